Source: an optimization exercise on an open RTL-to-GDS flow (aim: small area). Production flows keep margins and buffers that such runs may drop. Where RTL was checked, it was by simulation tests only, not by an equivalence proof against the original. Order is by start time. A run may have started before the one above it ended, and the first run may already hold edits. Not every run is shown, and edits may drop behaviour that the tests do not exercise. Function not checked in runs 20 to 22: the RTL went through the layout flow alone. No activity file was given, so power comes from the tool's default toggle rates.

==> design/flow/design.v <==
package branch_chkpt_ctrl_pkg;
    localparam int PREGS       = 64;
    localparam int PREG_W      = 6;
    localparam int COUNT_W     = $clog2(PREGS) + 1;
    localparam int NUM_ARCH    = 32;
    localparam int MAP_W       = NUM_ARCH * PREG_W;
    localparam int NUM_CHKPT   = 4;
    localparam int CHKPT_TAG_W = 4;
    typedef enum logic {
        ST_IDLE,
        ST_RECOVER
    } chkpt_state_e;
    typedef struct packed {
        logic [MAP_W-1:0]   rat_map;
        logic [PREG_W-1:0]  fl_head;
        logic [COUNT_W-1:0] fl_count;
        logic [COUNT_W-1:0] free_since;
        logic               valid;
        logic               resolved;
    } chkpt_slot_t;
endpackage
module branch_chkpt_ctrl #(
    parameter int NUM_CHKPT = branch_chkpt_ctrl_pkg::NUM_CHKPT,
    parameter int TAG_W     = branch_chkpt_ctrl_pkg::CHKPT_TAG_W
) (
    input  logic                                        clk_i,
    input  logic                                        rst_i,
    input  logic                                        chkpt_we_i,
    input  logic [branch_chkpt_ctrl_pkg::MAP_W-1:0]     chkpt_rat_map_i,
    input  logic [branch_chkpt_ctrl_pkg::PREG_W-1:0]    chkpt_fl_head_i,
    input  logic [branch_chkpt_ctrl_pkg::COUNT_W-1:0]   chkpt_fl_free_count_i,
    output logic [TAG_W-1:0]                            chkpt_tag_o,
    output logic                                        chkpt_avail_o,
    input  logic                                        commit_free_valid_i,
    input  logic [branch_chkpt_ctrl_pkg::PREG_W-1:0]    fl_live_tail_i,
    input  logic                                        resolve_valid_i,
    input  logic [TAG_W-1:0]                            resolve_tag_i,
    input  logic                                        resolve_mispredict_i,
    output logic                                        rat_recover_o,
    output logic [branch_chkpt_ctrl_pkg::MAP_W-1:0]     rat_recover_map_o,
    output logic                                        fl_recover_o,
    output logic [branch_chkpt_ctrl_pkg::PREG_W-1:0]    fl_recover_head_o,
    output logic [branch_chkpt_ctrl_pkg::PREG_W-1:0]    fl_recover_tail_o,
    output logic [branch_chkpt_ctrl_pkg::COUNT_W-1:0]   fl_recover_free_count_o,
    output logic                                        flush_o,
    output logic                                        busy_o
);
    localparam int PTR_W   = $clog2(NUM_CHKPT);
    localparam int MAP_W   = branch_chkpt_ctrl_pkg::MAP_W;
    localparam int PREG_W  = branch_chkpt_ctrl_pkg::PREG_W;
    localparam int COUNT_W = branch_chkpt_ctrl_pkg::COUNT_W;
    localparam logic ST_IDLE    = 1'b0;
    localparam logic ST_RECOVER = 1'b1;
    logic [MAP_W-1:0]   slot_rat_map    [NUM_CHKPT];
    logic [PREG_W-1:0]  slot_fl_head    [NUM_CHKPT];
    logic [COUNT_W-1:0] slot_fl_count   [NUM_CHKPT];
    logic [COUNT_W-1:0] slot_free_since [NUM_CHKPT];
    logic [NUM_CHKPT-1:0] slot_valid;
    logic [NUM_CHKPT-1:0] slot_resolved;
    logic [PTR_W-1:0]   oldest_q;
    logic [PTR_W-1:0]   alloc_q;
    logic [PTR_W-1:0]   rec_tag_q;
    logic               state_q;
    logic               state_d;
    logic               full;
    logic               tag_in_range;
    logic               tag_hit;
    logic               mispredict;
    logic               resolve_ok;
    logic               capture;
    logic               retire;
    logic [PTR_W-1:0]   res_idx;
    logic [PTR_W-1:0]   res_dist;
    logic [NUM_CHKPT-1:0] younger_mask;
    assign full          = slot_valid[alloc_q];
    assign res_idx       = resolve_tag_i[PTR_W-1:0];
    assign tag_in_range  = {1'b0, resolve_tag_i} < (TAG_W+1)'(NUM_CHKPT);
    assign tag_hit       = resolve_valid_i && tag_in_range && slot_valid[res_idx]
                           && (state_q == ST_IDLE);
    assign mispredict    = tag_hit && resolve_mispredict_i;
    assign resolve_ok    = tag_hit && !resolve_mispredict_i;
    assign chkpt_avail_o = !full && (state_q == ST_IDLE)
                           && !(resolve_valid_i && resolve_mispredict_i);
    assign capture       = chkpt_we_i && chkpt_avail_o;
    assign retire        = slot_valid[oldest_q] && slot_resolved[oldest_q];
    assign res_dist      = res_idx - oldest_q;
    assign chkpt_tag_o   = TAG_W'(alloc_q);
    assign busy_o        = (state_q != ST_IDLE);
    always_comb begin
        younger_mask = '0;
        for (int i = 0; i < NUM_CHKPT; i++) begin
            younger_mask[i] = (PTR_W'(i) - oldest_q) >= res_dist;
        end
    end
    always_ff @(posedge clk_i or posedge rst_i) begin
        if (rst_i) begin
            state_q   <= ST_IDLE;
            oldest_q  <= '0;
            alloc_q   <= '0;
            rec_tag_q <= '0;
            for (int i = 0; i < NUM_CHKPT; i++) begin
                slot_rat_map[i]    <= '0;
                slot_fl_head[i]    <= '0;
                slot_fl_count[i]   <= '0;
                slot_free_since[i] <= '0;
                slot_valid[i]      <= 1'b0;
                slot_resolved[i]   <= 1'b0;
            end
        end else begin
            state_q <= state_d;
            for (int i = 0; i < NUM_CHKPT; i++) begin
                if (commit_free_valid_i && slot_valid[i]) begin
                    slot_free_since[i] <= slot_free_since[i] + 1'b1;
                end
            end
            if (retire) begin
                slot_valid[oldest_q] <= 1'b0;
                oldest_q             <= oldest_q + 1'b1;
            end
            if (resolve_ok) begin
                slot_resolved[res_idx] <= 1'b1;
            end
            if (capture) begin
                slot_rat_map[alloc_q]    <= chkpt_rat_map_i;
                slot_fl_head[alloc_q]    <= chkpt_fl_head_i;
                slot_fl_count[alloc_q]   <= chkpt_fl_free_count_i;
                slot_free_since[alloc_q] <= '0;
                slot_valid[alloc_q]      <= 1'b1;
                slot_resolved[alloc_q]   <= 1'b0;
                alloc_q                  <= alloc_q + 1'b1;
            end
            if (mispredict) begin
                for (int i = 0; i < NUM_CHKPT; i++) begin
                    if (younger_mask[i]) begin
                        slot_valid[i] <= 1'b0;
                    end
                end
                alloc_q   <= res_idx;
                rec_tag_q <= res_idx;
            end
        end
    end
    always_comb begin
        state_d = state_q;
        case (state_q)
            ST_IDLE:    if (mispredict) state_d = ST_RECOVER;
            ST_RECOVER: state_d = ST_IDLE;
            default:    state_d = ST_IDLE;
        endcase
    end
    always_comb begin
        rat_recover_o           = 1'b0;
        fl_recover_o            = 1'b0;
        flush_o                 = 1'b0;
        rat_recover_map_o       = '0;
        fl_recover_head_o       = '0;
        fl_recover_tail_o       = '0;
        fl_recover_free_count_o = '0;
        if (state_q == ST_RECOVER) begin
            rat_recover_o           = 1'b1;
            fl_recover_o            = 1'b1;
            flush_o                 = 1'b1;
            rat_recover_map_o       = slot_rat_map[rec_tag_q];
            fl_recover_head_o       = slot_fl_head[rec_tag_q];
            fl_recover_tail_o       = fl_live_tail_i;
            fl_recover_free_count_o = slot_fl_count[rec_tag_q] + slot_free_since[rec_tag_q]
                                      + COUNT_W'(commit_free_valid_i);
        end
    end
endmodule
==> design/flow/run.sh <==
#!/bin/bash
# synth_recipe.tcl (not shown) runs the flow's synth.tcl, then flattens the netlist and writes it again
# the make line also repeats each setting of config.mk as NAME=value (left out here)
make -C /OpenROAD-flow-scripts/flow DESIGN_CONFIG=/design/flow/config.mk WORK_HOME=/design/flow/orfs CLKGATE_MAP_FILE= SYNTH_SCRIPT=/design/flow/synth_recipe.tcl finish
==> design/flow/config.mk <==
export PLATFORM = sky130hd
export DESIGN_NAME = branch_chkpt_ctrl
export DESIGN_NICKNAME = branch_chkpt_ctrl
export VERILOG_FILES = /design/flow/design.v
export SDC_FILE = /design/flow/constraint.sdc
export NUM_CORES = 4
export LEC_CHECK = 0
export CAP_MARGIN = 20
export CORE_MARGIN = 2
export CORE_UTILIZATION = 40
export SLEW_MARGIN = 20
==> design/flow/constraint.sdc <==
create_clock -name core_clock -period 5.5 [get_ports {clk_i}]
set_input_delay 1.1000 -clock core_clock [delete_from_list [all_inputs] [get_ports {clk_i}]]
set_output_delay 1.1000 -clock core_clock [all_outputs]
set_load 0.01 [all_outputs]
==> results.yml, run 1 <==
status:
  outcome: "complete, no violations"
route:
  vias_per_cell: 5.27
  wire_per_inst_um: 23.8
  drc: 0
  wl_mm: 104
  vias: 23100
  drt_iter0_drc: 1220
  ant_nets: 0
  first_pass_iters: 5
sta:
  min_period_over_period: 0.929
  tightestPinTransition_ps: 1050
  fmax_mhz: 196
  rsz0062_at_grt: "false"
  max_slew_margin: 0.303
  whs_ps: 488
  setup_ws_ps: 390
  slew_violations: 0
  setup_violations: 0
  finClkSkew_ps: 16.2
  period_needed_ps: 5110
  hold_viol: 0
floorplanning:
  dieArea_um2: 106000
  start_util: 0.404
  core_area_um2: 102000
  die_x_um: 325
  io_pins: 441
  rows: 117
  die_h_um: 325
clocking:
  path_clk_slew_ps: 60
  htree_levels: 3
  cts-buffers-inserted: 98
  cts_buffer_depth: 3
  postCtsSetupRepairBufs: 0
  clockRootBuffer: "clkbuf_16"
  cts_tree: "built"
  clkSinkCount: 863
  clkLatencyLatePin_ps: 680
finish:
  fin_nets: 3174
  syn_to_final_growth_pct: 21.9
  fin_util: 0.493
  mostFrequentLayoutCell: "dfrtp_1"
  final_cell_mix: "860 x dfrtp_1, 452 x mux2_4, 438 x clkdlybuf4s50_1, 367 x mux2_2, 213 x mux4_2"
  drive_above_1_share: 0.417
  fin_cells: 4383
  finish.instance_area_um2: 50400
worst_hold_path:
  hold_class: "flip-flop to flip-flop"
  worst_hold_path.num_cells: 1
  min_to: "slot_rat_map[1][0]$_DFFE_PP0P_"
  hp-start: "slot_rat_map[1][0]$_DFFE_PP0P_"
placed_design:
  place.gp.congestion: 0.777
  place_ws_ps: 600
  dpl.hpwl_mm: 66.0
  place_area_um2: 47000
  io_buffers: 438
  placedCellCount: 4195
yosys:
  ys_warn_count: 5
  avgSynthCellArea_um2: 16.5
  synth_cell_types: 46
  synth_ff_type: "dfrtp_1"
  yosysSeqAreaShare: 0.523
  synth_fa_ha_area_frac: 0.00860
  synthArstFlopShare: 1.00
  ys_seq_elements: 863
  synth_comb_area_leader: "multiplexers"
  synth-edff-count: 0
  synth-simple-area-share: 0.0436
  netlist_instances: 2502
  synth_area_um2: 41300
  synth_mux_area_frac: 0.382
  synth-xor-area-share: 0.00594
  synth_compound_area_frac: 0.00672
setup_path:
  rr_startpoint: "state_q$_DFF_PP0_"
  worstRegToRegCells: 6
  max_stage_delay_ps: 760
  crit_fanout: 27
  critical_path_depth: 9
  critPathTopFamily: "buffers and inverters"
  critical_path_buf_inv_count: 2
  critical_path.reg2reg.endpoint: "slot_fl_head[1][4]$_DFFE_PP0P_"
  critPathArrivalTime_ps: 4010
  crit_required_ps: 4400
  crit_path_top_delay_cell: "dfrtp_4"
  rrSetupSlack_ps: 2240
  start_kind: "flip-flop"
  crit_chain: "buf_4, mux4_2, ha_1, nor2b_1, o31ai_1, a21oi_1, xnor2_1, and2_1, clkdlybuf4s50_1"
  endpoint_kind: "primary output"
  path_class: "flip-flop to primary output"
global_routing:
  antenna_found_initial: 20
  grt_max_degree: 153
  grt_pass1_vias: 26300
  overflow: 0
  grt_pass1_wl_mm: 163
  track_usage: 0.198
pwr:
  p_leak_uw: 0.0214
  ir_worst_vdd_uv: 351
  p_per_area_nw_per_um2: 560
flow_run:
  maxCapViolations: 0
## logic make-up (layout without fill, tap and decap cells)
kind of cell             count (synthesis)  after routing
multiplexers                          1037           1037
AND/OR/NAND/NOR                        312            312
AO/OA/AOI/OAI                           42             42
other                                    1             10
buffers and inverters                  193            697
XOR/XNOR                                28             28
flip-flops                             863            863
adder cells (fa/ha/maj)                 26             26
## routing by layer
metal,track usage,part of all wire,vias to the layer above
met5,0,0.0015,-
met3,0.0455,0.049,166
met4,0.0540,0.022,24
met1,0.261,0.44,12500
li1,-,-,9958
met2,0.327,0.49,466
## flip-flops by register name (all words and copies together) (netlist names), 4 cells and up
register / cells
slot_free_since: 28
slot_rat_map: 768
slot_fl_head: 24
slot_resolved: 4
slot_fl_count: 28
slot_valid: 4
## timing repair
| action | 4_1_cts | 5_1_grt |
|---|---|---|
| endpoints found under the setup margin | 0 | 1 |
| hold buffers | 0 | 0 |
| gates resized for setup | 0 | 1 |
## per-stage QoR
stage               setup TNS, ps  total power (uW)
floorplan                -6439660             19200
finish                          0             28200
global placement                0             21000
detailed placement              0             21600
CTS                             0             28600
global route                    0             29800
## Yosys cell counts, drive strengths merged, types with 2 or more instances
cell / number / area (um2)
o21ai: 6 / 30.0
a21boi: 4 / 30.0
ha: 22 / 275
o21a: 3 / 22.5
nor2: 34 / 130
nand3: 13 / 65.1
inv: 19 / 71.3
and2: 210 / 1310
mux2: 820 / 10900
a21oi: 12 / 60.1
xnor2: 9 / 78.8
xor2: 19 / 166
a41oi: 2 / 17.5
mux2i: 4 / 40.0
nand4: 6 / 37.5
nand2b: 2 / 12.5
and3: 9 / 56.3
a31oi: 3 / 18.8
buf: 138 / 1060
o31ai: 2 / 15.0
dfrtp: 863 / 21600
fa: 4 / 80.1
nor2b: 7 / 43.8
nand2: 25 / 93.8
o22a: 3 / 26.3
clkbuf: 36 / 135
nor4bb: 2 / 20.0
mux4: 213 / 4800
## layout make-up
cell class / instances / area [um2]
clock inverters: 31 / 452
inverters: 19 / 75.1
diodes: 8 / 20.0
repair buffers: 498 / 5140
well taps: 1368 / 1710
flip-flops and latches: 863 / 21600
fillers: 8623 / 51800
multi-input cells: 1447 / 18500
clock buffers: 149 / 2890
## how the worst max path moves through the flow
| stage | start | to | slack, ps |
|---|---|---|---|
| after floorplan | rst_i | alloc_q[0]$_DFFE_PP0P_ | -7460 |
| after global placement | commit_free_valid_i | fl_recover_free_count_o[6] | 590 |
| after detailed placement | commit_free_valid_i | fl_recover_free_count_o[6] | 600 |
| after CTS | rec_tag_q[0]$_DFFE_PP0P_ | fl_recover_free_count_o[6] | 200 |
| after global routing | rec_tag_q[0]$_DFFE_PP0P_ | fl_recover_free_count_o[6] | 100 |
| final | rec_tag_q[0]$_DFFE_PP0P_ | fl_recover_free_count_o[6] | 390 |
## where the power goes
group	leakage (uW)	internal, uW	switching (uW)	total (uW)
Combinational	0.00925	6660	3460	10100
Clock	0.00164	4080	2670	6750
Sequential	0.0105	9490	1850	11300
==> inputs of run 2 (changes only) <==
==> design/flow/design.v (replaced) <==
package branch_chkpt_ctrl_pkg;
    localparam int PREGS       = 64;
    localparam int PREG_W      = 6;
    localparam int COUNT_W     = $clog2(PREGS) + 1;
    localparam int NUM_ARCH    = 32;
    localparam int MAP_W       = NUM_ARCH * PREG_W;
    localparam int NUM_CHKPT   = 4;
    localparam int CHKPT_TAG_W = 4;
    typedef enum logic {
        ST_IDLE,
        ST_RECOVER
    } chkpt_state_e;
    typedef struct packed {
        logic [MAP_W-1:0]   rat_map;
        logic [PREG_W-1:0]  fl_head;
        logic [COUNT_W-1:0] fl_count;
        logic [COUNT_W-1:0] free_since;
        logic               valid;
        logic               resolved;
    } chkpt_slot_t;
endpackage
module branch_chkpt_ctrl #(
    parameter int NUM_CHKPT = branch_chkpt_ctrl_pkg::NUM_CHKPT,
    parameter int TAG_W     = branch_chkpt_ctrl_pkg::CHKPT_TAG_W
) (
    input  logic                                        clk_i,
    input  logic                                        rst_i,
    input  logic                                        chkpt_we_i,
    input  logic [branch_chkpt_ctrl_pkg::MAP_W-1:0]     chkpt_rat_map_i,
    input  logic [branch_chkpt_ctrl_pkg::PREG_W-1:0]    chkpt_fl_head_i,
    input  logic [branch_chkpt_ctrl_pkg::COUNT_W-1:0]   chkpt_fl_free_count_i,
    output logic [TAG_W-1:0]                            chkpt_tag_o,
    output logic                                        chkpt_avail_o,
    input  logic                                        commit_free_valid_i,
    input  logic [branch_chkpt_ctrl_pkg::PREG_W-1:0]    fl_live_tail_i,
    input  logic                                        resolve_valid_i,
    input  logic [TAG_W-1:0]                            resolve_tag_i,
    input  logic                                        resolve_mispredict_i,
    output logic                                        rat_recover_o,
    output logic [branch_chkpt_ctrl_pkg::MAP_W-1:0]     rat_recover_map_o,
    output logic                                        fl_recover_o,
    output logic [branch_chkpt_ctrl_pkg::PREG_W-1:0]    fl_recover_head_o,
    output logic [branch_chkpt_ctrl_pkg::PREG_W-1:0]    fl_recover_tail_o,
    output logic [branch_chkpt_ctrl_pkg::COUNT_W-1:0]   fl_recover_free_count_o,
    output logic                                        flush_o,
    output logic                                        busy_o
);
    localparam int PTR_W   = $clog2(NUM_CHKPT);
    localparam int MAP_W   = branch_chkpt_ctrl_pkg::MAP_W;
    localparam int PREG_W  = branch_chkpt_ctrl_pkg::PREG_W;
    localparam int COUNT_W = branch_chkpt_ctrl_pkg::COUNT_W;
    localparam int DATA_W  = MAP_W + PREG_W;
    logic [DATA_W-1:0]  slot_data  [NUM_CHKPT];
    logic [COUNT_W-1:0] slot_count [NUM_CHKPT];
    logic [NUM_CHKPT-1:0] slot_valid;
    logic [NUM_CHKPT-1:0] slot_resolved;
    logic [PTR_W-1:0]   oldest_q;
    logic [PTR_W-1:0]   alloc_q;
    logic [NUM_CHKPT-1:0] rec_sel_q;     
    logic               recover_q;
    logic               full;
    logic               tag_hit;
    logic               mispredict;
    logic               resolve_ok;
    logic               capture;
    logic               retire;
    logic [PTR_W-1:0]   res_idx;
    logic [PTR_W-1:0]   res_dist;
    logic [NUM_CHKPT-1:0] younger_mask;
    logic [NUM_CHKPT-1:0] wr_en;
    assign full          = slot_valid[alloc_q];
    assign res_idx       = resolve_tag_i[PTR_W-1:0];
    assign tag_hit       = resolve_valid_i && (resolve_tag_i[TAG_W-1:PTR_W] == '0)
                           && slot_valid[res_idx] && !recover_q;
    assign mispredict    = tag_hit && resolve_mispredict_i;
    assign resolve_ok    = tag_hit && !resolve_mispredict_i;
    assign chkpt_avail_o = !full && !recover_q && !(resolve_valid_i && resolve_mispredict_i);
    assign capture       = chkpt_we_i && chkpt_avail_o;
    assign retire        = slot_valid[oldest_q] && slot_resolved[oldest_q];
    assign res_dist      = res_idx - oldest_q;
    assign chkpt_tag_o   = TAG_W'(alloc_q);
    always_comb begin
        for (int i = 0; i < NUM_CHKPT; i++) begin
            younger_mask[i] = (PTR_W'(i) - oldest_q) >= res_dist;
            wr_en[i]        = capture && (alloc_q == PTR_W'(i));
        end
    end
    always_ff @(posedge clk_i or posedge rst_i) begin
        if (rst_i) begin
            recover_q     <= 1'b0;
            oldest_q      <= '0;
            alloc_q       <= '0;
            slot_valid    <= '0;
            slot_resolved <= '0;
        end else begin
            recover_q <= mispredict;
            if (retire) begin
                slot_valid[oldest_q] <= 1'b0;
                oldest_q             <= oldest_q + 1'b1;
            end
            if (resolve_ok) begin
                slot_resolved[res_idx] <= 1'b1;
            end
            if (capture) begin
                slot_valid[alloc_q]    <= 1'b1;
                slot_resolved[alloc_q] <= 1'b0;
                alloc_q                <= alloc_q + 1'b1;
            end
            if (mispredict) begin
                for (int i = 0; i < NUM_CHKPT; i++) begin
                    if (younger_mask[i]) begin
                        slot_valid[i] <= 1'b0;
                    end
                end
                alloc_q <= res_idx;
            end
        end
    end
    always_ff @(posedge clk_i) begin
        if (mispredict) begin
            for (int i = 0; i < NUM_CHKPT; i++) begin
                rec_sel_q[i] <= (res_idx == PTR_W'(i));
            end
        end
        for (int i = 0; i < NUM_CHKPT; i++) begin
            if (wr_en[i]) begin
                slot_data[i]  <= {chkpt_fl_head_i, chkpt_rat_map_i};
                slot_count[i] <= chkpt_fl_free_count_i;
            end else if (commit_free_valid_i && slot_valid[i]) begin
                slot_count[i] <= slot_count[i] + 1'b1;
            end
        end
    end
    logic [DATA_W-1:0]  rec_data;
    logic [COUNT_W-1:0] rec_count;
    always_comb begin
        rec_data  = '0;
        rec_count = '0;
        for (int i = 0; i < NUM_CHKPT; i++) begin
            rec_data  = rec_data  | ({DATA_W{rec_sel_q[i]}}  & slot_data[i]);
            rec_count = rec_count | ({COUNT_W{rec_sel_q[i]}} & slot_count[i]);
        end
    end
    assign rat_recover_o           = recover_q;
    assign fl_recover_o            = recover_q;
    assign flush_o                 = recover_q;
    assign busy_o                  = recover_q;
    assign rat_recover_map_o       = rec_data[MAP_W-1:0];
    assign fl_recover_head_o       = rec_data[DATA_W-1:MAP_W];
    assign fl_recover_tail_o       = fl_live_tail_i;
    assign fl_recover_free_count_o = rec_count + COUNT_W'(commit_free_valid_i);
endmodule
--- a/design/flow/config.mk
+++ b/design/flow/config.mk
@@ -7,2 +7,3 @@
 export LEC_CHECK = 0
+export ABC_AREA = 1
 export CAP_MARGIN = 20
==> run 2 against run 1 <==
Against the previous run:
- highest routed layer unchanged
- still clean
- clock skew increased by 6.9 ps
- hold slack improved by 78 ps
- setup slack improved by 790 ps
- count of clock-buffer cells in the layout decreased by 46
- critical path depth decreased by 4
- sequential power decreased by 26%
==> results.yml, run 2 <==
setup_path:
  critical_path.reg2reg.endpoint: "slot_data[3][132]$_DFFE_PP_"
  crit_required_ps: 4400
  start_kind: "flip-flop"
  rr_startpoint: "alloc_q[1]$_DFFE_PP0P_"
  endpoint_kind: "primary output"
  path_class: "flip-flop to primary output"
  worstRegToRegCells: 5
  crit_fanout: 51
  critPathArrivalTime_ps: 3220
  rrSetupSlack_ps: 2590
yosys:
  synth_area_leaders: "edfxtp_1 78%, nand2_1 11%, nand4_1 4.0%"
  synthMostInstantiatedCell: "nand2_1"
  avgSynthCellArea_um2: 13.9
  synth_cell_types: 30
  ys_seq_elements: 837
  synth.largest_area_cell: "edfxtp_1"
  synth_ff_type: "edfxtp_1"
  synth_area_um2: 31700
  netlist_instances: 2279
  synthArstFlopShare: 0.0155
  synth_top_area_share: 0.781
  yosysSeqAreaShare: 0.792
  synth.top_cells.by_count: "910 x nand2_1, 824 x edfxtp_1, 204 x nand4_1, 50 x inv_1, 49 x buf_2"
  ys_warn_count: 3
  synth-edff-count: 824
pwr:
  p_leak_uw: 0.0141
  p_per_area_nw_per_um2: 413
  ir_worst_vdd_uv: 283
  p_sw_frac: 0.252
  power_switching_uw: 4160
  power_frac_seq: 0.504
  combPwrFrac: 0.141
  p_clk_frac: 0.355
  power.internal_uw: 12300
sta:
  slew_violations: 0
  setup_violations: 0
  hold_viol: 0
  final.setup.tns_ps: 0
  finClkSkew_ps: 23.1
  fmax_mhz: 231
  min_period_over_period: 0.786
  max_slew_margin: 0.230
  period_needed_ps: 4320
  tightestPinTransition_ps: 1150
  rsz0062_at_grt: "false"
floorplanning:
  die_x_um: 285
  core_area_um2: 78700
  die_h_um: 285
  dieArea_um2: 81400
  rows: 103
  start_util: 0.402
  io_pins: 441
clocking:
  cts_tree: "built"
  cts_resized: 0
  htree_levels: 3
  cts_buffer_depth: 3
  path_clk_slew_ps: 60
  postCtsHoldBufs: 0
  cts-buffers-inserted: 88
  clkSinkCount: 837
  clkLatencyLatePin_ps: 630
  postCtsSetupRepairBufs: 0
  clockRootBuffer: "clkbuf_16"
placed_design:
  place.gp.congestion: 0.810
  place_area_um2: 37100
  placedCellCount: 3667
  dpl.hpwl_mm: 43.5
  io_buffers: 426
route:
  ant_nets: 0
  wl_mm: 77.2
  first_pass_iters: 6
  vias_per_cell: 5.02
  drt_iter0_drc: 1248
  vias: 19200
  drc: 0
  wire_per_inst_um: 20.1
finish:
  fin_util: 0.508
  syn_to_final_growth_pct: 26.2
  reg.largest.list: "slot_data x792, slot_count x28"
  mostFrequentLayoutCell: "nand2_1"
  final_cell_mix: "910 x nand2_1, 824 x edfxtp_1, 426 x clkdlybuf4s50_1, 204 x nand4_1, 89 x clkbuf_16"
  drive_above_1_share: 0.0637
  fin_cells: 3833
  largest_reg_flops: 792
  regMostFlops: "slot_data"
  fin_nets: 2951
  finish.instance_area_um2: 40000
worst_hold_path:
  hold_class: "flip-flop to flip-flop"
  min_to: "slot_resolved[1]$_DFF_PP0_"
  hp-start: "slot_resolved[1]$_DFF_PP0_"
  worst_hold_path.num_cells: 3
global_routing:
  antenna_found_initial: 13
  grt_pass1_vias: 19400
  overflow: 0
  grt_max_degree: 137
  grt_pass1_wl_mm: 115
  track_usage: 0.185
status:
  outcome: "complete, no violations"
flow_run:
  maxCapViolations: 0
==> run 2: critical path: stages (launching register included) <==
cell	delay, ps
edfxtp_1	420
buf_4	620
buf_4	660
nand2_1	110
nand4_1	120
clkdlybuf4s50_1	620
==> run 2: power by group through the flow <==
| stage | sequential (uW) | clock [uW] | combinational [uW] |
|---|---|---|---|
| 3_3_place_gp | 8410 | 0 | 2330 |
| 5_1_grt | 8380 | 6270 | 2580 |
| 3_5_place_dp | 8440 | 0 | 2360 |
| 2_1_floorplan | 8520 | 0 | 1250 |
| 6_report | 8310 | 5850 | 2330 |
| 4_1_cts | 8310 | 6020 | 2380 |
==> run 2: per-layer routing <==
metal  global-route usage  wire, um
met1                0.226     30700
met3               0.0529      5810
met2                0.317     38700
met4               0.0624      1910
met5                    0        90
==> run 2: worst max path at each step <==
stage | cells after the start | slack, ps | from | end
4_1_cts | 5 | 1070 | rec_sel_q[3]$_DFFE_PP_ | rat_recover_map_o[58]
6_report | 5 | 1180 | rec_sel_q[3]$_DFFE_PP_ | rat_recover_map_o[23]
5_1_grt | 5 | 980 | rec_sel_q[3]$_DFFE_PP_ | rat_recover_map_o[49]
3_3_place_gp | 8 | 1380 | commit_free_valid_i | fl_recover_free_count_o[4]
2_1_floorplan | 4 | -1880 | chkpt_we_i | slot_count[1][0]$_DFFE_PP_
3_5_place_dp | 8 | 1310 | commit_free_valid_i | fl_recover_free_count_o[4]
==> run 2: cell type report <==
| class | instances | area (um2) |
|---|---|---|
| Antenna cell | 6 | 15.0 |
| Clock buffer | 103 | 2280 |
| Clock inverter | 57 | 618 |
| Fill cell | 6534 | 38800 |
| Inverter | 54 | 203 |
| Multi-Input combinational cell | 1280 | 5890 |
| Sequential cell | 837 | 25100 |
| Tap cell | 1050 | 1310 |
| Timing Repair Buffer | 446 | 4580 |
==> run 2: per-stage QoR <==
step	hold WS [ps]	total power (uW)	worst slack, ps
4_1_cts	571	16700	1070
6_report	566	16500	1180
3_5_place_dp	557	10800	1310
5_1_grt	607	17200	983
2_1_floorplan	523	9770	-1880
3_3_place_gp	555	10700	1380
==> run 2: cells by family after synthesis <==
| group | after synthesis | share of synthesized area |
|---|---|---|
| XOR/XNOR | 24 | 0.00664 |
| AND/OR/NAND/NOR | 1182 | 0.160 |
| AO/OA/AOI/OAI | 49 | 0.00905 |
| other | 1 | 0.000118 |
| buffers and inverters | 163 | 0.0235 |
| flip-flops | 837 | 0.792 |
| adder cells (fa/ha/maj) | 23 | 0.00909 |
==> inputs of run 3 (changes only) <==
--- a/design/flow/config.mk
+++ b/design/flow/config.mk
@@ -11,2 +11,5 @@
 export CORE_UTILIZATION = 40
+export CTS_BUF_LIST = sky130_fd_sc_hd__clkbuf_4 sky130_fd_sc_hd__clkbuf_8
+export CTS_CLUSTER_DIAMETER = 50
+export CTS_CLUSTER_SIZE = 20
 export SLEW_MARGIN = 20
==> run 3 against run 2 <==
Against the previous run:
- setup slack got worse by 74 ps
- global-route usage decreased by 0.22 points
- via count decreased by 0.71%
- sequential share of layout area increased by 1.3 points
- cell count about the same
- critical path type unchanged
- highest routed layer unchanged
==> results.yml, run 3 <==
global_routing:
  grt_max_degree: 137
  track_usage: 0.183
  grt_pass1_vias: 19300
  antenna_found_initial: 13
  grt_pass1_wl_mm: 114
  overflow: 0
yosys:
  synth.top_cells.by_count: "910 x nand2_1, 824 x edfxtp_1, 204 x nand4_1, 50 x inv_1, 49 x buf_2"
  yosysSeqAreaShare: 0.792
  synth_top_area_share: 0.781
  ys_warn_count: 3
  avgSynthCellArea_um2: 13.9
  netlist_instances: 2279
  synthMostInstantiatedCell: "nand2_1"
  synth_cell_types: 30
  synth.largest_area_cell: "edfxtp_1"
  synth_area_um2: 31700
  synth-edff-count: 824
  synth_ff_type: "edfxtp_1"
  ys_seq_elements: 837
  synthArstFlopShare: 0.0155
  synth_area_leaders: "edfxtp_1 78%, nand2_1 11%, nand4_1 4.0%"
finish:
  fin_cells: 3834
  syn_to_final_growth_pct: 23.6
  fin_nets: 2949
  seqCellArea_um2: 25100
  reg.largest.list: "slot_data x792, slot_count x28"
  drive_above_1_share: 0.0735
  regMostFlops: "slot_data"
  finish.instance_area_um2: 39200
  fill_cells: 6591
  multi_input_area_um2: 5890
  largest_reg_flops: 792
  final_cell_mix: "910 x nand2_1, 824 x edfxtp_1, 426 x clkdlybuf4s50_1, 204 x nand4_1, 87 x clkbuf_8"
  mostFrequentLayoutCell: "nand2_1"
floorplanning:
  rows: 103
  dieArea_um2: 81400
  start_util: 0.402
  die_h_um: 285
  io_pins: 441
  core_area_um2: 78700
  die_x_um: 285
placed_design:
  placedCellCount: 3667
  dpl.hpwl_mm: 43.5
  place.gp.congestion: 0.810
  io_buffers: 426
  place_area_um2: 37100
setup_path:
  rrSetupSlack_ps: 2620
  crit_path_top_delay_cell: "buf_4"
  start_kind: "flip-flop"
  critical_path.reg2reg.endpoint: "slot_data[3][135]$_DFFE_PP_"
  endpoint_kind: "primary output"
  critPathArrivalTime_ps: 3300
  crit_required_ps: 4400
  crit_path_frequent_cell: "buf_4"
  max_stage_delay_ps: 650
  path_class: "flip-flop to primary output"
  endpoint: "rat_recover_map_o[58]"
  crit_chain: "buf_4, buf_4, nand2_1, nand4_1, clkdlybuf4s50_1"
  crit_fanout: 51
  crit_path_start: "rec_sel_q[3]$_DFFE_PP_"
  rr_startpoint: "alloc_q[1]$_DFFE_PP0P_"
  worstRegToRegCells: 5
sta:
  hold_viol: 0
  setup_violations: 0
  whs_ps: 573
  min_period_over_period: 0.799
  slew_violations: 0
  fmax_mhz: 227
  period_needed_ps: 4400
  max_slew_margin: 0.267
  finClkSkew_ps: 46.7
  rsz0062_at_grt: "false"
  tightestPinTransition_ps: 1100
route:
  vias: 19100
  wire_per_inst_um: 19.9
  drc: 0
  drt_iter0_drc: 1115
  wl_mm: 76.4
  ant_nets: 0
  vias_per_cell: 4.98
  first_pass_iters: 6
clocking:
  postCtsHoldBufs: 0
  cts_buffer_depth: 3
  clkSinkCount: 837
  htree_levels: 3
  cts_tree: "built"
  cts_resized: 0
  path_clk_slew_ps: 90
  cts-buffers-inserted: 86
  postCtsSetupRepairBufs: 0
  clkLatencyLatePin_ps: 720
  clockRootBuffer: "clkbuf_8"
flow_run:
  maxCapViolations: 0
pwr:
  p_per_area_nw_per_um2: 386
  ir_worst_vdd_uv: 276
  p_leak_uw: 0.0137
worst_hold_path:
  hold_class: "flip-flop to flip-flop"
status:
  outcome: "complete, no violations"
run 3: worst max-delay path, delay by kind of cell, from the launching register on:
family | cells | cell delay [ps]
flops | 1 | 430
simple gates | 2 | 280
buf+inv | 3 | 1840
run 3: metrics by stage:
| stage | total power (uW) | worst slack (ps) | setup TNS [ps] | utilization |
|---|---|---|---|---|
| 2_1_floorplan | 9770 | -1880 | -1429640 | - |
| 3_5_place_dp | 10800 | 1310 | 0 | 0.471 |
| 3_3_place_gp | 10700 | 1380 | 0 | 0.471 |
| 6_report | 15100 | 1100 | 0 | 0.497 |
| 5_1_grt | 15800 | 859 | 0 | 0.497 |
| 4_1_cts | 15300 | 952 | 0 | 0.497 |
run 3: cell families after synthesis:
group	synth area share
AO/OA/AOI/OAI	0.00905
XOR/XNOR	0.00664
adder cells (fa/ha/maj)	0.00909
buffers and inverters	0.0235
flip-flops	0.792
other	0.000118
AND/OR/NAND/NOR	0.160
run 3: worst min path at each step:
stage | from | end | depth (start not counted)
final | slot_resolved[2]$_DFF_PP0_ | slot_resolved[2]$_DFF_PP0_ | 3
after global routing | slot_resolved[2]$_DFF_PP0_ | slot_resolved[2]$_DFF_PP0_ | 3
after floorplan | slot_resolved[0]$_DFF_PP0_ | slot_resolved[0]$_DFF_PP0_ | 3
after global placement | slot_resolved[3]$_DFF_PP0_ | slot_resolved[3]$_DFF_PP0_ | 3
after CTS | slot_resolved[2]$_DFF_PP0_ | slot_resolved[2]$_DFF_PP0_ | 3
after detailed placement | slot_resolved[2]$_DFF_PP0_ | slot_resolved[2]$_DFF_PP0_ | 3
run 3: where the power goes:
part | switching (uW) | internal, uW
Clock | 2470 | 2030
Sequential | 267 | 8030
Combinational | 1460 | 866
Total | 4190 | 10900
run 3: final cells by class:
type                    count  share of cell area
multi-input cells        1280               0.150
clock inverters            69              0.0219
inverters                  54             0.00518
diodes                      7            0.000447
clock buffers              91              0.0313
repair buffers            446               0.117
well taps                1050              0.0336
flip-flops and latches    837               0.640
run 3: per-layer routing:
metal | vias up | track usage | routed length (um)
met5 | - | 0 | 83
met4 | 14 | 0.0618 | 1980
met3 | 134 | 0.0537 | 5620
met2 | 542 | 0.313 | 38400
met1 | 9423 | 0.223 | 30300
li1 | 8987 | - | -
==> inputs of run 4 (changes only) <==
==> design/flow/flow/run.sh (new file) <==
#!/bin/bash
# Own layout flow: the standard synthesis, then a re-mapping of the snapshot datapath's
# combinational logic (registers untouched), then the standard layout steps with the ports
# buffered by the smallest buffer.
set -euo pipefail
W=$(pwd)
R=$W/orfs/results/${FLOW_PLATFORM}/branch_chkpt_ctrl/base
bash standard.sh synth > $W/flow_synth.log 2>&1
cp $R/1_2_yosys.v $W/1_2_yosys.standard.v
rm -f $R/1_synth.odb $R/1_synth.sdc
export BUFFER_PORTS_ARGS="-buffer_cell sky130_fd_sc_hd__buf_1"
bash standard.sh finish > $W/flow_finish.log 2>&1
==> design/flow/standard.sh (new file) <==
#!/bin/bash
# synth_recipe.tcl (not shown) runs the flow's synth.tcl, then flattens the netlist and writes it again
# the make line also repeats each setting of config.mk as NAME=value (left out here)
make -C /OpenROAD-flow-scripts/flow DESIGN_CONFIG=/design/flow/config.mk WORK_HOME=/design/flow/orfs CLKGATE_MAP_FILE= SYNTH_SCRIPT=/design/flow/synth_recipe.tcl "${@:-finish}"
--- a/design/flow/config.mk
+++ b/design/flow/config.mk
@@ -11,5 +11,2 @@
 export CORE_UTILIZATION = 40
-export CTS_BUF_LIST = sky130_fd_sc_hd__clkbuf_4 sky130_fd_sc_hd__clkbuf_8
-export CTS_CLUSTER_DIAMETER = 50
-export CTS_CLUSTER_SIZE = 20
 export SLEW_MARGIN = 20
removed: design/flow/run.sh
==> run 4 against run 3 <==
Against the previous run:
- still clean on timing, DRC and antenna
- clock power is 27% higher
- flip-flop and latch count unchanged
- cell count rose by 0.26%
- non-clock buffer count grew 12
- clock skew fell by 22 ps
- hold slack worse by 96 ps
- first-iteration DRC count increased by 13%
- sequential share of layout area rose by 3.2 points
- routed wire length shrank 1.0%
- combinational power down 13%
- sequential power hardly changed
- critical endpoint is now rat_recover_map_o[14]
==> results.yml, run 4 <==
clocking:
  cts_resized: 0
  postCtsHoldBufs: 0
  htree_levels: 3
  clockRootBuffer: "clkbuf_16"
  cts_buffer_depth: 3
  cts-buffers-inserted: 87
  postCtsSetupRepairBufs: 0
  path_clk_slew_ps: 60
  cts_tree: "built"
  clkLatencyLatePin_ps: 650
  clkSinkCount: 837
placed_design:
  io_buffers: 426
  place_area_um2: 34400
  dpl.hpwl_mm: 44.6
  place.gp.congestion: 0.872
finish:
  fin_util: 0.474
  regMostFlops: "slot_data"
  syn_to_final_growth_pct: 17.8
  fin_nets: 2962
  largest_reg_flops: 792
  fill_cells: 6803
  final_cell_mix: "910 x nand2_1, 824 x edfxtp_1, 426 x buf_1, 204 x nand4_1, 88 x clkbuf_16"
  mostFrequentLayoutCell: "nand2_1"
  reg.largest.list: "slot_data x792, slot_count x28"
  drive_above_1_share: 0.0639
  finish.instance_area_um2: 37300
global_routing:
  track_usage: 0.181
  grt_pass1_wl_mm: 113
  grt_max_degree: 181
  overflow: 0
  grt_pass1_vias: 19000
  antenna_found_initial: 13
sta:
  min_period_over_period: 0.743
  hold_viol: 0
  period_needed_ps: 4090
  fmax_mhz: 245
  finClkSkew_ps: 24.2
  setup_violations: 0
  final.setup.tns_ps: 0
  max_slew_margin: 0.223
  rsz0062_at_grt: "false"
  tightestPinTransition_ps: 1150
  slew_violations: 0
route:
  first_pass_iters: 5
  ant_nets: 0
  vias_per_cell: 5.02
  drt_iter0_drc: 1260
  wl_mm: 75.6
  wire_per_inst_um: 19.7
  drc: 0
  vias: 19300
pwr:
  power_frac_seq: 0.518
  combPwrFrac: 0.126
  p_sw_frac: 0.259
  ir_worst_vdd_uv: 296
  p_per_area_nw_per_um2: 430
  power.internal_uw: 11900
  power_switching_uw: 4170
  p_clk_frac: 0.356
  p_leak_uw: 0.0129
flow_run:
  maxCapViolations: 0
yosys:
  synth_cell_types: 30
  synth.largest_area_cell: "edfxtp_1"
  avgSynthCellArea_um2: 13.9
  synth.top_cells.by_count: "910 x nand2_1, 824 x edfxtp_1, 204 x nand4_1, 50 x inv_1, 49 x buf_2"
  synth_area_um2: 31700
  synthMostInstantiatedCell: "nand2_1"
  synth-edff-count: 824
  synth_area_leaders: "edfxtp_1 78%, nand2_1 11%, nand4_1 4.0%"
  netlist_instances: 2279
  ys_seq_elements: 837
  synth_ff_type: "edfxtp_1"
  synthArstFlopShare: 0.0155
  synth_top_area_share: 0.781
  ys_warn_count: 3
  yosysSeqAreaShare: 0.792
setup_path:
  crit_required_ps: 4400
  rr_startpoint: "alloc_q[0]$_DFFE_PP0P_"
  crit_fanout: 66
  rrSetupSlack_ps: 2580
  critPathArrivalTime_ps: 2990
  worstRegToRegCells: 6
  critical_path.reg2reg.endpoint: "slot_data[1][103]$_DFFE_PP_"
  start_kind: "flip-flop"
  endpoint_kind: "primary output"
  crit_path_start: "rec_sel_q[1]$_DFFE_PP_"
  path_class: "flip-flop to primary output"
floorplanning:
  dieArea_um2: 81400
  start_util: 0.402
  rows: 103
  core_area_um2: 78700
  io_pins: 441
  die_h_um: 285
  die_x_um: 285
worst_hold_path:
  hold_class: "input pin to async pin"
status:
  outcome: "complete, no violations"
-- run 4: cell count changes in the layout (fill, tap and decap cells not counted), sizes merged --
| cell | change |
|---|---|
| buf | +438 |
| bufinv | -1 |
| clkbuf | +17 |
| clkdlybuf4s50 | -426 |
| clkinv | +9 |
| clkinvlp | -11 |
| inv | -16 |
-- run 4: logic make-up (layout without fill, tap and decap cells) --
group | after synthesis | after routing | share of synthesized area
buf+inv | 163 | 670 | 0.0235
compound gates | 49 | 49 | 0.00905
fa+ha+maj | 23 | 23 | 0.00909
flops | 837 | 837 | 0.792
xor+xnor | 24 | 24 | 0.00664
other cells | 1 | 9 | 0.000118
simple gates | 1182 | 1182 | 0.160
-- run 4: worst max path at each step --
stage / end / slack, ps / depth (start not counted)
detailed placement: slot_data[3][143]$_DFFE_PP_ / 1610 / 4
floorplan: slot_count[1][0]$_DFFE_PP_ / -1880 / 4
CTS: rat_recover_map_o[97] / 1340 / 5
finish: rat_recover_map_o[14] / 1410 / 5
global placement: slot_data[3][143]$_DFFE_PP_ / 1640 / 4
global route: rat_recover_map_o[121] / 1200 / 5
-- run 4: routing by layer --
| layer | track usage | routed length [um] | part of all wire | vias up |
|---|---|---|---|---|
| met5 | 0 | 107 | 0.0014 | - |
| met4 | 0.0690 | 2070 | 0.027 | 16 |
| met3 | 0.0434 | 5260 | 0.070 | 132 |
| met2 | 0.295 | 36600 | 0.48 | 571 |
| met1 | 0.234 | 31600 | 0.42 | 9571 |
| li1 | - | - | - | 9020 |
-- run 4: layout make-up --
class / instances / area (um2) / area share
inverter: 54 / 203 / 0.00543
multi-input combinational: 1280 / 5890 / 0.158
sequential: 837 / 25100 / 0.672
antenna: 7 / 17.5 / 0.000469
clock inverter: 50 / 503 / 0.0135
timing repair buffer: 458 / 2020 / 0.0541
clock buffer: 108 / 2300 / 0.0616
tap: 1050 / 1310 / 0.0352
-- run 4: through the flow --
step           setup slack, ps  hold slack (ps)  power, uW  std cells
2_1_floorplan            -1880              523       9770       2280
3_3_place_gp              1640              545      10400       3677
3_5_place_dp              1610              553      10500       3677
4_1_cts                   1340              448      16200       3835
5_1_grt                   1200              482      16700       3841
6_report                  1410              477      16100       3844
-- run 4: critical path, cell delays in order, from the launching register on --
cell	delay, ps
edfxtp_1	360
buf_4	590
buf_4	770
nand2_1	110
nand4_1	140
buf_1	230
-- run 4: power groups by stage --
stage | clock network, uW | registers, uW | logic [uW]
2_1_floorplan | 0 | 8520 | 1250
3_3_place_gp | 0 | 8410 | 2010
3_5_place_dp | 0 | 8440 | 2050
4_1_cts | 5870 | 8310 | 2060
5_1_grt | 6110 | 8380 | 2260
6_report | 5720 | 8310 | 2020
==> inputs of run 5 (changes only) <==
==> design/flow/run.sh (new file) <==
#!/bin/bash
# synth_recipe.tcl (not shown) runs the flow's synth.tcl, then flattens the netlist and writes it again
# the make line also repeats each setting of config.mk as NAME=value (left out here)
make -C /OpenROAD-flow-scripts/flow DESIGN_CONFIG=/design/flow/config.mk WORK_HOME=/design/flow/orfs CLKGATE_MAP_FILE= SYNTH_SCRIPT=/design/flow/synth_recipe.tcl finish
--- a/design/flow/config.mk
+++ b/design/flow/config.mk
@@ -11,2 +11,5 @@
 export CORE_UTILIZATION = 40
+export CTS_BUF_LIST = sky130_fd_sc_hd__clkbuf_8
+export CTS_CLUSTER_DIAMETER = 50
+export CTS_CLUSTER_SIZE = 24
 export SLEW_MARGIN = 20
removed: design/flow/flow/run.sh
removed: design/flow/standard.sh
==> run 5 against run 4 <==
Against the previous run:
- sequential power about the same
- cell count down 0.26%
- synthesized area unchanged
- utilization up 2.3 points
- first-iteration DRC count down 9.8%
- via count down 1.3%
- flip-flop and latch count unchanged
- total power down 6.0%
- combinational power up 15%
- register-to-register slack better by 30 ps
- routed wire length up 1.1%
- maximum frequency down 7.2%
- critical path type unchanged
- largest power group unchanged
==> results.yml, run 5 <==
status:
  outcome: "complete, no violations"
clocking:
  htree_levels: 3
  cts-buffers-inserted: 86
  clkSinkCount: 837
  postCtsSetupRepairBufs: 0
  clkLatencyLatePin_ps: 700
  cts_buffer_depth: 3
  clockRootBuffer: "clkbuf_8"
  cts_tree: "built"
  postCtsHoldBufs: 0
  cts_resized: 0
  path_clk_slew_ps: 90
yosys:
  synth_area_leaders: "edfxtp_1 78%, nand2_1 11%, nand4_1 4.0%"
  synth_mux_area_frac: 0
  synth_compound_area_frac: 0.00905
  avgSynthCellArea_um2: 13.9
  synth_ff_type: "edfxtp_1"
  synth_comb_area_leader: "simple AND/OR/NAND/NOR gates"
  synth_top_area_share: 0.781
  ys_seq_elements: 837
  netlist_instances: 2279
  synth.top_cells.by_count: "910 x nand2_1, 824 x edfxtp_1, 204 x nand4_1, 50 x inv_1, 49 x buf_2"
  synthArstFlopShare: 0.0155
  synth-edff-count: 824
  ys_warn_count: 3
  synth.largest_area_cell: "edfxtp_1"
  synthMostInstantiatedCell: "nand2_1"
  synth_area_um2: 31700
  synth-xor-area-share: 0.00664
  synth_cell_types: 30
  yosysSeqAreaShare: 0.792
  synth_fa_ha_area_frac: 0.00909
  synth-simple-area-share: 0.160
global_routing:
  grt_pass1_vias: 19300
  antenna_found_initial: 12
  grt_pass1_wl_mm: 114
  overflow: 0
  track_usage: 0.183
  grt_max_degree: 137
finish:
  largest_reg_flops: 792
  final_cell_mix: "910 x nand2_1, 824 x edfxtp_1, 426 x clkdlybuf4s50_1, 204 x nand4_1, 87 x clkbuf_8"
  regMostFlops: "slot_data"
  reg.largest.list: "slot_data x792, slot_count x28"
  fin_nets: 2949
  syn_to_final_growth_pct: 23.6
  fin_util: 0.497
  drive_above_1_share: 0.0720
  mostFrequentLayoutCell: "nand2_1"
floorplanning:
  die_x_um: 285
  dieArea_um2: 81400
  io_pins: 441
  rows: 103
  start_util: 0.402
  core_area_um2: 78700
  die_h_um: 285
sta:
  setup_violations: 0
  hold_viol: 0
  max_slew_margin: 0.256
  period_needed_ps: 4400
  rsz0062_at_grt: "false"
  slew_violations: 0
  fmax_mhz: 227
  tightestPinTransition_ps: 1120
  setup_ws_ps: 1100
  min_period_over_period: 0.801
  finClkSkew_ps: 42.0
pwr:
  ir_worst_vdd_uv: 256
  p_leak_uw: 0.0137
  p_per_area_nw_per_um2: 385
route:
  vias: 19100
  first_pass_iters: 5
  vias_per_cell: 4.97
  wire_per_inst_um: 19.9
  ant_nets: 0
  drt_iter0_drc: 1136
  drc: 0
  wl_mm: 76.4
flow_run:
  maxCapViolations: 0
worst_hold_path:
  hold_class: "flip-flop to flip-flop"
setup_path:
  path_class: "flip-flop to primary output"
  crit_required_ps: 4400
  endpoint_kind: "primary output"
  critPathArrivalTime_ps: 3300
  crit_fanout: 51
  start_kind: "flip-flop"
placed_design:
  io_buffers: 426
  place.gp.congestion: 0.810
  dpl.hpwl_mm: 43.5
  place_ws_ps: 1310
run 5: cell type report:
type / count / area [um2]
antenna: 7 / 17.5
clock buffer: 87 / 1200
clock inverter: 73 / 867
fill: 6592 / 39600
inverter: 54 / 203
multi-input combinational: 1280 / 5890
sequential: 837 / 25100
tap: 1050 / 1310
timing repair buffer: 446 / 4580
run 5: logic make-up (layout without fill, tap and decap cells):
group | count (synthesis) | count (layout)
buffers and inverters | 163 | 660
AND/OR/NAND/NOR | 1182 | 1182
AO/OA/AOI/OAI | 49 | 49
other | 1 | 9
adder cells (fa/ha/maj) | 23 | 23
XOR/XNOR | 24 | 24
flip-flops | 837 | 837
run 5: through the flow:
step	setup TNS (ps)	cells	power (uW)	hold slack, ps	area (um2)
6_report	0	3834	15100	573	39100
5_1_grt	0	3833	15800	614	39100
4_1_cts	0	3827	15300	575	39100
3_5_place_dp	0	3667	10800	557	37100
3_3_place_gp	0	3667	10700	555	37100
2_1_floorplan	-1429640	2280	9770	523	31700
run 5: routing by layer:
metal | global-route usage | wire length (um)
met5 | 0 | 76
met4 | 0.0620 | 1970
met3 | 0.0531 | 5450
met2 | 0.312 | 38300
met1 | 0.224 | 30600
run 5: final timing paths:
| path | startpoint | endpoint | slack [ps] | cells past startpoint |
|---|---|---|---|---|
| setup / recovery | rec_sel_q[3]$_DFFE_PP_ | rat_recover_map_o[25] | 1100 | 5 |
| hold / removal | slot_resolved[2]$_DFF_PP0_ | slot_resolved[2]$_DFF_PP0_ | 570 | 3 |
| setup reg to reg | alloc_q[1]$_DFFE_PP0P_ | slot_data[3][125]$_DFFE_PP_ | 2610 | 5 |
| hold reg to reg | slot_resolved[2]$_DFF_PP0_ | slot_resolved[2]$_DFF_PP0_ | 570 | 3 |
| max in group asynchronous | rst_i | oldest_q[0]$_DFFE_PP0N_ | 4420 | 2 |
| min in group asynchronous | rst_i | slot_resolved[1]$_DFF_PP0_ | 720 | 2 |
run 5: report_power, final:
group	total [uW]	switching, uW	internal, uW
sequential	8300	268	8030
clock	4470	2470	2000
combinational	2320	1460	866
total	15100	4190	10900
run 5: critical path, stage by stage, from the launching register on:
cell and delay, ps:
edfxtp_1 430, buf_4 630, buf_4 650, nand2_1 120
nand4_1 150, clkdlybuf4s50_1 580
==> inputs of run 6 (changes only) <==
--- a/design/flow/design.v
+++ b/design/flow/design.v
@@ -70,2 +70,3 @@
     logic [NUM_CHKPT-1:0] wr_en;
+    logic [NUM_CHKPT-1:0] wr_hold;
     assign full          = slot_valid[alloc_q];
@@ -85,2 +86,4 @@
             wr_en[i]        = capture && (alloc_q == PTR_W'(i));
+            wr_hold[i]      = !chkpt_we_i || full || recover_q || (resolve_valid_i && resolve_mispredict_i)
+                              || (alloc_q != PTR_W'(i));
         end
@@ -125,4 +128,5 @@
         for (int i = 0; i < NUM_CHKPT; i++) begin
+            slot_data[i] <= ({DATA_W{wr_en[i]}} & {chkpt_fl_head_i, chkpt_rat_map_i})
+                          | ({DATA_W{wr_hold[i]}} & slot_data[i]);
             if (wr_en[i]) begin
-                slot_data[i]  <= {chkpt_fl_head_i, chkpt_rat_map_i};
                 slot_count[i] <= chkpt_fl_free_count_i;
==> design/flow/flow/run.sh (new file) <==
#!/bin/bash
# Own layout flow: the standard synthesis, then a re-mapping of the snapshot datapath's
# combinational logic (registers untouched), then the standard layout steps with the ports
# buffered by the smallest buffer.
set -euo pipefail
W=$(pwd)
R=$W/orfs/results/${FLOW_PLATFORM}/branch_chkpt_ctrl/base
bash standard.sh synth > $W/flow_synth.log 2>&1
cp $R/1_2_yosys.v $W/1_2_yosys.standard.v
python3 $W/flow/remap.py $R/1_2_yosys.v > $W/flow_remap.log 2>&1
rm -f $R/1_synth.odb $R/1_synth.sdc
export BUFFER_PORTS_ARGS="-buffer_cell sky130_fd_sc_hd__buf_1"
bash standard.sh finish > $W/flow_finish.log 2>&1
==> design/flow/flow/remap.py (new file) <==
#!/usr/bin/env python3
"""Re-map the snapshot datapath of the synthesised netlist onto compact sky130hd cells.

The registers are left exactly as synthesis made them (same instances, names and cell types);
only combinational logic changes:
  * each slot_data register's D input becomes a22o(wr_en, in, wr_hold, q), a 2:1 hold mux
    without an inverter, with wr_en/wr_hold decoded once per slot;
  * each recovery-map / head output becomes the one-hot select
    nand2(a222oi(s0,q0,s1,q1,s2,q2), nand2(s3,q3)) of the four slots.
The logic these replace is swept as dead.

usage: remap.py NETLIST   (rewrites NETLIST in place)
"""
import re
import sys
from collections import defaultdict

P = "sky130_fd_sc_hd__"
NUM = 4
MAP_W = 192
HEAD_W = 6
DATA_W = MAP_W + HEAD_W
OUT_PINS = {"X", "Y", "Q", "Q_N", "SUM", "COUT", "HI", "LO"}

path = sys.argv[1]
text = open(path).read()

m = re.search(r"^(.*?\);\n)(.*)^(\s*endmodule.*)$", text, re.S | re.M)
header_and_decl, body, tail = m.group(1), m.group(2), m.group(3)

inst_re = re.compile(r"^\s*(" + P + r"\w+)\s+(\S+)\s*\((.*?)\);\s*$", re.S | re.M)
pin_re = re.compile(r"\.(\w+)\(\s*([^()]*?)\s*\)")

decls = []
cells = []  # [type, name, {pin: net}]
pos = 0
for mm in inst_re.finditer(body):
    decls.append(body[pos:mm.start()])
    pos = mm.end()
    pins = {p: n.strip() for p, n in pin_re.findall(mm.group(3))}
    cells.append([mm.group(1), mm.group(2), pins])
rest = body[pos:]
decl_text = "".join(decls) + rest
assert "assign" not in decl_text, "unexpected assign in netlist"

port_names = set(re.findall(r"^\s*(?:input|output)\s+(?:\[[^\]]*\]\s*)?(\S+?);",
                             header_and_decl + decl_text, re.M))
ports_out = set(re.findall(r"^\s*output\s+(?:\[[^\]]*\]\s*)?(\S+?);", header_and_decl + decl_text, re.M))


def base(net):
    return net.split("[")[0].lstrip("\\").strip()


def is_port_out(net):
    return base(net) in ports_out


def is_flop(ctype):
    return "df" in ctype[len(P):]


def norm(n):
    return n.strip()


flops = {}
for c in cells:
    if is_flop(c[0]):
        flops[c[1]] = c


def flop(prefix):
    hits = [c for n, c in flops.items() if n.startswith(prefix + "$")]
    assert len(hits) == 1, (prefix, len(hits))
    return hits[0]


def qnet(prefix):
    return flop(prefix)[2]["Q"]


new_wires = []
counter = [0]


def wire(tag):
    counter[0] += 1
    n = f"rm_{tag}_{counter[0]}"
    new_wires.append(n)
    return n


def add(ctype, pins, tag):
    counter[0] += 1
    cells.append([P + ctype, f"rm_{tag}_{counter[0]}", pins])


# Write enables and holds, one pair per slot.
a0 = qnet(r"\alloc_q[0]")
a1 = qnet(r"\alloc_q[1]")
cap = wire("cap")
add("and2_1", {"A": "chkpt_we_i", "B": "chkpt_avail_o", "X": cap}, "cap")
dec = [wire(f"dec{i}") for i in range(NUM)]
add("nor2_1", {"A": a0, "B": a1, "Y": dec[0]}, "dec")
add("nor2b_1", {"A": a1, "B_N": a0, "Y": dec[1]}, "dec")
add("nor2b_1", {"A": a0, "B_N": a1, "Y": dec[2]}, "dec")
add("and2_1", {"A": a0, "B": a1, "X": dec[3]}, "dec")
en = [wire(f"en{i}") for i in range(NUM)]
hold = [wire(f"hold{i}") for i in range(NUM)]
for i in range(NUM):
    add("and2_1", {"A": cap, "B": dec[i], "X": en[i]}, "en")
    add("nand2_1", {"A": cap, "B": dec[i], "Y": hold[i]}, "hold")


def data_in(b):
    return f"chkpt_rat_map_i[{b}]" if b < MAP_W else f"chkpt_fl_head_i[{b - MAP_W}]"


def data_out(b):
    return f"rat_recover_map_o[{b}]" if b < MAP_W else f"fl_recover_head_o[{b - MAP_W}]"


# Storage: D = wr_en ? in : q.
for i in range(NUM):
    for b in range(DATA_W):
        f = flop(rf"\slot_data[{i}][{b}]")
        assert f[0] == P + "dfxtp_1", f[0]
        d = wire("d")
        f[2]["D"] = d
        add("a22o_1", {"A1": en[i], "A2": data_in(b), "B1": hold[i], "B2": f[2]["Q"], "X": d}, "st")

# Read: one-hot select of the recovering slot.
sel = [qnet(rf"\rec_sel_q[{i}]") for i in range(NUM)]
for b in range(DATA_W):
    out = data_out(b)
    drivers = [c for c in cells if any(p in OUT_PINS and n == out for p, n in c[2].items())]
    assert len(drivers) == 1, (out, len(drivers))
    drv = drivers[0]
    assert not is_flop(drv[0]), out
    for p, n in drv[2].items():
        if p in OUT_PINS and n == out:
            drv[2][p] = wire("dead")
    q = [qnet(rf"\slot_data[{i}][{b}]") for i in range(NUM)]
    n1 = wire("rd")
    n2 = wire("rd")
    add("a222oi_1", {"A1": sel[0], "A2": q[0], "B1": sel[1], "B2": q[1], "C1": sel[2], "C2": q[2],
                     "Y": n1}, "rd")
    add("nand2_1", {"A": sel[3], "B": q[3], "Y": n2}, "rd")
    add("nand2_1", {"A": n1, "B": n2, "Y": out}, "rd")

# Sweep combinational cells that drive nothing.
removed = 0
while True:
    loads = defaultdict(int)
    for c in cells:
        for p, n in c[2].items():
            if p not in OUT_PINS:
                loads[n] += 1
    keep = []
    for c in cells:
        outs = [n for p, n in c[2].items() if p in OUT_PINS]
        dead = (not is_flop(c[0])) and outs and all(loads[n] == 0 and not is_port_out(n) for n in outs)
        if dead:
            removed += 1
        else:
            keep.append(c)
    if len(keep) == len(cells):
        break
    cells = keep

# Drop declarations of wires no longer used.
used = set()
for c in cells:
    used.update(c[2].values())
out_lines = []
for line in decl_text.splitlines():
    mm = re.match(r"^\s*wire\s+(\\\S+\s|\S+);\s*$", line)
    if mm:
        n = mm.group(1).strip()
        if n not in used and n not in port_names:
            continue
    out_lines.append(line)

with open(path, "w") as fo:
    fo.write(header_and_decl)
    fo.write("\n".join(out_lines).rstrip() + "\n")
    for n in new_wires:
        if n in used:
            fo.write(f"  wire {n};\n")
    for t, n, pins in cells:
        pl = ",\n".join(f"    .{p}({v} )" if v.startswith("\\") else f"    .{p}({v})"
                         for p, v in pins.items())
        fo.write(f"  {t} {n} (\n{pl}\n  );\n")
    fo.write(tail if tail.endswith("\n") else tail + "\n")

cnt = defaultdict(int)
for c in cells:
    cnt[c[0]] += 1
print(f"remap: removed {removed} dead cells, {len(cells)} cells now")
for t in sorted(cnt):
    print(f"  {cnt[t]:6d} {t}")
==> design/flow/standard.sh (new file) <==
#!/bin/bash
# synth_recipe.tcl (not shown) runs the flow's synth.tcl, then flattens the netlist and writes it again
# the make line also repeats each setting of config.mk as NAME=value (left out here)
make -C /OpenROAD-flow-scripts/flow DESIGN_CONFIG=/design/flow/config.mk WORK_HOME=/design/flow/orfs CLKGATE_MAP_FILE= SYNTH_SCRIPT=/design/flow/synth_recipe.tcl "${@:-finish}"
--- a/design/flow/config.mk
+++ b/design/flow/config.mk
@@ -10,6 +10,6 @@
 export CORE_MARGIN = 2
-export CORE_UTILIZATION = 40
-export CTS_BUF_LIST = sky130_fd_sc_hd__clkbuf_8
+export CORE_UTILIZATION = 30
+export CTS_BUF_LIST = sky130_fd_sc_hd__clkbuf_4 sky130_fd_sc_hd__clkbuf_8
 export CTS_CLUSTER_DIAMETER = 50
-export CTS_CLUSTER_SIZE = 24
+export CTS_CLUSTER_SIZE = 20
 export SLEW_MARGIN = 20
removed: design/flow/run.sh
==> run 6 against run 5 <==
Against the previous run:
- utilization is 14 points lower
- hold slack worse by 240 ps
- total power is 54% higher
- flip-flop and latch count stayed put
- sequential power is 29% higher
- synthesized area is 6.6% lower
- combinational power grew to 3.2 times the previous value
- global-route usage is 0.18 points lower
- clock power is 12% higher
- first-iteration DRC count grew to 2.7 times the previous value
- critical path type unchanged
- critical endpoint is now rat_recover_map_o[1]
==> results.yml, run 6 <==
sta:
  max_slew_margin: 0.249
  period_needed_ps: 4240
  final.setup.tns_ps: 0
  fmax_mhz: 236
  tightestPinTransition_ps: 1130
  hold_viol: 0
  slew_violations: 0
  min_period_over_period: 0.771
  setup_violations: 0
  rsz0062_at_grt: "false"
  whs_ps: 332
  finClkSkew_ps: 45.1
placed_design:
  placedCellCount: 4318
  place_area_um2: 33200
  dpl.hpwl_mm: 54.2
  place.gp.congestion: 0.812
  io_buffers: 426
route:
  first_pass_iters: 9
  vias: 24900
  drc: 0
  drt_iter0_drc: 3089
  ant_nets: 0
  wire_per_inst_um: 21.5
  wl_mm: 96.7
  vias_per_cell: 5.54
finish:
  regMostFlops: "slot_data"
  fill_cells: 9724
  finish.instance_area_um2: 35500
  reg.largest.list: "slot_data x792, slot_count x28"
  final_cell_mix: "794 x a22o_1, 792 x dfxtp_1, 502 x nand2_1, 426 x buf_1, 198 x a222oi_1"
  drive_above_1_share: 0.0737
  largest_reg_flops: 792
  fin_nets: 3364
  syn_to_final_growth_pct: 20.1
  fin_cells: 4498
  mostFrequentLayoutCell: "a22o_1"
pwr:
  combPwrFrac: 0.323
  p_per_area_nw_per_um2: 656
  power_frac_seq: 0.461
  power_switching_uw: 8050
  power.internal_uw: 15200
  p_sw_frac: 0.346
  p_leak_uw: 0.0154
  p_clk_frac: 0.216
  ir_worst_vdd_uv: 321
clocking:
  clkSinkCount: 837
  htree_levels: 3
  postCtsHoldBufs: 0
  path_clk_slew_ps: 90
  cts_buffer_depth: 3
  cts-buffers-inserted: 90
  cts_resized: 0
  postCtsSetupRepairBufs: 0
  clockRootBuffer: "clkbuf_8"
  cts_tree: "built"
  clkLatencyLatePin_ps: 760
setup_path:
  endpoint_kind: "primary output"
  critPathTopFamily: "flip-flops"
  crit_path_top_delay_cell: "edfxtp_1"
  max_stage_delay_ps: 1000
  crit_required_ps: 4400
  path_class: "flip-flop to primary output"
  crit_fanout: 132
  crit_chain: "buf_12, a222oi_1, nand2_1, buf_1"
  critPathArrivalTime_ps: 3140
  start_kind: "flip-flop"
  critical_path_buf_inv_count: 2
floorplanning:
  io_pins: 441
  die_x_um: 318
  start_util: 0.302
  rows: 115
  core_area_um2: 98100
  dieArea_um2: 101000
  die_h_um: 318
worst_hold_path:
  hold_class: "input pin to async pin"
status:
  outcome: "complete, no violations"
yosys:
  netlist_instances: 2607
  ys_warn_count: 3
  synth_area_um2: 29600
  avgSynthCellArea_um2: 11.3
flow_run:
  maxCapViolations: 0
global_routing:
  antenna_found_initial: 9
  overflow: 0
  grt_pass1_vias: 24400
  grt_pass1_wl_mm: 148
  grt_max_degree: 136
  track_usage: 0.181
-- run 6: cell count changes in the layout (fill, tap and decap cells not counted), moves of 195 or more --
cell	delta
a222oi_1	+198
a22o_1	+793
buf_1	+426
clkdlybuf4s50_1	-426
dfxtp_1	+792
edfxtp_1	-792
nand2_1	-408
nand4_1	-195
-- run 6: worst reg2reg max path, cell delays in order (launching register included) --
cell and delay [ps]:
dfrtp_1 630, inv_1 210, nand3_2 150, inv_1 70, nor2_4 260, and2_1 490
nand2_4 660, buf_12 480, a22o_1 340
-- run 6: power groups by stage --
stage,registers [uW],logic (uW),clock network [uW]
2_1_floorplan,10400,5430,0
3_3_place_gp,10800,7320,0
3_5_place_dp,10700,7510,0
4_1_cts,10700,7540,5150
5_1_grt,11000,8230,5390
6_report,10700,7530,5020
-- run 6: final timing paths --
path                                            from                   endpoint  slack, ps  cells after the start
setup / recovery              rec_sel_q[2]$_DFFE_PP_       rat_recover_map_o[1]       1260                      4
hold / removal                                 rst_i     alloc_q[1]$_DFFE_PP0P_        330                      2
setup reg to reg              alloc_q[1]$_DFFE_PP0P_   slot_data[2][61]$_DFF_P_       2060                      8
hold reg to reg            slot_data[3][136]$_DFF_P_  slot_data[3][136]$_DFF_P_        480                      1
max in group asynchronous                      rst_i    oldest_q[0]$_DFFE_PP0N_       4800                      2
min in group core_clock    slot_data[3][136]$_DFF_P_  slot_data[3][136]$_DFF_P_        480                      1
-- run 6: through the flow --
step | power (uW) | setup slack (ps) | utilization
6_report | 23300 | 1260 | 0.362
5_1_grt | 24700 | 1110 | 0.362
4_1_cts | 23400 | 1240 | 0.362
3_5_place_dp | 18200 | 1590 | 0.338
3_3_place_gp | 18100 | 1620 | 0.338
2_1_floorplan | 15800 | 5.44 | -
-- run 6: routing by layer --
| layer | track usage | part of all wire |
|---|---|---|
| met5 | 0 | 0.00019 |
| met4 | 0.0620 | 0.026 |
| met3 | 0.0370 | 0.069 |
| met2 | 0.297 | 0.46 |
| met1 | 0.238 | 0.44 |
-- run 6: layout make-up --
type,count,area [um2],area share
Antenna cell,10,25.0,0.000704
Clock buffer,103,1390,0.0392
Clock inverter,67,902,0.0254
Inverter,50,188,0.00528
Multi-Input combinational cell,1677,12100,0.340
Sequential cell,837,17100,0.483
Tap cell,1287,1610,0.0453
Timing Repair Buffer,467,2180,0.0614
==> inputs of run 7 (changes only) <==
--- a/design/flow/design.v
+++ b/design/flow/design.v
@@ -53,3 +53,3 @@
     logic [DATA_W-1:0]  slot_data  [NUM_CHKPT];
-    logic [COUNT_W-1:0] slot_count [NUM_CHKPT];
+    logic [COUNT_W-1:0] slot_cbase [NUM_CHKPT];
     logic [NUM_CHKPT-1:0] slot_valid;
@@ -58,4 +58,6 @@
     logic [PTR_W-1:0]   alloc_q;
-    logic [NUM_CHKPT-1:0] rec_sel_q;     
+    logic [PTR_W-1:0]   rec_tag_q;     
     logic               recover_q;
+    logic [COUNT_W-1:0] free_cnt_q;
+    logic [COUNT_W-1:0] free_cnt_d;
     logic               full;
@@ -70,3 +72,4 @@
     logic [NUM_CHKPT-1:0] wr_en;
-    logic [NUM_CHKPT-1:0] wr_hold;
+    logic [NUM_CHKPT-1:0] wr_hold;       
+    logic [COUNT_W-1:0] cbase_in;
     assign full          = slot_valid[alloc_q];
@@ -82,2 +85,4 @@
     assign chkpt_tag_o   = TAG_W'(alloc_q);
+    assign free_cnt_d    = free_cnt_q + COUNT_W'(commit_free_valid_i);
+    assign cbase_in      = chkpt_fl_free_count_i - free_cnt_d;
     always_comb begin
@@ -97,4 +102,6 @@
             slot_resolved <= '0;
+            free_cnt_q    <= '0;
         end else begin
-            recover_q <= mispredict;
+            recover_q  <= mispredict;
+            free_cnt_q <= free_cnt_d;
             if (retire) begin
@@ -122,25 +129,20 @@
     always_ff @(posedge clk_i) begin
-        if (mispredict) begin
-            for (int i = 0; i < NUM_CHKPT; i++) begin
-                rec_sel_q[i] <= (res_idx == PTR_W'(i));
-            end
-        end
+        rec_tag_q <= res_idx;
         for (int i = 0; i < NUM_CHKPT; i++) begin
-            slot_data[i] <= ({DATA_W{wr_en[i]}} & {chkpt_fl_head_i, chkpt_rat_map_i})
-                          | ({DATA_W{wr_hold[i]}} & slot_data[i]);
-            if (wr_en[i]) begin
-                slot_count[i] <= chkpt_fl_free_count_i;
-            end else if (commit_free_valid_i && slot_valid[i]) begin
-                slot_count[i] <= slot_count[i] + 1'b1;
-            end
+            slot_data[i]  <= ({DATA_W{wr_en[i]}} & {chkpt_fl_head_i, chkpt_rat_map_i})
+                           | ({DATA_W{wr_hold[i]}} & slot_data[i]);
+            slot_cbase[i] <= ({COUNT_W{wr_en[i]}} & cbase_in)
+                           | ({COUNT_W{wr_hold[i]}} & slot_cbase[i]);
         end
     end
-    logic [DATA_W-1:0]  rec_data;
-    logic [COUNT_W-1:0] rec_count;
+    logic [NUM_CHKPT-1:0] rec_sel;
+    logic [DATA_W-1:0]    rec_data;
+    logic [COUNT_W-1:0]   rec_cbase;
     always_comb begin
         rec_data  = '0;
-        rec_count = '0;
+        rec_cbase = '0;
         for (int i = 0; i < NUM_CHKPT; i++) begin
-            rec_data  = rec_data  | ({DATA_W{rec_sel_q[i]}}  & slot_data[i]);
-            rec_count = rec_count | ({COUNT_W{rec_sel_q[i]}} & slot_count[i]);
+            rec_sel[i] = (rec_tag_q == PTR_W'(i));
+            rec_data   = rec_data  | ({DATA_W{rec_sel[i]}}  & slot_data[i]);
+            rec_cbase  = rec_cbase | ({COUNT_W{rec_sel[i]}} & slot_cbase[i]);
         end
@@ -154,3 +156,3 @@
     assign fl_recover_tail_o       = fl_live_tail_i;
-    assign fl_recover_free_count_o = rec_count + COUNT_W'(commit_free_valid_i);
+    assign fl_recover_free_count_o = rec_cbase + free_cnt_d;
 endmodule
==> design/flow/flow/run.sh (replaced) <==
#!/bin/bash
# Own layout flow: the standard synthesis, then a re-mapping of the datapath's
# combinational logic (registers untouched, see remap.py), then the standard layout steps
# with the ports buffered by the smallest buffer and a clock tree of small buffers without
# dummy loads.
set -euo pipefail
W=$(pwd)
R=$W/orfs/results/${FLOW_PLATFORM}/branch_chkpt_ctrl/base
bash standard.sh synth > $W/flow_synth.log 2>&1
cp $R/1_2_yosys.v $W/1_2_yosys.standard.v
python3 $W/flow/remap.py $R/1_2_yosys.v > $W/flow_remap.log 2>&1
rm -f $R/1_synth.odb $R/1_synth.sdc
export BUFFER_PORTS_ARGS="-buffer_cell sky130_fd_sc_hd__buf_1"
export CTS_ARGS="-sink_clustering_enable -repair_clock_nets -dont_use_dummy_load -sink_clustering_size 20 -sink_clustering_max_diameter 50 -buf_list {sky130_fd_sc_hd__clkbuf_4 sky130_fd_sc_hd__clkbuf_8}"
bash standard.sh finish > $W/flow_finish.log 2>&1
--- a/design/flow/flow/remap.py
+++ b/design/flow/flow/remap.py
@@ -7,4 +7,6 @@
     without an inverter, with wr_en/wr_hold decoded once per slot;
-  * each recovery-map / head output becomes the one-hot select
-    nand2(a222oi(s0,q0,s1,q1,s2,q2), nand2(s3,q3)) of the four slots.
+  * each recovery-map / head output becomes the select, with inverted one-hot selects ns,
+    nor2(o22ai(ns0,q0,ns1,q1), o22ai(ns2,q2,ns3,q3)) of the four slots.
+  * the free-count path (running count, capture-time base, recovery sum) is rebuilt from
+    half/full adders, with the bases stored and selected like the snapshot bits.
 The logic these replace is swept as dead.
@@ -133,3 +135,10 @@
 # Read: one-hot select of the recovering slot.
-sel = [qnet(rf"\rec_sel_q[{i}]") for i in range(NUM)]
+r0 = qnet(r"\rec_tag_q[0]")
+r1 = qnet(r"\rec_tag_q[1]")
+# Inverted one-hot selects: nsel[i] is 0 only for the recovering slot.
+nsel = [wire(f"nsel{i}") for i in range(NUM)]
+add("or2_1", {"A": r0, "B": r1, "X": nsel[0]}, "nsel")
+add("nand2b_1", {"A_N": r1, "B": r0, "Y": nsel[1]}, "nsel")
+add("nand2b_1", {"A_N": r0, "B": r1, "Y": nsel[2]}, "nsel")
+add("nand2_1", {"A": r0, "B": r1, "Y": nsel[3]}, "nsel")
 for b in range(DATA_W):
@@ -146,6 +155,84 @@
     n2 = wire("rd")
-    add("a222oi_1", {"A1": sel[0], "A2": q[0], "B1": sel[1], "B2": q[1], "C1": sel[2], "C2": q[2],
-                     "Y": n1}, "rd")
-    add("nand2_1", {"A": sel[3], "B": q[3], "Y": n2}, "rd")
-    add("nand2_1", {"A": n1, "B": n2, "Y": out}, "rd")
+    # out = AND over slots of (nsel | q), which is the selected slot's bit.
+    add("o22ai_1", {"A1": nsel[0], "A2": q[0], "B1": nsel[1], "B2": q[1], "Y": n1}, "rd")
+    add("o22ai_1", {"A1": nsel[2], "A2": q[2], "B1": nsel[3], "B2": q[3], "Y": n2}, "rd")
+    add("nor2_1", {"A": n1, "B": n2, "Y": out}, "rd")
+
+# Free count: the running count G (free_cnt_q) with Gn = G + free, each slot's base
+# cbase = count_in - Gn on capture, and at recovery cbase[slot] + Gn.
+CW = 7
+cfv = "commit_free_valid_i"
+G = [flop(rf"\free_cnt_q[{k}]") for k in range(CW)]
+Gq = [f[2]["Q"] for f in G]
+Gn = [wire("gn") for k in range(CW)]
+c = cfv
+for k in range(CW):
+    if k < CW - 1:
+        cn = wire("gc")
+        add("ha_1", {"A": Gq[k], "B": c, "SUM": Gn[k], "COUT": cn}, "ginc")
+        c = cn
+    else:
+        add("xor2_1", {"A": Gq[k], "B": c, "X": Gn[k]}, "ginc")
+for k in range(CW):
+    G[k][2]["D"] = Gn[k]
+
+cnt_in = [f"chkpt_fl_free_count_i[{k}]" for k in range(CW)]
+cb_in = [wire("cbi") for k in range(CW)]
+# cnt_in + ~Gn + 1
+c = None
+for k in range(CW):
+    if k == 0:
+        add("xor2_1", {"A": cnt_in[0], "B": Gn[0], "X": cb_in[0]}, "csub")
+        c = wire("cc")
+        add("or2b_1", {"A": cnt_in[0], "B_N": Gn[0], "X": c}, "csub")
+    elif k < CW - 1:
+        ng = wire("ngn")
+        add("inv_1", {"A": Gn[k], "Y": ng}, "csub")
+        cn = wire("cc")
+        add("fa_1", {"A": cnt_in[k], "B": ng, "CIN": c, "SUM": cb_in[k], "COUT": cn}, "csub")
+        c = cn
+    else:
+        x = wire("cx")
+        add("xor2_1", {"A": cnt_in[k], "B": Gn[k], "X": x}, "csub")
+        add("xnor2_1", {"A": x, "B": c, "Y": cb_in[k]}, "csub")
+
+for i in range(NUM):
+    for k in range(CW):
+        f = flop(rf"\slot_cbase[{i}][{k}]")
+        assert f[0] == P + "dfxtp_1", f[0]
+        d = wire("d")
+        f[2]["D"] = d
+        add("a22o_1", {"A1": en[i], "A2": cb_in[k], "B1": hold[i], "B2": f[2]["Q"], "X": d}, "cst")
+
+rc = []
+for k in range(CW):
+    q = [qnet(rf"\slot_cbase[{i}][{k}]") for i in range(NUM)]
+    n1 = wire("rd")
+    n2 = wire("rd")
+    r = wire("rc")
+    add("o22ai_1", {"A1": nsel[0], "A2": q[0], "B1": nsel[1], "B2": q[1], "Y": n1}, "rd")
+    add("o22ai_1", {"A1": nsel[2], "A2": q[2], "B1": nsel[3], "B2": q[3], "Y": n2}, "rd")
+    add("nor2_1", {"A": n1, "B": n2, "Y": r}, "rd")
+    rc.append(r)
+
+outs = [f"fl_recover_free_count_o[{k}]" for k in range(CW)]
+for out in outs:
+    drivers = [cc for cc in cells if any(p in OUT_PINS and n == out for p, n in cc[2].items())]
+    assert len(drivers) == 1, (out, len(drivers))
+    for p, n in drivers[0][2].items():
+        if p in OUT_PINS and n == out:
+            drivers[0][2][p] = wire("dead")
+c = None
+for k in range(CW):
+    if k == 0:
+        c = wire("ac")
+        add("ha_1", {"A": rc[0], "B": Gn[0], "SUM": outs[0], "COUT": c}, "cadd")
+    elif k < CW - 1:
+        cn = wire("ac")
+        add("fa_1", {"A": rc[k], "B": Gn[k], "CIN": c, "SUM": outs[k], "COUT": cn}, "cadd")
+        c = cn
+    else:
+        x = wire("ax")
+        add("xor2_1", {"A": rc[k], "B": Gn[k], "X": x}, "cadd")
+        add("xor2_1", {"A": x, "B": c, "X": outs[k]}, "cadd")
 
--- a/design/flow/config.mk
+++ b/design/flow/config.mk
@@ -11,5 +11,2 @@
 export CORE_UTILIZATION = 30
-export CTS_BUF_LIST = sky130_fd_sc_hd__clkbuf_4 sky130_fd_sc_hd__clkbuf_8
-export CTS_CLUSTER_DIAMETER = 50
-export CTS_CLUSTER_SIZE = 20
 export SLEW_MARGIN = 20
==> run 7 against run 6 <==
Against the previous run:
- cell count down 4.4%
- first-iteration DRC count down 34%
- routed wire length down 3.3%
- register-to-register slack worse by 200 ps
- total power down 11%
- critical path type unchanged
- count of clock-buffer cells in the layout down 10
- largest cell class unchanged
- still clean
- critical endpoint is now fl_recover_free_count_o[6]
==> results.yml, run 7 <==
status:
  outcome: "complete, no violations"
floorplanning:
  rows: 113
  io_pins: 441
  die_x_um: 313
  core_area_um2: 94900
  dieArea_um2: 98200
  die_h_um: 313
  start_util: 0.303
route:
  drt_iter0_drc: 2029
  first_pass_iters: 5
  ant_nets: 0
  drc: 0
  wire_per_inst_um: 21.8
  vias_per_cell: 5.64
  vias: 24300
  wl_mm: 93.5
placed_design:
  place_area_um2: 32400
  dpl.hpwl_mm: 51.7
  io_buffers: 426
  place.gp.congestion: 0.784
setup_path:
  crit_required_ps: 4400
  endpoint_kind: "primary output"
  path_class: "flip-flop to primary output"
  rrSetupSlack_ps: 1860
  rr_startpoint: "free_cnt_q[0]$_DFF_PP0_"
  critical_path.reg2reg.endpoint: "slot_cbase[3][6]$_DFF_P_"
  crit_path_start: "rec_tag_q[0]$_DFF_P_"
  endpoint: "fl_recover_free_count_o[6]"
  critPathArrivalTime_ps: 4140
  start_kind: "flip-flop"
  crit_fanout: 6
  worstRegToRegCells: 10
sta:
  finClkSkew_ps: 61.5
  setup_violations: 0
  hold_viol: 0
  period_needed_ps: 5240
  rsz0062_at_grt: "false"
  min_period_over_period: 0.953
  slew_violations: 0
  fmax_mhz: 191
  max_slew_margin: 0.327
  final.setup.tns_ps: 0
  tightestPinTransition_ps: 1010
global_routing:
  grt_use_met3: 0.0385
  top_usage_layer: "met2"
  antenna_found_initial: 17
  grt_pass1_wl_mm: 143
  track_usage: 0.181
  grt_pass1_vias: 24400
  use_met1: 0.245
  use_met2: 0.285
  grt_max_degree: 108
  overflow: 0
finish:
  regMostFlops: "slot_data"
  fill_cells: 9506
  drive_above_1_share: 0.0566
  largest_reg_flops: 792
  reg.largest.list: "slot_data x792, slot_cbase x28, free_cnt_q x7"
  syn_to_final_growth_pct: 17.8
  fin_nets: 3277
  seqCellArea_um2: 17000
  final_cell_mix: "820 x a22o_1, 820 x dfxtp_1, 425 x buf_1, 410 x o22ai_1, 217 x nor2_1"
  finish.instance_area_um2: 33800
  fin_util: 0.357
  multi_input_area_um2: 11600
yosys:
  netlist_instances: 2455
  ys_warn_count: 3
  avgSynthCellArea_um2: 11.7
  synth_area_um2: 28700
clocking:
  clkLatencyLatePin_ps: 730
  clkSinkCount: 842
  cts_tree: "built"
  clockRootBuffer: "clkbuf_8"
  path_clk_slew_ps: 60
  cts_buffer_depth: 3
  cts-buffers-inserted: 93
  htree_levels: 3
worst_hold_path:
  hp-start: "slot_data[3][33]$_DFF_P_"
  hold_class: "flip-flop to flip-flop"
pwr:
  p_leak_uw: 0.0143
  ir_worst_vdd_uv: 337
  power_uw: 20600
  p_per_area_nw_per_um2: 610
flow_run:
  maxCapViolations: 0
==> run 7: per-layer routing <==
| layer | routed length, um | up-vias | share of wire |
|---|---|---|---|
| met5 | 69 | - | 0.00074 |
| met4 | 2610 | 10 | 0.028 |
| met3 | 6490 | 175 | 0.069 |
| met2 | 42400 | 949 | 0.45 |
| met1 | 42000 | 12100 | 0.45 |
| li1 | - | 11100 | - |
==> run 7: area by class of cell <==
type,instances,area share
Antenna cell,14,0.00104
Clock buffer,93,0.0378
Inverter,34,0.00377
Multi-Input combinational cell,1568,0.343
Sequential cell,842,0.501
Tap cell,1265,0.0468
Timing Repair Buffer,484,0.0657
==> run 7: metrics by stage <==
step,std cells,setup slack (ps),hold slack [ps]
6_report,4300,257,472
5_1_grt,4299,1.64,485
4_1_cts,4279,5.61,416
3_5_place_dp,4186,401,455
3_3_place_gp,4186,371,456
2_1_floorplan,2456,89.9,443
==> run 7: worst max-delay path: stages, from the launching register on <==
cell and delay, ps:
dfxtp_4 400, or2_4 270, buf_12 130, o22ai_1 180
nor2_1 110, fa_1 460, fa_1 400, fa_1 400
fa_1 390, fa_1 380, xor2_1 140, clkbuf_2 150
==> run 7: how the worst min path moves through the flow <==
stage | endpoint | slack (ps) | cells past startpoint
after floorplan | slot_data[1][0]$_DFF_P_ | 440 | 1
after global placement | slot_data[2][27]$_DFF_P_ | 460 | 1
after detailed placement | slot_data[3][23]$_DFF_P_ | 460 | 1
after CTS | free_cnt_q[2]$_DFF_PP0_ | 420 | 2
after global routing | slot_cbase[3][2]$_DFF_P_ | 480 | 1
final | slot_data[3][33]$_DFF_P_ | 470 | 1
==> run 7: timing repair <==
action / CTS / global route
endpoints found under the hold margin: 0 / 0
gates cloned: 0 / 1
setup endpoints to repair: 1 / 2
gates resized for setup: 0 / 5
setup buffers: 0 / 6
pin swaps: 1 / 2
hold buffers: 0 / 0
==> run 7: where the power goes <==
| group | internal [uW] | switching (uW) |
|---|---|---|
| Clock | 1500 | 2070 |
| Sequential | 8960 | 1520 |
| Combinational | 3290 | 3290 |
| Total | 13800 | 6870 |
==> inputs of run 8 (changes only) <==
--- a/design/flow/flow/run.sh
+++ b/design/flow/flow/run.sh
@@ -13,3 +13,3 @@
 export BUFFER_PORTS_ARGS="-buffer_cell sky130_fd_sc_hd__buf_1"
-export CTS_ARGS="-sink_clustering_enable -repair_clock_nets -dont_use_dummy_load -sink_clustering_size 20 -sink_clustering_max_diameter 50 -buf_list {sky130_fd_sc_hd__clkbuf_4 sky130_fd_sc_hd__clkbuf_8}"
+export CTS_ARGS="-sink_clustering_enable -repair_clock_nets -dont_use_dummy_load -sink_clustering_size 30 -sink_clustering_max_diameter 80 -buf_list {sky130_fd_sc_hd__clkbuf_8 sky130_fd_sc_hd__clkbuf_16}"
 bash standard.sh finish > $W/flow_finish.log 2>&1
==> run 8 against run 7 <==
Against the previous run:
- count of clock-buffer cells in the layout decreased by 52
- still clean on timing, DRC and antenna
- critical path depth unchanged
- sequential power about the same
- synthesized cell count unchanged
- largest cell class unchanged
- die area unchanged
==> results.yml, run 8 <==
pwr:
  power.internal_uw: 13600
  ir_worst_vdd_uv: 340
  p_sw_frac: 0.332
  power_frac_seq: 0.515
  power_uw: 20300
  p_per_area_nw_per_um2: 607
  combPwrFrac: 0.323
  p_leak_uw: 0.0141
  p_clk_frac: 0.162
  power_switching_uw: 6750
clocking:
  postCtsHoldBufs: 0
  cts_tree: "built"
  clockRootBuffer: "clkbuf_16"
  clkLatencyLatePin_ps: 620
  clkSinkCount: 842
  cts_resized: 0
  path_clk_slew_ps: 50
  cts-buffers-inserted: 41
  postCtsSetupRepairBufs: 0
  cts_buffer_depth: 3
  htree_levels: 2
finish:
  regMostFlops: "slot_data"
  reg.largest.list: "slot_data x792, slot_cbase x28, free_cnt_q x7"
  fin_nets: 3218
  multi_input_area_um2: 11600
  largest_reg_flops: 792
  fin_util: 0.353
  fill_cells: 9516
  drive_above_1_share: 0.0368
  mostFrequentLayoutCell: "dfxtp_1"
  syn_to_final_growth_pct: 16.6
  final_cell_mix: "822 x dfxtp_1, 820 x a22o_1, 426 x buf_1, 410 x o22ai_1, 217 x nor2_1"
  finish.instance_area_um2: 33500
  seqCellArea_um2: 17000
setup_path:
  crit_required_ps: 4400
  endpoint_kind: "primary output"
  start_kind: "flip-flop"
  crit_path_frequent_cell: "fa_1"
  path_class: "flip-flop to primary output"
  crit_path_top_delay_cell: "dfxtp_1"
  max_stage_delay_ps: 510
  rrSetupSlack_ps: 1920
  critPathArrivalTime_ps: 4110
  crit_chain: "nand2_8, o22ai_1, nor2_1, ha_1, fa_1, fa_1, fa_1, fa_1, fa_1, xor2_1, buf_1"
  crit_fanout: 39
floorplanning:
  io_pins: 441
  start_util: 0.303
  die_x_um: 313
  core_area_um2: 94900
  die_h_um: 313
  rows: 113
  dieArea_um2: 98200
route:
  vias_per_cell: 5.68
  ant_nets: 0
  drc: 0
  wire_per_inst_um: 21.8
  first_pass_iters: 5
  drt_iter0_drc: 2220
  wl_mm: 92.4
  vias: 24100
sta:
  hold_viol: 0
  final.setup.tns_ps: 0
  rsz0062_at_grt: "false"
  tightestPinTransition_ps: 1010
  fmax_mhz: 192
  finClkSkew_ps: 61.5
  setup_ws_ps: 286
  max_slew_margin: 0.324
  setup_violations: 0
  period_needed_ps: 5210
  slew_violations: 0
  min_period_over_period: 0.948
placed_design:
  place_area_um2: 32400
  place_ws_ps: 401
  io_buffers: 426
  dpl.hpwl_mm: 51.7
  place.gp.congestion: 0.784
yosys:
  synth_area_um2: 28700
  netlist_instances: 2455
  avgSynthCellArea_um2: 11.7
  ys_warn_count: 3
status:
  outcome: "complete, no violations"
global_routing:
  grt_pass1_wl_mm: 141
  grt_max_degree: 108
  overflow: 0
  grt_pass1_vias: 23900
  track_usage: 0.177
  antenna_found_initial: 14
worst_hold_path:
  hold_class: "flip-flop to flip-flop"
flow_run:
  maxCapViolations: 0
[run 8: cell type report]
type | instances | share of cell area
Inverter | 34 | 0.00381
Timing Repair Buffer | 478 | 0.0646
Sequential cell | 842 | 0.506
Clock buffer | 41 | 0.0306
Tap cell | 1265 | 0.0473
Multi-Input combinational cell | 1567 | 0.347
Antenna cell | 10 | 0.000747
[run 8: layer usage]
metal | GRT usage | vias up | wire length, um
met4 | 0.0556 | 10 | 2250
met3 | 0.0284 | 130 | 5680
met2 | 0.283 | 855 | 42200
li1 | - | 11000 | -
met1 | 0.244 | 12100 | 42200
met5 | 0 | - | 69
[run 8: final timing paths]
kind                                              end  cells after the start                 startpoint
max reg2reg                  slot_cbase[3][6]$_DFF_P_                     10    free_cnt_q[0]$_DFF_PP0_
max                        fl_recover_free_count_o[6]                     11       rec_tag_q[0]$_DFF_P_
max in group asynchronous     oldest_q[0]$_DFFE_PP0N_                      2                      rst_i
min reg2reg                 slot_data[0][189]$_DFF_P_                      1  slot_data[0][189]$_DFF_P_
min in group asynchronous     free_cnt_q[1]$_DFF_PP0_                      2                      rst_i
min                         slot_data[0][189]$_DFF_P_                      1  slot_data[0][189]$_DFF_P_
[run 8: per-stage QoR]
step / hold WS (ps) / std cells
final: 474 / 4237
after global routing: 483 / 4236
after CTS: 474 / 4227
after detailed placement: 455 / 4186
after global placement: 456 / 4186
after floorplan: 443 / 2456
[run 8: critical path, delay by kind of cell, from the launching register on]
| kind | cells | cell delay (ps) |
|---|---|---|
| adder cells (fa/ha/maj) | 6 | 2170 |
| flip-flops | 1 | 510 |
| AND/OR/NAND/NOR | 2 | 360 |
| AO/OA/AOI/OAI | 1 | 210 |
| buffers and inverters | 1 | 160 |
| XOR/XNOR | 1 | 130 |
[run 8: power groups by stage]
stage | Combinational [uW] | Sequential [uW] | Clock [uW]
5_1_grt | 7180 | 10800 | 3580
3_5_place_dp | 6550 | 10500 | 0
3_3_place_gp | 6390 | 10500 | 0
4_1_cts | 6570 | 10400 | 3380
6_report | 6570 | 10500 | 3290
2_1_floorplan | 4830 | 10100 | 0
==> inputs of run 9 (changes only) <==
--- a/design/flow/flow/run.sh
+++ b/design/flow/flow/run.sh
@@ -13,3 +13,3 @@
 export BUFFER_PORTS_ARGS="-buffer_cell sky130_fd_sc_hd__buf_1"
-export CTS_ARGS="-sink_clustering_enable -repair_clock_nets -dont_use_dummy_load -sink_clustering_size 30 -sink_clustering_max_diameter 80 -buf_list {sky130_fd_sc_hd__clkbuf_8 sky130_fd_sc_hd__clkbuf_16}"
+export CTS_ARGS="-sink_clustering_enable -repair_clock_nets -dont_use_dummy_load -sink_clustering_size 20 -sink_clustering_max_diameter 65 -buf_list {sky130_fd_sc_hd__clkbuf_8}"
 bash standard.sh finish > $W/flow_finish.log 2>&1
==> run 9 against run 8 <==
Against the previous run:
- combinational power barely moved
- sequential power barely moved
- flip-flop and latch count did not move
- clock power decreased by 12%
- non-clock buffer count increased by 5
- maximum frequency down 1.1%
- setup slack got worse by 60 ps
- clock skew fell by 13 ps
- hold slack got worse by 0.69 ps
- synthesized cell count did not move
- critical path type unchanged
- largest cell class unchanged
- highest routed layer unchanged
==> results.yml, run 9 <==
route:
  drt-met1-wl_mm: 42.0
  wl_mm: 92.8
  drc: 0
  vias_per_cell: 5.66
  met3WireLength_mm: 6.04
  first_pass_iters: 5
  vias: 24100
  drt_iter0_drc: 2127
  ant_nets: 0
  top_layer: "met5"
  wl_met2_mm: 42.4
  wire_per_inst_um: 21.8
global_routing:
  overflow: 0
  track_usage: 0.178
  grt_max_degree: 108
  antenna_found_initial: 14
  grt_pass1_wl_mm: 142
  grt_pass1_vias: 24100
placed_design:
  placedCellCount: 4186
  dpl.hpwl_mm: 51.7
  place.gp.congestion: 0.784
  io_buffers: 426
finish:
  fin_util: 0.352
  fin_nets: 3243
  drive_above_1_share: 0.0455
  largest_reg_flops: 792
  final_cell_mix: "820 x a22o_1, 820 x dfxtp_1, 426 x buf_1, 410 x o22ai_1, 217 x nor2_1"
  fin_cells: 4262
  reg.largest.list: "slot_data x792, slot_cbase x28, free_cnt_q x7"
  syn_to_final_growth_pct: 16.2
  regMostFlops: "slot_data"
worst_hold_path:
  hold_class: "flip-flop to flip-flop"
clocking:
  clkSinkCount: 842
  cts_buffer_depth: 3
  htree_levels: 2
  clockRootBuffer: "clkbuf_8"
  clkLatencyLatePin_ps: 750
  path_clk_slew_ps: 90
  cts-buffers-inserted: 60
  postCtsHoldBufs: 0
  cts_tree: "built"
floorplanning:
  die_x_um: 313
  rows: 113
  core_area_um2: 94900
  dieArea_um2: 98200
  die_h_um: 313
  io_pins: 441
  start_util: 0.303
setup_path:
  path_class: "flip-flop to primary output"
  crit_fanout: 6
  start_kind: "flip-flop"
  critPathArrivalTime_ps: 4170
  endpoint_kind: "primary output"
  crit_required_ps: 4400
sta:
  setup_violations: 0
  tightestPinTransition_ps: 1020
  finClkSkew_ps: 48.4
  fmax_mhz: 190
  final.setup.tns_ps: 0
  max_slew_margin: 0.317
  hold_viol: 0
  slew_violations: 0
  rsz0062_at_grt: "false"
  period_needed_ps: 5270
  min_period_over_period: 0.959
pwr:
  ir_worst_vdd_uv: 345
  p_leak_uw: 0.0140
  p_per_area_nw_per_um2: 598
  power_uw: 19900
status:
  outcome: "complete, no violations"
yosys:
  netlist_instances: 2455
  synth_area_um2: 28700
  ys_warn_count: 3
  avgSynthCellArea_um2: 11.7
flow_run:
  maxCapViolations: 0
[run 9: cell count changes in the layout (fill, tap and decap cells not counted), sizes merged]
| cell | change |
|---|---|
| clkbuf | +19 |
| nand2 | +1 |
| buf | +5 |
[run 9: worst paths after layout]
path | startpoint | to | slack, ps | depth (start not counted)
max | rec_tag_q[1]$_DFF_P_ | fl_recover_free_count_o[6] | 230 | 11
min | slot_data[2][111]$_DFF_P_ | slot_data[2][111]$_DFF_P_ | 470 | 1
max reg2reg | free_cnt_q[0]$_DFF_PP0_ | slot_cbase[3][6]$_DFF_P_ | 1880 | 10
min reg2reg | slot_data[2][111]$_DFF_P_ | slot_data[2][111]$_DFF_P_ | 470 | 1
max in group asynchronous | rst_i | slot_resolved[1]$_DFF_PP0_ | 4460 | 2
min in group asynchronous | rst_i | slot_resolved[0]$_DFF_PP0_ | 500 | 2
[run 9: per-layer routing]
metal,vias to the layer above,GRT usage
met2,889,0.284
li1,11000,-
met3,138,0.0309
met4,10,0.0576
met1,12100,0.245
met5,-,0
[run 9: what timing repair did]
action / 4_1_cts / 5_1_grt
pin swaps: 1 / 2
setup buffers: 0 / 5
setup endpoints to repair: 1 / 2
gates resized for setup: 0 / 4
cloned: 0 / 1
[run 9: area by class of cell]
class | count | area [um2]
Clock buffer | 60 | 826
Timing Repair Buffer | 483 | 2210
Multi-Input combinational cell | 1568 | 11600
Sequential cell | 842 | 17000
Inverter | 34 | 128
Antenna cell | 10 | 25.0
Fill cell | 9544 | 61500
Tap cell | 1265 | 1580
[run 9: per-stage QoR]
stage	instance area [um2]	setup WS, ps	hold slack, ps
floorplan	28700	89.9	443
global placement	32400	371	456
detailed placement	32400	401	455
CTS	33300	8.46	418
global route	33400	13.3	488
finish	33400	226	474
[run 9: power by group]
part / switching (uW) / leakage [uW] / internal (uW)
Combinational: 3280 / 0.00649 / 3290
Clock: 1920 / 0.000431 / 973
Sequential: 1520 / 0.00713 / 8950
[run 9: critical path, stage by stage, from the launching register on]
cell	delay, ps
dfxtp_4	410
or2_4	290
buf_12	130
o22ai_1	180
nor2_1	110
fa_1	460
fa_1	400
fa_1	400
fa_1	390
fa_1	380
xor2_1	130
buf_1	170
==> inputs of run 10 (changes only) <==
--- a/design/flow/flow/run.sh
+++ b/design/flow/flow/run.sh
@@ -13,3 +13,3 @@
 export BUFFER_PORTS_ARGS="-buffer_cell sky130_fd_sc_hd__buf_1"
-export CTS_ARGS="-sink_clustering_enable -repair_clock_nets -dont_use_dummy_load -sink_clustering_size 20 -sink_clustering_max_diameter 65 -buf_list {sky130_fd_sc_hd__clkbuf_8}"
+export CTS_ARGS="-sink_clustering_enable -repair_clock_nets -dont_use_dummy_load -sink_clustering_size 16 -sink_clustering_max_diameter 80 -buf_list {sky130_fd_sc_hd__clkbuf_8}"
 bash standard.sh finish > $W/flow_finish.log 2>&1
==> run 10 against run 9 <==
Against the previous run:
- count of clock-buffer cells in the layout rose by 1
- global-route usage grew 0.068 points
- largest cell class unchanged
- critical path type unchanged
- utilization is essentially flat
- die area unchanged
- cell count about the same
- cell area is essentially flat
- critical path depth unchanged
==> results.yml, run 10 <==
clocking:
  clockRootBuffer: "clkbuf_8"
  clkLatencyLatePin_ps: 740
  cts_tree: "built"
  postCtsHoldBufs: 0
  path_clk_slew_ps: 110
  clkSinkCount: 842
  htree_levels: 2
  cts-buffers-inserted: 61
  cts_buffer_depth: 3
pwr:
  p_per_area_nw_per_um2: 599
  p_leak_uw: 0.0141
  p_sw_frac: 0.338
  ir_worst_vdd_uv: 335
  power_frac_seq: 0.523
  combPwrFrac: 0.329
  power_switching_uw: 6760
  power.internal_uw: 13200
  p_clk_frac: 0.148
setup_path:
  critPathArrivalTime_ps: 4150
  crit_path_frequent_cell: "fa_1"
  crit_fanout: 6
  crit_required_ps: 4400
  path_class: "flip-flop to primary output"
  critical_path.reg2reg.endpoint: "slot_cbase[1][6]$_DFF_P_"
  critical_path_buf_inv_count: 2
  max_stage_delay_ps: 460
  critPathTopFamily: "adder cells"
  rrSetupSlack_ps: 1890
  worstRegToRegCells: 10
  endpoint_kind: "primary output"
  crit_chain: "or2_4, buf_12, o22ai_1, nor2_1, fa_1, fa_1, fa_1, fa_1, fa_1, xor2_1, clkbuf_2"
  crit_path_top_delay_cell: "fa_1"
  start_kind: "flip-flop"
  rr_startpoint: "free_cnt_q[0]$_DFF_PP0_"
sta:
  finClkSkew_ps: 42.4
  rsz0062_at_grt: "false"
  fmax_mhz: 190
  period_needed_ps: 5250
  max_slew_margin: 0.320
  setup_violations: 0
  hold_viol: 0
  slew_violations: 0
  min_period_over_period: 0.955
  final.setup.tns_ps: 0
  setup_ws_ps: 249
  tightestPinTransition_ps: 1020
finish:
  fin_nets: 3245
  reg.largest.list: "slot_data x792, slot_cbase x28, free_cnt_q x7"
  regMostFlops: "slot_data"
  fin_util: 0.352
  final_cell_mix: "820 x a22o_1, 820 x dfxtp_1, 425 x buf_1, 410 x o22ai_1, 217 x nor2_1"
  fill_cells: 9531
  finish.instance_area_um2: 33400
  syn_to_final_growth_pct: 16.3
  drive_above_1_share: 0.0465
  fin_cells: 4266
  largest_reg_flops: 792
global_routing:
  track_usage: 0.179
  grt_pass1_wl_mm: 142
  grt_pass1_vias: 24200
  antenna_found_initial: 15
  grt_max_degree: 108
  overflow: 0
route:
  vias: 24100
  wire_per_inst_um: 21.8
  vias_per_cell: 5.65
  wl_mm: 93.0
  drt_iter0_drc: 2045
  first_pass_iters: 5
  ant_nets: 0
  drc: 0
floorplanning:
  start_util: 0.303
  core_area_um2: 94900
  dieArea_um2: 98200
  die_x_um: 313
  io_pins: 441
  rows: 113
  die_h_um: 313
placed_design:
  placedCellCount: 4186
  place_area_um2: 32400
  io_buffers: 426
  place.gp.congestion: 0.784
  place_ws_ps: 401
  dpl.hpwl_mm: 51.7
worst_hold_path:
  hold_class: "input pin to async pin"
status:
  outcome: "complete, no violations"
yosys:
  netlist_instances: 2455
  synth_area_um2: 28700
  ys_warn_count: 3
  avgSynthCellArea_um2: 11.7
flow_run:
  maxCapViolations: 0
run 10: area by class of cell:
class | count | area [um2] | share of cell area
well taps | 1265 | 1580 | 0.0474
clock buffers | 61 | 840 | 0.0251
repair buffers | 484 | 2220 | 0.0666
flip-flops and latches | 842 | 17000 | 0.508
multi-input cells | 1568 | 11600 | 0.348
inverters | 34 | 128 | 0.00382
diodes | 12 | 30.0 | 0.000899
run 10: how the worst max path moves through the flow:
stage                          from                         end  slack [ps]  depth (start not counted)
2_1_floorplan  rec_tag_q[0]$_DFF_P_  fl_recover_free_count_o[6]          90                         10
6_report       rec_tag_q[0]$_DFF_P_  fl_recover_free_count_o[6]         250                         11
3_5_place_dp    commit_free_valid_i  fl_recover_free_count_o[6]         400                         10
4_1_cts        rec_tag_q[0]$_DFF_P_  fl_recover_free_count_o[6]           7                         11
3_3_place_gp    commit_free_valid_i  fl_recover_free_count_o[6]         370                         10
5_1_grt        rec_tag_q[0]$_DFF_P_  fl_recover_free_count_o[6]          10                         11
run 10: what timing repair did:
| item | 4_1_cts | 5_1_grt |
|---|---|---|
| resized for setup | 0 | 5 |
| setup buffers | 0 | 6 |
| endpoints found under the setup margin | 0 | 2 |
| endpoints found under the hold margin | 0 | 0 |
run 10: power groups by stage:
| stage | logic, uW | registers [uW] | clock network [uW] |
|---|---|---|---|
| global route | 7190 | 10800 | 3280 |
| detailed placement | 6550 | 10500 | 0 |
| global placement | 6390 | 10500 | 0 |
| CTS | 6570 | 10400 | 3060 |
| finish | 6580 | 10500 | 2950 |
| floorplan | 4830 | 10100 | 0 |
run 10: worst reg2reg max path, cell delays in order (launching register included):
cell and delay [ps]:
dfrtp_1 370, ha_1 200, ha_1 330, inv_1 80
fa_1 450, fa_1 400, fa_1 400, fa_1 400
fa_1 390, xnor2_1 340, a22o_1 210
run 10: layer usage:
layer / track usage / vias to the layer above / wire (um)
met3: 0.0349 / 139 / 6170
li1: - / 11000 / -
met1: 0.245 / 12100 / 42300
met4: 0.0557 / 10 / 2450
met5: 0 / - / 69
met2: 0.284 / 892 / 42000
run 10: through the flow:
step / total power [uW] / hold slack, ps
detailed placement: 17000 / 455
CTS: 20000 / 411
global placement: 16900 / 456
global route: 21200 / 489
floorplan: 15000 / 443
finish: 20000 / 472
==> inputs of run 11 (changes only) <==
--- a/design/flow/design.v
+++ b/design/flow/design.v
@@ -69,4 +69,7 @@
     logic [PTR_W-1:0]   res_idx;
-    logic [PTR_W-1:0]   res_dist;
+    logic [1:0]         res_dist;
+    logic [1:0]         slot_dist [NUM_CHKPT];
     logic [NUM_CHKPT-1:0] younger_mask;
+    logic [1:0]         oldest_inc;
+    logic [1:0]         alloc_inc;
     logic [NUM_CHKPT-1:0] wr_en;
@@ -83,3 +86,5 @@
     assign retire        = slot_valid[oldest_q] && slot_resolved[oldest_q];
-    assign res_dist      = res_idx - oldest_q;
+    assign res_dist      = {res_idx[1] ^ oldest_q[1] ^ (~res_idx[0] & oldest_q[0]), res_idx[0] ^ oldest_q[0]};
+    assign oldest_inc    = {oldest_q[1] ^ oldest_q[0], ~oldest_q[0]};
+    assign alloc_inc     = {alloc_q[1] ^ alloc_q[0], ~alloc_q[0]};
     assign chkpt_tag_o   = TAG_W'(alloc_q);
@@ -89,3 +94,6 @@
         for (int i = 0; i < NUM_CHKPT; i++) begin
-            younger_mask[i] = (PTR_W'(i) - oldest_q) >= res_dist;
+            slot_dist[i]    = {PTR_W'(i) ^ oldest_q};
+            slot_dist[i][1] = slot_dist[i][1] ^ (PTR_W'(i) == PTR_W'(0) || PTR_W'(i) == PTR_W'(2) ? oldest_q[0] : 1'b0);
+            younger_mask[i] = (slot_dist[i][1] & ~res_dist[1])
+                              | (~(slot_dist[i][1] ^ res_dist[1]) & (slot_dist[i][0] | ~res_dist[0]));
             wr_en[i]        = capture && (alloc_q == PTR_W'(i));
@@ -108,3 +116,3 @@
                 slot_valid[oldest_q] <= 1'b0;
-                oldest_q             <= oldest_q + 1'b1;
+                oldest_q             <= oldest_inc;
             end
@@ -116,3 +124,3 @@
                 slot_resolved[alloc_q] <= 1'b0;
-                alloc_q                <= alloc_q + 1'b1;
+                alloc_q                <= alloc_inc;
             end
==> run 11 against run 10 <==
Against the previous run:
- via count fell by 1.4%
- total power up 0.11%
- first-iteration DRC count is 5.6% lower
- register-to-register slack better by 30 ps
- maximum frequency increased by 1.3%
- sequential share of layout area rose by 0.25 points
- routed wire length is 2.1% lower
- highest routed layer unchanged
- flip-flop and latch count stayed put
- die area is 0.40% lower
- sequential power barely moved
==> results.yml, run 11 <==
status:
  outcome: "complete, no violations"
pwr:
  p_per_area_nw_per_um2: 603
  p_leak_uw: 0.0140
  ir_worst_vdd_uv: 271
  power_uw: 20000
setup_path:
  path_class: "flip-flop to primary output"
  rr_startpoint: "free_cnt_q[0]$_DFF_PP0_"
  endpoint_kind: "primary output"
  start_kind: "flip-flop"
  critPathArrivalTime_ps: 4090
  max_stage_delay_ps: 400
  crit_chain: "or2_4, o22ai_1, nor2_1, ha_1, fa_1, fa_1, fa_1, fa_1, fa_1, xor2_1, buf_1"
  crit_path_start: "rec_tag_q[0]$_DFF_P_"
  crit_path_frequent_cell: "fa_1"
  crit_path_top_delay_cell: "fa_1"
  crit_required_ps: 4400
  crit_fanout: 4
finish:
  fin_util: 0.351
  syn_to_final_growth_pct: 16.1
  fin_nets: 3210
  drive_above_1_share: 0.0423
  reg.largest.list: "slot_data x792, slot_cbase x28, free_cnt_q x7"
  regMostFlops: "slot_data"
  fill_cells: 9535
  multi_input_area_um2: 11500
  fin_cells: 4229
  seqCellArea_um2: 17000
  largest_reg_flops: 792
  final_cell_mix: "820 x a22o_1, 820 x dfxtp_1, 426 x buf_1, 410 x o22ai_1, 213 x nor2_1"
global_routing:
  grt_pass1_vias: 23400
  use_met1: 0.241
  track_usage: 0.175
  grt_max_degree: 112
  grt_use_met3: 0.0353
  grt_pass1_wl_mm: 139
  overflow: 0
  use_met2: 0.277
  top_usage_layer: "met2"
  antenna_found_initial: 12
sta:
  slew_violations: 0
  period_needed_ps: 5190
  setup_violations: 0
  whs_ps: 475
  max_slew_margin: 0.334
  tightestPinTransition_ps: 986
  finClkSkew_ps: 49.5
  fmax_mhz: 193
  min_period_over_period: 0.943
  rsz0062_at_grt: "false"
  final.setup.tns_ps: 0
  hold_viol: 0
clocking:
  clkSinkCount: 842
  path_clk_slew_ps: 110
  cts_buffer_depth: 3
  postCtsHoldBufs: 0
  clockRootBuffer: "clkbuf_8"
  cts-buffers-inserted: 60
  cts_resized: 0
  cts_tree: "built"
  postCtsSetupRepairBufs: 0
  clkLatencyLatePin_ps: 720
  htree_levels: 2
floorplanning:
  die_x_um: 313
  io_pins: 441
  die_h_um: 313
  rows: 113
  core_area_um2: 94700
  start_util: 0.302
  dieArea_um2: 97800
route:
  drt_iter0_drc: 1931
  vias: 23800
  first_pass_iters: 5
  wire_per_inst_um: 21.5
  vias_per_cell: 5.62
  ant_nets: 0
  wl_mm: 91.0
  drc: 0
placed_design:
  place.gp.congestion: 0.785
  io_buffers: 426
  dpl.hpwl_mm: 50.9
  placedCellCount: 4162
worst_hold_path:
  hp-start: "slot_data[2][157]$_DFF_P_"
  hold_class: "flip-flop to flip-flop"
yosys:
  ys_warn_count: 4
  netlist_instances: 2432
  synth_area_um2: 28600
  avgSynthCellArea_um2: 11.8
flow_run:
  maxCapViolations: 0
run 11: cell types whose count changed in the layout (fill, tap and decap cells not counted), moves of 3 or more:
cell | before | now
buf_4 | 43 | 31
a21oi_1 | 14 | 3
inv_1 | 32 | 25
nand3_1 | 2 | 9
diode_2 | 12 | 7
nor2_1 | 217 | 213
o21ai_0 | 12 | 8
buf_12 | 15 | 18
ha_1 | 21 | 18
run 11: worst paths after layout:
check                           depth (start not counted)                    endpoint  slack [ps]
worst min register to register                          1   slot_data[2][157]$_DFF_P_         470
worst max register to register                         10    slot_cbase[0][6]$_DFF_P_        1920
min in group asynchronous                               2     free_cnt_q[0]$_DFF_PP0_         510
max in group asynchronous                               2     free_cnt_q[2]$_DFF_PP0_        4470
worst max-delay path                                   11  fl_recover_free_count_o[6]         310
worst min-delay path                                    1   slot_data[2][157]$_DFF_P_         470
run 11: through the flow:
stage               setup slack (ps)  cell area [um2]
finish                           314            33200
global route                    71.9            33200
CTS                             93.6            33200
detailed placement               399            32400
global placement                 437            32400
floorplan                       89.9            28600
run 11: area by class of cell:
type / instances / area share
diodes: 7 / 0.000527
clock buffers: 60 / 0.0249
inverters: 25 / 0.00283
multi-input cells: 1555 / 0.347
flip-flops and latches: 842 / 0.511
well taps: 1265 / 0.0477
repair buffers: 475 / 0.0660
run 11: critical path: cells and delay by family (launching register included):
| kind | cells | cell delay [ps] |
|---|---|---|
| xor+xnor | 1 | 130 |
| flops | 1 | 390 |
| compound gates | 1 | 170 |
| simple gates | 2 | 340 |
| buf+inv | 1 | 160 |
| fa+ha+maj | 6 | 2170 |
run 11: routing by layer:
layer | vias to the layer above | wire length (um) | part of all wire
met4 | 12 | 1940 | 0.021
li1 | 10900 | - | -
met5 | - | 79 | 0.00087
met1 | 12000 | 41800 | 0.46
met2 | 777 | 41300 | 0.45
met3 | 128 | 5910 | 0.065
run 11: where the power goes:
part,total (uW),internal (uW),switching (uW)
Combinational,6550,3310,3240
Sequential,10600,9010,1550
Clock,2900,973,1930
==> inputs of run 12 (changes only) <==
--- a/design/flow/config.mk
+++ b/design/flow/config.mk
@@ -10,3 +10,3 @@
 export CORE_MARGIN = 2
-export CORE_UTILIZATION = 30
+export CORE_UTILIZATION = 36
 export SLEW_MARGIN = 20
==> run 12 against run 11 <==
Against the previous run:
- total power grew 1.9%
- first-iteration DRC count up 28%
- register-to-register slack barely moved
- routed wire length is 8.2% higher
- count of clock-buffer cells in the layout is the same
- synthesized area did not move
- clock skew grew 17 ps
==> results.yml, run 12 <==
route:
  ant_nets: 0
  wl_mm: 98.4
  first_pass_iters: 8
  vias_per_cell: 6.19
  drc: 0
  wire_per_inst_um: 24.4
  vias: 25000
  drt_iter0_drc: 2475
floorplanning:
  rows: 103
  die_x_um: 286
  core_area_um2: 78900
  die_h_um: 286
  dieArea_um2: 81700
  io_pins: 441
  start_util: 0.363
clocking:
  clkSinkCount: 842
  path_clk_slew_ps: 70
  clkLatencyLatePin_ps: 710
  cts_tree: "built"
  clockRootBuffer: "clkbuf_8"
  cts_buffer_depth: 3
  htree_levels: 2
  cts-buffers-inserted: 60
  postCtsSetupRepairBufs: 0
setup_path:
  crit_path_start: "rec_tag_q[1]$_DFF_P_"
  crit_path_frequent_cell: "fa_1"
  critical_path_buf_inv_count: 1
  endpoint_kind: "primary output"
  path_class: "flip-flop to primary output"
  crit_path_top_delay_cell: "dfxtp_1"
  worstRegToRegCells: 10
  rr_startpoint: "free_cnt_q[0]$_DFF_PP0_"
  start_kind: "flip-flop"
  critPathTopFamily: "adder cells"
  crit_fanout: 37
  crit_required_ps: 4400
  critPathArrivalTime_ps: 4200
  max_stage_delay_ps: 530
  critical_path_depth: 11
  crit_chain: "nand2_8, o22ai_1, nor2_1, ha_1, fa_1, fa_1, fa_1, fa_1, fa_1, xor2_1, buf_1"
yosys:
  avgSynthCellArea_um2: 11.8
  synth_area_um2: 28600
  netlist_instances: 2432
  ys_warn_count: 4
sta:
  min_period_over_period: 0.964
  fmax_mhz: 189
  rsz0062_at_grt: "false"
  hold_viol: 0
  max_slew_margin: 0.328
  tightestPinTransition_ps: 1010
  slew_violations: 0
  period_needed_ps: 5300
  finClkSkew_ps: 66.7
  final.setup.tns_ps: 0
  setup_violations: 0
placed_design:
  dpl.hpwl_mm: 56.3
  io_buffers: 426
  place.gp.congestion: 0.804
pwr:
  p_leak_uw: 0.0141
  ir_worst_vdd_uv: 438
  p_per_area_nw_per_um2: 616
finish:
  regMostFlops: "slot_data"
  mostFrequentLayoutCell: "dfxtp_1"
  fill_cells: 7491
  fin_nets: 3227
  fin_util: 0.420
  syn_to_final_growth_pct: 15.9
  final_cell_mix: "821 x dfxtp_1, 820 x a22o_1, 426 x buf_1, 410 x o22ai_1, 213 x nor2_1"
  largest_reg_flops: 792
  reg.largest.list: "slot_data x792, slot_cbase x28, free_cnt_q x7"
  drive_above_1_share: 0.0474
global_routing:
  track_usage: 0.228
  antenna_found_initial: 15
  grt_pass1_wl_mm: 150
  grt_max_degree: 69
  overflow: 0
  grt_pass1_vias: 25800
worst_hold_path:
  hold_class: "flip-flop to flip-flop"
  worst_hold_path.num_cells: 1
  hp-start: "slot_data[2][186]$_DFF_P_"
flow_run:
  maxCapViolations: 0
status:
  outcome: "complete, no violations"
==> run 12: where the power goes <==
part           internal (uW)  switching, uW
clock network            973           1900
registers               9020           1660
logic                   3390           3450
total                  13400           7010
==> run 12: cell type report <==
type,instances,area [um2],area share
Antenna cell,13,32.5,0.000982
Timing Repair Buffer,492,2370,0.0716
Multi-Input combinational cell,1555,11500,0.348
Clock buffer,60,826,0.0249
Inverter,25,93.8,0.00283
Tap cell,1050,1310,0.0396
Sequential cell,842,17000,0.512
==> run 12: path summary, 6_finish.rpt <==
path	end	slack, ps
setup / recovery	fl_recover_free_count_o[6]	200
hold / removal	slot_data[2][186]$_DFF_P_	480
setup reg to reg	slot_cbase[0][6]$_DFF_P_	1910
hold reg to reg	slot_data[2][186]$_DFF_P_	480
max in group asynchronous	slot_resolved[2]$_DFF_PP0_	4430
min in group asynchronous	free_cnt_q[6]$_DFF_PP0_	530
==> run 12: metrics by stage <==
stage	area (um2)	hold slack, ps	setup WS (ps)	instances	power (uW)
floorplan	28600	443	89.9	2433	15100
global placement	32300	456	332	3964	17000
detailed placement	32300	455	294	3964	17400
CTS	33100	481	7.74	4024	20400
global route	33100	496	7.81	4033	21500
finish	33100	480	199	4037	20400
==> run 12: what timing repair did <==
| item | 4_1_cts | 5_1_grt |
|---|---|---|
| hold buffers | 0 | 0 |
| endpoints found under the setup margin | 0 | 2 |
| gates resized for setup | 0 | 2 |
==> run 12: routing by layer <==
layer	wire, um	track usage
met4	2410	0.0795
met1	41500	0.305
met2	46400	0.368
met5	69	0
met3	8030	0.0447
==> inputs of run 13 (changes only) <==
--- a/design/flow/config.mk
+++ b/design/flow/config.mk
@@ -10,3 +10,4 @@
 export CORE_MARGIN = 2
-export CORE_UTILIZATION = 36
+export CORE_UTILIZATION = 30
+export PLACE_DENSITY = 0.75
 export SLEW_MARGIN = 20
==> run 13 against run 12 <==
Against the previous run:
- largest cell class unchanged
- flip-flop and latch count did not move
- clock skew shrank 8.5 ps
- count of clock-buffer cells in the layout up 1
==> results.yml, run 13 <==
status:
  outcome: "complete, no violations"
sta:
  slew_violations: 0
  tightestPinTransition_ps: 979
  period_needed_ps: 5320
  max_slew_margin: 0.348
  min_period_over_period: 0.968
  finClkSkew_ps: 58.2
  setup_ws_ps: 178
  rsz0062_at_grt: "false"
  fmax_mhz: 188
  hold_viol: 0
  setup_violations: 0
  final.setup.tns_ps: 0
finish:
  reg.largest.list: "slot_data x792, slot_cbase x28, free_cnt_q x7"
  final_cell_mix: "821 x dfxtp_1, 820 x a22o_1, 426 x buf_1, 410 x o22ai_1, 213 x nor2_1"
  syn_to_final_growth_pct: 16.0
  fill_cells: 9439
  fin_nets: 3211
  multi_input_area_um2: 11500
  seqCellArea_um2: 17000
  largest_reg_flops: 792
  regMostFlops: "slot_data"
  drive_above_1_share: 0.0423
  mostFrequentLayoutCell: "dfxtp_1"
floorplanning:
  rows: 113
  dieArea_um2: 97800
  die_x_um: 313
  io_pins: 441
  core_area_um2: 94700
  start_util: 0.302
  die_h_um: 313
route:
  first_pass_iters: 5
  met3WireLength_mm: 7.35
  wl_mm: 89.4
  drt_iter0_drc: 2599
  top_layer: "met5"
  wl_met2_mm: 40.8
  vias_per_cell: 5.83
  vias: 24700
  wire_per_inst_um: 21.1
  drc: 0
  ant_nets: 0
  drt-met1-wl_mm: 38.9
clocking:
  clkSinkCount: 842
  clockRootBuffer: "clkbuf_8"
  path_clk_slew_ps: 90
  cts_buffer_depth: 3
  postCtsHoldBufs: 0
  clkLatencyLatePin_ps: 740
  cts_tree: "built"
  cts-buffers-inserted: 61
  htree_levels: 2
setup_path:
  endpoint_kind: "primary output"
  start_kind: "flip-flop"
  path_class: "flip-flop to primary output"
  critPathArrivalTime_ps: 4220
  rr_startpoint: "free_cnt_q[0]$_DFF_PP0_"
  rrSetupSlack_ps: 1940
  crit_required_ps: 4400
  critical_path.reg2reg.endpoint: "slot_cbase[2][6]$_DFF_P_"
  worstRegToRegCells: 10
  endpoint: "fl_recover_free_count_o[6]"
  crit_path_start: "rec_tag_q[1]$_DFF_P_"
  crit_fanout: 4
global_routing:
  track_usage: 0.171
  antenna_found_initial: 8
  grt_max_degree: 149
  overflow: 0
  grt_pass1_wl_mm: 138
  grt_pass1_vias: 24500
yosys:
  netlist_instances: 2432
  synth_area_um2: 28600
  ys_warn_count: 4
  avgSynthCellArea_um2: 11.8
pwr:
  p_per_area_nw_per_um2: 607
  p_leak_uw: 0.0140
  ir_worst_vdd_uv: 310
placed_design:
  place.gp.congestion: 0.809
  place_ws_ps: 358
  io_buffers: 426
  dpl.hpwl_mm: 49.9
flow_run:
  maxCapViolations: 0
worst_hold_path:
  hold_class: "flip-flop to flip-flop"
-- run 13: worst min path at each step --
stage / from / end / slack, ps / cells after the start
after floorplan: slot_data[1][0]$_DFF_P_ / slot_data[1][0]$_DFF_P_ / 440 / 1
after global placement: slot_data[1][182]$_DFF_P_ / slot_data[1][182]$_DFF_P_ / 460 / 1
after detailed placement: slot_data[1][100]$_DFF_P_ / slot_data[1][100]$_DFF_P_ / 460 / 1
after CTS: rst_i / free_cnt_q[4]$_DFF_PP0_ / 450 / 2
after global routing: slot_data[0][107]$_DFF_P_ / slot_data[0][107]$_DFF_P_ / 490 / 1
final: slot_data[1][60]$_DFF_P_ / slot_data[1][60]$_DFF_P_ / 470 / 1
-- run 13: per-stage QoR --
stage | instance area [um2] | hold slack [ps] | total power (uW) | utilization | std cells
after floorplan | 28600 | 443 | 15100 | - | 2433
after global placement | 32300 | 456 | 16900 | 0.341 | 4162
after detailed placement | 32300 | 455 | 17100 | 0.341 | 4162
after CTS | 33200 | 454 | 20000 | 0.350 | 4223
after global routing | 33200 | 491 | 21200 | 0.350 | 4226
final | 33200 | 474 | 20100 | 0.350 | 4227
-- run 13: critical path, cell delays in order (launching register included) --
cell and delay (ps):
dfxtp_1 410, or2_4 280, o22ai_1 200, nor2_1 80, ha_1 210, fa_1 390, fa_1 420, fa_1 400
fa_1 400, fa_1 410, xor2_1 150, buf_1 170
-- run 13: layout make-up --
cell class	count	share of cell area
diodes	4	0.000302
flip-flops and latches	842	0.511
repair buffers	475	0.0646
clock buffers	61	0.0253
inverters	25	0.00283
multi-input cells	1555	0.348
well taps	1265	0.0477
-- run 13: power by group --
group	leakage [uW]	total [uW]	switching, uW	internal, uW
logic	0.00641	6600	3280	3320
registers	0.00713	10600	1600	9020
clock network	0.000439	2900	1910	988
total	0.0140	20100	6800	13300
-- run 13: timing repair --
item | CTS | global route
endpoints found under the setup margin | 0 | 1
setup buffers | 0 | 0
resized for setup | 0 | 1
-- run 13: metal layers --
layer / GRT usage / vias up
met4: 0.0542 / 6
met5: 0 / -
met1: 0.230 / 12400
met2: 0.274 / 1197
li1: - / 10900
met3: 0.0361 / 158
==> inputs of run 14 (changes only) <==
--- a/design/flow/config.mk
+++ b/design/flow/config.mk
@@ -11,2 +11,3 @@
 export CORE_UTILIZATION = 30
+export GPL_TIMING_DRIVEN = 0
 export PLACE_DENSITY = 0.75
==> run 14 against run 13 <==
Against the previous run:
- still clean on timing, DRC and antenna
- clock skew rose by 20 ps
- maximum frequency rose by 0.28%
- synthesized cell count stayed put
- count of clock-buffer cells in the layout grew 5
- routed wire length rose by 3.6%
- clock power grew 4%
- utilization rose by 1.0 points
- hold slack got worse by 2.2 ps
- cell area rose by 3.0%
- register-to-register slack worse by 60 ps
- largest power group unchanged
==> results.yml, run 14 <==
setup_path:
  crit_path_frequent_cell: "fa_1"
  crit_path_top_delay_cell: "fa_1"
  path_class: "flip-flop to primary output"
  crit_chain: "or2_4, buf_16, o22ai_1, nor2_1, ha_1, fa_1, fa_1, fa_1, fa_2, fa_1, xor2_1, buf_2"
  max_stage_delay_ps: 400
  start_kind: "flip-flop"
  crit_required_ps: 4400
  crit_path_start: "rec_tag_q[1]$_DFF_P_"
  critPathArrivalTime_ps: 4210
  critPathTopFamily: "adder cells"
  rr_startpoint: "free_cnt_q[0]$_DFF_PP0_"
  crit_fanout: 24
  endpoint_kind: "primary output"
  critical_path_buf_inv_count: 2
yosys:
  avgSynthCellArea_um2: 11.8
  netlist_instances: 2432
  ys_warn_count: 4
  synth_area_um2: 28600
clocking:
  htree_levels: 3
  clockRootBuffer: "clkbuf_8"
  cts_buffer_depth: 3
  clkLatencyLatePin_ps: 690
  clkSinkCount: 842
  path_clk_slew_ps: 70
  cts-buffers-inserted: 66
  cts_tree: "built"
  postCtsHoldBufs: 0
floorplanning:
  die_h_um: 313
  dieArea_um2: 97800
  core_area_um2: 94700
  start_util: 0.302
  io_pins: 441
  rows: 113
  die_x_um: 313
route:
  wl_met2_mm: 42.3
  wire_per_inst_um: 21.8
  ant_nets: 0
  vias_per_cell: 5.86
  top_layer: "met5"
  drc: 0
  vias: 24900
  first_pass_iters: 5
  met3WireLength_mm: 8.08
  drt_iter0_drc: 2665
  drt-met1-wl_mm: 39.1
  wl_mm: 92.6
sta:
  tightestPinTransition_ps: 892
  period_needed_ps: 5310
  max_slew_margin: 0.398
  min_period_over_period: 0.965
  finClkSkew_ps: 78.0
  fmax_mhz: 188
  slew_violations: 0
  hold_viol: 0
  setup_ws_ps: 193
  rsz0062_at_grt: "false"
  setup_violations: 0
global_routing:
  grt_pass1_vias: 25000
  antenna_found_initial: 8
  overflow: 0
  grt_max_degree: 89
  track_usage: 0.177
  grt_pass1_wl_mm: 142
placed_design:
  io_buffers: 432
  place_ws_ps: 392
  dpl.hpwl_mm: 53.1
  place.gp.congestion: 0.759
  placedCellCount: 4175
finish:
  fin_nets: 3239
  largest_reg_flops: 792
  final_cell_mix: "820 x a22o_1, 820 x dfxtp_1, 431 x buf_1, 410 x o22ai_1, 213 x nor2_1"
  reg.largest.list: "slot_data x792, slot_cbase x28, free_cnt_q x7"
  syn_to_final_growth_pct: 19.4
  drive_above_1_share: 0.0502
  fin_cells: 4255
  regMostFlops: "slot_data"
worst_hold_path:
  hold_class: "flip-flop to flip-flop"
  hp-start: "slot_data[3][197]$_DFF_P_"
pwr:
  power_uw: 20500
  p_leak_uw: 0.0144
  p_per_area_nw_per_um2: 601
  ir_worst_vdd_uv: 400
status:
  outcome: "complete, no violations"
flow_run:
  maxCapViolations: 0
run 14: changes by cell type in the layout (fill, tap and decap cells not counted), sizes merged:
cell,before,now
buf,475,494
clkbuf,61,66
nand2b,2,3
bufbuf,0,2
nand2,29,30
run 14: area by class of cell:
class,count,area (um2)
Clock buffer,66,908
Antenna cell,4,10.0
Fill cell,9319,60600
Inverter,25,93.8
Buffer,11,82.6
Timing Repair Buffer,485,2940
Sequential cell,842,17000
Tap cell,1265,1580
Multi-Input combinational cell,1557,11600
run 14: worst register-to-register path: cells and delay by family (launching register included):
kind            cells  cell delay (ps)
compound gates      1              210
xor+xnor            1              360
fa+ha+maj           7             2550
buf+inv             1               70
flops               1              380
run 14: layer usage:
layer	vias up	track usage
met3	191	0.0400
met5	-	0
met2	1299	0.282
met4	8	0.0764
met1	12400	0.231
li1	11000	-
run 14: report_power, final:
part	switching, uW	leakage (uW)	total [uW]	internal [uW]
logic	3380	0.00682	6850	3470
registers	1610	0.00713	10600	9020
clock network	1950	0.000475	3030	1080
total	6940	0.0144	20500	13600
run 14: metrics by stage:
step | util | hold WS [ps] | instance area, um2 | TNS [ps]
after global placement | 0.336 | 456 | 31800 | -2935660
after floorplan | - | 443 | 28600 | 0
after global routing | 0.360 | 493 | 34100 | 0
final | 0.360 | 472 | 34100 | 0
after CTS | 0.360 | 426 | 34100 | 0
after detailed placement | 0.349 | 455 | 33100 | 0
run 14: worst paths after layout:
kind	to	slack (ps)	cells past startpoint
setup / recovery	fl_recover_free_count_o[6]	190	12
hold / removal	slot_data[3][197]$_DFF_P_	470	1
setup reg to reg	slot_cbase[2][6]$_DFF_P_	1880	10
hold reg to reg	slot_data[3][197]$_DFF_P_	470	1
max in group asynchronous	slot_valid[2]$_DFF_PP0_	4440	2
min in group asynchronous	free_cnt_q[5]$_DFF_PP0_	510	2
run 14: what timing repair did:
item,in CTS,in global routing
setup buffers,4,2
endpoints found under the setup margin,2,2
pin swaps,2,1
gates resized for setup,4,2
gates cloned,3,1
==> inputs of run 15 (changes only) <==
--- a/design/flow/flow/remap.py
+++ b/design/flow/flow/remap.py
@@ -113,4 +113,9 @@
 for i in range(NUM):
-    add("and2_1", {"A": cap, "B": dec[i], "X": en[i]}, "en")
-    add("nand2_1", {"A": cap, "B": dec[i], "Y": hold[i]}, "hold")
+    en_raw = wire(f"enr{i}")
+    hold_raw = wire(f"holdr{i}")
+    add("and2_1", {"A": cap, "B": dec[i], "X": en_raw}, "en")
+    add("nand2_1", {"A": cap, "B": dec[i], "Y": hold_raw}, "hold")
+    # One strong driver for each slot-wide net.
+    add("clkbuf_16", {"A": en_raw, "X": en[i]}, "enbuf")
+    add("clkbuf_16", {"A": hold_raw, "X": hold[i]}, "holdbuf")
 
@@ -139,6 +144,9 @@
 nsel = [wire(f"nsel{i}") for i in range(NUM)]
-add("or2_1", {"A": r0, "B": r1, "X": nsel[0]}, "nsel")
-add("nand2b_1", {"A_N": r1, "B": r0, "Y": nsel[1]}, "nsel")
-add("nand2b_1", {"A_N": r0, "B": r1, "Y": nsel[2]}, "nsel")
-add("nand2_1", {"A": r0, "B": r1, "Y": nsel[3]}, "nsel")
+nselr = [wire(f"nselr{i}") for i in range(NUM)]
+add("or2_1", {"A": r0, "B": r1, "X": nselr[0]}, "nsel")
+add("nand2b_1", {"A_N": r1, "B": r0, "Y": nselr[1]}, "nsel")
+add("nand2b_1", {"A_N": r0, "B": r1, "Y": nselr[2]}, "nsel")
+add("nand2_1", {"A": r0, "B": r1, "Y": nselr[3]}, "nsel")
+for i in range(NUM):
+    add("clkbuf_16", {"A": nselr[i], "X": nsel[i]}, "nselbuf")
 for b in range(DATA_W):
--- a/design/flow/config.mk
+++ b/design/flow/config.mk
@@ -11,4 +11,2 @@
 export CORE_UTILIZATION = 30
-export GPL_TIMING_DRIVEN = 0
-export PLACE_DENSITY = 0.75
 export SLEW_MARGIN = 20
==> run 15 against run 14 <==
Against the previous run:
- routed wire length up 0.29%
- synthesized cell count rose by 0.49%
- critical path depth decreased by 1
- cell area down 2.9%
- total power down 2.0%
- register-to-register slack better by 20 ps
- utilization is 1.3 points lower
- largest cell class unchanged
- count of clock-buffer cells in the layout shrank 5
- sequential power hardly changed
- synthesized area is 1.1% higher
- clock skew shrank 15 ps
==> results.yml, run 15 <==
setup_path:
  rrSetupSlack_ps: 1900
  endpoint_kind: "primary output"
  critical_path.reg2reg.endpoint: "slot_cbase[2][6]$_DFF_P_"
  start_kind: "flip-flop"
  path_class: "flip-flop to primary output"
  rr_startpoint: "free_cnt_q[0]$_DFF_PP0_"
  crit_fanout: 11
  crit_required_ps: 4400
  critPathArrivalTime_ps: 4190
  worstRegToRegCells: 10
route:
  wl_mm: 92.9
  drt_iter0_drc: 2047
  vias_per_cell: 5.70
  first_pass_iters: 5
  wire_per_inst_um: 22.0
  drc: 0
  ant_nets: 0
  vias: 24100
clocking:
  cts_buffer_depth: 3
  clockRootBuffer: "clkbuf_8"
  cts_tree: "built"
  htree_levels: 2
  path_clk_slew_ps: 100
  clkLatencyLatePin_ps: 720
  cts-buffers-inserted: 61
  clkSinkCount: 842
placed_design:
  io_buffers: 426
  dpl.hpwl_mm: 52.1
  place_area_um2: 32300
  place.gp.congestion: 0.770
floorplanning:
  core_area_um2: 95300
  rows: 113
  dieArea_um2: 98800
  start_util: 0.303
  die_x_um: 314
  die_h_um: 314
  io_pins: 441
pwr:
  p_leak_uw: 0.0140
  p_per_area_nw_per_um2: 606
  ir_worst_vdd_uv: 367
  combPwrFrac: 0.330
  power_frac_seq: 0.525
  power.internal_uw: 13300
  power_switching_uw: 6770
  p_sw_frac: 0.337
  p_clk_frac: 0.145
worst_hold_path:
  min_to: "slot_data[3][178]$_DFF_P_"
  worst_hold_path.num_cells: 1
  hp-start: "slot_data[3][178]$_DFF_P_"
  hold_class: "flip-flop to flip-flop"
finish:
  final_cell_mix: "820 x a22o_1, 820 x dfxtp_1, 425 x buf_1, 410 x o22ai_1, 213 x nor2_1"
  fill_cells: 9593
  fin_util: 0.348
  drive_above_1_share: 0.0413
  syn_to_final_growth_pct: 14.7
  largest_reg_flops: 792
  reg.largest.list: "slot_data x792, slot_cbase x28, free_cnt_q x7"
  regMostFlops: "slot_data"
  fin_nets: 3206
  finish.instance_area_um2: 33100
sta:
  tightestPinTransition_ps: 1120
  max_slew_margin: 0.255
  fmax_mhz: 189
  hold_viol: 0
  period_needed_ps: 5290
  slew_violations: 0
  min_period_over_period: 0.963
  final.setup.tns_ps: 0
  setup_violations: 0
  finClkSkew_ps: 63.0
global_routing:
  grt_max_degree: 131
  antenna_found_initial: 9
  grt_pass1_wl_mm: 141
  overflow: 0
  grt_pass1_vias: 23600
  track_usage: 0.177
yosys:
  synth_area_um2: 28900
  ys_warn_count: 4
  netlist_instances: 2444
  avgSynthCellArea_um2: 11.8
flow_run:
  maxCapViolations: 0
status:
  outcome: "complete, no violations"
run 15: area by class of cell:
cell class,instances,area (um2),area share
Timing Repair Buffer,470,2130,0.0643
Sequential cell,842,17000,0.512
Antenna cell,5,12.5,0.000377
Multi-Input combinational cell,1555,11500,0.348
Inverter,25,93.8,0.00283
Tap cell,1265,1580,0.0477
Clock buffer,61,840,0.0253
run 15: power by group through the flow:
stage,sequential [uW],combinational (uW),clock (uW)
detailed placement,10500,6560,0
global route,10800,7210,3250
floorplan,10200,4710,0
finish,10600,6630,2910
CTS,10500,6600,3030
global placement,10600,6410,0
run 15: repair_timing:
item,4_1_cts,5_1_grt
endpoints found under the setup margin,0,1
resized for setup,0,3
hold buffers,0,0
setup buffers,0,0
run 15: worst max path at each step:
stage / from / end / slack, ps
after floorplan: commit_free_valid_i / fl_recover_free_count_o[6] / 680
after global placement: commit_free_valid_i / fl_recover_free_count_o[6] / 320
after detailed placement: commit_free_valid_i / fl_recover_free_count_o[6] / 300
after CTS: rec_tag_q[0]$_DFF_P_ / fl_recover_free_count_o[6] / 50
after global routing: rec_tag_q[1]$_DFF_P_ / fl_recover_free_count_o[6] / -0.6
final: rec_tag_q[1]$_DFF_P_ / fl_recover_free_count_o[6] / 210
run 15: routing by layer:
layer  share of wire  track usage
met4           0.026       0.0611
met5         0.00070            0
met1            0.46        0.245
met2            0.45        0.273
met3           0.073       0.0375
run 15: per-stage QoR:
stage	std cells	setup WS [ps]	power [uW]	hold WS, ps
floorplan	2445	677	14900	443
global placement	4157	320	17000	456
detailed placement	4157	298	17100	455
CTS	4218	45.8	20100	441
global route	4221	-0.576	21300	483
finish	4223	206	20100	473
run 15: worst max-delay path, cell delays in order (launching register included):
cell	delay (ps)
dfxtp_2	370
or2_4	320
o22ai_1	170
nor2_1	80
ha_1	210
fa_1	380
fa_1	410
fa_1	390
fa_1	390
fa_1	390
xor2_1	200
clkbuf_2	170
==> inputs of run 16 (changes only) <==
--- a/design/flow/flow/run.sh
+++ b/design/flow/flow/run.sh
@@ -13,3 +13,3 @@
 export BUFFER_PORTS_ARGS="-buffer_cell sky130_fd_sc_hd__buf_1"
-export CTS_ARGS="-sink_clustering_enable -repair_clock_nets -dont_use_dummy_load -sink_clustering_size 16 -sink_clustering_max_diameter 80 -buf_list {sky130_fd_sc_hd__clkbuf_8}"
+export CTS_ARGS="-sink_clustering_enable -repair_clock_nets -dont_use_dummy_load -sink_clustering_size 16 -sink_clustering_max_diameter 80 -buf_list {sky130_fd_sc_hd__clkbuf_4 sky130_fd_sc_hd__clkbuf_8}"
 bash standard.sh finish > $W/flow_finish.log 2>&1
--- a/design/flow/flow/remap.py
+++ b/design/flow/flow/remap.py
@@ -113,9 +113,4 @@
 for i in range(NUM):
-    en_raw = wire(f"enr{i}")
-    hold_raw = wire(f"holdr{i}")
-    add("and2_1", {"A": cap, "B": dec[i], "X": en_raw}, "en")
-    add("nand2_1", {"A": cap, "B": dec[i], "Y": hold_raw}, "hold")
-    # One strong driver for each slot-wide net.
-    add("clkbuf_16", {"A": en_raw, "X": en[i]}, "enbuf")
-    add("clkbuf_16", {"A": hold_raw, "X": hold[i]}, "holdbuf")
+    add("and2_1", {"A": cap, "B": dec[i], "X": en[i]}, "en")
+    add("nand2_1", {"A": cap, "B": dec[i], "Y": hold[i]}, "hold")
 
@@ -144,9 +139,6 @@
 nsel = [wire(f"nsel{i}") for i in range(NUM)]
-nselr = [wire(f"nselr{i}") for i in range(NUM)]
-add("or2_1", {"A": r0, "B": r1, "X": nselr[0]}, "nsel")
-add("nand2b_1", {"A_N": r1, "B": r0, "Y": nselr[1]}, "nsel")
-add("nand2b_1", {"A_N": r0, "B": r1, "Y": nselr[2]}, "nsel")
-add("nand2_1", {"A": r0, "B": r1, "Y": nselr[3]}, "nsel")
-for i in range(NUM):
-    add("clkbuf_16", {"A": nselr[i], "X": nsel[i]}, "nselbuf")
+add("or2_1", {"A": r0, "B": r1, "X": nsel[0]}, "nsel")
+add("nand2b_1", {"A_N": r1, "B": r0, "Y": nsel[1]}, "nsel")
+add("nand2b_1", {"A_N": r0, "B": r1, "Y": nsel[2]}, "nsel")
+add("nand2_1", {"A": r0, "B": r1, "Y": nsel[3]}, "nsel")
 for b in range(DATA_W):
==> run 16 against run 15 <==
Against the previous run:
- sequential share of layout area is 0.094 points lower
- critical path type unchanged
- die area is 1.0% lower
- flip-flop and latch count stayed put
- setup slack better by 110 ps
- clock skew is 13 ps lower
- sequential power hardly changed
- synthesized area is 1.0% lower
- critical endpoint unchanged
==> results.yml, run 16 <==
status:
  outcome: "complete, no violations"
setup_path:
  rrSetupSlack_ps: 1920
  crit_path_frequent_cell: "fa_1"
  crit_chain: "or2_4, o22ai_1, nor2_1, ha_1, fa_1, fa_1, fa_1, fa_1, fa_1, xor2_1, buf_1"
  endpoint_kind: "primary output"
  max_stage_delay_ps: 400
  crit_fanout: 4
  critical_path_buf_inv_count: 1
  crit_required_ps: 4400
  critPathTopFamily: "adder cells"
  start_kind: "flip-flop"
  crit_path_top_delay_cell: "fa_1"
  critPathArrivalTime_ps: 4090
  path_class: "flip-flop to primary output"
finish:
  finish.instance_area_um2: 33200
  regMostFlops: "slot_data"
  reg.largest.list: "slot_data x792, slot_cbase x28, free_cnt_q x7"
  fill_cells: 9535
  final_cell_mix: "820 x a22o_1, 820 x dfxtp_1, 426 x buf_1, 410 x o22ai_1, 213 x nor2_1"
  multi_input_area_um2: 11500
  fin_nets: 3210
  seqCellArea_um2: 17000
  drive_above_1_share: 0.0423
  syn_to_final_growth_pct: 16.1
  largest_reg_flops: 792
yosys:
  netlist_instances: 2432
  ys_warn_count: 4
  avgSynthCellArea_um2: 11.8
  synth_area_um2: 28600
clocking:
  cts_buffer_depth: 3
  path_clk_slew_ps: 110
  clkLatencyLatePin_ps: 720
  clkSinkCount: 842
  clockRootBuffer: "clkbuf_8"
  cts-buffers-inserted: 60
  postCtsSetupRepairBufs: 0
  postCtsHoldBufs: 0
  htree_levels: 2
  cts_tree: "built"
route:
  ant_nets: 0
  vias: 23800
  vias_per_cell: 5.62
  wire_per_inst_um: 21.5
  drt_iter0_drc: 1931
  drc: 0
  first_pass_iters: 5
  wl_mm: 91.0
pwr:
  power_uw: 20000
  p_leak_uw: 0.0140
  p_per_area_nw_per_um2: 603
  ir_worst_vdd_uv: 271
floorplanning:
  die_h_um: 313
  io_pins: 441
  core_area_um2: 94700
  start_util: 0.302
  rows: 113
  die_x_um: 313
  dieArea_um2: 97800
global_routing:
  grt_pass1_wl_mm: 139
  grt_pass1_vias: 23400
  antenna_found_initial: 12
  overflow: 0
  grt_max_degree: 112
  track_usage: 0.175
sta:
  hold_viol: 0
  slew_violations: 0
  max_slew_margin: 0.334
  final.setup.tns_ps: 0
  period_needed_ps: 5190
  min_period_over_period: 0.943
  finClkSkew_ps: 49.5
  tightestPinTransition_ps: 986
  setup_violations: 0
  fmax_mhz: 193
  whs_ps: 475
  rsz0062_at_grt: "false"
placed_design:
  place.gp.congestion: 0.785
  place_area_um2: 32400
  io_buffers: 426
  dpl.hpwl_mm: 50.9
flow_run:
  maxCapViolations: 0
worst_hold_path:
  hold_class: "flip-flop to flip-flop"
## run 16: area by class of cell
| type | count | area share |
|---|---|---|
| well taps | 1265 | 0.0477 |
| inverters | 25 | 0.00283 |
| repair buffers | 475 | 0.0660 |
| flip-flops and latches | 842 | 0.511 |
| clock buffers | 60 | 0.0249 |
| multi-input cells | 1555 | 0.347 |
| diodes | 7 | 0.000527 |
## run 16: power by group
group	switching, uW	internal (uW)
logic	3240	3310
registers	1550	9010
clock network	1930	973
total	6720	13300
## run 16: layer usage
layer / routed length, um / GRT usage / vias up
met5: 79 / 0 / -
met4: 1940 / 0.0511 / 12
met3: 5910 / 0.0353 / 128
met2: 41300 / 0.277 / 777
met1: 41800 / 0.241 / 12000
li1: - / - / 10900
## run 16: path summary, 6_finish.rpt
check,start,end,depth (start not counted)
max reg2reg,free_cnt_q[0]$_DFF_PP0_,slot_cbase[0][6]$_DFF_P_,10
min reg2reg,slot_data[2][157]$_DFF_P_,slot_data[2][157]$_DFF_P_,1
min,slot_data[2][157]$_DFF_P_,slot_data[2][157]$_DFF_P_,1
max in group asynchronous,rst_i,free_cnt_q[2]$_DFF_PP0_,2
min in group asynchronous,rst_i,free_cnt_q[0]$_DFF_PP0_,2
max,rec_tag_q[0]$_DFF_P_,fl_recover_free_count_o[6],11
## run 16: through the flow
stage	util	setup WS [ps]	instances
final	0.351	314	4229
after floorplan	-	89.9	2433
after global placement	0.342	437	4162
after global routing	0.351	71.9	4228
after CTS	0.350	93.6	4222
after detailed placement	0.342	399	4162
## run 16: what timing repair did
item / 4_1_cts / 5_1_grt
endpoints found under the setup margin: 0 / 1
endpoints found under the hold margin: 0 / 0
resized for setup: 0 / 2
==> inputs of run 17 (changes only) <==
--- a/design/flow/flow/run.sh
+++ b/design/flow/flow/run.sh
@@ -13,3 +13,3 @@
 export BUFFER_PORTS_ARGS="-buffer_cell sky130_fd_sc_hd__buf_1"
-export CTS_ARGS="-sink_clustering_enable -repair_clock_nets -dont_use_dummy_load -sink_clustering_size 16 -sink_clustering_max_diameter 80 -buf_list {sky130_fd_sc_hd__clkbuf_4 sky130_fd_sc_hd__clkbuf_8}"
+export CTS_ARGS="-sink_clustering_enable -repair_clock_nets -dont_use_dummy_load -sink_clustering_size 18 -sink_clustering_max_diameter 70 -buf_list {sky130_fd_sc_hd__clkbuf_8}"
 bash standard.sh finish > $W/flow_finish.log 2>&1
==> run 17 against run 16 <==
Against the previous run:
- still clean
- critical path depth unchanged
- maximum frequency is 0.45% lower
- sequential share of layout area increased by 0.085 points
- clock power decreased by 2%
- cell count about the same
- non-clock buffer count is the same
- total power decreased by 0.39%
- sequential power barely moved
- routed wire length down 0.17%
- die area unchanged
- critical endpoint unchanged
- largest cell class unchanged
==> results.yml, run 17 <==
status:
  outcome: "complete, no violations"
floorplanning:
  rows: 113
  core_area_um2: 94700
  io_pins: 441
  die_x_um: 313
  start_util: 0.302
  dieArea_um2: 97800
  die_h_um: 313
setup_path:
  crit_chain: "or2_4, o22ai_1, nor2_1, ha_1, fa_1, fa_1, fa_1, fa_1, fa_1, xor2_1, buf_1"
  crit_required_ps: 4400
  crit_path_start: "rec_tag_q[0]$_DFF_P_"
  worstRegToRegCells: 10
  endpoint_kind: "primary output"
  start_kind: "flip-flop"
  critical_path_buf_inv_count: 1
  critPathTopFamily: "adder cells"
  max_stage_delay_ps: 400
  endpoint: "fl_recover_free_count_o[6]"
  rrSetupSlack_ps: 1950
  rr_startpoint: "free_cnt_q[0]$_DFF_PP0_"
  path_class: "flip-flop to primary output"
  crit_path_frequent_cell: "fa_1"
  critPathArrivalTime_ps: 4110
  crit_path_top_delay_cell: "fa_1"
  critical_path_depth: 11
  critical_path.reg2reg.endpoint: "slot_cbase[0][6]$_DFF_P_"
  crit_fanout: 4
sta:
  final.setup.tns_ps: 0
  max_slew_margin: 0.322
  setup_violations: 0
  fmax_mhz: 192
  slew_violations: 0
  tightestPinTransition_ps: 1020
  period_needed_ps: 5210
  hold_viol: 0
  rsz0062_at_grt: "false"
  setup_ws_ps: 291
  min_period_over_period: 0.947
  finClkSkew_ps: 66.7
clocking:
  cts-buffers-inserted: 56
  clkSinkCount: 842
  postCtsSetupRepairBufs: 0
  cts_buffer_depth: 3
  clkLatencyLatePin_ps: 730
  cts_tree: "built"
  clockRootBuffer: "clkbuf_8"
  htree_levels: 2
  path_clk_slew_ps: 120
route:
  vias: 23800
  drc: 0
  wire_per_inst_um: 21.5
  drt_iter0_drc: 1884
  first_pass_iters: 5
  vias_per_cell: 5.62
  wl_mm: 90.8
  ant_nets: 0
yosys:
  ys_warn_count: 4
  netlist_instances: 2432
  synth_area_um2: 28600
  avgSynthCellArea_um2: 11.8
global_routing:
  overflow: 0
  track_usage: 0.175
  grt_max_degree: 112
  grt_pass1_vias: 23500
  grt_pass1_wl_mm: 139
  antenna_found_initial: 12
finish:
  regMostFlops: "slot_data"
  reg.largest.list: "slot_data x792, slot_cbase x28, free_cnt_q x7"
  largest_reg_flops: 792
  drive_above_1_share: 0.0410
  syn_to_final_growth_pct: 15.9
  seqCellArea_um2: 17000
  final_cell_mix: "820 x a22o_1, 820 x dfxtp_1, 426 x buf_1, 410 x o22ai_1, 213 x nor2_1"
  fin_nets: 3206
  multi_input_area_um2: 11500
  fill_cells: 9530
flow_run:
  maxCapViolations: 0
pwr:
  ir_worst_vdd_uv: 272
  p_leak_uw: 0.0140
  p_per_area_nw_per_um2: 601
placed_design:
  io_buffers: 426
  place.gp.congestion: 0.785
  place_ws_ps: 399
  dpl.hpwl_mm: 50.9
worst_hold_path:
  worst_hold_path.num_cells: 1
  hold_class: "flip-flop to flip-flop"
run 17: worst min-delay path by stage:
stage	to	start	slack [ps]
after floorplan	slot_data[1][0]$_DFF_P_	slot_data[1][0]$_DFF_P_	440
after global placement	slot_data[0][71]$_DFF_P_	slot_data[0][71]$_DFF_P_	460
after detailed placement	slot_data[3][102]$_DFF_P_	slot_data[3][102]$_DFF_P_	460
after CTS	free_cnt_q[2]$_DFF_PP0_	rst_i	420
after global routing	slot_data[3][112]$_DFF_P_	slot_data[3][112]$_DFF_P_	480
final	slot_data[2][56]$_DFF_P_	slot_data[2][56]$_DFF_P_	480
run 17: per-layer routing:
metal  share of wire  up-vias  global-route usage
met4           0.023       12              0.0522
met3           0.072      137              0.0348
met5         0.00084        -                   0
met2            0.45      877               0.276
met1            0.45    11800               0.240
li1                -    10900                   -
run 17: what timing repair did:
action / in CTS / in global routing
resized for setup: 0 / 2
hold buffers: 0 / 0
endpoints found under the setup margin: 0 / 1
run 17: layout make-up:
class,count,share of cell area
Inverter,25,0.00283
Antenna cell,7,0.000528
Sequential cell,842,0.511
Tap cell,1265,0.0477
Timing Repair Buffer,475,0.0661
Multi-Input combinational cell,1555,0.348
Clock buffer,56,0.0232
run 17: worst register-to-register path, stage by stage, from the launching register on:
cell and delay, ps:
dfrtp_1 370, ha_1 200, ha_1 340, inv_1 70, fa_1 420, fa_1 390
fa_1 390, fa_1 410, fa_1 390, xnor2_1 340, a22o_1 210
run 17: power breakdown:
group | internal, uW | total (uW) | switching (uW)
logic | 3310 | 6560 | 3240
clock network | 912 | 2830 | 1920
registers | 9010 | 10500 | 1540
run 17: through the flow:
stage,area (um2),std cells,utilization,hold slack [ps],total power [uW]
finish,33200,4225,0.350,479,19900
floorplan,28600,2433,-,443,15100
global placement,32400,4162,0.342,456,16900
global route,33200,4224,0.350,481,21100
CTS,33100,4218,0.350,422,20000
detailed placement,32400,4162,0.342,455,17100
==> inputs of run 18 (changes only) <==
==> design/flow/flow/run.sh (replaced) <==
#!/bin/bash
# Own layout flow: the standard synthesis, then a re-mapping of the datapath's
# combinational logic (registers untouched, see remap.py) and a re-synthesis of the remaining
# control logic (ctlopt.py, checked equivalent by SAT), then the standard layout steps
# with the ports buffered by the smallest buffer and a clock tree of small buffers without
# dummy loads.
set -euo pipefail
W=$(pwd)
R=$W/orfs/results/${FLOW_PLATFORM}/branch_chkpt_ctrl/base
bash standard.sh synth > $W/flow_synth.log 2>&1
cp $R/1_2_yosys.v $W/1_2_yosys.standard.v
python3 $W/flow/remap.py $R/1_2_yosys.v > $W/flow_remap.log 2>&1
python3 $W/flow/ctlopt.py $R/1_2_yosys.v $W/ctlopt > $W/flow_ctlopt.log 2>&1
rm -f $R/1_synth.odb $R/1_synth.sdc
export BUFFER_PORTS_ARGS="-buffer_cell sky130_fd_sc_hd__buf_1"
export CTS_ARGS="-sink_clustering_enable -repair_clock_nets -dont_use_dummy_load -sink_clustering_size 16 -sink_clustering_max_diameter 80 -buf_list {sky130_fd_sc_hd__clkbuf_8}"
bash standard.sh finish > $W/flow_finish.log 2>&1
==> design/flow/flow/ctlopt.py (new file) <==
#!/usr/bin/env python3
"""Re-synthesise the control logic of a netlist that remap.py has written.

The control logic is every combinational cell that remap.py did not place (its cells are named
rm_*) and that is not a tie cell. It is cut out as a module whose ports are the nets it shares
with the rest of the design, re-mapped by Yosys/ABC with a stronger area script, checked
equivalent to the cut-out logic by a SAT miter, and stitched back in its place. Registers are
never touched. If any step fails, the netlist is left as it was.

usage: ctlopt.py NETLIST WORKDIR   (rewrites NETLIST in place)
"""
import os
import re
import subprocess
import sys

P = "sky130_fd_sc_hd__"
OUT_PINS = {"X", "Y", "Q", "Q_N", "SUM", "COUT", "HI", "LO"}
LIB = os.path.join(os.environ.get("FLOW_HOME", "/OpenROAD-flow-scripts/flow"),
                   "platforms/sky130hd/lib/sky130_fd_sc_hd__tt_025C_1v80.lib")
ABC_SCRIPT = "+strash; &get -n; &deepsyn -T 20; &put; dch; amap; topo"

path, work = sys.argv[1], sys.argv[2]
os.makedirs(work, exist_ok=True)
text = open(path).read()

inst_re = re.compile(r"^\s*(" + P + r"\w+)\s+(\S+)\s*\((.*?)\);\s*$", re.S | re.M)
pin_re = re.compile(r"\.(\w+)\(\s*([^()]*?)\s*\)")

cells = []
spans = []
for mm in inst_re.finditer(text):
    pins = {p: n.strip() for p, n in pin_re.findall(mm.group(3))}
    cells.append((mm.group(1), mm.group(2), pins))
    spans.append((mm.start(), mm.end()))


def is_flop(ty):
    return "df" in ty[len(P):]


ports_out = set(re.findall(r"^\s*output\s+(?:\[[^\]]*\]\s*)?(\S+?);", text, re.M))


def is_port_out(v):
    return v.split("[")[0].lstrip("\\") in ports_out


sel = [k for k, (ty, n, p) in enumerate(cells)
       if not n.startswith("rm_") and not is_flop(ty) and "conb" not in ty]
sel_set = set(sel)
drv, used = set(), set()
for k in sel:
    for pin, v in cells[k][2].items():
        (drv if pin in OUT_PINS else used).add(v)
outside = set()
for k, (ty, n, p) in enumerate(cells):
    if k in sel_set:
        continue
    for pin, v in p.items():
        if pin not in OUT_PINS:
            outside.add(v)
ins = sorted(used - drv)
outs = sorted(v for v in drv if v in outside or is_port_out(v))

name_of = {}


def nm(v):
    if v not in name_of:
        name_of[v] = "n%d_" % len(name_of) + re.sub(r"[^A-Za-z0-9_]", "_", v)
    return name_of[v]


lines = ["module ctl(%s);" % ", ".join(nm(v) for v in ins + outs)]
lines += ["  input %s;" % nm(v) for v in ins]
lines += ["  output %s;" % nm(v) for v in outs]
lines += ["  wire %s;" % nm(v) for v in sorted(drv - set(outs))]
for k in sel:
    ty, n, p = cells[k]
    lines.append("  %s c%d (%s);" % (ty, k, ", ".join(".%s(%s)" % (a, nm(b)) for a, b in p.items())))
lines.append("endmodule")
open(os.path.join(work, "ctl.v"), "w").write("\n".join(lines) + "\n")

ys = f"""
read_liberty -ignore_miss_func -ignore_miss_dir {LIB}
read_verilog {work}/ctl.v
hierarchy -top ctl
flatten
delete t:$scopeinfo
techmap
opt
abc -liberty {LIB} -dont_use *lpflow* -dont_use *probe* -script "{ABC_SCRIPT}"
opt_clean -purge
setundef -zero
hilomap -singleton -hicell {P}conb_1 HI -locell {P}conb_1 LO
splitnets
opt_clean -purge
insbuf -buf {P}buf_1 A X
tee -o {work}/ctl_opt_stat.txt stat -liberty {LIB}
write_verilog -noattr -noexpr {work}/ctl_opt.v
design -reset
read_liberty -ignore_miss_func -ignore_miss_dir {LIB}
read_verilog {work}/ctl.v
rename ctl gold
read_verilog {work}/ctl_opt.v
rename ctl gate
flatten
delete t:$scopeinfo
miter -equiv -flatten -make_assert gold gate miter
hierarchy -top miter
sat -verify -prove-asserts -show-ports miter
"""
open(os.path.join(work, "ctl.ys"), "w").write(ys)
r = subprocess.run(["yosys", "-s", os.path.join(work, "ctl.ys")], capture_output=True, text=True)
open(os.path.join(work, "ctl_yosys.log"), "w").write(r.stdout + r.stderr)
if r.returncode != 0 or "SAT proof finished - no model found: SUCCESS" not in r.stdout:
    print("ctlopt: yosys or the equivalence proof failed; netlist left unchanged")
    sys.exit(0)

opt = open(os.path.join(work, "ctl_opt.v")).read()
if re.search(r"^\s*assign\b", opt, re.M):
    print("ctlopt: re-mapped logic has assigns; netlist left unchanged")
    sys.exit(0)
back = {v: k for k, v in name_of.items()}
new_cells = []
for mm in inst_re.finditer(opt):
    pins = {}
    for a, b in pin_re.findall(mm.group(3)):
        b = b.strip()
        key = b.lstrip("\\").strip()
        pins[a] = back.get(key, "ctl_" + re.sub(r"[^A-Za-z0-9_]", "_", key))
    new_cells.append((mm.group(1), pins))
if not new_cells:
    print("ctlopt: nothing re-mapped; netlist left unchanged")
    sys.exit(0)
driven = set()
for ty, p in new_cells:
    for a, b in p.items():
        if a in OUT_PINS:
            driven.add(b)
if set(outs) - driven:
    print("ctlopt: some outputs undriven; netlist left unchanged")
    sys.exit(0)

# Stitch: drop the old cells, add the new ones and their internal wires.
out = []
pos = 0
for k, (s, e) in enumerate(spans):
    out.append(text[pos:s])
    if k not in sel_set:
        out.append(text[s:e])
    pos = e
body = "".join(out) + text[pos:]
internal = sorted({b for ty, p in new_cells for b in p.values() if b.startswith("ctl_")})
decl = "".join(f"  wire {w};\n" for w in internal)
inst = ""
for i, (ty, p) in enumerate(new_cells):
    pl = ",\n".join(f"    .{a}({b} )" if b.startswith("\\") else f"    .{a}({b})" for a, b in p.items())
    inst += f"  {ty} ctl_c{i} (\n{pl}\n  );\n"
first = spans[0][0]
idx = body.rindex("endmodule")
body = body[:first] + decl + body[first:idx] + inst + body[idx:]
open(path, "w").write(body)
print(f"ctlopt: replaced {len(sel)} cells with {len(new_cells)}")
print(open(os.path.join(work, "ctl_opt_stat.txt")).read())
==> run 18 against run 17 <==
Against the previous run:
- maximum frequency fell by 1.4%
- clock power rose by 4%
- flip-flop and latch count did not move
- count of clock-buffer cells in the layout rose by 5
- die area fell by 0.90%
- first-iteration DRC count rose by 24%
- critical path type unchanged
- highest routed layer unchanged
==> results.yml, run 18 <==
floorplanning:
  die_h_um: 311
  io_pins: 441
  die_x_um: 311
  core_area_um2: 93500
  dieArea_um2: 96900
  rows: 112
  start_util: 0.303
pwr:
  p_clk_frac: 0.149
  p_sw_frac: 0.333
  p_per_area_nw_per_um2: 599
  ir_worst_vdd_uv: 387
  combPwrFrac: 0.319
  power_frac_seq: 0.532
  power.internal_uw: 13100
  p_leak_uw: 0.0137
  power_switching_uw: 6570
route:
  first_pass_iters: 5
  vias_per_cell: 5.71
  drc: 0
  wire_per_inst_um: 22.3
  ant_nets: 0
  vias: 24000
  wl_mm: 93.3
  drt_iter0_drc: 2334
finish:
  regMostFlops: "slot_data"
  syn_to_final_growth_pct: 16.2
  mostFrequentLayoutCell: "dfxtp_1"
  fin_cells: 4193
  final_cell_mix: "822 x dfxtp_1, 820 x a22o_1, 426 x buf_1, 412 x o22ai_1, 225 x nor2_1"
  finish.instance_area_um2: 32900
  fin_nets: 3173
  drive_above_1_share: 0.0409
  largest_reg_flops: 792
  reg.largest.list: "slot_data x792, slot_cbase x28, free_cnt_q x7"
clocking:
  path_clk_slew_ps: 100
  clockRootBuffer: "clkbuf_8"
  clkLatencyLatePin_ps: 750
  cts-buffers-inserted: 61
  postCtsHoldBufs: 0
  htree_levels: 2
  clkSinkCount: 842
  cts_resized: 0
  cts_tree: "built"
  cts_buffer_depth: 3
  postCtsSetupRepairBufs: 0
sta:
  finClkSkew_ps: 52.3
  period_needed_ps: 5280
  fmax_mhz: 189
  tightestPinTransition_ps: 918
  slew_violations: 0
  hold_viol: 0
  rsz0062_at_grt: "false"
  max_slew_margin: 0.388
  min_period_over_period: 0.961
  setup_violations: 0
placed_design:
  place_area_um2: 32100
  placedCellCount: 4126
  dpl.hpwl_mm: 53.4
  place.gp.congestion: 0.795
  io_buffers: 426
setup_path:
  crit_fanout: 4
  start_kind: "flip-flop"
  endpoint_kind: "primary output"
  crit_required_ps: 4400
  path_class: "flip-flop to primary output"
  critPathArrivalTime_ps: 4180
status:
  outcome: "complete, no violations"
flow_run:
  maxCapViolations: 0
global_routing:
  grt_max_degree: 127
  grt_pass1_vias: 23600
  track_usage: 0.182
  grt_pass1_wl_mm: 142
  overflow: 0
  antenna_found_initial: 16
yosys:
  ys_warn_count: 4
  netlist_instances: 2409
  avgSynthCellArea_um2: 11.8
  synth_area_um2: 28300
worst_hold_path:
  hold_class: "input pin to async pin"
[run 18: cell count changes in the layout (fill, tap and decap cells not counted), moves of 3 or more]
cell / previous run / this run
buf_12: 18 / 15
clkbuf_8: 56 / 61
clkinv_1: 0 / 14
ha_1: 18 / 7
inv_1: 25 / 5
nand2_1: 23 / 10
nand3_1: 9 / 1
nor2_1: 213 / 225
nor3_1: 0 / 6
o21ai_0: 8 / 4
[run 18: worst max-delay path: stages, from the launching register on]
cell and delay, ps:
dfxtp_1 420, or2_4 310, o22ai_1 160, nor2_1 80, ha_1 210, fa_1 390
fa_1 400, fa_1 400, fa_1 400, fa_1 380, xor2_1 150, buf_1 170
[run 18: routing by layer]
layer  share of wire  track usage  up-vias
li1                -            -    10800
met1            0.46        0.255    12000
met2            0.45        0.281      992
met3           0.069       0.0315      145
met4           0.027       0.0620       16
met5          0.0012            0        -
[run 18: per-stage QoR]
| step | TNS (ps) | hold slack, ps | util | setup slack [ps] | power [uW] |
|---|---|---|---|---|---|
| floorplan | -169330 | 443 | - | -208 | 14800 |
| global placement | 0 | 456 | 0.343 | 372 | 16600 |
| detailed placement | 0 | 455 | 0.343 | 378 | 16700 |
| CTS | 0 | 295 | 0.352 | 96.6 | 19700 |
| global route | 0 | 359 | 0.352 | 32.3 | 20800 |
| finish | 0 | 373 | 0.352 | 217 | 19700 |
[run 18: path summary, 6_finish.rpt]
kind,slack [ps],cells after the start,start,to
min,370,2,rst_i,free_cnt_q[3]$_DFF_PP0_
max,220,11,rec_tag_q[0]$_DFF_P_,fl_recover_free_count_o[6]
max reg2reg,1960,10,free_cnt_q[0]$_DFF_PP0_,slot_cbase[0][6]$_DFF_P_
min reg2reg,470,1,slot_data[2][27]$_DFF_P_,slot_data[2][27]$_DFF_P_
min in group core_clock,470,1,slot_data[2][27]$_DFF_P_,slot_data[2][27]$_DFF_P_
max in group asynchronous,4750,2,rst_i,slot_valid[2]$_DFF_PP0_
[run 18: final cells by class]
| cell class | instances | area [um2] |
|---|---|---|
| Inverter | 19 | 71.3 |
| Sequential cell | 842 | 17000 |
| Fill cell | 9427 | 60500 |
| Timing Repair Buffer | 473 | 2140 |
| Tap cell | 1254 | 1570 |
| Antenna cell | 6 | 15.0 |
| Multi-Input combinational cell | 1538 | 11300 |
| Clock buffer | 61 | 840 |
[run 18: power by group through the flow]
stage          combinational [uW]  clock (uW)  sequential [uW]
2_1_floorplan                4610           0            10200
6_report                     6290        2930            10500
4_1_cts                      6270        3040            10400
3_5_place_dp                 6240           0            10500
3_3_place_gp                 6110           0            10500
5_1_grt                      6830        3250            10800
==> inputs of run 19 (changes only) <==
--- a/design/flow/config.mk
+++ b/design/flow/config.mk
@@ -8,5 +8,5 @@
 export ABC_AREA = 1
-export CAP_MARGIN = 20
+export CAP_MARGIN = 5
 export CORE_MARGIN = 2
 export CORE_UTILIZATION = 30
-export SLEW_MARGIN = 20
+export SLEW_MARGIN = 5
==> run 19 against run 18 <==
Against the previous run:
- global-route usage is the same
- flip-flop and latch count did not move
- count of clock-buffer cells in the layout unchanged
==> results.yml, run 19 <==
status:
  outcome: "complete, no violations"
setup_path:
  critical_path_buf_inv_count: 1
  crit_chain: "or2_4, o22ai_1, nor2_1, ha_1, fa_1, fa_1, fa_1, fa_1, fa_1, xor2_1, buf_1"
  crit_path_top_delay_cell: "dfxtp_1"
  start_kind: "flip-flop"
  path_class: "flip-flop to primary output"
  crit_fanout: 4
  crit_required_ps: 4400
  endpoint_kind: "primary output"
  crit_path_frequent_cell: "fa_1"
  critPathArrivalTime_ps: 4180
  max_stage_delay_ps: 420
  critPathTopFamily: "adder cells"
global_routing:
  grt_pass1_wl_mm: 142
  grt_max_degree: 127
  grt_pass1_vias: 23600
  antenna_found_initial: 16
  overflow: 0
  track_usage: 0.182
route:
  vias_per_cell: 5.71
  drc: 0
  first_pass_iters: 5
  wl_mm: 93.3
  ant_nets: 0
  vias: 24000
  wire_per_inst_um: 22.3
  drt_iter0_drc: 2334
pwr:
  p_leak_uw: 0.0137
  power_frac_seq: 0.532
  p_clk_frac: 0.149
  power_switching_uw: 6570
  p_sw_frac: 0.333
  power.internal_uw: 13100
  power_uw: 19700
  ir_worst_vdd_uv: 387
  combPwrFrac: 0.319
  p_per_area_nw_per_um2: 599
sta:
  finClkSkew_ps: 52.3
  whs_ps: 373
  max_slew_margin: 0.388
  setup_violations: 0
  tightestPinTransition_ps: 918
  fmax_mhz: 189
  slew_violations: 0
  hold_viol: 0
  rsz0062_at_grt: "false"
  setup_ws_ps: 217
  period_needed_ps: 5280
  min_period_over_period: 0.961
finish:
  fin_nets: 3173
  regMostFlops: "slot_data"
  mostFrequentLayoutCell: "dfxtp_1"
  syn_to_final_growth_pct: 16.2
  fin_cells: 4193
  finish.instance_area_um2: 32900
  final_cell_mix: "822 x dfxtp_1, 820 x a22o_1, 426 x buf_1, 412 x o22ai_1, 225 x nor2_1"
  reg.largest.list: "slot_data x792, slot_cbase x28, free_cnt_q x7"
  largest_reg_flops: 792
  drive_above_1_share: 0.0409
clocking:
  cts_tree: "built"
  clockRootBuffer: "clkbuf_8"
  postCtsHoldBufs: 0
  clkSinkCount: 842
  cts_resized: 0
  htree_levels: 2
  postCtsSetupRepairBufs: 0
  cts_buffer_depth: 3
  cts-buffers-inserted: 61
  clkLatencyLatePin_ps: 750
  path_clk_slew_ps: 100
worst_hold_path:
  hold_class: "input pin to async pin"
placed_design:
  place_area_um2: 32100
  placedCellCount: 4126
  io_buffers: 426
  place_ws_ps: 378
  place.gp.congestion: 0.795
  dpl.hpwl_mm: 53.4
floorplanning:
  start_util: 0.303
  core_area_um2: 93500
  io_pins: 441
  die_x_um: 311
  dieArea_um2: 96900
  rows: 112
  die_h_um: 311
flow_run:
  maxCapViolations: 0
yosys:
  avgSynthCellArea_um2: 11.8
  netlist_instances: 2409
  ys_warn_count: 4
  synth_area_um2: 28300
## run 19: cell counts in the layout (fill, tap and decap cells not counted)
Identical to the previous run, type by type.
## run 19: final timing paths
kind                                           from                          to  slack (ps)  depth (start not counted)
max                            rec_tag_q[0]$_DFF_P_  fl_recover_free_count_o[6]         220                         11
min                                           rst_i     free_cnt_q[3]$_DFF_PP0_         370                          2
max reg2reg                 free_cnt_q[0]$_DFF_PP0_    slot_cbase[0][6]$_DFF_P_        1960                         10
min reg2reg                slot_data[2][27]$_DFF_P_    slot_data[2][27]$_DFF_P_         470                          1
max in group asynchronous                     rst_i     slot_valid[2]$_DFF_PP0_        4750                          2
min in group core_clock    slot_data[2][27]$_DFF_P_    slot_data[2][27]$_DFF_P_         470                          1
## run 19: layer usage
metal / global-route usage / wire length, um / part of all wire / up-vias
met5: 0 / 113 / 0.0012 / -
met4: 0.0620 / 2480 / 0.027 / 16
met3: 0.0315 / 6440 / 0.069 / 145
met2: 0.281 / 41600 / 0.45 / 992
met1: 0.255 / 42700 / 0.46 / 12000
li1: - / - / - / 10800
## run 19: metrics by stage
| stage | utilization | setup TNS [ps] |
|---|---|---|
| floorplan | - | -169330 |
| global placement | 0.343 | 0 |
| detailed placement | 0.343 | 0 |
| CTS | 0.352 | 0 |
| global route | 0.352 | 0 |
| finish | 0.352 | 0 |
## run 19: cell type report
type / instances / area (um2)
Antenna cell: 6 / 15.0
Tap cell: 1254 / 1570
Multi-Input combinational cell: 1538 / 11300
Timing Repair Buffer: 473 / 2140
Inverter: 19 / 71.3
Sequential cell: 842 / 17000
Clock buffer: 61 / 840
Fill cell: 9427 / 60500
## run 19: power by group through the flow
stage,Combinational [uW],Clock [uW],Sequential [uW]
2_1_floorplan,4610,0,10200
3_3_place_gp,6110,0,10500
3_5_place_dp,6240,0,10500
4_1_cts,6270,3040,10400
5_1_grt,6830,3250,10800
6_report,6290,2930,10500
==> inputs of run 20 (changes only) <==
--- a/design/flow/design.v
+++ b/design/flow/design.v
@@ -58,3 +58,2 @@
     logic [PTR_W-1:0]   alloc_q;
-    logic [PTR_W-1:0]   rec_tag_q;     
     logic               recover_q;
@@ -137,3 +136,2 @@
     always_ff @(posedge clk_i) begin
-        rec_tag_q <= res_idx;
         for (int i = 0; i < NUM_CHKPT; i++) begin
@@ -152,3 +150,3 @@
         for (int i = 0; i < NUM_CHKPT; i++) begin
-            rec_sel[i] = (rec_tag_q == PTR_W'(i));
+            rec_sel[i] = (alloc_q == PTR_W'(i));
             rec_data   = rec_data  | ({DATA_W{rec_sel[i]}}  & slot_data[i]);
--- a/design/flow/flow/remap.py
+++ b/design/flow/flow/remap.py
@@ -135,4 +135,5 @@
 # Read: one-hot select of the recovering slot.
-r0 = qnet(r"\rec_tag_q[0]")
-r1 = qnet(r"\rec_tag_q[1]")
+# While recovering, alloc_q holds the mispredicted tag.
+r0 = a0
+r1 = a1
 # Inverted one-hot selects: nsel[i] is 0 only for the recovering slot.
--- a/design/flow/config.mk
+++ b/design/flow/config.mk
@@ -8,5 +8,5 @@
 export ABC_AREA = 1
-export CAP_MARGIN = 5
+export CAP_MARGIN = 20
 export CORE_MARGIN = 2
 export CORE_UTILIZATION = 30
-export SLEW_MARGIN = 5
+export SLEW_MARGIN = 20
==> run 20 against run 19 <==
Against the previous run:
- via count is 0.65% lower
- hold slack worse by 16 ps
- clock power hardly changed
- largest cell class unchanged
==> results.yml, run 20 <==
status:
  outcome: "complete, no violations"
sta:
  period_needed_ps: 5260
  tightestPinTransition_ps: 989
  finClkSkew_ps: 55.1
  fmax_mhz: 190
  setup_violations: 0
  rsz0062_at_grt: "false"
  slew_violations: 0
  min_period_over_period: 0.957
  hold_viol: 0
  max_slew_margin: 0.340
placed_design:
  io_buffers: 426
  place.gp.congestion: 0.814
  placedCellCount: 4140
  dpl.hpwl_mm: 52.2
  place_area_um2: 32100
route:
  ant_nets: 0
  drc: 0
  wire_per_inst_um: 21.7
  vias_per_cell: 5.66
  vias: 23800
  wl_mm: 91.3
  first_pass_iters: 5
  drt_iter0_drc: 2063
floorplanning:
  die_h_um: 311
  dieArea_um2: 96800
  start_util: 0.303
  io_pins: 441
  core_area_um2: 93500
  rows: 112
  die_x_um: 311
pwr:
  ir_worst_vdd_uv: 575
  p_leak_uw: 0.0138
  p_per_area_nw_per_um2: 731
setup_path:
  crit_required_ps: 4400
  crit_fanout: 5
  endpoint_kind: "primary output"
  rrSetupSlack_ps: 1850
  worstRegToRegCells: 10
  path_class: "flip-flop to primary output"
  rr_startpoint: "free_cnt_q[0]$_DFF_PP0_"
  start_kind: "flip-flop"
  critPathArrivalTime_ps: 4160
  critical_path.reg2reg.endpoint: "slot_cbase[1][6]$_DFF_P_"
finish:
  fin_nets: 3191
  finish.instance_area_um2: 33000
  regMostFlops: "slot_data"
  fin_util: 0.353
  drive_above_1_share: 0.0474
  final_cell_mix: "820 x a22o_1, 820 x dfxtp_1, 425 x buf_1, 410 x o22ai_1, 234 x nor2_1"
  reg.largest.list: "slot_data x792, slot_cbase x28, free_cnt_q x7"
  largest_reg_flops: 792
  fin_cells: 4208
  syn_to_final_growth_pct: 16.6
yosys:
  ys_warn_count: 4
  synth_area_um2: 28300
  netlist_instances: 2411
  avgSynthCellArea_um2: 11.7
clocking:
  clkSinkCount: 840
  cts_buffer_depth: 3
  clkLatencyLatePin_ps: 740
  postCtsHoldBufs: 0
  htree_levels: 2
  cts_tree: "built"
  clockRootBuffer: "clkbuf_8"
  cts-buffers-inserted: 61
  path_clk_slew_ps: 100
global_routing:
  grt_pass1_vias: 23500
  overflow: 0
  grt_max_degree: 104
  antenna_found_initial: 7
  grt_pass1_wl_mm: 140
  track_usage: 0.178
worst_hold_path:
  hold_class: "input pin to async pin"
flow_run:
  maxCapViolations: 0
[run 20: layout make-up]
cell class | instances | area [um2]
Inverter | 19 | 71.3
Timing Repair Buffer | 489 | 2250
Multi-Input combinational cell | 1542 | 11400
Tap cell | 1254 | 1570
Clock buffer | 61 | 840
Fill cell | 9456 | 60500
Sequential cell | 840 | 16900
Antenna cell | 3 | 7.51
[run 20: worst max path at each step]
stage / start / end / slack, ps
after detailed placement: commit_free_valid_i / fl_recover_free_count_o[6] / 360
after global placement: commit_free_valid_i / fl_recover_free_count_o[6] / 420
after floorplan: resolve_valid_i / slot_cbase[0][0]$_DFF_P_ / -210
after global routing: alloc_q[0]$_DFFE_PP0P_ / fl_recover_free_count_o[6] / 50
final: alloc_q[0]$_DFFE_PP0P_ / fl_recover_free_count_o[6] / 240
after CTS: alloc_q[0]$_DFFE_PP0P_ / fl_recover_free_count_o[6] / 70
[run 20: repair_timing]
item,CTS,global route
endpoints found under the setup margin,2,1
resized for setup,2,2
setup buffers,4,0
[run 20: stage by stage]
stage / TNS, ps / hold slack, ps / total power [uW] / setup WS [ps]
finish: 0 / 357 / 24100 / 238
global route: 0 / 345 / 25600 / 48.2
CTS: 0 / 259 / 24200 / 67.4
detailed placement: 0 / 455 / 21100 / 363
global placement: 0 / 456 / 21000 / 424
floorplan: -171130 / 443 / 17400 / -211
[run 20: metal layers]
layer  vias up  share of wire  track usage
li1      10900              -            -
met1     11800           0.46        0.246
met2       952           0.45        0.279
met3       137          0.070       0.0347
met4        10          0.023       0.0550
met5         -        0.00076            0
[run 20: power by group]
part           switching (uW)  total (uW)  internal (uW)
registers                1500       10400           8940
clock network            1920        2910            988
logic                    6170       10800           4620
total                    9600       24100          14500
[run 20: critical path, cell delays in order, from the launching register on]
cell and delay, ps:
dfrtp_2 480, or2_4 280, o22ai_1 170, nor2_1 80
ha_1 210, fa_2 350, fa_1 390, fa_1 390
fa_1 390, fa_1 380, xor2_1 150, clkbuf_2 150
==> inputs of run 21 (changes only) <==
--- a/design/flow/flow/run.sh
+++ b/design/flow/flow/run.sh
@@ -15,3 +15,3 @@
 export BUFFER_PORTS_ARGS="-buffer_cell sky130_fd_sc_hd__buf_1"
-export CTS_ARGS="-sink_clustering_enable -repair_clock_nets -dont_use_dummy_load -sink_clustering_size 16 -sink_clustering_max_diameter 80 -buf_list {sky130_fd_sc_hd__clkbuf_8}"
+export CTS_ARGS="-sink_clustering_enable -repair_clock_nets -dont_use_dummy_load -sink_clustering_size 20 -sink_clustering_max_diameter 60 -buf_list {sky130_fd_sc_hd__clkbuf_8}"
 bash standard.sh finish > $W/flow_finish.log 2>&1
--- a/design/flow/config.mk
+++ b/design/flow/config.mk
@@ -11,2 +11,3 @@
 export CORE_UTILIZATION = 30
+export PLACE_DENSITY = 0.75
 export SLEW_MARGIN = 20
==> run 21 against run 20 <==
Against the previous run:
- critical endpoint unchanged
- clock power rose by 3%
- hold slack improved by 51 ps
- clock skew rose by 14 ps
- synthesized cell count did not move
- largest cell class unchanged
- critical path type unchanged
- combinational power barely moved
- synthesized area did not move
- register-to-register slack improved by 70 ps
==> results.yml, run 21 <==
clocking:
  path_clk_slew_ps: 90
  cts-buffers-inserted: 66
  clockRootBuffer: "clkbuf_8"
  cts_buffer_depth: 3
  clkLatencyLatePin_ps: 700
  htree_levels: 3
  clkSinkCount: 840
  cts_tree: "built"
yosys:
  synth_area_um2: 28300
  ys_warn_count: 4
  netlist_instances: 2411
  avgSynthCellArea_um2: 11.7
finish:
  syn_to_final_growth_pct: 16.9
  regMostFlops: "slot_data"
  reg.largest.list: "slot_data x792, slot_cbase x28, free_cnt_q x7"
  fill_cells: 9249
  drive_above_1_share: 0.0465
  largest_reg_flops: 792
  final_cell_mix: "820 x a22o_1, 820 x dfxtp_1, 425 x buf_1, 410 x o22ai_1, 234 x nor2_1"
  fin_nets: 3188
floorplanning:
  core_area_um2: 93500
  die_h_um: 311
  rows: 112
  io_pins: 441
  die_x_um: 311
  dieArea_um2: 96800
  start_util: 0.303
placed_design:
  io_buffers: 426
  dpl.hpwl_mm: 50.7
  place_ws_ps: 295
  place.gp.congestion: 0.824
sta:
  fmax_mhz: 190
  setup_violations: 0
  rsz0062_at_grt: "false"
  finClkSkew_ps: 69.4
  min_period_over_period: 0.955
  max_slew_margin: 0.328
  whs_ps: 408
  slew_violations: 0
  final.setup.tns_ps: 0
  hold_viol: 0
  tightestPinTransition_ps: 1010
  period_needed_ps: 5250
  setup_ws_ps: 246
setup_path:
  rrSetupSlack_ps: 1920
  critPathArrivalTime_ps: 4150
  crit_fanout: 4
  max_stage_delay_ps: 440
  crit_path_frequent_cell: "fa_1"
  endpoint_kind: "primary output"
  rr_startpoint: "free_cnt_q[0]$_DFF_PP0_"
  worstRegToRegCells: 9
  crit_required_ps: 4400
  crit_path_top_delay_cell: "dfrtp_2"
  crit_chain: "or2_4, o22ai_1, nor2_1, ha_1, fa_1, fa_1, fa_2, fa_1, fa_1, xor2_1, clkbuf_2"
  path_class: "flip-flop to primary output"
  start_kind: "flip-flop"
  critical_path.reg2reg.endpoint: "slot_cbase[2][6]$_DFF_P_"
global_routing:
  track_usage: 0.172
  overflow: 0
  grt_max_degree: 107
  grt_pass1_vias: 24200
  grt_pass1_wl_mm: 137
  antenna_found_initial: 8
pwr:
  ir_worst_vdd_uv: 441
  power_uw: 24400
  p_per_area_nw_per_um2: 736
  p_leak_uw: 0.0139
route:
  first_pass_iters: 5
  ant_nets: 0
  drc: 0
  wire_per_inst_um: 21.1
  vias_per_cell: 5.79
  drt_iter0_drc: 2545
  met3WireLength_mm: 7.31
  drt-met1-wl_mm: 38.3
  vias: 24400
  wl_mm: 88.7
  top_layer: "met5"
  wl_met2_mm: 40.2
flow_run:
  maxCapViolations: 0
status:
  outcome: "complete, no violations"
worst_hold_path:
  hold_class: "input pin to async pin"
run 21: worst max path at each step:
stage	startpoint	to	slack (ps)	cells after the start
6_report	alloc_q[0]$_DFFE_PP0P_	fl_recover_free_count_o[6]	250	11
5_1_grt	alloc_q[0]$_DFFE_PP0P_	fl_recover_free_count_o[6]	30	11
4_1_cts	alloc_q[0]$_DFFE_PP0P_	fl_recover_free_count_o[6]	70	11
3_5_place_dp	commit_free_valid_i	fl_recover_free_count_o[6]	290	10
3_3_place_gp	commit_free_valid_i	fl_recover_free_count_o[6]	320	10
2_1_floorplan	resolve_valid_i	slot_cbase[0][0]$_DFF_P_	-210	4
run 21: worst max-delay path: cells and delay by family (launching register included):
family	cells	cell delay, ps
xor gates and xnor gates	1	180
DFF	1	440
buffers and inverters	1	160
adders and majority gates	6	2140
and+or+nand+nor	2	350
AOI/OAI and AO/OA	1	180
run 21: cell type report:
| cell class | count | area, um2 | share of cell area |
|---|---|---|---|
| well taps | 1254 | 1570 | 0.0474 |
| repair buffers | 481 | 2250 | 0.0680 |
| inverters | 19 | 71.3 | 0.00216 |
| clock buffers | 66 | 908 | 0.0275 |
| flip-flops and latches | 840 | 16900 | 0.511 |
| multi-input cells | 1542 | 11400 | 0.343 |
| diodes | 5 | 12.5 | 0.000378 |
run 21: metal layers:
layer,vias to the layer above,GRT usage
li1,10900,-
met1,12100,0.227
met2,1161,0.268
met3,181,0.0439
met4,8,0.0687
met5,-,0
run 21: per-stage QoR:
stage | util | area [um2] | instances
floorplan | - | 28300 | 2412
global placement | 0.344 | 32100 | 4133
detailed placement | 0.344 | 32100 | 4133
CTS | 0.354 | 33100 | 4202
global route | 0.354 | 33100 | 4205
finish | 0.354 | 33100 | 4207
run 21: power breakdown:
part	leakage (uW)	internal, uW	switching, uW
clock	0.000475	1080	1910
sequential	0.00711	8940	1540
combinational	0.00627	4670	6220
total	0.0139	14700	9670
run 21: timing repair:
action / CTS / global route
resized for setup: 2 / 2
endpoints found under the setup margin: 2 / 1
cloned: 0 / 0
setup buffers: 3 / 0
hold buffers: 0 / 0
==> inputs of run 22 (changes only) <==
--- a/design/flow/flow/run.sh
+++ b/design/flow/flow/run.sh
@@ -15,3 +15,3 @@
 export BUFFER_PORTS_ARGS="-buffer_cell sky130_fd_sc_hd__buf_1"
-export CTS_ARGS="-sink_clustering_enable -repair_clock_nets -dont_use_dummy_load -sink_clustering_size 20 -sink_clustering_max_diameter 60 -buf_list {sky130_fd_sc_hd__clkbuf_8}"
+export CTS_ARGS="-sink_clustering_enable -repair_clock_nets -dont_use_dummy_load -sink_clustering_size 16 -sink_clustering_max_diameter 80 -buf_list {sky130_fd_sc_hd__clkbuf_8}"
 bash standard.sh finish > $W/flow_finish.log 2>&1
==> run 22 against run 21 <==
Against the previous run:
- cell count fell by 0.21%
- non-clock buffer count unchanged
- hold slack got worse by 22 ps
- count of clock-buffer cells in the layout fell by 6
- cell area fell by 0.27%
- global-route usage down 0.088 points
- sequential share of layout area up 0.14 points
- largest cell class unchanged
==> results.yml, run 22 <==
setup_path:
  critical_path_buf_inv_count: 1
  critPathArrivalTime_ps: 4160
  start_kind: "flip-flop"
  crit_fanout: 4
  crit_path_frequent_cell: "fa_1"
  path_class: "flip-flop to primary output"
  crit_chain: "or2_4, o22ai_1, nor2_1, ha_1, fa_1, fa_1, fa_2, fa_1, fa_1, xor2_1, buf_2"
  endpoint_kind: "primary output"
  crit_path_top_delay_cell: "dfrtp_2"
  max_stage_delay_ps: 450
  critPathTopFamily: "adder cells"
  crit_required_ps: 4400
route:
  vias: 24400
  drt-met1-wl_mm: 38.3
  wl_mm: 88.7
  vias_per_cell: 5.82
  drc: 0
  drt_iter0_drc: 2512
  ant_nets: 0
  top_layer: "met5"
  met3WireLength_mm: 7.42
  first_pass_iters: 6
  wire_per_inst_um: 21.1
  wl_met2_mm: 40.8
floorplanning:
  io_pins: 441
  dieArea_um2: 96800
  rows: 112
  die_h_um: 311
  die_x_um: 311
  start_util: 0.303
  core_area_um2: 93500
sta:
  rsz0062_at_grt: "false"
  whs_ps: 386
  finClkSkew_ps: 59.8
  max_slew_margin: 0.320
  setup_ws_ps: 240
  period_needed_ps: 5260
  setup_violations: 0
  tightestPinTransition_ps: 1020
  hold_viol: 0
  min_period_over_period: 0.956
  slew_violations: 0
  fmax_mhz: 190
clocking:
  cts_buffer_depth: 3
  clkSinkCount: 840
  clkLatencyLatePin_ps: 730
  htree_levels: 2
  cts-buffers-inserted: 60
  path_clk_slew_ps: 110
  postCtsHoldBufs: 0
  cts_tree: "built"
  clockRootBuffer: "clkbuf_8"
pwr:
  p_per_area_nw_per_um2: 734
  p_leak_uw: 0.0138
  ir_worst_vdd_uv: 428
  power_uw: 24200
global_routing:
  grt_pass1_wl_mm: 137
  overflow: 0
  antenna_found_initial: 5
  track_usage: 0.171
  grt_pass1_vias: 24200
  grt_max_degree: 107
finish:
  fin_cells: 4198
  drive_above_1_share: 0.0445
  syn_to_final_growth_pct: 16.6
  reg.largest.list: "slot_data x792, slot_cbase x28, free_cnt_q x7"
  fin_nets: 3182
  fin_util: 0.353
  regMostFlops: "slot_data"
  final_cell_mix: "820 x a22o_1, 820 x dfxtp_1, 425 x buf_1, 410 x o22ai_1, 234 x nor2_1"
  largest_reg_flops: 792
worst_hold_path:
  hold_class: "input pin to async pin"
placed_design:
  io_buffers: 426
  place_ws_ps: 295
  placedCellCount: 4133
  place.gp.congestion: 0.824
  dpl.hpwl_mm: 50.7
status:
  outcome: "complete, no violations"
yosys:
  synth_area_um2: 28300
  ys_warn_count: 4
  netlist_instances: 2411
  avgSynthCellArea_um2: 11.7
flow_run:
  maxCapViolations: 0
[run 22: worst paths after layout]
check,from,to,slack (ps),cells past startpoint
worst min register to register,slot_data[1][162]$_DFF_P_,slot_data[1][162]$_DFF_P_,480,1
worst min-delay path,rst_i,slot_resolved[2]$_DFF_PP0_,390,2
worst max register to register,free_cnt_q[0]$_DFF_PP0_,slot_cbase[3][6]$_DFF_P_,1910,10
worst max-delay path,alloc_q[0]$_DFFE_PP0P_,fl_recover_free_count_o[6],240,11
max in group asynchronous,rst_i,slot_valid[3]$_DFF_PP0_,4700,2
min in group core_clock,slot_data[1][162]$_DFF_P_,slot_data[1][162]$_DFF_P_,480,1
[run 22: timing repair]
item,4_1_cts,5_1_grt
endpoints found under the setup margin,2,1
setup buffers,3,0
resized for setup,2,3
pin swaps,0,0
[run 22: area by class of cell]
type	instances	area, um2
Inverter	19	71.3
Antenna cell	2	5.00
Timing Repair Buffer	481	2250
Tap cell	1254	1570
Multi-Input combinational cell	1542	11400
Fill cell	9254	60500
Clock buffer	60	826
Sequential cell	840	16900
[run 22: power breakdown]
| part | switching [uW] | leakage, uW | internal (uW) | total, uW |
|---|---|---|---|---|
| registers | 1540 | 0.00711 | 8940 | 10500 |
| clock network | 1890 | 0.000431 | 972 | 2870 |
| logic | 6200 | 0.00627 | 4670 | 10900 |
| total | 9630 | 0.0138 | 14600 | 24200 |
[run 22: metrics by stage]
stage / setup TNS, ps / cell area (um2)
after floorplan: -171130 / 28300
after CTS: 0 / 33000
final: 0 / 33000
after detailed placement: 0 / 32100
after global placement: 0 / 32100
after global routing: 0 / 33000
[run 22: per-layer routing]
metal,up-vias,global-route usage
li1,10900,-
met1,12200,0.229
met2,1206,0.274
met3,149,0.0395
met4,6,0.0518
met5,-,0

[afterwards: timing with drivers on the ports]
The results above use ideal ports. As a check the final layouts listed here were re-extracted and re-timed, cells and wires unchanged. Step 1: set_driving_cell puts a clkbuf_16 on clk_i and a buf_2 on each other input, an assumption about the parent block. Step 2 moves the port delays by t, midway between the first and last clock arrival at a register: inputs arrive t later, outputs are due t later. That takes back most of the time a late clock gives input paths. Three values: ideal ports, drivers, drivers and shift; two values: the first two.
| run | shift t [ns] | setup slack, ns | hold slack, ns |
|---|---|---|---|
| run 1 | 0.736 | 0.390 / 0.321 / 0.546 | 0.488 / 0.488 / 0.488 |
| run 2 | 0.686 | 1.177 / 1.117 / 1.270 | 0.566 / 0.566 / 0.566 |
| run 3 | 0.750 | 1.103 / 1.043 / 1.244 | 0.573 / 0.573 / 0.573 |
| run 4 | 0.690 | 1.414 / 1.352 / 1.826 | 0.477 / 0.449 / 0.573 |
| run 5 | 0.748 | 1.097 / 1.036 / 1.277 | 0.573 / 0.573 / 0.573 |
| run 6 | 0.801 | 1.259 / 1.198 / 1.573 | 0.332 / 0.290 / 0.479 |
| run 7 | 0.772 | 0.257 / 0.193 / 0.397 | 0.472 / 0.450 / 0.472 |
| run 8 | 0.648 | 0.286 / 0.222 / 0.393 | 0.474 / 0.474 / 0.474 |
| run 9 | 0.770 | 0.226 / 0.161 / 0.387 | 0.474 / 0.458 / 0.474 |
| run 10 | 0.793 | 0.249 / 0.184 / 0.396 | 0.472 / 0.427 / 0.474 |
| run 11 | 0.768 | 0.314 / 0.253 / 0.394 | 0.475 / 0.469 / 0.475 |
| run 12 | 0.743 | 0.199 / 0.136 / 0.325 | 0.480 / 0.480 / 0.480 |
| run 13 | 0.766 | 0.178 / 0.122 / 0.298 | 0.474 / 0.474 / 0.474 |
| run 14 | 0.710 | 0.193 / 0.139 / 0.411 | 0.472 / 0.472 / 0.472 |
| run 15 | 0.759 | 0.206 / 0.143 / 0.332 | 0.473 / 0.463 / 0.473 |
| run 16 | 0.768 | 0.314 / 0.253 / 0.394 | 0.475 / 0.469 / 0.475 |
| run 17 | 0.762 | 0.291 / 0.230 / 0.392 | 0.479 / 0.454 / 0.479 |
| run 18 | 0.778 | 0.217 / 0.157 / 0.383 | 0.373 / 0.333 / 0.474 |
| run 19 | 0.778 | 0.217 / 0.157 / 0.383 | 0.373 / 0.333 / 0.474 |
| run 20 | 0.772 | 0.238 / 0.181 / 0.442 | 0.357 / 0.320 / 0.478 |
| run 21 | 0.724 | 0.246 / 0.192 / 0.357 | 0.408 / 0.374 / 0.472 |
| run 22 | 0.759 | 0.240 / 0.184 / 0.360 | 0.386 / 0.350 / 0.477 |
After both steps setup and hold are still met in every run listed.
